This is an optimization exercise on Yosys and OpenROAD, whose aim is small area, not a production implementation. In this exercise RTL edits were held to simulation tests only and were not proved equivalent to the original. Runs are listed by start time; runs that overlapped did not see each other's results, and the first one shown may already differ from the original design. Some runs may be left out. An edit can pass the tests and still lose a function that they never use. The flow treats the clock pin as an ideal source. Dropping or thinning the clock tree relies on that and would not hold on a real chip. Power is estimated from default activity; no workload was simulated.

File: design/flow/design.v
module calcTop (
	input  logic                    clk,
	input  logic                    rst,
	input  logic [3:0]              nibble,
	input  logic                    knobA,
	input  logic                    knobB,
	input  logic                    button,
	input  logic                    dispReady,
	output logic                    dispValid,
	output logic [1:0]              dispMode,
	output logic [5-1:0] dispAddrA,
	output logic [5-1:0] dispAddrB,
	output logic [16-1:0] dispDataA,
	output logic [16-1:0] dispDataB
);
	localparam logic [2:0] sEntry = 3'd0;   
	localparam logic [2:0] sWait  = 3'd1;   
	localparam logic [2:0] sRead  = 3'd2;   
	localparam logic [2:0] sAlu   = 3'd3;   
	localparam logic [2:0] sWrite = 3'd4;   
	localparam logic [2:0] sShow  = 3'd5;   
	logic [1:0] syncA;
	logic [1:0] syncB;
	logic       armed;
	logic       detent;
	always_ff @(posedge clk) begin
		if (rst) begin
			syncA <= '0;
			syncB <= '0;
			armed <= 1'b0;
		end else begin
			syncA <= {syncA[0], knobA};
			syncB <= {syncB[0], knobB};
			if (!syncA[1] && !syncB[1]) begin
				armed <= 1'b1;
			end else if (detent) begin
				armed <= 1'b0;
			end
		end
	end
	assign detent = armed && syncA[1] && syncB[1];
	logic [2:0]  state;
	logic [3:0]  cnt;
	logic [2:0]  op;
	logic [4:0]  addrA;
	logic [4:0]  addrB;    
	logic [4:0]  addrW;
	logic [15:0] acc;
	logic [15:0] opB;
	logic        carry;
	logic [4:0]  pos;
	logic        clearing;
	logic [511:0] ring;
	wire [15:0] tail = ring[511:496];
	wire        wrap = &pos;
	logic [3:0] posW;
	logic [3:0] last;
	always_comb begin
		case (op)
			3'd0:         begin posW = 4'd1; last = 4'd6;  end
			3'd1:            begin posW = 4'd3; last = 4'd2;  end
			3'd2:           begin posW = 4'd3; last = 4'd4;  end
			3'd3:  begin posW = 4'd3; last = 4'd8;  end
			3'd4: begin posW = 4'd5; last = 4'd10; end
			3'd7:               begin posW = 4'd4; last = 4'd5;  end
			default:               begin posW = 4'd5; last = 4'd6;  end
		endcase
	end
	wire opImm   = (op == 3'd0) || (op == 3'd3) || (op == 3'd4);
	wire opAlu   = (op == 3'd5) || (op == 3'd6) || (op == 3'd7);
	wire opShl   = (op == 3'd7);
	wire opSub   = (op == 3'd6);
	wire modeAB  = (op == 3'd2) || (op == 3'd4);
	wire modeW   = (op == 3'd0) || opAlu;
	wire needB   = modeAB || (op == 3'd5) || opSub;
	wire wrNow   = (state == sWrite) && (pos == addrW) && !clearing;
	wire capAcc  = (state == sRead) && (pos == addrA) && !opShl;
	wire capB    = (state == sRead) && (pos == (opShl ? addrA : addrB)) && (needB || opShl);
	wire shlGo   = (pos[3:0] >= addrB[3:0]);
	wire aluA    = acc[0] && !opShl;
	wire aluB    = opShl ? (opB[0] && shlGo) : (opB[0] ^ opSub);
	wire aluSum  = aluA ^ aluB ^ carry;
	wire aluCy   = (aluA && aluB) || (carry && (aluA ^ aluB));
	wire [15:0] headIn = wrNow ? acc : (clearing ? 16'd0 : tail);
	always_ff @(posedge clk) begin
		ring <= {ring[495:0], headIn};
	end
	always_ff @(posedge clk) begin
		if (rst) begin
			pos      <= '0;
			clearing <= 1'b1;
		end else begin
			pos <= pos + 5'd1;
			if (wrap) begin
				clearing <= 1'b0;
			end
		end
	end
	always_ff @(posedge clk) begin
		if (rst) begin
			state <= sEntry;
			cnt   <= '0;
		end else begin
			case (state)
				sEntry: begin
					if (button) begin
						cnt <= '0;
					end else if (detent) begin
						if (cnt == 4'd0) begin
							cnt <= 4'd1;
						end else if (cnt == last) begin
							cnt   <= '0;
							state <= opImm ? sWrite : sWait;
						end else begin
							cnt <= cnt + 4'd1;
						end
					end
				end
				sWait: begin
					if (wrap) begin
						state <= sRead;
					end
				end
				sRead: begin
					if (wrap) begin
						state <= opAlu ? sAlu : sShow;
					end
				end
				sAlu: begin
					if (pos[3:0] == 4'd15) begin
						state <= sWrite;
					end
				end
				sWrite: begin
					if (wrNow) begin
						state <= opImm && (op != 3'd0) ? sWait : sShow;
					end
				end
				sShow: begin
					if (dispReady) begin
						state <= sEntry;
					end
				end
				default: state <= sEntry;
			endcase
		end
	end
	always_ff @(posedge clk) begin
		if (state == sEntry && !button && detent) begin
			if (cnt == 4'd0) begin
				op <= nibble[2:0];
			end
			if (cnt == 4'd1) begin
				addrA[3:0] <= nibble;
			end
			if (cnt == 4'd2) begin
				addrA[4] <= nibble[0];
			end
			if (cnt == 4'd3) begin
				addrB[3:0] <= nibble;
			end
			if (cnt == 4'd4) begin
				addrB[4] <= nibble[0];
			end
			if (cnt == posW) begin
				addrW[3:0] <= nibble;
			end
			if (cnt == posW + 4'd1) begin
				addrW[4] <= nibble[0];
			end
		end
	end
	always_ff @(posedge clk) begin
		if (state == sEntry) begin
			if (detent) begin
				acc <= {nibble, acc[15:4]};
			end
		end else if (state == sAlu) begin
			acc <= {aluSum, acc[15:1]};
		end else if (capAcc) begin
			acc <= tail;
		end
		if (state == sAlu) begin
			if (!opShl || shlGo) begin
				opB <= {1'b0, opB[15:1]};
			end
		end else if (capB) begin
			opB <= tail;
		end
		carry <= (state == sAlu) ? aluCy : opSub;
	end
	assign dispValid = (state == sShow);
	assign dispMode  = modeW ? 2'd1 : (modeAB ? 2'd3 : 2'd2);
	assign dispAddrA = modeW ? addrW : addrA;
	assign dispAddrB = modeAB ? addrB : '0;
	assign dispDataA = acc;
	assign dispDataB = modeAB ? opB : '0;
endmodule
File: design/flow/run.sh
#!/bin/bash
# synth_recipe.tcl (not shown) runs the flow's synth.tcl, then flattens the netlist and writes it again
# the make line also repeats each setting of config.mk as NAME=value (left out here)
make -C /OpenROAD-flow-scripts/flow DESIGN_CONFIG=/design/flow/config.mk WORK_HOME=/design/flow/orfs CLKGATE_MAP_FILE= SYNTH_SCRIPT=/design/flow/synth_recipe.tcl finish
File: design/flow/config.mk
export PLATFORM = sky130hd
export DESIGN_NAME = calcTop
export DESIGN_NICKNAME = calcTop
export VERILOG_FILES = /design/flow/design.v
export SDC_FILE = /design/flow/constraint.sdc
export NUM_CORES = 4
export LEC_CHECK = 0
export CAP_MARGIN = 20
export CORE_MARGIN = 2
export CORE_UTILIZATION = 45
export SLEW_MARGIN = 20
File: design/flow/constraint.sdc
create_clock -name core_clock -period 6.0 [get_ports {clk}]
set_input_delay 1.2000 -clock core_clock [delete_from_list [all_inputs] [get_ports {clk}]]
set_output_delay 1.2000 -clock core_clock [all_outputs]
set_load 0.01 [all_outputs]
==> results of run 1 <==
==> cells in the final DEF (no fill, tap or decap), drive strengths merged, types with 2 or more instances in the layout <==
cell type and instances:
mux2 5, nand2b 3, mux2i 5, edfxtp 50, a211oi 3, clkbuf 79
a21oi 13, o32ai 2, xor2 11, nand2 70, ha 10, dfxtp 531
nor3 13, o21ai 26, a41oi 2, a21o 3, nor4 3, nand4 4
nand4b 2, nor2 37, or2 2, clkinv 10, a31oi 18, nand3b 19
and3 6, xnor2 12, bufinv 2, and2 23, and4b 2, clkdlybuf4s50 54
inv 31, nand3 15, a31o 3, buf 4, nor2b 9, nor3b 2
==> how the worst max path moves through the flow <==
stage | startpoint | to | slack, ns | depth (start not counted)
after detailed placement | op[2]$_DFFE_PP_ | dispDataB[7] | 2.22 | 5
after floorplan | op[2]$_DFFE_PP_ | dispAddrA[0] | 3.16 | 4
final | op[2]$_DFFE_PP_ | dispDataB[7] | 1.62 | 5
after global placement | op[2]$_DFFE_PP_ | dispDataB[7] | 2.24 | 5
after global routing | op[2]$_DFFE_PP_ | dispDataB[7] | 1.37 | 5
after CTS | op[2]$_DFFE_PP_ | dispDataB[7] | 1.58 | 5
==> routing by layer <==
layer  vias to the layer above  part of all wire, %
met1                      3178                   51
met2                       130                   41
li1                       3385                    -
met5                         -                    0
met3                        47                  5.0
met4                         0                  2.4
==> power groups by stage <==
| stage | Combinational, W | Sequential, W | Clock [W] |
|---|---|---|---|
| after floorplan | 0.0000199 | 0.00400 | 0 |
| after global placement | 0.0000322 | 0.00400 | 0 |
| after detailed placement | 0.0000326 | 0.00400 | 0 |
| after CTS | 0.0000328 | 0.00392 | 0.00337 |
| after global routing | 0.0000365 | 0.00391 | 0.00353 |
| final | 0.0000325 | 0.00392 | 0.00328 |
==> cell families after synthesis <==
logic type	Yosys count
DFF	581
adders and majority gates	11
and+or+nand+nor	215
muxes	10
buffers and inverters	61
xor gates and xnor gates	23
AOI/OAI and AO/OA	80
==> stage by stage <==
stage	worst slack, ns	area [um^2]	utilization, %	hold WS (ns)
2_1_floorplan	3.164	14490	-	0.3096
3_3_place_gp	2.238	15390	48.65	0.3100
3_5_place_dp	2.220	15390	48.65	0.3121
4_1_cts	1.583	17140	54.18	0.2999
5_1_grt	1.366	17140	54.18	0.3098
6_report	1.617	17140	54.18	0.3087
==> final cells by class <==
cell class,count,area (um^2)
inverters,29,113.9
clock buffers,79,1589
clock inverters,14,160.2
flip-flops and latches,581,12130
repair buffers,58,570.5
fillers,2558,14500
multi-input cells,339,2072
well taps,402,503.0
==> sequential cells by signal (all words and copies together) (netlist names), 2 cells and up <==
register / cells
addrW: 5
addrB: 5
acc: 16
syncA: 2
cnt: 4
op: 3
addrA: 5
opB: 16
ring: 512
state: 3
syncB: 2
pos: 5
==> impl_summary.txt, run 1 <==
----------------------------------------------------
[Logic synthesis]
  Post-synthesis share of cell area spent on xor and xnor gates ... about 1.4%
  Area contributors post-synth ... sky130_fd_sc_hd__dfxtp_1 73%, sky130_fd_sc_hd__edfxtp_1 10%, sky130_fd_sc_hd__nand2_1 1.8%
  Post-synthesis async set-or-reset flop share ... 0%
  Synth Cell Area ... 14490 um^2
  Total of flip-flops plus latches after synthesis ... 581
  Most frequent cell after synthesis ... sky130_fd_sc_hd__dfxtp_1
  Number of nets produced by synthesis ... 1002
  Warnings from Yosys ... 1
  Mean cell area of the mapped netlist ... about 15 um^2
  Post-synthesis simple-gate area fraction ... 7.556%
  Sequential fraction of the synthesis area ... 83.73%
  Number of enable-type register cells in the synthesized netlist ... 50
  Complex-gate fraction of the synthesized area ... 3.549%
  Leading area contributor after synthesis ... sky130_fd_sc_hd__dfxtp_1
  Leading cell types by count after synthesis ... 531 x sky130_fd_sc_hd__dfxtp_1, 70 x sky130_fd_sc_hd__nand2_1, 50 x sky130_fd_sc_hd__edfxtp_1, 37 x sky130_fd_sc_hd__nor2_1, 28 x sky130_fd_sc_hd__inv_1
  Instance count of the mapped netlist ... 981
  Top cell type's share of synthesized area ... 73.37%
  Main synth FF type ... sky130_fd_sc_hd__dfxtp_1
  Fraction of the mapped netlist area in adder cells ... roughly 1%
  Main combinational cell family by area after synthesis ... simple AND/OR/NAND/NOR gates
  Unique cell type count in the Yosys netlist ... 59
  Mux share of post-synthesis cell area ... less than 1%

[Clock tree]
  Buffers inserted during post-CTS setup optimization ... 0
  Clk Latency, worst-skew pair ... 0.57 ns
  Clk Tree Root Cell ... sky130_fd_sc_hd__clkbuf_16
  CTS Buf Count ... 52
  Clock tree from TritonCTS ... built
  Buffers from clock root to sink, at most ... 3
  Clock transition at path regs ... about 0.060 ns
  CTS hold repair buffers ... 0
  H-tree depth ... 2
  Number of instances resized during post-cts repair ... 0
  Clock sinks ... between 500 and 600

[Global route]
  Number of global-route vias before repair ... 6556
  Wire length of the first global-routing pass ... 36100 um
  Largest net degree at the start of global routing ... 35
  Number of antenna violations at the first check in global routing ... 1
  Global route total overflow ... 0
  Met1 Track Usage GR ... approximately a fifth
  GR Util met2 ... between 15 and 20%
  Met3 usage in global routing ... 3.071%
  Combined global-route utilization of all metal layers ... 13.80%
  Most heavily used metal layer in global routing ... met1

[Placement]
  Gp weighted congestion ... 0.8462
  Final HPWL DP ... 13130 um
  Count of buffers inserted at the top-level ports ... 54
  Placed cells ... 1409

[Cells and area]
  Nets ... between 1000 and 1500
  Count of non-filler cells in the finished layout ... ~1500
  Antenna diodes ... 0
  Share of cells above drive strength 1 ... 9.091%
  Layout area overhead ... 18.30%

[Worst setup path]
  Launch point of the worst reg-to-reg path ... op[0]$_DFFE_PP_
  Arrival time worst endpoint ... 3.18 ns
  Worst r2r dst ... acc[12]$_DFFE_PP_
  Crit-path leading delay family ... buffers and inverters
  Worst path cell trace ... xnor2_1 -> nor2_1 -> buf_4 -> and2_1 -> clkdlybuf4s50_1
  Worst setup slack for register-to-register paths ... roughly 3.0 ns
  Kind of critical path ... reg2out
  Crit path largest cell delay ... 0.65 ns
  Data required time of the worst path ... 4.80 ns
  Depth of the worst register-to-register path ... 5
  Setup crit end kind ... output pin
  Critical-path maximum fanout ... 17
  CP startpoint kind ... register
  Critical-path cell with the highest stage delay ... sky130_fd_sc_hd__edfxtp_1
  Number of buffer and inverter instances along the worst setup path ... 2

[Power]
  Design Power ... between 0.007 and 0.008 W
  Fraction of power consumed by combinational cells ... 0.5%
  Standby leakage power ... 6.711 nW
  Internal portion of total power ... 0.005852 W
  Sequential power share ... between 50% and 60%
  Clock network fraction of design power ... 45.4%
  Power per Cell Area ... 421.6 nW/um^2
  Switching power ... 0.001374 W
  Net switching share of the total power ... 19.02%
  Maximum vdd drop ... 0.2769 mV

[Detailed routing]
  Post-route antenna net violation count ... 0
  DRC violations left ... 0
  Drt first pass iters ... 5
  Via Count ... 6740
  Mean routed wirelength per cell ... 15.02 um
  Post-detailed-route via-to-cell ratio ... 4.487
  Detailed-route wire length ... between 20000 and 25000 um
  Number of DRC markers after the initial detailed-route iteration ... between 400 and 500

[STA]
  Worst slew margin ... 29.54%
  Clock Skews ... 0.02080 ns
  Number of max-slew violations in the final report ... 0
  Final setup violation count ... 0
  Post-layout minimum cycle time ... 4.383 ns
  Pin slew with the least headroom to its limit ... approximately 1.1 ns
  Share of the cycle needed by the critical path after routing ... 73.04%
  Final hold vios ... 0
  Setup repair after global routing missed its margin ... no
  FMAX ... 228.2 MHz
  Setup total negative slack ... 0 ns

[Floorplanning]
  Standard-cell row count ... 65
  Boundary pin count ... 55
  Die ar. ... 33650 um^2
  Core Region ... ~32000 um^2
  Die Ht ... 183.4 um
  X dimension of the die ... between 150 and 200 um
  Initial cell density of the core ... around 46%

[Hold path]
  Hold Path Stages ... 0
  Origin of the worst min-delay path ... ring[456]$_DFF_P_
  Hold worst-path end ... ring[472]$_DFF_P_
  Path type of the worst min-delay path ... reg2reg

[Run]
  Max Cap Viol ... 0

[Status]
  Outcome ... complete, no violations

----------------------------------------------------
==> inputs of run 2 (changes only) <==
==> design/flow/flow/run.sh (new file) <==
#!/bin/bash
# Standard ORFS layout with smaller port buffers and a leaner clock tree.
set -euo pipefail
export BUFFER_PORTS_ARGS="-buffer_cell sky130_fd_sc_hd__buf_1"
export CTS_ARGS="-sink_clustering_enable -repair_clock_nets -dont_use_dummy_load -buf_list sky130_fd_sc_hd__clkbuf_16 -sink_clustering_size 30 -sink_clustering_max_diameter 100"
bash standard.sh finish > flow_make.log 2>&1
==> design/flow/standard.sh (new file) <==
#!/bin/bash
# synth_recipe.tcl (not shown) runs the flow's synth.tcl, then flattens the netlist and writes it again
# the make line also repeats each setting of config.mk as NAME=value (left out here)
make -C /OpenROAD-flow-scripts/flow DESIGN_CONFIG=/design/flow/config.mk WORK_HOME=/design/flow/orfs CLKGATE_MAP_FILE= SYNTH_SCRIPT=/design/flow/synth_recipe.tcl "${@:-finish}"
removed: design/flow/run.sh
==> run 2 against run 1 <==
Against the previous run:
- still clean
- cell count decreased by 4.7%
- fmax rose by 8.3%
- sequential power hardly changed
- synthesized cell count stayed put
- setup slack better by 0.34 ns
- non-clock buffer count unchanged
- via count decreased by 4.2%
- clock power is 48% lower
- synthesized area unchanged
- first-iteration DRC count decreased by 2.9%
- critical path type unchanged
- critical endpoint unchanged
- highest routed layer unchanged
==> impl_summary.txt, run 2 <==
----------------------------------------------------
[Status]
  Outcome ... complete, no violations

[Logic synthesis]
  Unique cell type count in the Yosys netlist ... 59 (unchanged)
  Number of enable-type register cells in the synthesized netlist ... 50 (unchanged)
  Leading cell types by count after synthesis ... 531 x sky130_fd_sc_hd__dfxtp_1, 70 x sky130_fd_sc_hd__nand2_1, 50 x sky130_fd_sc_hd__edfxtp_1, 37 x sky130_fd_sc_hd__nor2_1, 28 x sky130_fd_sc_hd__inv_1
  Synth Cell Area ... 14490 um^2 (unchanged)
  Number of nets produced by synthesis ... 1002 (unchanged)
  Most frequent cell after synthesis ... sky130_fd_sc_hd__dfxtp_1
  Total of flip-flops plus latches after synthesis ... 581 (unchanged)
  Mean cell area of the mapped netlist ... 14.77 um^2 (unchanged)
  Instance count of the mapped netlist ... 981 (unchanged)
  Top cell type's share of synthesized area ... 73.37% (unchanged)
  Area contributors post-synth ... sky130_fd_sc_hd__dfxtp_1 73%, sky130_fd_sc_hd__edfxtp_1 10%, sky130_fd_sc_hd__nand2_1 1.8%
  Post-synthesis async set-or-reset flop share ... 0% (unchanged)
  Sequential fraction of the synthesis area ... 83.73% (unchanged)
  Warnings from Yosys ... 1 (unchanged)
  Leading area contributor after synthesis ... sky130_fd_sc_hd__dfxtp_1
  Main synth FF type ... sky130_fd_sc_hd__dfxtp_1

[Clock tree]
  Buffers inserted during post-CTS setup optimization ... 0 (unchanged)
  Clock sinks ... 581 (unchanged)
  CTS hold repair buffers ... 0 (unchanged)
  Number of instances resized during post-cts repair ... 0 (unchanged)
  Clock transition at path regs ... 0.11 ns (+0.05 ns)
  Clk Tree Root Cell ... sky130_fd_sc_hd__clkbuf_16
  CTS Buf Count ... 23 (-56%)
  H-tree depth ... 1 (-1)
  Buffers from clock root to sink, at most ... 3 (unchanged)
  Clk Latency, worst-skew pair ... 0.54 ns (-0.03 ns)
  Clock tree from TritonCTS ... built

[Cells and area]
  Leading registers by flop count ... ring x512, acc x16, opB x16
  Nets ... 1053 (-2.7%)
  Top register by number of flip-flops ... ring
  Antenna diodes ... 0 (unchanged)
  Commonest non-fill, non-tap cell in the layout ... sky130_fd_sc_hd__dfxtp_1
  Fill cell instance count of the final layout ... 2709 (+5.9%)
  Share of cells above drive strength 1 ... 4.369% (-4.7 points)
  Sequential cell area in the final layout ... 12130 um^2 (unchanged)
  Area of the multi-input gates ... 2072 um^2 (unchanged)
  Largest register FFs ... 512 (unchanged)
  Layout area overhead ... 7.867%
  Most frequent cells in the layout ... 531 x sky130_fd_sc_hd__dfxtp_1, 70 x sky130_fd_sc_hd__nand2_1, 54 x sky130_fd_sc_hd__buf_1

[STA]
  Share of the cycle needed by the critical path after routing ... 67.45% (-5.6 points)
  Post-route worst setup slack ... 1.953 ns (+0.3355 ns)
  Final setup violation count ... 0 (unchanged)
  Post-Route Hold Slack ... 0.3037 ns (-0.005020 ns)
  Number of max-slew violations in the final report ... 0 (unchanged)
  Final hold vios ... 0 (unchanged)
  FMAX ... 247.1 MHz (+8.3%)
  Pin slew with the least headroom to its limit ... 1.026 ns (-0.03054 ns)
  Clock Skews ... 0.02478 ns (+0.003985 ns)
  Setup total negative slack ... 0 ns (unchanged)
  Worst slew margin ... 31.58% (+2.0 points)
  Setup repair after global routing missed its margin ... no
  Post-layout minimum cycle time ... 4.047 ns (-0.3355 ns)

[Worst setup path]
  Critical Path Source ... op[2]$_DFFE_PP_
  CP startpoint kind ... register
  Data required time of the worst path ... 4.80 ns (about the same)
  Critical-path maximum fanout ... 17 (unchanged)
  Crit path largest cell delay ... 0.71 ns (+0.06 ns)
  Worst r2r dst ... opB[4]$_DFFE_PP_
  Critical-path cell with the highest stage delay ... sky130_fd_sc_hd__nor2_1
  Launch point of the worst reg-to-reg path ... op[2]$_DFFE_PP_
  Crit path capture ... dispDataB[7]
  Worst path cell trace ... xnor2_1 -> nor2_1 -> buf_4 -> and2_1 -> buf_1
  Worst setup slack for register-to-register paths ... 3.07 ns (+0.12 ns)
  Setup crit end kind ... output pin
  Depth of the worst register-to-register path ... 5 (unchanged)
  Kind of critical path ... reg2out
  Arrival time worst endpoint ... 2.85 ns (-0.33 ns)

[Floorplanning]
  Die ar. ... 33650 um^2 (unchanged)
  Standard-cell row count ... 65 (unchanged)
  Die Ht ... 183.4 um (unchanged)
  Initial cell density of the core ... 45.80% (unchanged)
  Core Region ... 31640 um^2 (unchanged)
  Boundary pin count ... 55 (unchanged)
  X dimension of the die ... 183.4 um (unchanged)

[Detailed routing]
  Via Count ... 6460 (-4.2%)
  Post-detailed-route via-to-cell ratio ... 4.511 (+0.53%)
  Number of DRC markers after the initial detailed-route iteration ... 403 (-2.9%)
  Drt first pass iters ... 5 (unchanged)
  DRC violations left ... 0 (unchanged)
  Post-route antenna net violation count ... 0 (unchanged)
  Mean routed wirelength per cell ... 15.04 um (+0.12%)
  Detailed-route wire length ... 21540 um (-4.5%)

[Global route]
  Global route total overflow ... 0 (unchanged)
  Number of antenna violations at the first check in global routing ... 1 (unchanged)
  Number of global-route vias before repair ... 6135 (-6.4%)
  Combined global-route utilization of all metal layers ... 12.84% (-0.96 points)
  Wire length of the first global-routing pass ... 34170 um (-5.4%)
  Largest net degree at the start of global routing ... 33 (-5.7%)

[Power]
  Power per Cell Area ... 362.1 nW/um^2 (-14%)
  Design Power ... 0.005659 W (-22%)
  Maximum vdd drop ... 0.2055 mV (-26%)
  Standby leakage power ... 5.990 nW (-11%)

[Placement]
  Count of buffers inserted at the top-level ports ... 54 (unchanged)
  Final HPWL DP ... 13080 um (-0.40%)
  Worst-case setup slack after placement ... 2.458 ns (+0.2385 ns)
  Gp weighted congestion ... 0.8257 (-2.4%)

[Hold path]
  Path type of the worst min-delay path ... reg2reg

[Run]
  Max Cap Viol ... 0 (unchanged)

----------------------------------------------------
==> run 2: cell count changes in the layout (fill, tap and decap cells not counted), sizes merged <==
cell / previous run / this run
clkdlybuf4s50: 54 / 0
clkbuf: 79 / 23
inv: 31 / 29
buf: 4 / 58
clkinv: 10 / 0
bufinv: 2 / 0
==> run 2: worst min path at each step <==
stage                                 start           endpoint  cells past startpoint
final                     ring[300]$_DFF_P_  ring[316]$_DFF_P_                      0
after global routing      ring[300]$_DFF_P_  ring[316]$_DFF_P_                      0
after CTS                 ring[300]$_DFF_P_  ring[316]$_DFF_P_                      0
after detailed placement  ring[134]$_DFF_P_  ring[150]$_DFF_P_                      0
after global placement    ring[225]$_DFF_P_  ring[241]$_DFF_P_                      0
after floorplan            ring[84]$_DFF_P_  ring[100]$_DFF_P_                      0
==> run 2: cell type report <==
class | count | share of cell area, %
repair buffers | 58 | 1.489
multi-input cells | 339 | 13.26
well taps | 402 | 3.218
flip-flops and latches | 581 | 77.62
inverters | 29 | 0.7285
clock buffers | 23 | 3.683
==> run 2: cells by family (layout without fill, tap and decap cells) <==
| kind of cell | after synthesis | count (layout) | share of synthesized area, % |
|---|---|---|---|
| and+or+nand+nor | 215 | 215 | 7.556 |
| DFF | 581 | 581 | 83.73 |
| buffers and inverters | 61 | 110 | 2.038 |
| muxes | 10 | 10 | 0.7340 |
| xor gates and xnor gates | 23 | 23 | 1.390 |
| adders and majority gates | 11 | 11 | 1.002 |
| AOI/OAI and AO/OA | 80 | 80 | 3.549 |
==> run 2: routing by layer <==
metal	routed length [um]	GRT usage, %
met1	11660	20.11
met3	858	2.258
met5	0	0
met4	405	2.784
met2	8614	18.51
==> run 2: power by group <==
part	switching, W	internal [W]	total (W)
registers	0.00000605	0.00391	0.00391
logic	0.0000161	0.0000113	0.0000274
clock network	0.00103	0.000692	0.00172
total	0.00105	0.00461	0.00566
==> run 2: worst max-delay path: cells and delay by family, from the launching register on <==
family	cells	cell delay [ns]
xor gates and xnor gates	1	0.24
buffers and inverters	2	0.48
DFF	1	0.69
and+or+nand+nor	2	0.92
==> run 2: metrics by stage <==
stage	area (um^2)	instances	utilization (%)
global route	15630	1432	49.40
detailed placement	15050	1409	47.58
floorplan	14490	981	-
CTS	15630	1432	49.40
finish	15630	1432	49.40
global placement	15050	1409	47.58
==> inputs of run 3 (changes only) <==
--- a/design/flow/design.v
+++ b/design/flow/design.v
@@ -76,7 +76,7 @@
 	wire wrNow   = (state == sWrite) && (pos == addrW) && !clearing;
 	wire capAcc  = (state == sRead) && (pos == addrA) && !opShl;
 	wire capB    = (state == sRead) && (pos == (opShl ? addrA : addrB)) && (needB || opShl);
-	wire shlGo   = (pos[3:0] >= addrB[3:0]);
+	wire shlGo   = pos[4] || (pos[3:0] >= addrB[3:0]);
 	wire aluA    = acc[0] && !opShl;
 	wire aluB    = opShl ? (opB[0] && shlGo) : (opB[0] ^ opSub);
 	wire aluSum  = aluA ^ aluB ^ carry;
@@ -127,13 +127,13 @@
 					end
 				end
 				sAlu: begin
-					if (pos[3:0] == 4'd15) begin
+					if (wrap) begin
 						state <= sWrite;
 					end
 				end
 				sWrite: begin
 					if (wrNow) begin
-						state <= opImm && (op != 3'd0) ? sWait : sShow;
+						state <= opImm ? sWait : sShow;
 					end
 				end
 				sShow: begin
@@ -176,7 +176,9 @@
 				acc <= {nibble, acc[15:4]};
 			end
 		end else if (state == sAlu) begin
-			acc <= {aluSum, acc[15:1]};
+			if (!pos[4]) begin
+				acc <= {aluSum, acc[15:1]};
+			end
 		end else if (capAcc) begin
 			acc <= tail;
 		end
@@ -186,6 +188,8 @@
 			end
 		end else if (capB) begin
 			opB <= tail;
+		end else if (state == sRead && !needB && !opShl) begin
+			opB <= {1'b0, opB[15:1]};
 		end
 		carry <= (state == sAlu) ? aluCy : opSub;
 	end
@@ -194,5 +198,5 @@
 	assign dispAddrA = modeW ? addrW : addrA;
 	assign dispAddrB = modeAB ? addrB : '0;
 	assign dispDataA = acc;
-	assign dispDataB = modeAB ? opB : '0;
+	assign dispDataB = opB;
 endmodule
==> design/flow/flow/run.sh (replaced) <==
#!/bin/bash
# Standard ORFS layout with smaller port buffers and a leaner clock tree.
set -euo pipefail
export BUFFER_PORTS_ARGS="-buffer_cell sky130_fd_sc_hd__buf_1"
export CTS_ARGS="-sink_clustering_enable -repair_clock_nets -dont_use_dummy_load -buf_list sky130_fd_sc_hd__clkbuf_16 -sink_clustering_size 32 -sink_clustering_max_diameter 60"
bash standard.sh finish > flow_make.log 2>&1
--- a/design/flow/config.mk
+++ b/design/flow/config.mk
@@ -5,6 +5,7 @@
 export SDC_FILE = /design/flow/constraint.sdc
 export NUM_CORES = 4
 export LEC_CHECK = 0
+export ABC_AREA = 1
 export CAP_MARGIN = 20
 export CORE_MARGIN = 2
 export CORE_UTILIZATION = 45
==> run 3 against run 2 <==
Against the previous run:
- total power increased by 2.4%
- cell count increased by 3.9%
- design area decreased by 0.30%
- synthesized cell count increased by 4.1%
- first-iteration DRC count decreased by 11%
- register-to-register slack got worse by 0.21 ns
- non-clock buffer count decreased by 2
- sequential share of layout area increased by 0.24 points
- fmax increased by 15%
- clock skew increased by 0.0056 ns
- via count increased by 1.5%
- core utilization increased by 0.23 points
- largest cell class unchanged
- largest power group unchanged
==> impl_summary.txt, run 3 <==
----------------------------------------------------
[Worst setup path]
  Worst setup slack for register-to-register paths ... 2.86 ns (-0.21 ns)
  CP startpoint kind ... register
  Critical Path Source ... op[1]$_DFFE_PP_
  Critical-path maximum fanout ... 11 (-6)
  Kind of critical path ... reg2out
  Launch point of the worst reg-to-reg path ... op[1]$_DFFE_PP_
  Depth of the worst register-to-register path ... 8 (+3)
  Setup crit end kind ... output pin
  Data required time of the worst path ... 4.80 ns (about the same)
  Arrival time worst endpoint ... 2.33 ns (-0.52 ns)
  Worst r2r dst ... opB[11]$_DFFE_PP_

[STA]
  Pin slew with the least headroom to its limit ... 0.7854 ns (-0.2410 ns)
  FMAX ... 283.3 MHz (+15%)
  Number of max-slew violations in the final report ... 0 (unchanged)
  Setup repair after global routing missed its margin ... no
  Final setup violation count ... 0 (unchanged)
  Share of the cycle needed by the critical path after routing ... 58.84% (-8.6 points)
  Final hold vios ... 0 (unchanged)
  Setup total negative slack ... 0 ns (unchanged)
  Post-layout minimum cycle time ... 3.530 ns (-0.5171 ns)
  Clock Skews ... 0.03042 ns (+0.005640 ns)
  Worst slew margin ... 47.58% (+16 points)

[Run]
  Max Cap Viol ... 0 (unchanged)

[Clock tree]
  Clock sinks ... 581 (unchanged)
  Buffers inserted during post-CTS setup optimization ... 0 (unchanged)
  CTS hold repair buffers ... 0 (unchanged)
  Clock tree from TritonCTS ... built
  Clk Tree Root Cell ... sky130_fd_sc_hd__clkbuf_16
  H-tree depth ... 1 (unchanged)
  CTS Buf Count ... 27 (+17%)
  Number of instances resized during post-cts repair ... 0 (unchanged)
  Clk Latency, worst-skew pair ... 0.55 ns (about the same)
  Clock transition at path regs ... 0.08 ns (-0.03 ns)
  Buffers from clock root to sink, at most ... 3 (unchanged)

[Hold path]
  Hold worst-path end ... ring[48]$_DFF_P_
  Path type of the worst min-delay path ... reg2reg
  Origin of the worst min-delay path ... ring[32]$_DFF_P_
  Hold Path Stages ... 0 (unchanged)

[Floorplanning]
  Standard-cell row count ... 65 (unchanged)
  Boundary pin count ... 55 (unchanged)
  Core Region ... 31390 um^2 (-0.77%)
  Initial cell density of the core ... 45.46% (-0.34 points)
  Die ar. ... 33150 um^2 (-1.5%)
  X dimension of the die ... 182.1 um (-0.74%)
  Die Ht ... 182.1 um (-0.74%)

[Detailed routing]
  Mean routed wirelength per cell ... 14.26 um (-5.2%)
  Number of DRC markers after the initial detailed-route iteration ... 359 (-11%)
  Via Count ... 6557 (+1.5%)
  Detailed-route wire length ... 21220 um (-1.5%)
  Post-route antenna net violation count ... 0 (unchanged)
  Drt first pass iters ... 4 (-1)
  DRC violations left ... 0 (unchanged)
  Post-detailed-route via-to-cell ratio ... 4.407 (-2.3%)

[Logic synthesis]
  Instance count of the mapped netlist ... 1021 (+4.1%)
  Sequential fraction of the synthesis area ... 85.01% (+1.3 points)
  Leading cell types by count after synthesis ... 531 x sky130_fd_sc_hd__dfxtp_1, 103 x sky130_fd_sc_hd__nand2_1, 80 x sky130_fd_sc_hd__inv_1, 50 x sky130_fd_sc_hd__edfxtp_1
  Main synth FF type ... sky130_fd_sc_hd__dfxtp_1
  Mean cell area of the mapped netlist ... 13.98 um^2 (-5.4%)
  Most frequent cell after synthesis ... sky130_fd_sc_hd__dfxtp_1
  Top cell type's share of synthesized area ... 74.49% (+1.1 points)
  Synth Cell Area ... 14270 um^2 (-1.5%)
  Unique cell type count in the Yosys netlist ... 34 (-42%)
  Number of enable-type register cells in the synthesized netlist ... 50 (unchanged)
  Total of flip-flops plus latches after synthesis ... 581 (unchanged)
  Warnings from Yosys ... 1 (unchanged)
  Post-synthesis async set-or-reset flop share ... 0% (unchanged)
  Number of nets produced by synthesis ... 1042 (+4.0%)
  Area contributors post-synth ... sky130_fd_sc_hd__dfxtp_1 74%, sky130_fd_sc_hd__edfxtp_1 11%, sky130_fd_sc_hd__nand2_1 2.7%
  Leading area contributor after synthesis ... sky130_fd_sc_hd__dfxtp_1

[Placement]
  Count of buffers inserted at the top-level ports ... 54 (unchanged)
  Gp weighted congestion ... 0.8228 (-0.35%)
  Cell area after placement ... 14900 um^2 (-1.0%)
  Final HPWL DP ... 13620 um (+4.2%)

[Cells and area]
  Leading registers by flop count ... ring x512, acc x16, opB x16
  Share of the core filled with cells in the final layout ... 49.63% (+0.23 points)
  Layout area overhead ... 9.179%
  Most frequent cells in the layout ... 531 x sky130_fd_sc_hd__dfxtp_1, 103 x sky130_fd_sc_hd__nand2_1, 80 x sky130_fd_sc_hd__inv_1
  Share of cells above drive strength 1 ... 5.341% (+0.97 points)
  Largest register FFs ... 512 (unchanged)
  Fill cell instance count of the final layout ... 2695 (-0.52%)
  Final design instance area without fill ... 15580 um^2 (-0.30%)
  Top register by number of flip-flops ... ring
  Commonest non-fill, non-tap cell in the layout ... sky130_fd_sc_hd__dfxtp_1
  Nets ... 1109 (+5.3%)
  Antenna diodes ... 0 (unchanged)

[Status]
  Outcome ... complete, no violations

[Global route]
  Wire length of the first global-routing pass ... 33770 um (-1.2%)
  Largest net degree at the start of global routing ... 34 (+3.0%)
  Number of antenna violations at the first check in global routing ... 0 (-1)
  Combined global-route utilization of all metal layers ... 12.86% (+0.021 points)
  Number of global-route vias before repair ... 6274 (+2.3%)
  Global route total overflow ... 0 (unchanged)

[Power]
  Standby leakage power ... 6.119 nW (+2.2%)
  Maximum vdd drop ... 0.2516 mV (+22%)
  Power per Cell Area ... 371.9 nW/um^2 (+2.7%)

----------------------------------------------------
run 3: cell count changes after synthesis, moves of 12 or more:
cell	previous run	this run
sky130_fd_sc_hd__nand2_1	70	103
sky130_fd_sc_hd__a21oi_1	13	40
sky130_fd_sc_hd__and2_1	23	0
sky130_fd_sc_hd__nand3b_1	19	0
sky130_fd_sc_hd__inv_1	28	80
sky130_fd_sc_hd__a31oi_1	18	4
sky130_fd_sc_hd__o21ai_0	26	47
sky130_fd_sc_hd__nand3_1	15	33
sky130_fd_sc_hd__xnor2_1	12	0
sky130_fd_sc_hd__o21ai_2	0	15
run 3: final cells by class:
class / instances / area, um^2 / area share (%)
flip-flops and latches: 581 / 12130 / 77.86
multi-input cells: 337 / 1734 / 11.13
clock buffers: 27 / 675.6 / 4.336
well taps: 402 / 503.0 / 3.228
inverters: 85 / 319.1 / 2.048
repair buffers: 56 / 217.7 / 1.397
run 3: layer usage:
| layer | up-vias | part of all wire, % | track usage [%] |
|---|---|---|---|
| met5 | - | 0 | 0 |
| met3 | 39 | 3.9 | 2.215 |
| li1 | 3361 | - | - |
| met1 | 3036 | 52 | 19.08 |
| met2 | 121 | 41 | 19.44 |
| met4 | 0 | 2.9 | 3.710 |
run 3: power breakdown:
group	switching, W	leakage [nW]	internal, W
logic	0.0000177	1.04	0.00000904
clock network	0.00105	0.333	0.000802
registers	0.00000428	4.74	0.00391
run 3: worst max-delay path, stage by stage (launching register included):
cell and delay, ns:
sky130_fd_sc_hd__edfxtp_1 0.49, sky130_fd_sc_hd__o21ai_1 0.41, sky130_fd_sc_hd__nand2_1 0.34, sky130_fd_sc_hd__o21ai_0 0.36, sky130_fd_sc_hd__buf_1 0.19
run 3: stage by stage:
step	worst slack [ns]	power [W]	hold WS [ns]	std cells
after detailed placement	2.833	0.004027	0.3121	1461
after global placement	2.910	0.004027	0.3101	1461
after global routing	2.274	0.005972	0.3088	1488
after CTS	2.423	0.005849	0.3051	1488
final	2.470	0.005794	0.3031	1488
after floorplan	3.448	0.004014	0.3096	1021
run 3: logic make-up (layout without fill, tap and decap cells):
group | after synthesis | count (layout) | share of synthesized area (%)
simple gates | 199 | 199 | 5.874
buf+inv | 103 | 168 | 2.946
fa+ha+maj | 11 | 11 | 1.017
flops | 581 | 581 | 85.01
xor+xnor | 3 | 3 | 0.1841
compound gates | 124 | 124 | 4.971
run 3: worst max-delay path by stage:
stage	cells after the start	slack, ns	end
3_3_place_gp	6	2.91	opB[9]$_DFFE_PP_
3_5_place_dp	8	2.83	opB[8]$_DFFE_PP_
6_report	4	2.47	dispAddrA[4]
5_1_grt	4	2.27	dispAddrA[4]
2_1_floorplan	5	3.45	dispAddrA[0]
4_1_cts	4	2.42	dispAddrA[4]
==> inputs of run 4 (changes only) <==
==> design/flow/flow/run.sh (replaced) <==
#!/bin/bash
# Standard ORFS layout with smaller port buffers and a leaner clock tree.
set -euo pipefail
export BUFFER_PORTS_ARGS="-buffer_cell sky130_fd_sc_hd__buf_1"
export CTS_ARGS="-sink_clustering_enable -repair_clock_nets -dont_use_dummy_load -buf_list {sky130_fd_sc_hd__clkbuf_8 sky130_fd_sc_hd__clkbuf_16} -sink_clustering_size 20 -sink_clustering_max_diameter 60"
bash standard.sh finish > flow_make.log 2>&1
==> run 4 against run 3 <==
Against the previous run:
- flip-flop and latch count unchanged
- design area up 1.3%
- critical path type unchanged
- still clean on timing, DRC and antenna
- worst hold slack worse by 0.0089 ns
- highest routed layer unchanged
- sequential power about the same
- critical endpoint unchanged
==> impl_summary.txt, run 4 <==
----------------------------------------------------
[Logic synthesis]
  Sequential fraction of the synthesis area ... 85.01% (unchanged)
  Unique cell type count in the Yosys netlist ... 34 (unchanged)
  Leading cell types by count after synthesis ... 531 x sky130_fd_sc_hd__dfxtp_1, 103 x sky130_fd_sc_hd__nand2_1, 80 x sky130_fd_sc_hd__inv_1, 50 x sky130_fd_sc_hd__edfxtp_1
  Total of flip-flops plus latches after synthesis ... 581 (unchanged)
  Main synth FF type ... sky130_fd_sc_hd__dfxtp_1
  Leading area contributor after synthesis ... sky130_fd_sc_hd__dfxtp_1
  Top cell type's share of synthesized area ... 74.49% (unchanged)
  Instance count of the mapped netlist ... 1021 (unchanged)
  Mean cell area of the mapped netlist ... 13.98 um^2 (unchanged)
  Number of enable-type register cells in the synthesized netlist ... 50 (unchanged)
  Number of nets produced by synthesis ... 1042 (unchanged)
  Area contributors post-synth ... sky130_fd_sc_hd__dfxtp_1 74%, sky130_fd_sc_hd__edfxtp_1 11%, sky130_fd_sc_hd__nand2_1 2.7%
  Most frequent cell after synthesis ... sky130_fd_sc_hd__dfxtp_1
  Post-synthesis async set-or-reset flop share ... 0% (unchanged)
  Synth Cell Area ... 14270 um^2 (unchanged)
  Warnings from Yosys ... 1 (unchanged)

[STA]
  Setup total negative slack ... 0 ns (unchanged)
  Pin slew with the least headroom to its limit ... 0.7932 ns (+0.007770 ns)
  Clock Skews ... 0.04136 ns (+0.01094 ns)
  Post-layout minimum cycle time ... 3.468 ns (-0.06226 ns)
  Number of max-slew violations in the final report ... 0 (unchanged)
  FMAX ... 288.4 MHz (+1.8%)
  Final hold vios ... 0 (unchanged)
  Final setup violation count ... 0 (unchanged)
  Share of the cycle needed by the critical path after routing ... 57.80% (-1.0 points)
  Setup repair after global routing missed its margin ... no
  Worst slew margin ... 47.06% (-0.52 points)

[Global route]
  Number of antenna violations at the first check in global routing ... 0 (unchanged)
  Combined global-route utilization of all metal layers ... 13.13% (+0.27 points)
  Wire length of the first global-routing pass ... 34290 um (+1.6%)
  Global route total overflow ... 0 (unchanged)
  Largest net degree at the start of global routing ... 34 (unchanged)
  Number of global-route vias before repair ... 6431 (+2.5%)

[Clock tree]
  CTS hold repair buffers ... 0 (unchanged)
  Buffers inserted during post-CTS setup optimization ... 0 (unchanged)
  Clock sinks ... 581 (unchanged)
  Number of instances resized during post-cts repair ... 0 (unchanged)
  Clk Latency, worst-skew pair ... 0.52 ns (-0.03 ns)
  Buffers from clock root to sink, at most ... 3 (unchanged)
  Clock transition at path regs ... 0.08 ns (about the same)
  CTS Buf Count ... 35 (+30%)
  Clock tree from TritonCTS ... built
  Clk Tree Root Cell ... sky130_fd_sc_hd__clkbuf_16
  H-tree depth ... 2 (+1)

[Cells and area]
  Top register by number of flip-flops ... ring
  Commonest non-fill, non-tap cell in the layout ... sky130_fd_sc_hd__dfxtp_1
  Share of cells above drive strength 1 ... 6.033% (+0.69 points)
  Most frequent cells in the layout ... 531 x sky130_fd_sc_hd__dfxtp_1, 103 x sky130_fd_sc_hd__nand2_1, 80 x sky130_fd_sc_hd__inv_1
  Layout area overhead ... 10.58%
  Fill cell instance count of the final layout ... 2685 (-0.37%)
  Leading registers by flop count ... ring x512, acc x16, opB x16
  Largest register FFs ... 512 (unchanged)
  Final design instance area without fill ... 15780 um^2 (+1.3%)
  Antenna diodes ... 0 (unchanged)
  Nets ... 1117 (+0.72%)

[Detailed routing]
  Post-detailed-route via-to-cell ratio ... 4.409 (about the same)
  Mean routed wirelength per cell ... 14.25 um (about the same)
  Post-route antenna net violation count ... 0 (unchanged)
  DRC violations left ... 0 (unchanged)
  Detailed-route wire length ... 21320 um (+0.48%)
  Number of DRC markers after the initial detailed-route iteration ... 380 (+5.8%)
  Via Count ... 6596 (+0.59%)
  Drt first pass iters ... 4 (unchanged)

[Worst setup path]
  Worst setup slack for register-to-register paths ... 2.86 ns (about the same)
  Critical-path maximum fanout ... 11 (unchanged)
  Data required time of the worst path ... 4.80 ns (about the same)
  Setup crit end kind ... output pin
  Kind of critical path ... reg2out
  Arrival time worst endpoint ... 2.27 ns (-0.06 ns)
  CP startpoint kind ... register

[Floorplanning]
  Initial cell density of the core ... 45.46% (unchanged)
  X dimension of the die ... 182.1 um (unchanged)
  Boundary pin count ... 55 (unchanged)
  Die ar. ... 33150 um^2 (unchanged)
  Die Ht ... 182.1 um (unchanged)
  Core Region ... 31390 um^2 (unchanged)
  Standard-cell row count ... 65 (unchanged)

[Placement]
  Count of buffers inserted at the top-level ports ... 54 (unchanged)
  Cell area after placement ... 14900 um^2 (unchanged)
  Gp weighted congestion ... 0.8228 (unchanged)
  Final HPWL DP ... 13620 um (unchanged)

[Hold path]
  Path type of the worst min-delay path ... reg2reg

[Power]
  Power per Cell Area ... 384.1 nW/um^2 (+3.3%)
  Maximum vdd drop ... 0.2417 mV (-3.9%)
  Design Power ... 0.006062 W (+4.6%)
  Standby leakage power ... 6.217 nW (+1.6%)

[Status]
  Outcome ... complete, no violations

[Run]
  Max Cap Viol ... 0 (unchanged)

----------------------------------------------------
[run 4: routing by layer]
layer	vias up	share of wire [%]	global-route usage (%)
met5	-	0	0
met4	0	2.1	3.903
met3	39	4.3	2.734
met2	133	42	19.63
met1	3051	52	19.32
li1	3373	-	-
[run 4: final cells by class]
type	instances	area (um^2)	area share, %
Tap cell	402	503.0	3.187
Clock buffer	35	875.8	5.550
Inverter	85	319.1	2.022
Timing Repair Buffer	56	217.7	1.380
Multi-Input combinational cell	337	1734	10.99
Sequential cell	581	12130	76.87
[run 4: cells by family after synthesis]
logic type | after synthesis | share of synthesized area (%)
fa+ha+maj | 11 | 1.017
buf+inv | 103 | 2.946
simple gates | 199 | 5.874
compound gates | 124 | 4.971
flops | 581 | 85.01
xor+xnor | 3 | 0.1841
[run 4: path summary, 6_finish.rpt]
check | startpoint | end | depth (start not counted)
setup / recovery | op[1]$_DFFE_PP_ | dispAddrA[4] | 4
hold / removal | ring[492]$_DFF_P_ | ring[508]$_DFF_P_ | 0
setup reg to reg | op[1]$_DFFE_PP_ | opB[0]$_DFFE_PP_ | 8
hold reg to reg | ring[492]$_DFF_P_ | ring[508]$_DFF_P_ | 0
[run 4: power breakdown]
| group | internal (W) | switching, W |
|---|---|---|
| logic | 0.00000905 | 0.0000176 |
| registers | 0.00390 | 0.00000427 |
| clock network | 0.00104 | 0.00109 |
| total | 0.00495 | 0.00111 |
[run 4: critical path: stages, from the launching register on]
cell	delay, ns
sky130_fd_sc_hd__edfxtp_1	0.49
sky130_fd_sc_hd__o21ai_1	0.41
sky130_fd_sc_hd__nand2_1	0.34
sky130_fd_sc_hd__o21ai_0	0.35
sky130_fd_sc_hd__buf_1	0.19
[run 4: stage by stage]
step / util (%) / cells / setup slack, ns / hold WS [ns]
finish: 50.27 / 1496 / 2.532 / 0.2942
global route: 50.27 / 1496 / 2.322 / 0.3085
CTS: 50.24 / 1496 / 2.462 / 0.2988
detailed placement: 47.45 / 1461 / 2.833 / 0.3121
global placement: 47.45 / 1461 / 2.910 / 0.3101
floorplan: - / 1021 / 3.448 / 0.3096
==> inputs of run 5 (changes only) <==
==> design/flow/flow/run.sh (replaced) <==
#!/bin/bash
# Standard ORFS layout with smaller port buffers and a leaner clock tree.
set -euo pipefail
export BUFFER_PORTS_ARGS="-buffer_cell sky130_fd_sc_hd__buf_1"
export CTS_ARGS="-sink_clustering_enable -repair_clock_nets -dont_use_dummy_load -buf_list sky130_fd_sc_hd__clkbuf_16 -sink_clustering_size 40 -sink_clustering_max_diameter 50"
bash standard.sh finish > flow_make.log 2>&1
--- a/design/flow/config.mk
+++ b/design/flow/config.mk
@@ -8,5 +8,5 @@
 export ABC_AREA = 1
 export CAP_MARGIN = 20
 export CORE_MARGIN = 2
-export CORE_UTILIZATION = 45
+export CORE_UTILIZATION = 70
 export SLEW_MARGIN = 20
==> run 5 against run 4 <==
Against the previous run:
- synthesized area did not move
- clock skew rose by 0.051 ns
- synthesized cell count did not move
- non-clock buffer count fell by 1
- fmax rose by 2.3%
- wire length rose by 13%
- cell count fell by 9.1%
- first-iteration DRC count rose by 19%
- register-to-register slack barely moved
- design area fell by 1.8%
- via count rose by 4.1%
- sequential share of layout area rose by 1.4 points
- highest routed layer unchanged
==> impl_summary.txt, run 5 <==
----------------------------------------------------
[Clock tree]
  Number of instances resized during post-cts repair ... 0 (unchanged)
  CTS hold repair buffers ... 0 (unchanged)
  Clock tree from TritonCTS ... built
  Buffers inserted during post-CTS setup optimization ... 0 (unchanged)
  Buffers from clock root to sink, at most ... 3 (unchanged)
  Clock sinks ... 581 (unchanged)
  Clock transition at path regs ... 0.08 ns (about the same)
  H-tree depth ... 1 (-1)
  CTS Buf Count ... 31 (-11%)
  Clk Latency, worst-skew pair ... 0.60 ns (+0.08 ns)
  Clk Tree Root Cell ... sky130_fd_sc_hd__clkbuf_16

[Hold path]
  Hold Path Stages ... 0 (unchanged)
  Origin of the worst min-delay path ... ring[350]$_DFF_P_
  Path type of the worst min-delay path ... reg2reg

[Detailed routing]
  DRC violations left ... 0 (unchanged)
  Detailed-route wire length ... 24010 um (+13%)
  Drt first pass iters ... 6 (+2)
  Post-detailed-route via-to-cell ratio ... 5.048 (+14%)
  Number of DRC markers after the initial detailed-route iteration ... 453 (+19%)
  Via Count ... 6865 (+4.1%)
  Mean routed wirelength per cell ... 17.66 um (+24%)
  Post-route antenna net violation count ... 0 (unchanged)

[Global route]
  Number of antenna violations at the first check in global routing ... 1 (+1)
  Largest net degree at the start of global routing ... 37 (+8.8%)
  Global route total overflow ... 0 (unchanged)
  Number of global-route vias before repair ... 6901 (+7.3%)
  Combined global-route utilization of all metal layers ... 22.59% (+9.5 points)
  Wire length of the first global-routing pass ... 37500 um (+9.4%)

[Worst setup path]
  CP startpoint kind ... register
  Launch point of the worst reg-to-reg path ... state[2]$_SDFFE_PP0P_
  Data required time of the worst path ... 4.80 ns (about the same)
  Critical-path maximum fanout ... 11 (unchanged)
  Depth of the worst register-to-register path ... 6 (-2)
  Setup crit end kind ... output pin
  Arrival time worst endpoint ... 2.19 ns (-0.08 ns)
  Kind of critical path ... reg2out
  Critical Path Source ... op[1]$_DFFE_PP_

[STA]
  Post-layout minimum cycle time ... 3.389 ns (-0.07868 ns)
  Share of the cycle needed by the critical path after routing ... 56.49% (-1.3 points)
  Setup repair after global routing missed its margin ... no
  Setup total negative slack ... 0 ns (unchanged)
  Final hold vios ... 0 (unchanged)
  Clock Skews ... 0.09272 ns (+0.05135 ns)
  Final setup violation count ... 0 (unchanged)
  FMAX ... 295.1 MHz (+2.3%)
  Worst slew margin ... 29.01% (-18 points)
  Number of max-slew violations in the final report ... 0 (unchanged)
  Pin slew with the least headroom to its limit ... 1.062 ns (+0.2687 ns)

[Logic synthesis]
  Warnings from Yosys ... 1 (unchanged)
  Top cell type's share of synthesized area ... 74.49% (unchanged)
  Mean cell area of the mapped netlist ... 13.98 um^2 (unchanged)
  Sequential fraction of the synthesis area ... 85.01% (unchanged)
  Most frequent cell after synthesis ... sky130_fd_sc_hd__dfxtp_1
  Leading area contributor after synthesis ... sky130_fd_sc_hd__dfxtp_1
  Leading cell types by count after synthesis ... 531 x sky130_fd_sc_hd__dfxtp_1, 103 x sky130_fd_sc_hd__nand2_1, 80 x sky130_fd_sc_hd__inv_1, 50 x sky130_fd_sc_hd__edfxtp_1
  Post-synthesis async set-or-reset flop share ... 0% (unchanged)
  Synth Cell Area ... 14270 um^2 (unchanged)
  Area contributors post-synth ... sky130_fd_sc_hd__dfxtp_1 74%, sky130_fd_sc_hd__edfxtp_1 11%, sky130_fd_sc_hd__nand2_1 2.7%
  Number of nets produced by synthesis ... 1042 (unchanged)
  Instance count of the mapped netlist ... 1021 (unchanged)
  Number of enable-type register cells in the synthesized netlist ... 50 (unchanged)
  Unique cell type count in the Yosys netlist ... 34 (unchanged)
  Total of flip-flops plus latches after synthesis ... 581 (unchanged)
  Main synth FF type ... sky130_fd_sc_hd__dfxtp_1

[Cells and area]
  Leading registers by flop count ... ring x512, acc x16, opB x16
  Largest register FFs ... 512 (unchanged)
  Area of the multi-input gates ... 1725 um^2 (-0.51%)
  Commonest non-fill, non-tap cell in the layout ... sky130_fd_sc_hd__dfxtp_1
  Share of cells above drive strength 1 ... 5.601% (-0.43 points)
  Top register by number of flip-flops ... ring
  Nets ... 1112 (-0.45%)
  Fill cell instance count of the final layout ... 1148 (-57%)
  Layout area overhead ... 8.627%
  Sequential cell area in the final layout ... 12130 um^2 (unchanged)
  Most frequent cells in the layout ... 531 x sky130_fd_sc_hd__dfxtp_1, 103 x sky130_fd_sc_hd__nand2_1, 80 x sky130_fd_sc_hd__inv_1
  Final design instance area without fill ... 15500 um^2 (-1.8%)
  Count of non-filler cells in the finished layout ... 1360 (-9.1%)

[Placement]
  Placed cells ... 1328 (-9.1%)
  Final HPWL DP ... 13980 um (+2.6%)
  Gp weighted congestion ... 0.9201 (+12%)
  Count of buffers inserted at the top-level ports ... 54 (unchanged)
  Cell area after placement ... 14720 um^2 (-1.2%)

[Floorplanning]
  Die ar. ... 21550 um^2 (-35%)
  Core Region ... 20100 um^2 (-36%)
  Initial cell density of the core ... 70.99% (+26 points)
  Die Ht ... 146.8 um (-19%)
  Standard-cell row count ... 52 (-20%)
  Boundary pin count ... 55 (unchanged)
  X dimension of the die ... 146.8 um (-19%)

[Power]
  Power per Cell Area ... 383.7 nW/um^2 (-0.10%)
  Net switching share of the total power ... 18.82% (+0.49 points)
  Fraction of power consumed by combinational cells ... 0.4% (about the same)
  Internal portion of total power ... 0.004830 W (-2.5%)
  Sequential power share ... 65.7% (+1.2 points)
  Clock network fraction of design power ... 33.8% (-1.3 points)
  Standby leakage power ... 6.164 nW (-0.86%)
  Maximum vdd drop ... 0.3439 mV (+42%)
  Switching power ... 0.001119 W (+0.78%)

[Status]
  Outcome ... complete, no violations

[Run]
  Max Cap Viol ... 0 (unchanged)

----------------------------------------------------
-- run 5: cell counts after synthesis --
Identical to the previous run, type by type.
-- run 5: power groups by stage --
stage	logic [W]	clock network [W]	registers [W]
floorplan	0.0000155	0	0.00400
global placement	0.0000254	0	0.00400
detailed placement	0.0000261	0	0.00400
CTS	0.0000269	0.00205	0.00391
global route	0.0000303	0.00217	0.00391
finish	0.0000268	0.00201	0.00391
-- run 5: metal layers --
| layer | track usage (%) | up-vias | share of wire (%) | wire length, um |
|---|---|---|---|---|
| met3 | 4.379 | 37 | 5.8 | 1383 |
| met1 | 31.19 | 3263 | 45 | 10720 |
| met2 | 37.58 | 208 | 48 | 11480 |
| met5 | 0 | - | 0 | 0 |
| li1 | - | 3357 | - | - |
| met4 | 5.485 | 0 | 1.8 | 432 |
-- run 5: cells by family (layout without fill, tap and decap cells) --
group                    count (synthesis)  after routing  share of synthesized area [%]
XOR/XNOR                                 3              3                         0.1841
adder cells (fa/ha/maj)                 11             11                          1.017
other                                    0              1                              0
flip-flops                             581            581                          85.01
AND/OR/NAND/NOR                        199            199                          5.874
buffers and inverters                  103            171                          2.946
AO/OA/AOI/OAI                          124            124                          4.971
-- run 5: final timing paths --
kind                            slack (ns)                 to
worst min register to register        0.29  ring[366]$_DFF_P_
worst max register to register        2.87  acc[12]$_DFFE_PP_
worst max-delay path                  2.61       dispAddrA[0]
worst min-delay path                  0.29  ring[366]$_DFF_P_
-- run 5: layout make-up --
| class | instances | share of cell area [%] |
|---|---|---|
| Clock buffer | 31 | 5.004 |
| Multi-Input combinational cell | 337 | 11.13 |
| Inverter | 85 | 2.058 |
| Sequential cell | 581 | 78.26 |
| Antenna cell | 1 | 0.01614 |
| Timing Repair Buffer | 55 | 1.356 |
| Tap cell | 270 | 2.179 |
-- run 5: metrics by stage --
step	utilization [%]	power [W]	setup slack (ns)	hold slack [ns]
4_1_cts	77.10	0.005983	2.625	0.2947
5_1_grt	77.10	0.006108	2.426	0.2897
3_3_place_gp	73.24	0.004025	3.076	0.3098
3_5_place_dp	73.24	0.004026	2.929	0.3121
2_1_floorplan	-	0.004014	3.448	0.3096
6_report	77.11	0.005949	2.611	0.2939
-- run 5: critical path: stages (launching register included) --
cell	delay, ns
sky130_fd_sc_hd__edfxtp_1	0.50
sky130_fd_sc_hd__o21ai_1	0.42
sky130_fd_sc_hd__nand2_1	0.32
sky130_fd_sc_hd__o21ai_0	0.23
sky130_fd_sc_hd__buf_1	0.17
==> inputs of run 6 (changes only) <==
==> design/flow/flow/run.sh (replaced) <==
#!/bin/bash
# Standard ORFS layout with smaller port buffers and a leaner clock tree.
set -euo pipefail
export BUFFER_PORTS_ARGS="-buffer_cell sky130_fd_sc_hd__buf_1"
export CTS_ARGS="-sink_clustering_enable -repair_clock_nets -dont_use_dummy_load -buf_list sky130_fd_sc_hd__clkbuf_16 -sink_clustering_size 30 -sink_clustering_max_diameter 100"
bash standard.sh finish > flow_make.log 2>&1
==> run 6 against run 5 <==
Against the previous run:
- total power is 4.7% lower
- via count fell by 0.80%
- worst hold slack lost 0.018 ns
- critical path depth is the same
- flip-flop and latch count stayed put
- first-iteration DRC count fell by 12%
- design area down 1.2%
- clock power fell by 14%
- critical path type unchanged
- highest routed layer unchanged
==> impl_summary.txt, run 6 <==
----------------------------------------------------
[Status]
  Outcome ... complete, no violations

[Cells and area]
  Sequential cell area in the final layout ... 12130 um^2 (unchanged)
  Nets ... 1105 (-0.63%)
  Largest register FFs ... 512 (unchanged)
  Layout area overhead ... 7.285%
  Leading registers by flop count ... ring x512, acc x16, opB x16
  Fill cell instance count of the final layout ... 1172 (+2.1%)
  Commonest non-fill, non-tap cell in the layout ... sky130_fd_sc_hd__dfxtp_1
  Area of the multi-input gates ... 1725 um^2 (unchanged)
  Share of cells above drive strength 1 ... 4.991% (-0.61 points)
  Most frequent cells in the layout ... 531 x sky130_fd_sc_hd__dfxtp_1, 103 x sky130_fd_sc_hd__nand2_1, 80 x sky130_fd_sc_hd__inv_1
  Antenna diodes ... 0 (-1)
  Top register by number of flip-flops ... ring
  Share of the core filled with cells in the final layout ... 76.16% (-0.95 points)

[Power]
  Fraction of power consumed by combinational cells ... 0.5% (about the same)
  Internal portion of total power ... 0.004609 W (-4.6%)
  Design Power ... 0.005668 W (-4.7%)
  Maximum vdd drop ... 0.2823 mV (-18%)
  Sequential power share ... 69.0% (+3.3 points)
  Power per Cell Area ... 370.2 nW/um^2 (-3.5%)
  Standby leakage power ... 6.071 nW (-1.5%)
  Net switching share of the total power ... 18.69% (-0.12 points)
  Clock network fraction of design power ... 30.5% (-3.3 points)
  Switching power ... 0.001059 W (-5.4%)

[STA]
  Setup total negative slack ... 0 ns (unchanged)
  Setup repair after global routing missed its margin ... no
  Share of the cycle needed by the critical path after routing ... 56.50% (about the same)
  Final setup violation count ... 0 (unchanged)
  FMAX ... 295.0 MHz (about the same)
  Number of max-slew violations in the final report ... 0 (unchanged)
  Post-layout minimum cycle time ... 3.390 ns (+0.0008400 ns)
  Post-route worst setup slack ... 2.610 ns (-0.0008400 ns)
  Clock Skews ... 0.05002 ns (-0.04269 ns)
  Final hold vios ... 0 (unchanged)
  Worst slew margin ... 37.39% (+8.4 points)
  Pin slew with the least headroom to its limit ... 0.9361 ns (-0.1258 ns)

[Placement]
  Worst-case setup slack after placement ... 2.929 ns (unchanged)
  Final HPWL DP ... 13980 um (unchanged)
  Gp weighted congestion ... 0.9201 (unchanged)
  Count of buffers inserted at the top-level ports ... 54 (unchanged)

[Floorplanning]
  Die ar. ... 21550 um^2 (unchanged)
  Standard-cell row count ... 52 (unchanged)
  Initial cell density of the core ... 70.99% (unchanged)
  X dimension of the die ... 146.8 um (unchanged)
  Core Region ... 20100 um^2 (unchanged)
  Boundary pin count ... 55 (unchanged)
  Die Ht ... 146.8 um (unchanged)

[Logic synthesis]
  Synth Cell Area ... 14270 um^2 (unchanged)
  Total of flip-flops plus latches after synthesis ... 581 (unchanged)
  Top cell type's share of synthesized area ... 74.49% (unchanged)
  Main synth FF type ... sky130_fd_sc_hd__dfxtp_1
  Instance count of the mapped netlist ... 1021 (unchanged)
  Leading cell types by count after synthesis ... 531 x sky130_fd_sc_hd__dfxtp_1, 103 x sky130_fd_sc_hd__nand2_1, 80 x sky130_fd_sc_hd__inv_1, 50 x sky130_fd_sc_hd__edfxtp_1
  Number of enable-type register cells in the synthesized netlist ... 50 (unchanged)
  Sequential fraction of the synthesis area ... 85.01% (unchanged)
  Leading area contributor after synthesis ... sky130_fd_sc_hd__dfxtp_1
  Post-synthesis async set-or-reset flop share ... 0% (unchanged)
  Warnings from Yosys ... 1 (unchanged)
  Mean cell area of the mapped netlist ... 13.98 um^2 (unchanged)
  Unique cell type count in the Yosys netlist ... 34 (unchanged)
  Number of nets produced by synthesis ... 1042 (unchanged)
  Area contributors post-synth ... sky130_fd_sc_hd__dfxtp_1 74%, sky130_fd_sc_hd__edfxtp_1 11%, sky130_fd_sc_hd__nand2_1 2.7%
  Most frequent cell after synthesis ... sky130_fd_sc_hd__dfxtp_1

[Global route]
  Global route total overflow ... 0 (unchanged)
  Number of global-route vias before repair ... 6723 (-2.6%)
  Wire length of the first global-routing pass ... 36290 um (-3.2%)
  Combined global-route utilization of all metal layers ... 21.77% (-0.81 points)
  Number of antenna violations at the first check in global routing ... 0 (-1)
  Largest net degree at the start of global routing ... 34 (-8.1%)

[Clock tree]
  Clk Tree Root Cell ... sky130_fd_sc_hd__clkbuf_16
  Clock tree from TritonCTS ... built
  CTS hold repair buffers ... 0 (unchanged)
  Clock sinks ... 581 (unchanged)
  Buffers from clock root to sink, at most ... 3 (unchanged)
  Clock transition at path regs ... 0.11 ns (+0.03 ns)
  Buffers inserted during post-CTS setup optimization ... 0 (unchanged)
  Number of instances resized during post-cts repair ... 0 (unchanged)
  Clk Latency, worst-skew pair ... 0.54 ns (-0.06 ns)
  H-tree depth ... 1 (unchanged)
  CTS Buf Count ... 23 (-26%)

[Worst setup path]
  Critical-path cell with the highest stage delay ... sky130_fd_sc_hd__edfxtp_1
  Arrival time worst endpoint ... 2.19 ns (about the same)
  Setup crit end kind ... output pin
  Critical-path maximum fanout ... 11 (unchanged)
  Worst path cell trace ... o21ai_1 -> nand2_1 -> o21ai_0 -> buf_1
  Crit path largest cell delay ... 0.51 ns (about the same)
  CP startpoint kind ... register
  Data required time of the worst path ... 4.80 ns (about the same)
  Crit-path leading delay family ... compound AO/OA/AOI/OAI gates
  Number of buffer and inverter instances along the worst setup path ... 1 (unchanged)
  Kind of critical path ... reg2out

[Detailed routing]
  Mean routed wirelength per cell ... 17.06 um (-3.4%)
  Via Count ... 6810 (-0.80%)
  DRC violations left ... 0 (unchanged)
  Detailed-route wire length ... 23070 um (-4.0%)
  Post-route antenna net violation count ... 0 (unchanged)
  Drt first pass iters ... 5 (-1)
  Post-detailed-route via-to-cell ratio ... 5.037 (-0.21%)
  Number of DRC markers after the initial detailed-route iteration ... 400 (-12%)

[Run]
  Max Cap Viol ... 0 (unchanged)

[Hold path]
  Path type of the worst min-delay path ... reg2reg

----------------------------------------------------
[run 6: stage by stage]
stage               cell area (um^2)  hold slack (ns)  cells
floorplan                      14270           0.3096   1021
global placement               14720           0.3098   1328
detailed placement             14720           0.3121   1328
CTS                            15300           0.2796   1351
global route                   15310           0.2823   1352
finish                         15310           0.2756   1352
[run 6: final timing paths]
check        slack (ns)  cells past startpoint                 to              start
max                2.61                      4       dispAddrA[0]    op[1]$_DFFE_PP_
min                0.28                      0  ring[271]$_DFF_P_  ring[255]$_DFF_P_
max reg2reg        2.99                      8   opB[9]$_DFFE_PP_    op[1]$_DFFE_PP_
min reg2reg        0.28                      0  ring[271]$_DFF_P_  ring[255]$_DFF_P_
[run 6: final cells by class]
type	count	share of cell area, %
timing repair buffer	56	1.446
multi-input combinational	337	11.27
clock buffer	23	3.759
sequential	581	79.24
tap	270	2.206
inverter	85	2.084
[run 6: cell families after synthesis]
kind of cell	Yosys count	share of synthesized area (%)
simple gates	199	5.874
xor+xnor	3	0.1841
buf+inv	103	2.946
compound gates	124	4.971
flops	581	85.01
fa+ha+maj	11	1.017
[run 6: power by group through the flow]
| stage | clock network [W] | logic, W | registers (W) |
|---|---|---|---|
| finish | 0.00173 | 0.0000265 | 0.00391 |
| CTS | 0.00176 | 0.0000268 | 0.00391 |
| floorplan | 0 | 0.0000155 | 0.00400 |
| detailed placement | 0 | 0.0000261 | 0.00400 |
| global placement | 0 | 0.0000254 | 0.00400 |
| global route | 0.00188 | 0.0000303 | 0.00391 |
[run 6: metal layers]
metal  GRT usage, %  routed length, um  vias to the layer above
li1               -                  -                     3350
met5              0                  0                        -
met3          3.789               1265                       35
met4          4.854                364                        0
met2          35.96              10850                      175
met1          30.79              10590                     3250
==> inputs of run 7 (changes only) <==
==> design/flow/flow/run.sh (replaced) <==
#!/bin/bash
# Standard ORFS layout with three changes: ABC maps the logic with an
# area-oriented script (flow/abc_area.script), ports get the smallest buffer,
# and the clock tree uses large clusters of clkbuf_16 without dummy loads.
set -euo pipefail
here=$(pwd)
# synth_recipe.tcl with every abc call pointed at our script
{
  echo 'proc synth {args} { yosys synth -nofsm -noshare {*}$args }'
  echo "proc abc {args} { set i [lsearch \$args -script]; lset args [expr {\$i+1}] $here/flow/abc_area.script; yosys abc {*}\$args }"
  tail -n +2 synth_recipe.tcl
} > flow_synth.tcl
export BUFFER_PORTS_ARGS="-buffer_cell sky130_fd_sc_hd__buf_1"
export CTS_ARGS="-sink_clustering_enable -repair_clock_nets -dont_use_dummy_load -buf_list sky130_fd_sc_hd__clkbuf_16 -sink_clustering_size 36 -sink_clustering_max_diameter 80"
bash standard.sh SYNTH_SCRIPT=$here/flow_synth.tcl finish > flow_make.log 2>&1
==> design/flow/flow/abc_area.script (new file) <==
strash
&get -n
&deepsyn -T 60
&put
dch -f
amap
topo
--- a/design/flow/config.mk
+++ b/design/flow/config.mk
@@ -5,7 +5,6 @@
 export SDC_FILE = /design/flow/constraint.sdc
 export NUM_CORES = 4
 export LEC_CHECK = 0
-export ABC_AREA = 1
 export CAP_MARGIN = 20
 export CORE_MARGIN = 2
 export CORE_UTILIZATION = 70
==> run 7 against run 6 <==
Against the previous run:
- first-iteration DRC count is 35% higher
- worst hold slack gained 0.033 ns
- synthesized cell count fell by 15%
- non-clock buffer count is 2 lower
- largest power group unchanged
- largest cell class unchanged
- core utilization up 0.19 points
- clock power down 6%
- design area decreased by 3.6%
==> impl_summary.txt, run 7 <==
----------------------------------------------------
[Hold path]
  Path type of the worst min-delay path ... reg2reg

[Global route]
  Combined global-route utilization of all metal layers ... 23.83% (+2.1 points)
  Met3 usage in global routing ... 3.932% (+0.14 points)
  Most heavily used metal layer in global routing ... met2
  Global route total overflow ... 0 (unchanged)
  Largest net degree at the start of global routing ... 37 (+8.8%)
  Number of antenna violations at the first check in global routing ... 0 (unchanged)
  Number of global-route vias before repair ... 6320 (-6.0%)
  GR Util met2 ... 42.13% (+6.2 points)
  Wire length of the first global-routing pass ... 36370 um (+0.23%)
  Met1 Track Usage GR ... 30.94% (+0.15 points)

[Logic synthesis]
  Post-synthesis async set-or-reset flop share ... 0% (unchanged)
  Main synth FF type ... sky130_fd_sc_hd__dfxtp_1
  Synth Cell Area ... 13700 um^2 (-4.0%)
  Sequential fraction of the synthesis area ... 88.56% (+3.5 points)
  Number of enable-type register cells in the synthesized netlist ... 50 (unchanged)
  Unique cell type count in the Yosys netlist ... 29 (-15%)
  Post-synthesis share of cell area spent on xor and xnor gates ... 0% (-0.18 points)
  Leading cell types by count after synthesis ... 531 x sky130_fd_sc_hd__dfxtp_1, 75 x sky130_fd_sc_hd__clkinv_1, 50 x sky130_fd_sc_hd__edfxtp_1, 50 x sky130_fd_sc_hd__nor2_1
  Total of flip-flops plus latches after synthesis ... 581 (unchanged)
  Mean cell area of the mapped netlist ... 15.75 um^2 (+13%)
  Main combinational cell family by area after synthesis ... compound AO/OA/AOI/OAI gates
  Fraction of the mapped netlist area in adder cells ... 1.059% (+0.042 points)
  Most frequent cell after synthesis ... sky130_fd_sc_hd__dfxtp_1
  Top cell type's share of synthesized area ... 77.60% (+3.1 points)
  Instance count of the mapped netlist ... 870 (-15%)
  Post-synthesis simple-gate area fraction ... 2.904% (-3.0 points)
  Leading area contributor after synthesis ... sky130_fd_sc_hd__dfxtp_1
  Number of nets produced by synthesis ... 891 (-14%)
  Mux share of post-synthesis cell area ... 0% (unchanged)
  Warnings from Yosys ... 1 (unchanged)
  Area contributors post-synth ... sky130_fd_sc_hd__dfxtp_1 78%, sky130_fd_sc_hd__edfxtp_1 11%, sky130_fd_sc_hd__clkinv_1 2.1%
  Complex-gate fraction of the synthesized area ... 5.425% (+0.45 points)

[Cells and area]
  Top register by number of flip-flops ... ring
  Layout area overhead ... 7.754%
  Largest register FFs ... 512 (unchanged)
  Share of cells above drive strength 1 ... 2.648% (-2.3 points)
  Most frequent cells in the layout ... 531 x sky130_fd_sc_hd__dfxtp_1, 75 x sky130_fd_sc_hd__clkinv_1, 54 x sky130_fd_sc_hd__buf_1
  Commonest non-fill, non-tap cell in the layout ... sky130_fd_sc_hd__dfxtp_1
  Fill cell instance count of the final layout ... 1075 (-8.3%)
  Final design instance area without fill ... 14760 um^2 (-3.6%)
  Nets ... 967 (-12%)
  Leading registers by flop count ... ring x512, acc x16, opB x16
  Antenna diodes ... 0 (unchanged)
  Count of non-filler cells in the finished layout ... 1209 (-11%)

[Worst setup path]
  Arrival time worst endpoint ... 2.69 ns (+0.50 ns)
  CP startpoint kind ... register
  Critical-path maximum fanout ... 7 (-4)
  Kind of critical path ... reg2out
  Setup crit end kind ... output pin
  Data required time of the worst path ... 4.80 ns (about the same)

[Clock tree]
  Number of instances resized during post-cts repair ... 0 (unchanged)
  Buffers inserted during post-CTS setup optimization ... 0 (unchanged)
  Clock sinks ... 581 (unchanged)
  Buffers from clock root to sink, at most ... 3 (unchanged)
  Clock transition at path regs ... 0.12 ns (about the same)
  CTS Buf Count ... 20 (-13%)
  Clk Tree Root Cell ... sky130_fd_sc_hd__clkbuf_16
  H-tree depth ... 1 (unchanged)
  Clock tree from TritonCTS ... built
  CTS hold repair buffers ... 0 (unchanged)
  Clk Latency, worst-skew pair ... 0.55 ns (about the same)

[Floorplanning]
  Standard-cell row count ... 51 (-1.9%)
  X dimension of the die ... 143.9 um (-2.0%)
  Core Region ... 19330 um^2 (-3.8%)
  Die Ht ... 143.9 um (-2.0%)
  Die ar. ... 20710 um^2 (-3.9%)
  Initial cell density of the core ... 70.85% (-0.13 points)
  Boundary pin count ... 55 (unchanged)

[Power]
  Power per Cell Area ... 377.5 nW/um^2 (+2.0%)
  Maximum vdd drop ... 0.3219 mV (+14%)
  Standby leakage power ... 5.529 nW (-8.9%)

[STA]
  Share of the cycle needed by the critical path after routing ... 64.86% (+8.4 points)
  Post-layout minimum cycle time ... 3.892 ns (+0.5018 ns)
  Pin slew with the least headroom to its limit ... 1.145 ns (+0.2084 ns)
  Post-Route Hold Slack ... 0.3081 ns (+0.03252 ns)
  Clock Skews ... 0.06786 ns (+0.01784 ns)
  Number of max-slew violations in the final report ... 0 (unchanged)
  Setup repair after global routing missed its margin ... no
  Final hold vios ... 0 (unchanged)
  FMAX ... 257.0 MHz (-13%)
  Final setup violation count ... 0 (unchanged)
  Worst slew margin ... 23.42% (-14 points)
  Setup total negative slack ... 0 ns (unchanged)

[Detailed routing]
  Post-route antenna net violation count ... 0 (unchanged)
  Detailed-route wire length ... 24190 um (+4.9%)
  Post-detailed-route via-to-cell ratio ... 5.222 (+3.7%)
  DRC violations left ... 0 (unchanged)
  Drt first pass iters ... 7 (+2)
  Mean routed wirelength per cell ... 20.00 um (+17%)
  Via Count ... 6314 (-7.3%)
  Number of DRC markers after the initial detailed-route iteration ... 541 (+35%)

[Placement]
  Placed cells ... 1189 (-10%)
  Final HPWL DP ... 15300 um (+9.5%)
  Cell area after placement ... 14260 um^2 (-3.2%)
  Count of buffers inserted at the top-level ports ... 54 (unchanged)
  Gp weighted congestion ... 0.8319 (-9.6%)

[Status]
  Outcome ... complete, no violations

[Run]
  Max Cap Viol ... 0 (unchanged)

----------------------------------------------------
## run 7: path summary, 6_finish.rpt
path | slack, ns | cells after the start | endpoint | from
worst min register to register | 0.31 | 0 | ring[79]$_DFF_P_ | ring[63]$_DFF_P_
worst min-delay path | 0.31 | 0 | ring[79]$_DFF_P_ | ring[63]$_DFF_P_
worst max-delay path | 2.11 | 8 | dispAddrB[4] | op[2]$_DFFE_PP_
worst max register to register | 2.31 | 11 | cnt[0]$_SDFFE_PP0P_ | state[0]$_SDFFE_PP0P_
## run 7: layout make-up
class	instances	area [um^2]	share of cell area, %
timing repair buffer	54	202.7	1.373
multi-input combinational	214	1314	8.900
clock buffer	20	500.5	3.390
tap	265	331.6	2.246
sequential	581	12130	82.18
inverter	75	281.5	1.907
## run 7: layer usage
metal  part of all wire [%]  vias up
met3                    5.4       44
met2                     50      202
li1                       -     3014
met1                     42     3054
met5                      0        -
met4                    2.1        0
## run 7: report_power, final
group	internal [W]	leakage, nW	switching, W
clock	0.000609	0.246	0.00102
sequential	0.00391	4.73	0.00000426
combinational	0.00000920	0.556	0.0000168
total	0.00453	5.53	0.00105
## run 7: cell families after synthesis
logic type      after synthesis
buf+inv                      75
compound gates              114
simple gates                 89
flops                       581
fa+ha+maj                    11
## run 7: metrics by stage
step,power (W),worst slack (ns),utilization (%)
final,0.005572,2.108,76.35
after CTS,0.005588,2.122,76.32
after global placement,0.004025,2.637,73.73
after global routing,0.005711,1.921,76.35
after floorplan,0.004013,2.508,-
after detailed placement,0.004026,2.470,73.73
## run 7: worst max-delay path, stage by stage (launching register included)
cell	delay, ns
sky130_fd_sc_hd__edfxtp_1	0.51
sky130_fd_sc_hd__clkinv_1	0.20
sky130_fd_sc_hd__nor3_1	0.42
sky130_fd_sc_hd__nor2_1	0.12
sky130_fd_sc_hd__clkinv_1	0.08
sky130_fd_sc_hd__nor2_1	0.11
sky130_fd_sc_hd__or3_1	0.45
sky130_fd_sc_hd__nor2_1	0.12
sky130_fd_sc_hd__buf_1	0.16
==> inputs of run 8 (changes only) <==
--- a/design/flow/flow/run.sh
+++ b/design/flow/flow/run.sh
@@ -11,5 +11,5 @@
   tail -n +2 synth_recipe.tcl
 } > flow_synth.tcl
 export BUFFER_PORTS_ARGS="-buffer_cell sky130_fd_sc_hd__buf_1"
-export CTS_ARGS="-sink_clustering_enable -repair_clock_nets -dont_use_dummy_load -buf_list sky130_fd_sc_hd__clkbuf_16 -sink_clustering_size 36 -sink_clustering_max_diameter 80"
+export CTS_ARGS="-sink_clustering_enable -repair_clock_nets -dont_use_dummy_load -buf_list sky130_fd_sc_hd__clkbuf_16 -sink_clustering_size 30 -sink_clustering_max_diameter 100"
 bash standard.sh SYNTH_SCRIPT=$here/flow_synth.tcl finish > flow_make.log 2>&1
==> run 8 against run 7 <==
Against the previous run:
- setup slack worse by 0.0062 ns
- total power up 1.9%
- sequential power about the same
- worst hold slack worse by 0.023 ns
- critical endpoint unchanged
- flip-flop and latch count unchanged
- core utilization up 0.42 points
- first-iteration DRC count down 2.6%
- fmax down 0.16%
- synthesized cell count unchanged
- clock skew down 0.022 ns
- cell count up 0.25%
==> impl_summary.txt, run 8 <==
----------------------------------------------------
[STA]
  Final setup violation count ... 0 (unchanged)
  Final hold vios ... 0 (unchanged)
  Share of the cycle needed by the critical path after routing ... 64.97% (+0.10 points)
  Setup total negative slack ... 0 ns (unchanged)
  Pin slew with the least headroom to its limit ... 1.129 ns (-0.01572 ns)
  Worst slew margin ... 24.47% (+1.1 points)
  Post-layout minimum cycle time ... 3.898 ns (+0.006200 ns)
  Setup repair after global routing missed its margin ... no
  Number of max-slew violations in the final report ... 0 (unchanged)
  Clock Skews ... 0.04565 ns (-0.02221 ns)
  FMAX ... 256.5 MHz (-0.16%)

[Cells and area]
  Most frequent cells in the layout ... 531 x sky130_fd_sc_hd__dfxtp_1, 75 x sky130_fd_sc_hd__clkinv_1, 54 x sky130_fd_sc_hd__buf_1
  Count of non-filler cells in the finished layout ... 1212 (+0.25%)
  Share of cells above drive strength 1 ... 2.957% (+0.31 points)
  Leading registers by flop count ... ring x512, acc x16, opB x16
  Nets ... 970 (+0.31%)
  Largest register FFs ... 512 (unchanged)
  Top register by number of flip-flops ... ring
  Commonest non-fill, non-tap cell in the layout ... sky130_fd_sc_hd__dfxtp_1
  Layout area overhead ... 8.348%
  Antenna diodes ... 0 (unchanged)

[Clock tree]
  Clk Tree Root Cell ... sky130_fd_sc_hd__clkbuf_16
  Buffers inserted during post-CTS setup optimization ... 0 (unchanged)
  Clock sinks ... 581 (unchanged)
  Clock tree from TritonCTS ... built
  Buffers from clock root to sink, at most ... 3 (unchanged)
  H-tree depth ... 1 (unchanged)
  CTS Buf Count ... 23 (+15%)
  Number of instances resized during post-cts repair ... 0 (unchanged)
  Clk Latency, worst-skew pair ... 0.55 ns (about the same)
  Clock transition at path regs ... 0.10 ns (-0.02 ns)
  CTS hold repair buffers ... 0 (unchanged)

[Power]
  Clock network fraction of design power ... 30.7% (+1.4 points)
  Net switching share of the total power ... 18.86% (+0.090 points)
  Switching power ... 0.001071 W (+2.4%)
  Maximum vdd drop ... 0.3040 mV (-5.6%)
  Internal portion of total power ... 0.004609 W (+1.8%)
  Power per Cell Area ... 382.7 nW/um^2 (+1.4%)
  Fraction of power consumed by combinational cells ... 0.5% (about the same)
  Standby leakage power ... 5.566 nW (+0.67%)
  Sequential power share ... 68.9% (-1.3 points)
  Design Power ... 0.005680 W (+1.9%)

[Logic synthesis]
  Total of flip-flops plus latches after synthesis ... 581 (unchanged)
  Synth Cell Area ... 13700 um^2 (unchanged)
  Area contributors post-synth ... sky130_fd_sc_hd__dfxtp_1 78%, sky130_fd_sc_hd__edfxtp_1 11%, sky130_fd_sc_hd__clkinv_1 2.1%
  Mean cell area of the mapped netlist ... 15.75 um^2 (unchanged)
  Number of enable-type register cells in the synthesized netlist ... 50 (unchanged)
  Unique cell type count in the Yosys netlist ... 29 (unchanged)
  Leading area contributor after synthesis ... sky130_fd_sc_hd__dfxtp_1
  Number of nets produced by synthesis ... 891 (unchanged)
  Sequential fraction of the synthesis area ... 88.56% (unchanged)
  Instance count of the mapped netlist ... 870 (unchanged)
  Top cell type's share of synthesized area ... 77.60% (unchanged)
  Most frequent cell after synthesis ... sky130_fd_sc_hd__dfxtp_1
  Complex-gate fraction of the synthesized area ... 5.425% (unchanged)
  Main combinational cell family by area after synthesis ... compound AO/OA/AOI/OAI gates
  Mux share of post-synthesis cell area ... 0% (unchanged)
  Warnings from Yosys ... 1 (unchanged)
  Post-synthesis share of cell area spent on xor and xnor gates ... 0% (unchanged)
  Post-synthesis async set-or-reset flop share ... 0% (unchanged)
  Post-synthesis simple-gate area fraction ... 2.904% (unchanged)
  Fraction of the mapped netlist area in adder cells ... 1.059% (unchanged)
  Leading cell types by count after synthesis ... 531 x sky130_fd_sc_hd__dfxtp_1, 75 x sky130_fd_sc_hd__clkinv_1, 50 x sky130_fd_sc_hd__edfxtp_1, 50 x sky130_fd_sc_hd__nor2_1
  Main synth FF type ... sky130_fd_sc_hd__dfxtp_1

[Floorplanning]
  Initial cell density of the core ... 70.85% (unchanged)
  Standard-cell row count ... 51 (unchanged)
  Die ar. ... 20710 um^2 (unchanged)
  X dimension of the die ... 143.9 um (unchanged)
  Boundary pin count ... 55 (unchanged)
  Die Ht ... 143.9 um (unchanged)
  Core Region ... 19330 um^2 (unchanged)

[Placement]
  Gp weighted congestion ... 0.8319 (unchanged)
  Placed cells ... 1189 (unchanged)
  Final HPWL DP ... 15300 um (unchanged)
  Count of buffers inserted at the top-level ports ... 54 (unchanged)

[Global route]
  Combined global-route utilization of all metal layers ... 24.00% (+0.17 points)
  Largest net degree at the start of global routing ... 31 (-16%)
  Number of global-route vias before repair ... 6432 (+1.8%)
  Number of antenna violations at the first check in global routing ... 0 (unchanged)
  Wire length of the first global-routing pass ... 36790 um (+1.2%)
  Global route total overflow ... 0 (unchanged)

[Detailed routing]
  Via Count ... 6303 (-0.17%)
  Post-route antenna net violation count ... 0 (unchanged)
  Detailed-route wire length ... 24290 um (+0.43%)
  Number of DRC markers after the initial detailed-route iteration ... 527 (-2.6%)
  Mean routed wirelength per cell ... 20.04 um (+0.19%)
  Post-detailed-route via-to-cell ratio ... 5.200 (-0.42%)
  Drt first pass iters ... 7 (unchanged)
  DRC violations left ... 0 (unchanged)

[Worst setup path]
  Setup crit end kind ... output pin
  Crit-path leading delay family ... simple AND/OR/NAND/NOR gates
  Launch point of the worst reg-to-reg path ... state[0]$_SDFFE_PP0P_
  Most frequent cell on the critical path ... sky130_fd_sc_hd__nor2_1
  Critical-path cell with the highest stage delay ... sky130_fd_sc_hd__edfxtp_1
  Worst setup slack for register-to-register paths ... 2.29 ns (-0.02 ns)
  Depth of the worst register-to-register path ... 11 (unchanged)
  Arrival time worst endpoint ... 2.70 ns (about the same)
  Crit path largest cell delay ... 0.51 ns (about the same)
  Number of buffer and inverter instances along the worst setup path ... 3 (unchanged)
  CP startpoint kind ... register
  Worst path cell trace ... clkinv_1 -> nor3_1 -> nor2_1 -> clkinv_1 -> nor2_1 -> or3_1 -> nor2_1 -> buf_1
  Worst r2r dst ... cnt[0]$_SDFFE_PP0P_
  Kind of critical path ... reg2out
  Critical-path maximum fanout ... 7 (unchanged)
  Data required time of the worst path ... 4.80 ns (about the same)

[Hold path]
  Path type of the worst min-delay path ... reg2reg
  Hold worst-path end ... ring[79]$_DFF_P_
  Origin of the worst min-delay path ... ring[63]$_DFF_P_
  Hold Path Stages ... 0 (unchanged)

[Run]
  Max Cap Viol ... 0 (unchanged)

[Status]
  Outcome ... complete, no violations

----------------------------------------------------
[run 8: cell types whose count changed in the layout (fill, tap and decap cells not counted), sizes merged]
cell    previous run  this run
clkbuf            20        23
[run 8: how the worst max path moves through the flow]
stage                                     start             endpoint  slack [ns]  cells past startpoint
after global placement          op[2]$_DFFE_PP_  cnt[0]$_SDFFE_PP0P_        2.64                     13
after global routing            op[2]$_DFFE_PP_         dispAddrB[1]        1.87                      8
after detailed placement  state[0]$_SDFFE_PP0P_  cnt[0]$_SDFFE_PP0P_        2.47                     11
final                           op[2]$_DFFE_PP_         dispAddrB[4]        2.10                      8
after floorplan           state[1]$_SDFFE_PP0P_     opB[0]$_DFFE_PP_        2.51                      4
after CTS                       op[2]$_DFFE_PP_         dispAddrB[4]        2.09                      8
[run 8: cell families (layout without fill, tap and decap cells)]
family                     count (synthesis)  after routing
AOI/OAI and AO/OA                        114            114
adders and majority gates                 11             11
buffers and inverters                     75            152
DFF                                      581            581
and+or+nand+nor                           89             89
[run 8: power groups by stage]
| stage | clock network (W) | registers [W] | logic (W) |
|---|---|---|---|
| floorplan | 0 | 0.00400 | 0.0000138 |
| finish | 0.00174 | 0.00391 | 0.0000260 |
| global route | 0.00188 | 0.00391 | 0.0000291 |
| detailed placement | 0 | 0.00400 | 0.0000256 |
| global placement | 0 | 0.00400 | 0.0000253 |
| CTS | 0.00176 | 0.00391 | 0.0000260 |
[run 8: routing by layer]
layer | up-vias | track usage [%] | part of all wire, %
li1 | 3028 | - | -
met1 | 2993 | 30.73 | 42
met2 | 240 | 42.66 | 50
met3 | 42 | 4.299 | 5.5
met4 | 0 | 5.882 | 2.3
met5 | - | 0 | 0
[run 8: final cells by class]
| type | instances | area [um^2] |
|---|---|---|
| Sequential cell | 581 | 12130 |
| Fill cell | 1066 | 4492 |
| Multi-Input combinational cell | 214 | 1320 |
| Clock buffer | 23 | 575.6 |
| Tap cell | 265 | 331.6 |
| Inverter | 75 | 281.5 |
| Timing Repair Buffer | 54 | 202.7 |
[run 8: through the flow]
step | cell area [um^2] | hold slack [ns] | utilization, % | setup WS (ns)
6_report | 14840 | 0.2853 | 76.77 | 2.102
5_1_grt | 14840 | 0.2953 | 76.77 | 1.868
4_1_cts | 14830 | 0.2835 | 76.71 | 2.088
3_5_place_dp | 14260 | 0.3121 | 73.73 | 2.470
3_3_place_gp | 14260 | 0.3100 | 73.73 | 2.637
2_1_floorplan | 13700 | 0.3096 | - | 2.508
[run 8: worst register-to-register path, cell delays in order, from the launching register on]
cell and delay [ns]:
sky130_fd_sc_hd__dfxtp_1 0.38, sky130_fd_sc_hd__nor3_2 0.89, sky130_fd_sc_hd__nand4_1 0.36, sky130_fd_sc_hd__or2_0 0.33, sky130_fd_sc_hd__nor2_1 0.24, sky130_fd_sc_hd__clkinv_1 0.19, sky130_fd_sc_hd__nor3_1 0.55, sky130_fd_sc_hd__nor3_1 0.14
sky130_fd_sc_hd__nand2b_1 0.19, sky130_fd_sc_hd__nor2_1 0.06, sky130_fd_sc_hd__nor3_1 0.13, sky130_fd_sc_hd__nor2_1 0.06
==> inputs of run 9 (changes only) <==
--- a/design/flow/flow/run.sh
+++ b/design/flow/flow/run.sh
@@ -11,5 +11,5 @@
   tail -n +2 synth_recipe.tcl
 } > flow_synth.tcl
 export BUFFER_PORTS_ARGS="-buffer_cell sky130_fd_sc_hd__buf_1"
-export CTS_ARGS="-sink_clustering_enable -repair_clock_nets -dont_use_dummy_load -buf_list sky130_fd_sc_hd__clkbuf_16 -sink_clustering_size 30 -sink_clustering_max_diameter 100"
+export CTS_ARGS="-sink_clustering_enable -repair_clock_nets -dont_use_dummy_load -buf_list sky130_fd_sc_hd__clkbuf_16 -sink_clustering_size 34 -sink_clustering_max_diameter 80"
 bash standard.sh SYNTH_SCRIPT=$here/flow_synth.tcl finish > flow_make.log 2>&1
==> run 9 against run 8 <==
Against the previous run:
- still clean on timing, DRC and antenna
- via count is 0.78% higher
- design area decreased by 0.33%
- non-clock buffer count is 1 higher
- critical path depth unchanged
- total power decreased by 1.0%
- setup slack worse by 0.0016 ns
- wire length grew 3.0%
- sequential share of layout area rose by 0.27 points
- critical endpoint unchanged
- largest cell class unchanged
==> impl_summary.txt, run 9 <==
----------------------------------------------------
[STA]
  Final hold vios ... 0 (unchanged)
  Share of the cycle needed by the critical path after routing ... 64.99% (about the same)
  Setup repair after global routing missed its margin ... no
  Worst slew margin ... 24.13% (-0.34 points)
  Post-route worst setup slack ... 2.100 ns (-0.001560 ns)
  Setup total negative slack ... 0 ns (unchanged)
  FMAX ... 256.4 MHz (about the same)
  Number of max-slew violations in the final report ... 0 (unchanged)
  Clock Skews ... 0.04532 ns (-0.0003308 ns)
  Pin slew with the least headroom to its limit ... 1.134 ns (+0.005047 ns)
  Final setup violation count ... 0 (unchanged)
  Post-layout minimum cycle time ... 3.900 ns (+0.001560 ns)

[Cells and area]
  Commonest non-fill, non-tap cell in the layout ... sky130_fd_sc_hd__dfxtp_1
  Area of the multi-input gates ... 1314 um^2 (-0.47%)
  Largest register FFs ... 512 (unchanged)
  Share of cells above drive strength 1 ... 2.854% (-0.10 points)
  Leading registers by flop count ... ring x512, acc x16, opB x16
  Most frequent cells in the layout ... 531 x sky130_fd_sc_hd__dfxtp_1, 75 x sky130_fd_sc_hd__clkinv_1, 54 x sky130_fd_sc_hd__buf_1
  Nets ... 969 (-0.10%)
  Sequential cell area in the final layout ... 12130 um^2 (unchanged)
  Top register by number of flip-flops ... ring
  Layout area overhead ... 7.992%
  Antenna diodes ... 0 (unchanged)
  Fill cell instance count of the final layout ... 1067 (+0.094%)

[Floorplanning]
  Initial cell density of the core ... 70.85% (unchanged)
  Die ar. ... 20710 um^2 (unchanged)
  X dimension of the die ... 143.9 um (unchanged)
  Die Ht ... 143.9 um (unchanged)
  Standard-cell row count ... 51 (unchanged)
  Core Region ... 19330 um^2 (unchanged)
  Boundary pin count ... 55 (unchanged)

[Global route]
  Number of antenna violations at the first check in global routing ... 0 (unchanged)
  Global route total overflow ... 0 (unchanged)
  Largest net degree at the start of global routing ... 35 (+13%)
  Wire length of the first global-routing pass ... 37880 um (+3.0%)
  Combined global-route utilization of all metal layers ... 24.82% (+0.82 points)
  Number of global-route vias before repair ... 6463 (+0.48%)

[Detailed routing]
  Via Count ... 6352 (+0.78%)
  Detailed-route wire length ... 25030 um (+3.0%)
  Mean routed wirelength per cell ... 20.67 um (+3.1%)
  Post-route antenna net violation count ... 0 (unchanged)
  Drt first pass iters ... 6 (-1)
  DRC violations left ... 0 (unchanged)
  Post-detailed-route via-to-cell ratio ... 5.245 (+0.86%)
  Number of DRC markers after the initial detailed-route iteration ... 562 (+6.6%)

[Clock tree]
  Clk Latency, worst-skew pair ... 0.55 ns (about the same)
  CTS hold repair buffers ... 0 (unchanged)
  Clock transition at path regs ... 0.11 ns (about the same)
  H-tree depth ... 1 (unchanged)
  CTS Buf Count ... 21 (-8.7%)
  Buffers inserted during post-CTS setup optimization ... 0 (unchanged)
  Clock tree from TritonCTS ... built
  Buffers from clock root to sink, at most ... 3 (unchanged)
  Clk Tree Root Cell ... sky130_fd_sc_hd__clkbuf_16
  Number of instances resized during post-cts repair ... 0 (unchanged)
  Clock sinks ... 581 (unchanged)

[Worst setup path]
  Critical Path Source ... op[2]$_DFFE_PP_
  Critical-path maximum fanout ... 7 (unchanged)
  Worst setup slack for register-to-register paths ... 2.39 ns (+0.10 ns)
  Launch point of the worst reg-to-reg path ... state[1]$_SDFFE_PP0P_
  Data required time of the worst path ... 4.80 ns (about the same)
  CP startpoint kind ... register
  Critical-path cell with the highest stage delay ... sky130_fd_sc_hd__edfxtp_1
  Worst r2r dst ... cnt[0]$_SDFFE_PP0P_
  Worst path cell trace ... clkinv_1 -> nor3_1 -> nor2_1 -> clkinv_1 -> nor2_1 -> or3_1 -> nor2_1 -> buf_1
  Crit path largest cell delay ... 0.51 ns (about the same)
  Setup crit end kind ... output pin
  Depth of the worst register-to-register path ... 11 (unchanged)
  Arrival time worst endpoint ... 2.70 ns (about the same)
  Kind of critical path ... reg2out
  Most frequent cell on the critical path ... sky130_fd_sc_hd__nor2_1

[Hold path]
  Hold worst-path end ... ring[27]$_DFF_P_
  Hold Path Stages ... 0 (unchanged)
  Path type of the worst min-delay path ... reg2reg
  Origin of the worst min-delay path ... ring[11]$_DFF_P_

[Placement]
  Worst-case setup slack after placement ... 2.470 ns (unchanged)
  Count of buffers inserted at the top-level ports ... 54 (unchanged)
  Final HPWL DP ... 15300 um (unchanged)
  Gp weighted congestion ... 0.8319 (unchanged)

[Logic synthesis]
  Mean cell area of the mapped netlist ... 15.75 um^2 (unchanged)
  Top cell type's share of synthesized area ... 77.60% (unchanged)
  Leading area contributor after synthesis ... sky130_fd_sc_hd__dfxtp_1
  Main synth FF type ... sky130_fd_sc_hd__dfxtp_1
  Total of flip-flops plus latches after synthesis ... 581 (unchanged)
  Number of nets produced by synthesis ... 891 (unchanged)
  Sequential fraction of the synthesis area ... 88.56% (unchanged)
  Instance count of the mapped netlist ... 870 (unchanged)
  Number of enable-type register cells in the synthesized netlist ... 50 (unchanged)
  Leading cell types by count after synthesis ... 531 x sky130_fd_sc_hd__dfxtp_1, 75 x sky130_fd_sc_hd__clkinv_1, 50 x sky130_fd_sc_hd__edfxtp_1, 50 x sky130_fd_sc_hd__nor2_1
  Area contributors post-synth ... sky130_fd_sc_hd__dfxtp_1 78%, sky130_fd_sc_hd__edfxtp_1 11%, sky130_fd_sc_hd__clkinv_1 2.1%
  Warnings from Yosys ... 1 (unchanged)
  Unique cell type count in the Yosys netlist ... 29 (unchanged)
  Synth Cell Area ... 13700 um^2 (unchanged)
  Most frequent cell after synthesis ... sky130_fd_sc_hd__dfxtp_1
  Post-synthesis async set-or-reset flop share ... 0% (unchanged)

[Power]
  Power per Cell Area ... 380.1 nW/um^2 (-0.68%)
  Standby leakage power ... 5.547 nW (-0.34%)
  Maximum vdd drop ... 0.3916 mV (+29%)

[Status]
  Outcome ... complete, no violations

[Run]
  Max Cap Viol ... 0 (unchanged)

----------------------------------------------------
==> run 9: stage by stage <==
step	hold WS [ns]	instance area [um^2]	util (%)	std cells	power, W
2_1_floorplan	0.3096	13700	-	870	0.004013
3_3_place_gp	0.3100	14260	73.73	1189	0.004025
3_5_place_dp	0.3121	14260	73.73	1189	0.004026
4_1_cts	0.2888	14780	76.45	1210	0.005641
5_1_grt	0.2990	14790	76.52	1211	0.005772
6_report	0.2891	14790	76.52	1211	0.005623
==> run 9: layout make-up <==
class	count	share of cell area, %
clock buffers	21	3.552
inverters	75	1.903
multi-input cells	214	8.880
flip-flops and latches	581	82.00
well taps	265	2.241
repair buffers	55	1.421
==> run 9: how the worst max path moves through the flow <==
stage	endpoint	slack [ns]
2_1_floorplan	opB[0]$_DFFE_PP_	2.51
3_3_place_gp	cnt[0]$_SDFFE_PP0P_	2.64
3_5_place_dp	cnt[0]$_SDFFE_PP0P_	2.47
4_1_cts	dispAddrB[4]	2.10
5_1_grt	dispAddrB[1]	1.89
6_report	dispAddrB[4]	2.10
==> run 9: layer usage <==
layer | track usage (%) | share of wire [%] | wire, um | up-vias
li1 | - | - | - | 3023
met3 | 3.499 | 5.0 | 1264 | 56
met1 | 31.91 | 41 | 10370 | 3052
met2 | 44.44 | 51 | 12770 | 221
met4 | 6.605 | 2.5 | 625 | 0
met5 | 0 | 0 | 0 | -
==> run 9: cell families after synthesis <==
logic type	count (synthesis)	synth area share [%]
adder cells (fa/ha/maj)	11	1.059
flip-flops	581	88.56
AND/OR/NAND/NOR	89	2.904
AO/OA/AOI/OAI	114	5.425
buffers and inverters	75	2.055
==> run 9: critical path, delay by kind of cell, from the launching register on <==
| family | cells | cell delay [ns] |
|---|---|---|
| and+or+nand+nor | 5 | 1.20 |
| buffers and inverters | 3 | 0.44 |
| DFF | 1 | 0.51 |
==> run 9: power by group <==
group	total, W	switching [W]	internal [W]	leakage (nW)
Combinational	0.0000260	0.0000168	0.00000921	0.562
Sequential	0.00391	0.00000424	0.00391	4.73
Clock	0.00168	0.00105	0.000638	0.259
==> inputs of run 10 (changes only) <==
--- a/design/flow/flow/run.sh
+++ b/design/flow/flow/run.sh
@@ -11,5 +11,5 @@
   tail -n +2 synth_recipe.tcl
 } > flow_synth.tcl
 export BUFFER_PORTS_ARGS="-buffer_cell sky130_fd_sc_hd__buf_1"
-export CTS_ARGS="-sink_clustering_enable -repair_clock_nets -dont_use_dummy_load -buf_list sky130_fd_sc_hd__clkbuf_16 -sink_clustering_size 34 -sink_clustering_max_diameter 80"
+export CTS_ARGS="-sink_clustering_enable -repair_clock_nets -dont_use_dummy_load -buf_list sky130_fd_sc_hd__clkbuf_16 -sink_clustering_size 36 -sink_clustering_max_diameter 80"
 bash standard.sh SYNTH_SCRIPT=$here/flow_synth.tcl finish > flow_make.log 2>&1
--- a/design/flow/config.mk
+++ b/design/flow/config.mk
@@ -7,5 +7,6 @@
 export LEC_CHECK = 0
 export CAP_MARGIN = 20
 export CORE_MARGIN = 2
-export CORE_UTILIZATION = 70
+export CORE_UTILIZATION = 85
+export PLACE_DENSITY = 0.9
 export SLEW_MARGIN = 20
==> run 10 against run 9 <==
Against the previous run:
- the flow now stops in clock tree synthesis (4_1_cts)
- synthesized area unchanged
- synthesized cell count unchanged
==> impl_summary.txt, run 10 <==
----------------------------------------------------
[Status]
  Outcome ... did not finish
  Halt point of the flow ... clock tree synthesis (4_1_cts)
  First reported error ... [ERROR DPL-0033] detailed placement checks failed during check placement.

[Placement]
  Gp weighted congestion ... 0.9156 (+10%)
  Final HPWL DP ... 22760 um (+49%)
  Placed cells ... 1141 (-4.0%)
  Count of buffers inserted at the top-level ports ... 54 (unchanged)

[Logic synthesis]
  Main synth FF type ... sky130_fd_sc_hd__dfxtp_1
  Mux share of post-synthesis cell area ... 0% (unchanged)
  Warnings from Yosys ... 1 (unchanged)
  Fraction of the mapped netlist area in adder cells ... 1.059% (unchanged)
  Synth Cell Area ... 13700 um^2 (unchanged)
  Sequential fraction of the synthesis area ... 88.56% (unchanged)
  Post-synthesis async set-or-reset flop share ... 0% (unchanged)
  Leading cell types by count after synthesis ... 531 x sky130_fd_sc_hd__dfxtp_1, 75 x sky130_fd_sc_hd__clkinv_1, 50 x sky130_fd_sc_hd__edfxtp_1, 50 x sky130_fd_sc_hd__nor2_1
  Top cell type's share of synthesized area ... 77.60% (unchanged)
  Number of nets produced by synthesis ... 891 (unchanged)
  Main combinational cell family by area after synthesis ... compound AO/OA/AOI/OAI gates
  Number of enable-type register cells in the synthesized netlist ... 50 (unchanged)
  Leading area contributor after synthesis ... sky130_fd_sc_hd__dfxtp_1
  Area contributors post-synth ... sky130_fd_sc_hd__dfxtp_1 78%, sky130_fd_sc_hd__edfxtp_1 11%, sky130_fd_sc_hd__clkinv_1 2.1%
  Mean cell area of the mapped netlist ... 15.75 um^2 (unchanged)
  Total of flip-flops plus latches after synthesis ... 581 (unchanged)
  Post-synthesis simple-gate area fraction ... 2.904% (unchanged)
  Complex-gate fraction of the synthesized area ... 5.425% (unchanged)
  Most frequent cell after synthesis ... sky130_fd_sc_hd__dfxtp_1
  Unique cell type count in the Yosys netlist ... 29 (unchanged)
  Post-synthesis share of cell area spent on xor and xnor gates ... 0% (unchanged)
  Instance count of the mapped netlist ... 870 (unchanged)

[Floorplanning]
  Boundary pin count ... 55 (unchanged)
  Standard-cell row count ... 46 (-9.8%)
  Die Ht ... 131.0 um (-9.0%)
  Initial cell density of the core ... 86.55% (+16 points)
  X dimension of the die ... 131.0 um (-9.0%)

[Clock tree]
  Clk Tree Root Cell ... sky130_fd_sc_hd__clkbuf_16
  Clock sinks ... 581 (unchanged)
  Number of instances resized during post-cts repair ... 0 (unchanged)
  CTS Buf Count ... 20 (-4.8%)
  Buffers from clock root to sink, at most ... 3 (unchanged)
  Buffers inserted during post-CTS setup optimization ... 0 (unchanged)
  H-tree depth ... 1 (unchanged)
  CTS hold repair buffers ... 0 (unchanged)

----------------------------------------------------
[run 10: kinds of logic after synthesis]
logic type               Yosys count
adder cells (fa/ha/maj)           11
AO/OA/AOI/OAI                    114
AND/OR/NAND/NOR                   89
flip-flops                       581
buffers and inverters             75
[run 10: metrics by stage]
step           worst slack, ns  cell area, um^2  power, W  hold WS (ns)
2_1_floorplan            2.508            13700  0.004013        0.3096
3_5_place_dp             2.094            14200  0.004030        0.3121
3_3_place_gp             2.815            14200  0.004024        0.3102
[run 10: power by group through the flow]
stage	clock, W	combinational (W)	sequential (W)
floorplan	0	0.0000138	0.00400
global placement	0	0.0000241	0.00400
detailed placement	0	0.0000281	0.00400
[run 10: worst max path at each step]
stage                                startpoint             endpoint  slack (ns)  depth (start not counted)
after floorplan           state[1]$_SDFFE_PP0P_     opB[0]$_DFFE_PP_        2.51                          4
after global placement    state[0]$_SDFFE_PP0P_  cnt[0]$_SDFFE_PP0P_        2.81                         11
after detailed placement  state[0]$_SDFFE_PP0P_  cnt[0]$_SDFFE_PP0P_        2.09                         11
==> inputs of run 11 (changes only) <==
--- a/design/flow/flow/run.sh
+++ b/design/flow/flow/run.sh
@@ -11,5 +11,5 @@
   tail -n +2 synth_recipe.tcl
 } > flow_synth.tcl
 export BUFFER_PORTS_ARGS="-buffer_cell sky130_fd_sc_hd__buf_1"
-export CTS_ARGS="-sink_clustering_enable -repair_clock_nets -dont_use_dummy_load -buf_list sky130_fd_sc_hd__clkbuf_16 -sink_clustering_size 36 -sink_clustering_max_diameter 80"
+export CTS_ARGS="-sink_clustering_enable -repair_clock_nets -dont_use_dummy_load -buf_list sky130_fd_sc_hd__clkbuf_16 -sink_clustering_size 40 -sink_clustering_max_diameter 60"
 bash standard.sh SYNTH_SCRIPT=$here/flow_synth.tcl finish > flow_make.log 2>&1
==> run 11 against run 10 <==
Against the previous run:
- the run again fails in clock tree synthesis (4_1_cts)
- synthesized cell count unchanged
- synthesized area is the same
==> impl_summary.txt, run 11 <==
----------------------------------------------------
[Logic synthesis]
  Main synth FF type ... sky130_fd_sc_hd__dfxtp_1
  Post-synthesis async set-or-reset flop share ... 0% (unchanged)
  Top cell type's share of synthesized area ... 77.60% (unchanged)
  Area contributors post-synth ... sky130_fd_sc_hd__dfxtp_1 78%, sky130_fd_sc_hd__edfxtp_1 11%, sky130_fd_sc_hd__clkinv_1 2.1%
  Number of enable-type register cells in the synthesized netlist ... 50 (unchanged)
  Unique cell type count in the Yosys netlist ... 29 (unchanged)
  Total of flip-flops plus latches after synthesis ... 581 (unchanged)
  Sequential fraction of the synthesis area ... 88.56% (unchanged)
  Synth Cell Area ... 13700 um^2 (unchanged)
  Number of nets produced by synthesis ... 891 (unchanged)
  Most frequent cell after synthesis ... sky130_fd_sc_hd__dfxtp_1
  Leading cell types by count after synthesis ... 531 x sky130_fd_sc_hd__dfxtp_1, 75 x sky130_fd_sc_hd__clkinv_1, 50 x sky130_fd_sc_hd__edfxtp_1, 50 x sky130_fd_sc_hd__nor2_1
  Leading area contributor after synthesis ... sky130_fd_sc_hd__dfxtp_1
  Warnings from Yosys ... 1 (unchanged)
  Instance count of the mapped netlist ... 870 (unchanged)
  Mean cell area of the mapped netlist ... 15.75 um^2 (unchanged)

[Floorplanning]
  X dimension of the die ... 131.0 um (unchanged)
  Boundary pin count ... 55 (unchanged)
  Die Ht ... 131.0 um (unchanged)
  Standard-cell row count ... 46 (unchanged)
  Initial cell density of the core ... 86.55% (unchanged)

[Status]
  First reported error ... [ERROR DPL-0033] detailed placement checks failed during check placement.
  Outcome ... did not finish
  Halt point of the flow ... clock tree synthesis (4_1_cts)

[Clock tree]
  Clk Tree Root Cell ... sky130_fd_sc_hd__clkbuf_16
  CTS hold repair buffers ... 0 (unchanged)
  Buffers inserted during post-CTS setup optimization ... 0 (unchanged)
  CTS Buf Count ... 18 (-10%)
  Clock sinks ... 581 (unchanged)
  Number of instances resized during post-cts repair ... 0 (unchanged)
  H-tree depth ... 1 (unchanged)
  Buffers from clock root to sink, at most ... 3 (unchanged)

[Placement]
  Final HPWL DP ... 22760 um (unchanged)
  Count of buffers inserted at the top-level ports ... 54 (unchanged)
  Gp weighted congestion ... 0.9156 (unchanged)

----------------------------------------------------
==> run 11: kinds of logic after synthesis <==
logic type	share of synthesized area, %
compound gates	5.425
flops	88.56
fa+ha+maj	1.059
buf+inv	2.055
simple gates	2.904
==> run 11: how the worst min path moves through the flow <==
stage,from,to,slack (ns)
floorplan,ring[84]$_DFF_P_,ring[100]$_DFF_P_,0.31
global placement,ring[12]$_DFF_P_,ring[28]$_DFF_P_,0.31
detailed placement,ring[262]$_DFF_P_,ring[278]$_DFF_P_,0.31
==> run 11: power groups by stage <==
stage / logic [W] / registers [W] / clock network, W
after detailed placement: 0.0000281 / 0.00400 / 0
after floorplan: 0.0000138 / 0.00400 / 0
after global placement: 0.0000241 / 0.00400 / 0
==> run 11: stage by stage <==
step                std cells  total power, W  instance area [um^2]  setup WS, ns
floorplan                 870        0.004013                 13700         2.508
global placement         1141        0.004024                 14200         2.815
detailed placement       1141        0.004030                 14200         2.094
==> inputs of run 12 (changes only) <==
--- a/design/flow/flow/run.sh
+++ b/design/flow/flow/run.sh
@@ -11,5 +11,5 @@
   tail -n +2 synth_recipe.tcl
 } > flow_synth.tcl
 export BUFFER_PORTS_ARGS="-buffer_cell sky130_fd_sc_hd__buf_1"
-export CTS_ARGS="-sink_clustering_enable -repair_clock_nets -dont_use_dummy_load -buf_list sky130_fd_sc_hd__clkbuf_16 -sink_clustering_size 40 -sink_clustering_max_diameter 60"
+export CTS_ARGS="-sink_clustering_enable -repair_clock_nets -dont_use_dummy_load -buf_list sky130_fd_sc_hd__clkbuf_16 -sink_clustering_size 30 -sink_clustering_max_diameter 100"
 bash standard.sh SYNTH_SCRIPT=$here/flow_synth.tcl finish > flow_make.log 2>&1
==> design/flow/flow/abc_area.script (replaced) <==
strash
&get -n
&deepsyn -T 60
&put
dch -f
map -a
strash
dch -f
map -a
topo
--- a/design/flow/config.mk
+++ b/design/flow/config.mk
@@ -7,6 +7,5 @@
 export LEC_CHECK = 0
 export CAP_MARGIN = 20
 export CORE_MARGIN = 2
-export CORE_UTILIZATION = 85
-export PLACE_DENSITY = 0.9
+export CORE_UTILIZATION = 70
 export SLEW_MARGIN = 20
==> run 12 against run 11 <==
Against the previous run:
- now clean on timing, DRC and antenna
- synthesized area increased by 0.54%
- synthesized cell count grew 3.8%
==> impl_summary.txt, run 12 <==
----------------------------------------------------
[Logic synthesis]
  Synth Cell Area ... 13770 um^2 (+0.54%)
  Number of nets produced by synthesis ... 924 (+3.7%)
  Leading cell types by count after synthesis ... 531 x sky130_fd_sc_hd__dfxtp_1, 89 x sky130_fd_sc_hd__clkinv_1, 50 x sky130_fd_sc_hd__edfxtp_1, 40 x sky130_fd_sc_hd__nor2_1, 39 x sky130_fd_sc_hd__o22ai_1
  Unique cell type count in the Yosys netlist ... 28 (-3.4%)
  Main synth FF type ... sky130_fd_sc_hd__dfxtp_1
  Sequential fraction of the synthesis area ... 88.08% (-0.47 points)
  Area contributors post-synth ... sky130_fd_sc_hd__dfxtp_1 77%, sky130_fd_sc_hd__edfxtp_1 11%, sky130_fd_sc_hd__clkinv_1 2.4%
  Most frequent cell after synthesis ... sky130_fd_sc_hd__dfxtp_1
  Warnings from Yosys ... 1 (unchanged)
  Leading area contributor after synthesis ... sky130_fd_sc_hd__dfxtp_1
  Post-synthesis async set-or-reset flop share ... 0% (unchanged)
  Total of flip-flops plus latches after synthesis ... 581 (unchanged)
  Top cell type's share of synthesized area ... 77.18% (-0.42 points)
  Instance count of the mapped netlist ... 903 (+3.8%)
  Number of enable-type register cells in the synthesized netlist ... 50 (unchanged)
  Mean cell area of the mapped netlist ... 15.25 um^2 (-3.1%)

[Global route]
  Wire length of the first global-routing pass ... 39810 um
  Largest net degree at the start of global routing ... 31
  Global route total overflow ... 0
  Combined global-route utilization of all metal layers ... 26.06%
  Number of antenna violations at the first check in global routing ... 0
  Number of global-route vias before repair ... between 6000 and 7000

[Worst setup path]
  Worst setup slack for register-to-register paths ... 2.43 ns
  Arrival time worst endpoint ... approximately 2.5 ns
  Setup crit end kind ... output pin
  Launch point of the worst reg-to-reg path ... pos[0]$_SDFF_PP0_
  Depth of the worst register-to-register path ... 13
  Critical-path maximum fanout ... 9
  Data required time of the worst path ... 4.80 ns
  CP startpoint kind ... register
  Kind of critical path ... reg2out
  Critical Path Source ... op[1]$_DFFE_PP_

[STA]
  Setup repair after global routing missed its margin ... no
  Clock Skews ... 0.06811 ns
  Number of max-slew violations in the final report ... 0
  FMAX ... 271.5 MHz
  Post-layout minimum cycle time ... 3.683 ns
  Post-Route Hold Slack ... 0.2926 ns
  Final hold vios ... 0
  Share of the cycle needed by the critical path after routing ... 61.38%
  Worst slew margin ... 28.41%
  Setup total negative slack ... 0 ns
  Pin slew with the least headroom to its limit ... 1.074 ns
  Final setup violation count ... 0

[Floorplanning]
  Initial cell density of the core ... 71.00% (-16 points)
  Standard-cell row count ... 51 (+11%)
  X dimension of the die ... 144.3 um (+10%)
  Core Region ... 19400 um^2
  Boundary pin count ... 55 (unchanged)
  Die ar. ... between 20000 and 25000 um^2
  Die Ht ... 144.3 um (+10%)

[Cells and area]
  Share of the core filled with cells in the final layout ... 76.82%
  Final design instance area without fill ... about 15000 um^2
  Commonest non-fill, non-tap cell in the layout ... sky130_fd_sc_hd__dfxtp_1
  Most frequent cells in the layout ... 531 x sky130_fd_sc_hd__dfxtp_1, 89 x sky130_fd_sc_hd__clkinv_1, 54 x sky130_fd_sc_hd__buf_1
  Leading registers by flop count ... ring x512, acc x16, opB x16
  Largest register FFs ... 512
  Layout area overhead ... 8.194%
  Nets ... 1004
  Top register by number of flip-flops ... ring
  Fill cell instance count of the final layout ... between 1000 and 1500
  Antenna diodes ... 0
  Share of cells above drive strength 1 ... 3.058%

[Clock tree]
  Buffers from clock root to sink, at most ... 3 (unchanged)
  Clock sinks ... 581 (unchanged)
  Clk Tree Root Cell ... sky130_fd_sc_hd__clkbuf_16
  H-tree depth ... 1 (unchanged)
  Clk Latency, worst-skew pair ... 0.57 ns
  Clock tree from TritonCTS ... built
  Buffers inserted during post-CTS setup optimization ... 0 (unchanged)
  CTS hold repair buffers ... 0 (unchanged)
  CTS Buf Count ... 23 (+5)
  Number of instances resized during post-cts repair ... 0 (unchanged)
  Clock transition at path regs ... 0.11 ns

[Hold path]
  Hold Path Stages ... 0
  Origin of the worst min-delay path ... ring[335]$_DFF_P_
  Path type of the worst min-delay path ... reg2reg

[Placement]
  Gp weighted congestion ... 0.8349 (-8.8%)
  Cell area after placement ... 14320 um^2 (+0.85%)
  Count of buffers inserted at the top-level ports ... 54 (unchanged)
  Final HPWL DP ... 15190 um (-33%)

[Detailed routing]
  Via Count ... 6525
  DRC violations left ... 0
  Drt first pass iters ... 5
  Detailed-route wire length ... between 20000 and 30000 um
  Mean routed wirelength per cell ... around 21 um
  Post-detailed-route via-to-cell ratio ... ~5.2
  Post-route antenna net violation count ... 0
  Number of DRC markers after the initial detailed-route iteration ... 508

[Run]
  Max Cap Viol ... 0

[Power]
  Power per Cell Area ... around 380 nW/um^2
  Maximum vdd drop ... 0.3701 mV
  Standby leakage power ... 5.629 nW

[Status]
  Outcome ... complete, no violations

----------------------------------------------------
## run 12: changes by cell type after synthesis, sizes merged, moves of 3 or more
cell / change
o22ai: +6
o21ai: +17
clkinv: +14
and3: -3
a222oi: -13
nor2b: -6
nor2: -10
nand2: +26
xor2: +5
## run 12: metrics by stage
stage,total power (W),worst slack (ns),instances
5_1_grt,0.005846,2.099,1246
2_1_floorplan,0.004014,3.030,903
6_report,0.005704,2.317,1246
3_3_place_gp,0.004027,2.698,1223
3_5_place_dp,0.004028,2.553,1223
4_1_cts,0.005725,2.351,1246
## run 12: worst paths after layout
path,end
hold / removal,ring[351]$_DFF_P_
hold reg to reg,ring[351]$_DFF_P_
setup / recovery,dispAddrA[0]
setup reg to reg,acc[15]$_DFFE_PP_
## run 12: kinds of logic (layout without fill, tap and decap cells)
logic type,after synthesis,count (layout),share of synthesized area (%)
multiplexers,2,2,0.1635
flip-flops,581,581,88.08
AND/OR/NAND/NOR,92,92,2.725
buffers and inverters,89,167,2.426
AO/OA/AOI/OAI,123,123,5.233
adder cells (fa/ha/maj),11,11,1.054
XOR/XNOR,5,5,0.3179
## run 12: layer usage
layer | vias to the layer above | global-route usage (%) | share of wire [%]
li1 | 3074 | - | -
met1 | 3124 | 34.86 | 42
met2 | 261 | 44.34 | 49
met3 | 66 | 4.172 | 6.0
met4 | 0 | 8.278 | 3.4
met5 | - | 0 | 0
## run 12: worst max-delay path: stages (launching register included)
cell                       delay, ns
sky130_fd_sc_hd__edfxtp_1       0.50
sky130_fd_sc_hd__nor2_1         0.28
sky130_fd_sc_hd__nor2_1         0.07
sky130_fd_sc_hd__nor2_1         0.56
sky130_fd_sc_hd__mux2_2         0.42
sky130_fd_sc_hd__buf_1          0.13
## run 12: where the power goes
| group | switching, W | leakage (nW) | internal (W) | total (W) |
|---|---|---|---|---|
| clock | 0.00107 | 0.283 | 0.000693 | 0.00176 |
| sequential | 0.00000510 | 4.72 | 0.00391 | 0.00391 |
| combinational | 0.0000184 | 0.621 | 0.00000904 | 0.0000275 |
| total | 0.00109 | 5.63 | 0.00461 | 0.00570 |
## run 12: final cells by class
cell class,count,area (um^2),share of cell area (%)
tap,265,331.6,2.225
inverter,89,334.1,2.242
sequential,581,12130,81.41
clock buffer,23,575.6,3.862
timing repair buffer,55,210.2,1.411
multi-input combinational,233,1319,8.850
==> inputs of run 13 (changes only) <==
--- a/design/flow/flow/run.sh
+++ b/design/flow/flow/run.sh
@@ -11,5 +11,5 @@
   tail -n +2 synth_recipe.tcl
 } > flow_synth.tcl
 export BUFFER_PORTS_ARGS="-buffer_cell sky130_fd_sc_hd__buf_1"
-export CTS_ARGS="-sink_clustering_enable -repair_clock_nets -dont_use_dummy_load -buf_list sky130_fd_sc_hd__clkbuf_16 -sink_clustering_size 30 -sink_clustering_max_diameter 100"
+export CTS_ARGS="-sink_clustering_enable -repair_clock_nets -dont_use_dummy_load -buf_list sky130_fd_sc_hd__clkbuf_16 -sink_clustering_size 32 -sink_clustering_max_diameter 100"
 bash standard.sh SYNTH_SCRIPT=$here/flow_synth.tcl finish > flow_make.log 2>&1
==> design/flow/flow/abc_area.script (replaced) <==
strash
&get -n
&deepsyn -T 60
&put
dch -f
amap
topo
--- a/design/flow/config.mk
+++ b/design/flow/config.mk
@@ -7,5 +7,5 @@
 export LEC_CHECK = 0
 export CAP_MARGIN = 20
 export CORE_MARGIN = 2
-export CORE_UTILIZATION = 70
+export CORE_UTILIZATION = 75
 export SLEW_MARGIN = 20
==> run 13 against run 12 <==
Against the previous run:
- still clean
- synthesized cell count shrank 3.7%
- synthesized area fell by 0.54%
- critical endpoint is now dispAddrB[4]
- first-iteration DRC count is 16% higher
- critical path type unchanged
- total power decreased by 0.83%
- clock-buffer cell count shrank 1
- die area fell by 7.0%
- clock power decreased by 2%
- design area decreased by 0.81%
- worst hold slack worse by 0.018 ns
- wire length grew 3.7%
- flip-flop and latch count is the same
- sequential power is essentially flat
- largest power group unchanged
==> impl_summary.txt, run 13 <==
----------------------------------------------------
[Status]
  Outcome ... complete, no violations

[Detailed routing]
  Detailed-route wire length ... 27140 um (+3.7%)
  Drt first pass iters ... 6 (+1)
  Number of DRC markers after the initial detailed-route iteration ... 591 (+16%)
  DRC violations left ... 0 (unchanged)
  Mean routed wirelength per cell ... 23.10 um (+9.9%)
  Post-detailed-route via-to-cell ratio ... 5.622 (+7.4%)
  Via Count ... 6606 (+1.2%)
  Post-route antenna net violation count ... 0 (unchanged)

[Floorplanning]
  Die ar. ... 19360 um^2 (-7.0%)
  Initial cell density of the core ... 76.26% (+5.3 points)
  Die Ht ... 139.2 um (-3.5%)
  Core Region ... 17960 um^2 (-7.4%)
  X dimension of the die ... 139.2 um (-3.5%)
  Boundary pin count ... 55 (unchanged)
  Standard-cell row count ... 49 (-3.9%)

[Power]
  Design Power ... 0.005657 W (-0.83%)
  Maximum vdd drop ... 0.4288 mV (+16%)
  Standby leakage power ... 5.558 nW (-1.3%)
  Power per Cell Area ... 382.7 nW/um^2 (about the same)

[Cells and area]
  Antenna diodes ... 0 (unchanged)
  Share of cells above drive strength 1 ... 2.960% (-0.098 points)
  Count of non-filler cells in the finished layout ... 1175 (-5.7%)
  Share of the core filled with cells in the final layout ... 82.29% (+5.5 points)
  Most frequent cells in the layout ... 531 x sky130_fd_sc_hd__dfxtp_1, 75 x sky130_fd_sc_hd__clkinv_1, 54 x sky130_fd_sc_hd__buf_1
  Nets ... 969 (-3.5%)
  Layout area overhead ... 7.900%
  Leading registers by flop count ... ring x512, acc x16, opB x16
  Top register by number of flip-flops ... ring
  Largest register FFs ... 512 (unchanged)
  Commonest non-fill, non-tap cell in the layout ... sky130_fd_sc_hd__dfxtp_1

[Clock tree]
  H-tree depth ... 1 (unchanged)
  Clock transition at path regs ... 0.11 ns (about the same)
  Clock tree from TritonCTS ... built
  Clk Latency, worst-skew pair ... 0.55 ns (-0.02 ns)
  Clk Tree Root Cell ... sky130_fd_sc_hd__clkbuf_16
  Number of instances resized during post-cts repair ... 0 (unchanged)
  CTS Buf Count ... 22 (-4.3%)
  Buffers from clock root to sink, at most ... 3 (unchanged)
  Buffers inserted during post-CTS setup optimization ... 0 (unchanged)
  CTS hold repair buffers ... 0 (unchanged)
  Clock sinks ... 581 (unchanged)

[Global route]
  Largest net degree at the start of global routing ... 33 (+6.5%)
  Combined global-route utilization of all metal layers ... 28.55% (+2.5 points)
  Number of global-route vias before repair ... 6867 (+2.4%)
  Number of antenna violations at the first check in global routing ... 0 (unchanged)
  Wire length of the first global-routing pass ... 41150 um (+3.4%)
  Global route total overflow ... 0 (unchanged)

[STA]
  Post-route worst setup slack ... 1.957 ns (-0.3603 ns)
  Final hold vios ... 0 (unchanged)
  Worst slew margin ... 29.23% (+0.82 points)
  Number of max-slew violations in the final report ... 0 (unchanged)
  Pin slew with the least headroom to its limit ... 1.053 ns (-0.02047 ns)
  Setup total negative slack ... 0 ns (unchanged)
  Final setup violation count ... 0 (unchanged)
  Clock Skews ... 0.06998 ns (+0.001862 ns)
  Post-layout minimum cycle time ... 4.043 ns (+0.3603 ns)
  FMAX ... 247.3 MHz (-8.9%)
  Share of the cycle needed by the critical path after routing ... 67.39% (+6.0 points)
  Setup repair after global routing missed its margin ... no

[Logic synthesis]
  Instance count of the mapped netlist ... 870 (-3.7%)
  Number of nets produced by synthesis ... 891 (-3.6%)
  Leading cell types by count after synthesis ... 531 x sky130_fd_sc_hd__dfxtp_1, 75 x sky130_fd_sc_hd__clkinv_1, 50 x sky130_fd_sc_hd__edfxtp_1, 50 x sky130_fd_sc_hd__nor2_1
  Number of enable-type register cells in the synthesized netlist ... 50 (unchanged)
  Warnings from Yosys ... 1 (unchanged)
  Post-synthesis simple-gate area fraction ... 2.904% (+0.18 points)
  Post-synthesis async set-or-reset flop share ... 0% (unchanged)
  Main synth FF type ... sky130_fd_sc_hd__dfxtp_1
  Complex-gate fraction of the synthesized area ... 5.425% (+0.19 points)
  Unique cell type count in the Yosys netlist ... 29 (+3.6%)
  Mux share of post-synthesis cell area ... 0% (-0.16 points)
  Mean cell area of the mapped netlist ... 15.75 um^2 (+3.2%)
  Leading area contributor after synthesis ... sky130_fd_sc_hd__dfxtp_1
  Total of flip-flops plus latches after synthesis ... 581 (unchanged)
  Main combinational cell family by area after synthesis ... compound AO/OA/AOI/OAI gates
  Most frequent cell after synthesis ... sky130_fd_sc_hd__dfxtp_1
  Post-synthesis share of cell area spent on xor and xnor gates ... 0% (-0.32 points)
  Top cell type's share of synthesized area ... 77.60% (+0.42 points)
  Area contributors post-synth ... sky130_fd_sc_hd__dfxtp_1 78%, sky130_fd_sc_hd__edfxtp_1 11%, sky130_fd_sc_hd__clkinv_1 2.1%
  Sequential fraction of the synthesis area ... 88.56% (+0.47 points)
  Fraction of the mapped netlist area in adder cells ... 1.059% (+0.0057 points)
  Synth Cell Area ... 13700 um^2 (-0.54%)

[Worst setup path]
  Critical-path cell with the highest stage delay ... sky130_fd_sc_hd__edfxtp_1
  CP startpoint kind ... register
  Data required time of the worst path ... 4.80 ns (about the same)
  Launch point of the worst reg-to-reg path ... op[2]$_DFFE_PP_
  Arrival time worst endpoint ... 2.84 ns (+0.36 ns)
  Critical Path Source ... op[2]$_DFFE_PP_
  Kind of critical path ... reg2out
  Number of buffer and inverter instances along the worst setup path ... 3 (+2)
  Setup crit end kind ... output pin
  Crit-path leading delay family ... simple AND/OR/NAND/NOR gates
  Most frequent cell on the critical path ... sky130_fd_sc_hd__nor2_1
  Worst setup slack for register-to-register paths ... 2.08 ns (-0.35 ns)
  Worst path cell trace ... clkinv_1 -> nor3_1 -> nor2_1 -> clkinv_1 -> nor2_1 -> or3_1 -> nor2_1 -> buf_1
  Crit path largest cell delay ... 0.51 ns (-0.05 ns)
  Critical-path maximum fanout ... 7 (-2)

[Placement]
  Final HPWL DP ... 17220 um (+13%)
  Gp weighted congestion ... 0.8134 (-2.6%)
  Placed cells ... 1153 (-5.7%)
  Worst-case setup slack after placement ... 2.155 ns (-0.3978 ns)
  Count of buffers inserted at the top-level ports ... 54 (unchanged)

[Run]
  Max Cap Viol ... 0 (unchanged)

[Hold path]
  Origin of the worst min-delay path ... ring[303]$_DFF_P_
  Path type of the worst min-delay path ... reg2reg

----------------------------------------------------
run 13: cell count changes after synthesis, sizes merged, moves of 3 or more:
cell and change:
o22ai -6, xor2 -5, nor2 +10, nand2 -26, clkinv -14, and3 +3
a222oi +13, nor2b +6, o21ai -17
run 13: kinds of logic after synthesis:
logic type,after synthesis
compound gates,114
fa+ha+maj,11
buf+inv,75
flops,581
simple gates,89
run 13: cell type report:
| type | instances | area [um^2] |
|---|---|---|
| Clock buffer | 22 | 550.5 |
| Fill cell | 826 | 3182 |
| Inverter | 75 | 281.5 |
| Multi-Input combinational cell | 214 | 1329 |
| Sequential cell | 581 | 12130 |
| Tap cell | 229 | 286.5 |
| Timing Repair Buffer | 54 | 202.7 |
run 13: power breakdown:
group	switching, W	internal (W)
clock network	0.00105	0.000665
registers	0.00000496	0.00391
logic	0.0000182	0.00000938
total	0.00107	0.00458
run 13: path summary, 6_finish.rpt:
check,end,cells after the start
worst max register to register,cnt[0]$_SDFFE_PP0P_,13
worst min register to register,ring[319]$_DFF_P_,0
worst min-delay path,ring[319]$_DFF_P_,0
worst max-delay path,dispAddrB[4],8
run 13: per-layer routing:
layer	up-vias	routed length, um	track usage [%]
met1	3225	10510	35.16
met5	-	0	0
li1	3021	-	-
met2	277	14030	51.31
met4	0	1066	9.623
met3	83	1530	5.076
run 13: metrics by stage:
step,cell area (um^2),hold WS [ns]
finish,14780,0.2744
CTS,14760,0.2685
global placement,14210,0.3100
detailed placement,14210,0.3121
global route,14780,0.2672
floorplan,13700,0.3096
==> inputs of run 14 (changes only) <==
==> design/flow/flow/run.sh (replaced) <==
#!/bin/bash
# Standard ORFS layout with three changes: ABC maps the logic with an
# area-oriented script (flow/abc_area.script), ports get the smallest buffer,
# and the clock tree uses large clusters of clkbuf_16 without dummy loads,
# with its middle level bypassed and small leaves downsized (flow/post_cts.tcl).
set -euo pipefail
here=$(pwd)
# synth_recipe.tcl with every abc call pointed at our script
{
  echo 'proc synth {args} { yosys synth -nofsm -noshare {*}$args }'
  echo "proc abc {args} { set i [lsearch \$args -script]; lset args [expr {\$i+1}] $here/flow/abc_area.script; yosys abc {*}\$args }"
  tail -n +2 synth_recipe.tcl
} > flow_synth.tcl
export BUFFER_PORTS_ARGS="-buffer_cell sky130_fd_sc_hd__buf_1"
export POST_CTS_TCL="$here/flow/post_cts.tcl"
export CTS_ARGS="-sink_clustering_enable -repair_clock_nets -dont_use_dummy_load -buf_list sky130_fd_sc_hd__clkbuf_16 -sink_clustering_size 30 -sink_clustering_max_diameter 100"
bash standard.sh SYNTH_SCRIPT=$here/flow_synth.tcl finish > flow_make.log 2>&1
==> design/flow/flow/post_cts.tcl (new file) <==
# Run after clock tree synthesis (POST_CTS_TCL). TritonCTS puts a level of
# buffers between the root buffer and the leaf buffers; the root can drive
# the leaves itself, so that level is bypassed. Leaf buffers with few sinks
# get a smaller buffer.
proc clk_buffer_p {inst} {
  set m [[$inst getMaster] getName]
  return [string match "sky130_fd_sc_hd__clkbuf_*" $m]
}
proc bypass_clock_buffer {inst} {
  set in_net [[$inst findITerm A] getNet]
  set out_iterm [$inst findITerm X]
  set out_net [$out_iterm getNet]
  foreach it [$out_net getITerms] {
    if {$it ne $out_iterm} {
      $it disconnect
      $it connect $in_net
    }
  }
  [$inst findITerm A] disconnect
  $out_iterm disconnect
  odb::dbInst_destroy $inst
  odb::dbNet_destroy $out_net
}
# loads of a buffer's output: clock buffers and other pins
proc buffer_loads {inst} {
  set out_iterm [$inst findITerm X]
  set bufs {}
  set others 0
  foreach it [[$out_iterm getNet] getITerms] {
    if {$it eq $out_iterm} { continue }
    set li [$it getInst]
    if {[clk_buffer_p $li] && [[$it getMTerm] getName] eq "A"} { lappend bufs $li } else { incr others }
  }
  return [list $bufs $others]
}
set block [ord::get_db_block]
set clk_net [$block findNet clk]
set roots {}
foreach it [$clk_net getITerms] {
  if {[clk_buffer_p [$it getInst]]} { lappend roots [$it getInst] }
}
set bypassed 0
foreach root $roots {
  lassign [buffer_loads $root] mids others
  foreach mid $mids {
    lassign [buffer_loads $mid] leaves midothers
    if {[llength $leaves] > 0 && $midothers == 0} {
      bypass_clock_buffer $mid
      incr bypassed
    }
  }
}
puts "post_cts: bypassed $bypassed clock buffers"
set resized 0
foreach inst [$block getInsts] {
  if {![clk_buffer_p $inst] || [lsearch $roots $inst] >= 0} { continue }
  lassign [buffer_loads $inst] bufs others
  if {[llength $bufs] == 0 && $others <= 14 && [[$inst getMaster] getName] ne "sky130_fd_sc_hd__clkbuf_8"} {
    replace_cell [$inst getName] sky130_fd_sc_hd__clkbuf_8
    incr resized
  }
}
puts "post_cts: resized $resized leaf buffers"
--- a/design/flow/config.mk
+++ b/design/flow/config.mk
@@ -7,5 +7,5 @@
 export LEC_CHECK = 0
 export CAP_MARGIN = 20
 export CORE_MARGIN = 2
-export CORE_UTILIZATION = 75
+export CORE_UTILIZATION = 70
 export SLEW_MARGIN = 20
==> run 14 against run 13 <==
Against the previous run:
- still clean on timing, DRC and antenna
- first-iteration DRC count decreased by 6.6%
- clock-buffer cell count is 1 lower
- clock power down 5%
==> impl_summary.txt, run 14 <==
----------------------------------------------------
[Worst setup path]
  Number of buffer and inverter instances along the worst setup path ... 3 (unchanged)
  Crit path largest cell delay ... 0.51 ns (about the same)
  Kind of critical path ... reg2out
  Arrival time worst endpoint ... 2.69 ns (-0.15 ns)
  Setup crit end kind ... output pin
  Critical-path maximum fanout ... 7 (unchanged)
  Worst path cell trace ... clkinv_1 -> nor3_1 -> nor2_1 -> clkinv_1 -> nor2_1 -> or3_1 -> nor2_1 -> buf_1
  Critical-path cell with the highest stage delay ... sky130_fd_sc_hd__edfxtp_1
  CP startpoint kind ... register
  Crit-path leading delay family ... simple AND/OR/NAND/NOR gates
  Data required time of the worst path ... 4.80 ns (about the same)
  Most frequent cell on the critical path ... sky130_fd_sc_hd__nor2_1

[Global route]
  Global route total overflow ... 0 (unchanged)
  Number of antenna violations at the first check in global routing ... 0 (unchanged)
  Number of global-route vias before repair ... 6381 (-7.1%)
  Wire length of the first global-routing pass ... 36750 um (-11%)
  Largest net degree at the start of global routing ... 31 (-6.1%)
  Combined global-route utilization of all metal layers ... 24.97% (-3.6 points)

[Floorplanning]
  Die ar. ... 20710 um^2 (+6.9%)
  Standard-cell row count ... 51 (+4.1%)
  X dimension of the die ... 143.9 um (+3.4%)
  Initial cell density of the core ... 70.85% (-5.4 points)
  Core Region ... 19330 um^2 (+7.6%)
  Die Ht ... 143.9 um (+3.4%)
  Boundary pin count ... 55 (unchanged)

[Detailed routing]
  Post-detailed-route via-to-cell ratio ... 5.238 (-6.8%)
  Number of DRC markers after the initial detailed-route iteration ... 552 (-6.6%)
  DRC violations left ... 0 (unchanged)
  Drt first pass iters ... 7 (+1)
  Detailed-route wire length ... 24280 um (-11%)
  Mean routed wirelength per cell ... 20.07 um (-13%)
  Post-route antenna net violation count ... 0 (unchanged)
  Via Count ... 6338 (-4.1%)

[Cells and area]
  Leading registers by flop count ... ring x512, acc x16, opB x16
  Commonest non-fill, non-tap cell in the layout ... sky130_fd_sc_hd__dfxtp_1
  Largest register FFs ... 512 (unchanged)
  Nets ... 968 (-0.10%)
  Fill cell instance count of the final layout ... 1073 (+30%)
  Share of cells above drive strength 1 ... 2.751% (-0.21 points)
  Most frequent cells in the layout ... 531 x sky130_fd_sc_hd__dfxtp_1, 75 x sky130_fd_sc_hd__clkinv_1, 54 x sky130_fd_sc_hd__buf_1
  Antenna diodes ... 0 (unchanged)
  Sequential cell area in the final layout ... 12130 um^2 (unchanged)
  Layout area overhead ... 7.900% (unchanged)
  Area of the multi-input gates ... 1320 um^2 (-0.66%)
  Top register by number of flip-flops ... ring

[Run]
  Max Cap Viol ... 0 (unchanged)

[STA]
  Number of max-slew violations in the final report ... 0 (unchanged)
  Setup repair after global routing missed its margin ... no
  Final hold vios ... 0 (unchanged)
  Share of the cycle needed by the critical path after routing ... 64.80% (-2.6 points)
  Worst slew margin ... 20.19% (-9.0 points)
  FMAX ... 257.2 MHz (+4.0%)
  Final setup violation count ... 0 (unchanged)
  Setup total negative slack ... 0 ns (unchanged)
  Pin slew with the least headroom to its limit ... 1.193 ns (+0.1394 ns)
  Post-layout minimum cycle time ... 3.888 ns (-0.1551 ns)
  Clock Skews ... 0.03111 ns (-0.03886 ns)

[Logic synthesis]
  Number of enable-type register cells in the synthesized netlist ... 50 (unchanged)
  Number of nets produced by synthesis ... 891 (unchanged)
  Area contributors post-synth ... sky130_fd_sc_hd__dfxtp_1 78%, sky130_fd_sc_hd__edfxtp_1 11%, sky130_fd_sc_hd__clkinv_1 2.1%
  Instance count of the mapped netlist ... 870 (unchanged)
  Unique cell type count in the Yosys netlist ... 29 (unchanged)
  Total of flip-flops plus latches after synthesis ... 581 (unchanged)
  Post-synthesis async set-or-reset flop share ... 0% (unchanged)
  Mean cell area of the mapped netlist ... 15.75 um^2 (unchanged)
  Sequential fraction of the synthesis area ... 88.56% (unchanged)
  Leading area contributor after synthesis ... sky130_fd_sc_hd__dfxtp_1
  Most frequent cell after synthesis ... sky130_fd_sc_hd__dfxtp_1
  Leading cell types by count after synthesis ... 531 x sky130_fd_sc_hd__dfxtp_1, 75 x sky130_fd_sc_hd__clkinv_1, 50 x sky130_fd_sc_hd__edfxtp_1, 50 x sky130_fd_sc_hd__nor2_1
  Warnings from Yosys ... 1 (unchanged)
  Synth Cell Area ... 13700 um^2 (unchanged)
  Top cell type's share of synthesized area ... 77.60% (unchanged)
  Main synth FF type ... sky130_fd_sc_hd__dfxtp_1

[Power]
  Design Power ... 0.005571 W (-1.5%)
  Standby leakage power ... 5.537 nW (-0.38%)
  Maximum vdd drop ... 0.3035 mV (-29%)
  Power per Cell Area ... 376.9 nW/um^2 (-1.5%)

[Placement]
  Gp weighted congestion ... 0.8319 (+2.3%)
  Count of buffers inserted at the top-level ports ... 54 (unchanged)
  Final HPWL DP ... 15300 um (-11%)

[Clock tree]
  Clock sinks ... 581 (unchanged)
  Clk Latency, worst-skew pair ... 0.52 ns (-0.03 ns)
  Clock transition at path regs ... 0.10 ns (about the same)

[Hold path]
  Path type of the worst min-delay path ... reg2reg

[Status]
  Outcome ... complete, no violations

----------------------------------------------------
==> run 14: cell counts after synthesis <==
Identical to the previous run, type by type.
==> run 14: final cells by class <==
| cell class | count | share of cell area [%] |
|---|---|---|
| Multi-Input combinational cell | 214 | 8.930 |
| Sequential cell | 581 | 82.07 |
| Inverter | 75 | 1.905 |
| Clock buffer | 21 | 3.479 |
| Timing Repair Buffer | 54 | 1.371 |
| Tap cell | 265 | 2.243 |
==> run 14: cells by family after synthesis <==
logic type	share of synthesized area, %
flops	88.56
simple gates	2.904
fa+ha+maj	1.059
compound gates	5.425
buf+inv	2.055
==> run 14: through the flow <==
step                      hold WS (ns)  cell area, um^2  util [%]  setup WS (ns)  std cells
final                           0.3093            14780     76.45          2.112       1210
after global routing            0.3223            14780     76.45          1.873       1210
after detailed placement        0.3121            14260     73.73          2.470       1189
after floorplan                 0.3096            13700         -          2.508        870
after global placement          0.3100            14260     73.73          2.637       1189
==> run 14: per-layer routing <==
| layer | GRT usage, % | part of all wire [%] | vias to the layer above |
|---|---|---|---|
| li1 | - | - | 3020 |
| met1 | 30.87 | 42 | 3046 |
| met5 | 0 | 0 | - |
| met2 | 42.93 | 51 | 234 |
| met4 | 8.411 | 1.8 | 0 |
| met3 | 6.498 | 5.6 | 38 |
==> run 14: where the power goes <==
part / total, W / switching, W / internal (W)
logic: 0.0000260 / 0.0000168 / 0.00000922
registers: 0.00391 / 0.00000437 / 0.00391
clock network: 0.00163 / 0.00102 / 0.000610
==> run 14: final timing paths <==
path	cells past startpoint	start	slack [ns]	endpoint
setup / recovery	8	op[2]$_DFFE_PP_	2.11	dispAddrB[4]
hold / removal	0	ring[63]$_DFF_P_	0.31	ring[79]$_DFF_P_
setup reg to reg	11	state[0]$_SDFFE_PP0P_	2.33	cnt[0]$_SDFFE_PP0P_
hold reg to reg	0	ring[63]$_DFF_P_	0.31	ring[79]$_DFF_P_
==> inputs of run 15 (changes only) <==
--- a/design/flow/flow/run.sh
+++ b/design/flow/flow/run.sh
@@ -13,5 +13,5 @@
 } > flow_synth.tcl
 export BUFFER_PORTS_ARGS="-buffer_cell sky130_fd_sc_hd__buf_1"
 export POST_CTS_TCL="$here/flow/post_cts.tcl"
-export CTS_ARGS="-sink_clustering_enable -repair_clock_nets -dont_use_dummy_load -buf_list sky130_fd_sc_hd__clkbuf_16 -sink_clustering_size 30 -sink_clustering_max_diameter 100"
+export CTS_ARGS="-sink_clustering_enable -repair_clock_nets -dont_use_dummy_load -buf_list sky130_fd_sc_hd__clkbuf_16 -sink_clustering_size 32 -sink_clustering_max_diameter 100"
 bash standard.sh SYNTH_SCRIPT=$here/flow_synth.tcl finish > flow_make.log 2>&1
--- a/design/flow/config.mk
+++ b/design/flow/config.mk
@@ -7,5 +7,5 @@
 export LEC_CHECK = 0
 export CAP_MARGIN = 20
 export CORE_MARGIN = 2
-export CORE_UTILIZATION = 70
+export CORE_UTILIZATION = 75
 export SLEW_MARGIN = 20
==> run 15 against run 14 <==
Against the previous run:
- wire length up 12%
- sequential share of layout area up 0.34 points
- synthesized area unchanged
- flip-flop and latch count unchanged
- clock power about the same
- core utilization up 5.5 points
- via count up 3.6%
- critical path depth unchanged
- global-route usage up 4.6 points
- largest cell class unchanged
==> impl_summary.txt, run 15 <==
----------------------------------------------------
[Logic synthesis]
  Fraction of the mapped netlist area in adder cells ... 1.059% (unchanged)
  Leading cell types by count after synthesis ... 531 x sky130_fd_sc_hd__dfxtp_1, 75 x sky130_fd_sc_hd__clkinv_1, 50 x sky130_fd_sc_hd__edfxtp_1, 50 x sky130_fd_sc_hd__nor2_1
  Warnings from Yosys ... 1 (unchanged)
  Number of nets produced by synthesis ... 891 (unchanged)
  Most frequent cell after synthesis ... sky130_fd_sc_hd__dfxtp_1
  Area contributors post-synth ... sky130_fd_sc_hd__dfxtp_1 78%, sky130_fd_sc_hd__edfxtp_1 11%, sky130_fd_sc_hd__clkinv_1 2.1%
  Leading area contributor after synthesis ... sky130_fd_sc_hd__dfxtp_1
  Post-synthesis share of cell area spent on xor and xnor gates ... 0% (unchanged)
  Unique cell type count in the Yosys netlist ... 29 (unchanged)
  Instance count of the mapped netlist ... 870 (unchanged)
  Post-synthesis async set-or-reset flop share ... 0% (unchanged)
  Number of enable-type register cells in the synthesized netlist ... 50 (unchanged)
  Top cell type's share of synthesized area ... 77.60% (unchanged)
  Main synth FF type ... sky130_fd_sc_hd__dfxtp_1
  Post-synthesis simple-gate area fraction ... 2.904% (unchanged)
  Main combinational cell family by area after synthesis ... compound AO/OA/AOI/OAI gates
  Mux share of post-synthesis cell area ... 0% (unchanged)
  Complex-gate fraction of the synthesized area ... 5.425% (unchanged)
  Sequential fraction of the synthesis area ... 88.56% (unchanged)
  Mean cell area of the mapped netlist ... 15.75 um^2 (unchanged)
  Synth Cell Area ... 13700 um^2 (unchanged)
  Total of flip-flops plus latches after synthesis ... 581 (unchanged)

[Global route]
  Global route total overflow ... 0 (unchanged)
  Combined global-route utilization of all metal layers ... 29.53% (+4.6 points)
  Largest net degree at the start of global routing ... 33 (+6.5%)
  Wire length of the first global-routing pass ... 41140 um (+12%)
  Number of antenna violations at the first check in global routing ... 1 (+1)
  Number of global-route vias before repair ... 6805 (+6.6%)

[STA]
  Setup repair after global routing missed its margin ... no
  Final setup violation count ... 0 (unchanged)
  Worst slew margin ... 30.64% (+10 points)
  Pin slew with the least headroom to its limit ... 1.033 ns (-0.1602 ns)
  Final hold vios ... 0 (unchanged)
  Share of the cycle needed by the critical path after routing ... 66.96% (+2.2 points)
  Clock Skews ... 0.06747 ns (+0.03636 ns)
  Post-layout minimum cycle time ... 4.017 ns (+0.1294 ns)
  Number of max-slew violations in the final report ... 0 (unchanged)
  Setup total negative slack ... 0 ns (unchanged)
  FMAX ... 248.9 MHz (-3.2%)
  Post-route worst setup slack ... 1.983 ns (-0.1294 ns)

[Power]
  Net switching share of the total power ... 19.16% (+0.40 points)
  Fraction of power consumed by combinational cells ... 0.5% (about the same)
  Internal portion of total power ... 0.004500 W (-0.57%)
  Maximum vdd drop ... 0.4307 mV (+42%)
  Clock network fraction of design power ... 29.2% (about the same)
  Standby leakage power ... 5.528 nW (-0.16%)
  Sequential power share ... 70.3% (about the same)
  Switching power ... 0.001067 W (+2.0%)
  Design Power ... 0.005567 W (about the same)
  Power per Cell Area ... 378.2 nW/um^2 (+0.33%)

[Clock tree]
  Clk Latency, worst-skew pair ... 0.53 ns (about the same)
  Clock transition at path regs ... 0.11 ns (about the same)
  Clock sinks ... 581 (unchanged)

[Worst setup path]
  Data required time of the worst path ... 4.80 ns (about the same)
  Setup crit end kind ... output pin
  CP startpoint kind ... register
  Arrival time worst endpoint ... 2.82 ns (+0.13 ns)
  Kind of critical path ... reg2out
  Critical-path maximum fanout ... 7 (unchanged)

[Floorplanning]
  Standard-cell row count ... 49 (-3.9%)
  Core Region ... 17960 um^2 (-7.1%)
  Boundary pin count ... 55 (unchanged)
  X dimension of the die ... 139.2 um (-3.3%)
  Die ar. ... 19360 um^2 (-6.5%)
  Initial cell density of the core ... 76.26% (+5.4 points)
  Die Ht ... 139.2 um (-3.3%)

[Detailed routing]
  Post-detailed-route via-to-cell ratio ... 5.598 (+6.9%)
  Mean routed wirelength per cell ... 23.23 um (+16%)
  Drt first pass iters ... 7 (unchanged)
  Detailed-route wire length ... 27250 um (+12%)
  Post-route antenna net violation count ... 0 (unchanged)
  Via Count ... 6566 (+3.6%)
  Number of DRC markers after the initial detailed-route iteration ... 580 (+5.1%)
  DRC violations left ... 0 (unchanged)

[Cells and area]
  Largest register FFs ... 512 (unchanged)
  Commonest non-fill, non-tap cell in the layout ... sky130_fd_sc_hd__dfxtp_1
  Layout area overhead ... 7.453%
  Share of cells above drive strength 1 ... 2.754% (+0.0029 points)
  Most frequent cells in the layout ... 531 x sky130_fd_sc_hd__dfxtp_1, 75 x sky130_fd_sc_hd__clkinv_1, 54 x sky130_fd_sc_hd__buf_1
  Top register by number of flip-flops ... ring
  Nets ... 967 (-0.10%)
  Leading registers by flop count ... ring x512, acc x16, opB x16
  Antenna diodes ... 0 (unchanged)

[Placement]
  Gp weighted congestion ... 0.8134 (-2.2%)
  Worst-case setup slack after placement ... 2.155 ns (-0.3154 ns)
  Final HPWL DP ... 17220 um (+13%)
  Count of buffers inserted at the top-level ports ... 54 (unchanged)

[Hold path]
  Path type of the worst min-delay path ... reg2reg

[Status]
  Outcome ... complete, no violations

[Run]
  Max Cap Viol ... 0 (unchanged)

----------------------------------------------------
==> run 15: cell counts after synthesis <==
No cell type changed its count.
==> run 15: cell families after synthesis <==
logic type	after synthesis
AOI/OAI and AO/OA	114
and+or+nand+nor	89
DFF	581
buffers and inverters	75
adders and majority gates	11
==> run 15: cell type report <==
type,count,area [um^2]
sequential,581,12130
tap,229,286.5
timing repair buffer,54,202.7
inverter,75,281.5
fill,833,3243
multi-input combinational,214,1329
clock buffer,20,489.2
==> run 15: layer usage <==
metal	up-vias	GRT usage, %	part of all wire (%)
met5	-	0	0.048
met4	2	11.96	3.5
met3	73	7.251	5.2
met2	274	51.54	52
met1	3201	35.50	39
li1	3016	-	-
==> run 15: worst max-delay path: stages, from the launching register on <==
cell,delay [ns]
sky130_fd_sc_hd__edfxtp_1,0.51
sky130_fd_sc_hd__clkinv_1,0.20
sky130_fd_sc_hd__nor3_1,0.47
sky130_fd_sc_hd__nor2_1,0.15
sky130_fd_sc_hd__clkinv_1,0.10
sky130_fd_sc_hd__nor2_1,0.13
sky130_fd_sc_hd__or3_1,0.45
sky130_fd_sc_hd__nor2_1,0.12
sky130_fd_sc_hd__buf_1,0.16
==> run 15: worst paths after layout <==
| kind | slack [ns] | start | depth (start not counted) | endpoint |
|---|---|---|---|---|
| setup / recovery | 1.98 | op[2]$_DFFE_PP_ | 8 | dispAddrB[4] |
| hold / removal | 0.27 | ring[415]$_DFF_P_ | 0 | ring[431]$_DFF_P_ |
| setup reg to reg | 2.06 | op[2]$_DFFE_PP_ | 13 | cnt[0]$_SDFFE_PP0P_ |
| hold reg to reg | 0.27 | ring[415]$_DFF_P_ | 0 | ring[431]$_DFF_P_ |
==> run 15: power by group through the flow <==
stage          combinational, W  sequential (W)  clock, W
2_1_floorplan         0.0000138         0.00400         0
3_3_place_gp          0.0000250         0.00400         0
5_1_grt               0.0000297         0.00391   0.00175
6_report              0.0000275         0.00391   0.00163
3_5_place_dp          0.0000256         0.00400         0
==> run 15: metrics by stage <==
| step | utilization (%) | std cells | hold slack, ns | cell area [um^2] |
|---|---|---|---|---|
| after floorplan | - | 870 | 0.3096 | 13700 |
| after global placement | 79.11 | 1153 | 0.3100 | 14210 |
| after detailed placement | 79.11 | 1153 | 0.3121 | 14210 |
| after global routing | 81.95 | 1173 | 0.2758 | 14720 |
| final | 81.95 | 1173 | 0.2748 | 14720 |

-- re-timing with driven ports --
No port has a modelled driver above. Below, the same layouts with a new extraction and two added sets of constraints.
Step 1 assumes that a clkbuf_16 drives the clock port and a buf_2 every other input.
Step 2, shift: input delay + t, output delay - t, t = (earliest + latest rising clock arrival at the registers) / 2. This alone moves slack from input paths to output paths.
Three values: ideal ports, drivers, drivers and shift; two values: the first two.
run	shift t [ns]	slack for setup (ns)	hold slack, ns
run 1	0.603	1.617 / 1.571 / 2.174	0.309 / 0.309 / 0.309
run 2	0.577	1.953 / 1.905 / 2.481	0.304 / 0.304 / 0.304
run 3	0.585	2.470 / 2.426 / 2.859	0.303 / 0.303 / 0.303
run 4	0.548	2.532 / 2.488 / 2.861	0.294 / 0.294 / 0.294
run 5	0.601	2.611 / 2.564 / 2.874	0.294 / 0.294 / 0.294
run 6	0.562	2.610 / 2.566 / 2.990	0.276 / 0.276 / 0.276
run 7	0.562	2.108 / 2.061 / 2.310	0.308 / 0.308 / 0.308
run 8	0.572	2.102 / 2.055 / 2.293	0.285 / 0.285 / 0.285
run 9	0.569	2.100 / 2.054 / 2.388	0.289 / 0.289 / 0.289
run 12	0.580	2.317 / 2.270 / 2.431	0.293 / 0.293 / 0.293
run 13	0.563	1.957 / 1.909 / 2.085	0.274 / 0.274 / 0.274
run 14	0.555	2.112 / 2.064 / 2.329	0.309 / 0.309 / 0.309
run 15	0.542	1.983 / 1.936 / 2.061	0.275 / 0.275 / 0.275
After both steps setup and hold are still met in every run listed.
